This is an optimization exercise on Yosys and OpenROAD, whose aim is small area and a short achievable clock period, not a production implementation.
At most, simulation tests tie the RTL to the original design; equivalence was not proved.
Runs are listed by start time; runs that overlapped did not see each other's results, and the first one shown may already differ from the original design.
Not every run is shown, and edits may drop behaviour that the tests do not exercise.
The RTL of runs 2 to 5, 8 and 15 was laid out without a check of its function.
Power and IR drop assume default switching activity.

--- design/flow/design.v ---
`default_nettype none
module pong_sprite_renderer #(
    parameter int          N_SPRITES = 8,
    parameter int          IDX_W     = 3,
    parameter int          COORD_W   = 16,
    parameter logic [11:0] BG_COLOR  = 12'h111,
    parameter int          LATENCY   = 2
) (
    input  logic               clk,
    input  logic               rst,
    input  logic [COORD_W-1:0] h_cnt,
    input  logic [COORD_W-1:0] v_cnt,
    input  logic               pix_valid,
    input  logic [1:0]         sync_in,
    input  logic               frame_start,
    input  logic               wr_en,
    input  logic [IDX_W-1:0]   wr_idx,
    input  logic [COORD_W-1:0] wr_px,
    input  logic [COORD_W-1:0] wr_py,
    input  logic [COORD_W-1:0] wr_hw,
    input  logic [COORD_W-1:0] wr_hh,
    input  logic [11:0]        wr_color,
    input  logic               wr_enable,
    input  logic               cfg_commit,
    output logic               commit_pending,
    output logic [11:0]        rgb_out,
    output logic               rgb_valid,
    output logic [1:0]         sync_out
);
    localparam logic [IDX_W:0] c_N_SPR = (IDX_W+1)'(N_SPRITES);
    logic [COORD_W-1:0] r_sh_px    [N_SPRITES];
    logic [COORD_W-1:0] r_sh_py    [N_SPRITES];
    logic [COORD_W-1:0] r_sh_hw    [N_SPRITES];
    logic [COORD_W-1:0] r_sh_hh    [N_SPRITES];
    logic [11:0]        r_sh_color [N_SPRITES];
    logic               r_sh_en    [N_SPRITES];
    logic [COORD_W-1:0] r_act_px    [N_SPRITES];
    logic [COORD_W-1:0] r_act_py    [N_SPRITES];
    logic [COORD_W-1:0] r_act_hw    [N_SPRITES];
    logic [COORD_W-1:0] r_act_hh    [N_SPRITES];
    logic [11:0]        r_act_color [N_SPRITES];
    logic               r_act_en    [N_SPRITES];
    logic                 r_commit_pending;
    logic                 w_commit_now;
    logic                 w_wr_ok;
    logic [N_SPRITES-1:0] w_hit;
    logic [N_SPRITES-1:0] r_hit;
    logic                 r_vld_pipe  [LATENCY];
    logic [1:0]           r_sync_pipe [LATENCY];
    logic [11:0]          w_color;
    logic [11:0]          r_rgb;
    assign w_commit_now = frame_start && (r_commit_pending || cfg_commit);
    assign w_wr_ok      = wr_en && ({1'b0, wr_idx} < c_N_SPR);
    always_ff @(posedge clk or negedge rst) begin
        if (!rst) begin
            for (int i = 0; i < N_SPRITES; i++) begin
                r_sh_px[i]     <= '0;
                r_sh_py[i]     <= '0;
                r_sh_hw[i]     <= '0;
                r_sh_hh[i]     <= '0;
                r_sh_color[i]  <= '0;
                r_sh_en[i]     <= 1'b0;
                r_act_px[i]    <= '0;
                r_act_py[i]    <= '0;
                r_act_hw[i]    <= '0;
                r_act_hh[i]    <= '0;
                r_act_color[i] <= '0;
                r_act_en[i]    <= 1'b0;
            end
            r_commit_pending <= 1'b0;
        end else begin
            if (w_wr_ok) begin
                r_sh_px[wr_idx]    <= wr_px;
                r_sh_py[wr_idx]    <= wr_py;
                r_sh_hw[wr_idx]    <= wr_hw;
                r_sh_hh[wr_idx]    <= wr_hh;
                r_sh_color[wr_idx] <= wr_color;
                r_sh_en[wr_idx]    <= wr_enable;
            end
            if (w_commit_now) begin
                for (int i = 0; i < N_SPRITES; i++) begin
                    r_act_px[i]    <= r_sh_px[i];
                    r_act_py[i]    <= r_sh_py[i];
                    r_act_hw[i]    <= r_sh_hw[i];
                    r_act_hh[i]    <= r_sh_hh[i];
                    r_act_color[i] <= r_sh_color[i];
                    r_act_en[i]    <= r_sh_en[i];
                end
                r_commit_pending <= 1'b0;
            end else if (cfg_commit) begin
                r_commit_pending <= 1'b1;
            end
        end
    end
    generate
        for (genvar gi = 0; gi < N_SPRITES; gi++) begin : g_sprite
            logic [COORD_W:0] w_px;
            logic [COORD_W:0] w_py;
            logic [COORD_W:0] w_hw;
            logic [COORD_W:0] w_hh;
            logic             w_en;
            logic [COORD_W:0] w_h;
            logic [COORD_W:0] w_v;
            assign w_px = {1'b0, w_commit_now ? r_sh_px[gi] : r_act_px[gi]};
            assign w_py = {1'b0, w_commit_now ? r_sh_py[gi] : r_act_py[gi]};
            assign w_hw = {1'b0, w_commit_now ? r_sh_hw[gi] : r_act_hw[gi]};
            assign w_hh = {1'b0, w_commit_now ? r_sh_hh[gi] : r_act_hh[gi]};
            assign w_en = w_commit_now ? r_sh_en[gi] : r_act_en[gi];
            assign w_h  = {1'b0, h_cnt};
            assign w_v  = {1'b0, v_cnt};
            assign w_hit[gi] = w_en
                            && ((w_h + w_hw) > w_px) && (w_h < (w_px + w_hw))
                            && ((w_v + w_hh) > w_py) && (w_v < (w_py + w_hh));
        end
    endgenerate
    always_ff @(posedge clk or negedge rst) begin
        if (!rst) begin
            r_hit <= '0;
            for (int i = 0; i < LATENCY; i++) begin
                r_vld_pipe[i]  <= 1'b0;
                r_sync_pipe[i] <= 2'b00;
            end
        end else begin
            r_hit          <= w_hit;
            r_vld_pipe[0]  <= pix_valid;
            r_sync_pipe[0] <= sync_in;
            for (int i = 1; i < LATENCY; i++) begin
                r_vld_pipe[i]  <= r_vld_pipe[i-1];
                r_sync_pipe[i] <= r_sync_pipe[i-1];
            end
        end
    end
    always_comb begin
        w_color = BG_COLOR;
        for (int i = N_SPRITES - 1; i >= 0; i--) begin
            if (r_hit[i]) begin
                w_color = r_act_color[i];
            end
        end
    end
    always_ff @(posedge clk or negedge rst) begin
        if (!rst) begin
            r_rgb <= 12'h000;
        end else begin
            r_rgb <= r_vld_pipe[0] ? w_color : 12'h000;
        end
    end
    assign commit_pending = r_commit_pending;
    assign rgb_out        = r_rgb;
    assign rgb_valid      = r_vld_pipe[LATENCY-1];
    assign sync_out       = r_sync_pipe[LATENCY-1];
endmodule
`default_nettype wire
--- design/flow/run.sh ---
#!/bin/bash
# synth_recipe.tcl (not shown) runs the flow's synth.tcl, then flattens the netlist and writes it again
# the make line also repeats each setting of config.mk as NAME=value (left out here)
make -C /OpenROAD-flow-scripts/flow DESIGN_CONFIG=/design/flow/config.mk WORK_HOME=/design/flow/orfs CLKGATE_MAP_FILE= SYNTH_SCRIPT=/design/flow/synth_recipe.tcl finish
--- design/flow/config.mk ---
export PLATFORM = sky130hd
export DESIGN_NAME = pong_sprite_renderer
export DESIGN_NICKNAME = pong_sprite_renderer
export VERILOG_FILES = /design/flow/design.v
export SDC_FILE = /design/flow/constraint.sdc
export NUM_CORES = 4
export LEC_CHECK = 0
export CAP_MARGIN = 20
export CORE_MARGIN = 2
export CORE_UTILIZATION = 40
export SLEW_MARGIN = 20
--- design/flow/constraint.sdc ---
create_clock -name core_clock -period 6.5 [get_ports {clk}]
set_input_delay 1.3000 -clock core_clock [delete_from_list [all_inputs] [get_ports {clk}]]
set_output_delay 1.3000 -clock core_clock [all_outputs]
set_load 0.01 [all_outputs]
==> qor.txt, run 1 <==
status -> timing/DRC/antenna clean
GP Congestion -> 0.9084
TritonCTS clock tree -> built
CTS sink count -> 1259
max frequency -> 0.1604 GHz
Initial Utilization -> 40.22%
largest net degree at the start of global routing -> 187
Leakage -> 45.55 nW
Internal -> 26.90 mW
# DRC -> 0
Post-synth ARST share -> 100.0%
startpoint of the worst hold path -> r_sync_pipe[0][0]
antenna violations before repair -> 43
worst skew pair latency -> 0.81 ns
max-cap violations -> 0
Worst-path clk slew -> 0.06 ns
Crit Path Class -> in -> reg
Slew Limit Headroom -> 15.12%
internal reg-to-reg setup slack -> 0.77 ns
WHS -> 0.3512 ns
#FFs+latches synth -> 1259
Slew Limit Fails -> 0
TritonCTS Buffers -> 149
crit-path max FO -> 14
CTS Root Cell -> clkbuf_16
DIE AREA -> 0.2017 mm²
grt ovf -> 0
CTS H-tree lvls -> 4
Crit Reg-Reg Startpoint -> r_commit_pending
Seq pwr share -> 24.3%
yosys warns -> 15
final hold viol count -> 0
GRT Total Usage -> 23.79%
Synth cell types -> 76
post-route ant nets -> 0
DP Area -> 0.09005 mm²
leading area contributor after synthesis -> dfrtp_1
sw frac -> 38.88%
Worst Path Arrival -> 6.92 ns
RR Endpoint -> r_hit[7]
leading cell type in the layout, fill and taps excluded -> dfrtp_1
top_reg_cell synth -> dfrtp_1
FP Rows -> 163
post-CTS setup buffer count -> 0
DP HPWL -> 177.2 mm
iteration count of the initial detailed-routing pass -> 8
first-pass GRT wire length -> 369.8 mm
Synth top area share -> 39.76%
vias per cell -> 5.495
Core Region -> 0.1970 mm²
Syn Nets -> 8270
vias in the first global route -> 61139
IO Count -> 136
Nets -> 9244
Worst Tran Pin Value -> 1.269 ns
Synth Instances -> 7102
share of layout cells above drive strength 1 -> 26.72%
hold endpoint -> r_sync_pipe[1][0]
cell count of the worst hold path -> 0
Worst Hold Class -> reg -> reg
Iter 0 DRT Violations -> 4120
synth top area cells -> dfrtp_1 40%, ha_1 16%, mux2_2 15%, a21oi_1 2.9%, xnor2_1 2.6%
minimum clock period -> 6.235 ns
Setup crit start kind -> input pin
unrepaired setup endpoints after global routing -> false
CP Data Required Time -> 7.19 ns
combinational share of power -> 55.9%
syn_area_per_cell -> 11.16 µm²
Die Width -> 449.1 µm
Clk pwr share -> 19.8%
post-CTS sizing -> 0
CTS max path bufs -> 3
FF-to-FF path depth -> 24
Netlist Area Pre-Place -> 0.07923 mm²
CP Capture Type -> flip-flop
most frequent cells in the layout -> 1259 x dfrtp_1, 1049 x mux2_2, 1016 x ha_1
wire length per cell -> 22.21 µm
period utilisation layout -> 95.92%
hold buffer count at cts -> 0
Total Wirelength -> 240.8 mm
Power Density -> 462.4 mW/mm²
sequential area share after synthesis -> 39.76%
EDFF count, synth -> 0
die extent in y -> 449.1 µm
routed vias -> 59566
port bufs -> 135
peak supply drop -> 0.3569 mV
final instance area -> 0.09520 mm²
Psw -> 17.12 mW
Final Skew -> 0.03058 ns
area growth from synthesis to layout -> 20.15%
# setup viols final -> 0
[power groups by stage]
stage	logic, mW	clock network [mW]	registers (mW)
3_5_place_dp	24.3	0	10.8
2_1_floorplan	16.2	0	10.5
5_1_grt	27.6	9.29	10.9
6_report	24.6	8.72	10.7
4_1_cts	24.5	8.94	10.7
3_3_place_gp	23.8	0	10.7
[sequential cells by signal (all words and copies together), names as in the netlist]
register and cells:
r_sh_color 96, r_commit_pending 1, r_rgb 12, r_hit 8
r_act_py 128, r_sh_en 8, r_act_px 128, r_vld_pipe 2
r_sh_px 128, r_sh_hh 128, r_act_hh 128, r_act_hw 128
r_act_color 96, r_sh_hw 128, r_sync_pipe 4, r_act_en 8
r_sh_py 128
[how the worst max path moves through the flow]
stage          endpoint  cells past startpoint        from  slack (ns)
2_1_floorplan  r_hit[5]                     21  cfg_commit       -0.01
3_3_place_gp   r_hit[5]                     20  cfg_commit       -1.29
3_5_place_dp   r_hit[0]                     25  cfg_commit       -0.68
4_1_cts        r_hit[0]                     25  cfg_commit        0.18
5_1_grt        r_hit[0]                     25  cfg_commit       0.005
6_report       r_hit[7]                     25  cfg_commit        0.26
[cell families after synthesis]
| kind of cell | Yosys count | synth area share (%) |
|---|---|---|
| flops | 1259 | 39.76 |
| mux | 1233 | 17.23 |
| compound gates | 1452 | 11.79 |
| xor+xnor | 412 | 4.554 |
| buf+inv | 569 | 2.721 |
| fa+ha+maj | 1048 | 16.85 |
| simple gates | 1129 | 7.089 |
[worst max-delay path: stages]
cell,delay (ns)
clkdlybuf4s50_1,0.45
o21ai_4,0.18
buf_12,0.20
buf_4,0.16
buf_4,0.27
mux2_2,0.39
ha_1,0.28
o21ai_0,0.08
nor2_1,0.11
o41ai_1,0.38
buf_4,0.19
o21ai_0,0.15
o41ai_1,0.34
buf_4,0.19
o21bai_1,0.06
a21oi_1,0.21
xnor2_1,0.10
ha_1,0.30
nand4_1,0.13
nor4_1,0.39
a21oi_1,0.12
a221o_1,0.35
o221ai_1,0.27
buf_12,0.20
nor3_1,0.09
[through the flow]
step | worst slack [ns] | cells | TNS [ns] | total power [mW] | utilization (%)
floorplan | -0.01360 | 7102 | -0.01360 | 26.73 | -
global placement | -1.290 | 10564 | -4.019 | 34.51 | 45.72
detailed placement | -0.6781 | 10565 | -3.824 | 35.14 | 45.71
CTS | 0.1831 | 10829 | 0 | 44.16 | 48.30
global route | 0.005199 | 10830 | 0 | 47.76 | 48.31
finish | 0.2649 | 10841 | 0 | 44.02 | 48.32
[layout make-up]
type	instances	area, µm²
tap	2640	3303
sequential	1259	31510
fill	17977	101800
clock inverter	62	883.3
antenna	12	30.03
multi-input combinational	5274	45620
timing repair buffer	972	8059
clock buffer	202	4219
inverter	420	1577
[synth_stat cells, types with 9 or more instances]
cell / number
mux2i_1: 184
o31a_1: 11
clkbuf_1: 115
buf_2: 16
o31ai_1: 19
nand3_1: 109
a41oi_1: 11
a211o_1: 11
a211oi_1: 78
o41ai_1: 17
a31o_2: 17
a221oi_1: 16
a2111oi_0: 19
a31oi_1: 41
o21bai_1: 65
a21boi_0: 10
fa_1: 32
a21o_1: 161
or2_2: 19
inv_1: 419
and4_1: 11
dfrtp_1: 1259
nand4_1: 65
nor2_1: 279
or3_1: 32
xor2_1: 181
nor4_1: 18
o2111ai_1: 24
o211a_1: 9
a311oi_1: 9
nor2b_1: 78
and2_1: 17
o211ai_1: 37
nand2b_1: 77
nor3_1: 144
xnor2_1: 231
mux2_2: 1049
a21oi_1: 457
o311ai_0: 9
ha_1: 1016
and3_1: 46
buf_1: 18
o21ai_0: 294
o21a_1: 67
nand2_1: 205
[layer usage]
metal	global-route usage (%)	wire [µm]	share of wire, %
met2	38.92	111400	46
met5	0	23	0.0096
met1	32.91	111100	46
met3	2.947	11300	4.7
met4	7.039	7033	2.9
==> run 2, diff against run 1 <==
==> design/flow/design.v (replaced) <==
`default_nettype none
module pong_sprite_renderer #(
    parameter int          N_SPRITES = 8,
    parameter int          IDX_W     = 3,
    parameter int          COORD_W   = 16,
    parameter logic [11:0] BG_COLOR  = 12'h111,
    parameter int          LATENCY   = 2
) (
    input  logic               clk,
    input  logic               rst,
    input  logic [COORD_W-1:0] h_cnt,
    input  logic [COORD_W-1:0] v_cnt,
    input  logic               pix_valid,
    input  logic [1:0]         sync_in,
    input  logic               frame_start,
    input  logic               wr_en,
    input  logic [IDX_W-1:0]   wr_idx,
    input  logic [COORD_W-1:0] wr_px,
    input  logic [COORD_W-1:0] wr_py,
    input  logic [COORD_W-1:0] wr_hw,
    input  logic [COORD_W-1:0] wr_hh,
    input  logic [11:0]        wr_color,
    input  logic               wr_enable,
    input  logic               cfg_commit,
    output logic               commit_pending,
    output logic [11:0]        rgb_out,
    output logic               rgb_valid,
    output logic [1:0]         sync_out
);
    localparam int CW = COORD_W;
    logic [CW-1:0]    r_h, r_v;
    logic             r_vld0, r_vld1;
    logic [1:0]       r_sync0, r_sync1;
    logic             r_commit_pending;
    logic             r_commit;           
    logic             r_wr;
    logic [IDX_W-1:0] r_wr_idx;
    logic [CW-1:0]    r_wr_px, r_wr_py, r_wr_hw, r_wr_hh;
    logic [11:0]      r_wr_color;
    logic             r_wr_enable;
    logic w_commit_now;
    assign w_commit_now = frame_start && (r_commit_pending || cfg_commit);
    always_ff @(posedge clk or negedge rst) begin
        if (!rst) begin
            r_vld0           <= 1'b0;
            r_vld1           <= 1'b0;
            r_sync0          <= 2'b00;
            r_sync1          <= 2'b00;
            r_commit_pending <= 1'b0;
            r_commit         <= 1'b0;
            r_wr             <= 1'b0;
        end else begin
            r_vld0           <= pix_valid;
            r_vld1           <= r_vld0;
            r_sync0          <= sync_in;
            r_sync1          <= r_sync0;
            r_commit_pending <= !w_commit_now && (r_commit_pending || cfg_commit);
            r_commit         <= w_commit_now;
            r_wr             <= wr_en && ({1'b0, wr_idx} < (IDX_W+1)'(N_SPRITES));
        end
    end
    always_ff @(posedge clk) begin
        r_h         <= h_cnt;
        r_v         <= v_cnt;
        r_wr_idx    <= wr_idx;
        r_wr_px     <= wr_px;
        r_wr_py     <= wr_py;
        r_wr_hw     <= wr_hw;
        r_wr_hh     <= wr_hh;
        r_wr_color  <= wr_color;
        r_wr_enable <= wr_enable;
    end
    logic [CW:0]   w_dlo_h, w_dhi_h, w_dlo_v, w_dhi_v;
    logic [CW-1:0] w_lo_h, w_hi_h, w_lo_v, w_hi_v;
    logic          w_en;
    assign w_dlo_h = {1'b0, r_wr_px} - {1'b0, r_wr_hw};
    assign w_dhi_h = {1'b0, r_wr_px} + {1'b0, r_wr_hw} - 1'b1;
    assign w_dlo_v = {1'b0, r_wr_py} - {1'b0, r_wr_hh};
    assign w_dhi_v = {1'b0, r_wr_py} + {1'b0, r_wr_hh} - 1'b1;
    assign w_lo_h  = w_dlo_h[CW] ? {CW{1'b0}} : w_dlo_h[CW-1:0] + 1'b1;
    assign w_lo_v  = w_dlo_v[CW] ? {CW{1'b0}} : w_dlo_v[CW-1:0] + 1'b1;
    assign w_hi_h  = w_dhi_h[CW] ? {CW{1'b1}} : w_dhi_h[CW-1:0];
    assign w_hi_v  = w_dhi_v[CW] ? {CW{1'b1}} : w_dhi_v[CW-1:0];
    assign w_en   = r_wr_enable && (r_wr_hw != '0) && (r_wr_hh != '0);
    logic [CW-1:0] r_sh_lo_h [N_SPRITES];
    logic [CW-1:0] r_sh_hi_h [N_SPRITES];
    logic [CW-1:0] r_sh_lo_v [N_SPRITES];
    logic [CW-1:0] r_sh_hi_v [N_SPRITES];
    logic [11:0]   r_sh_color[N_SPRITES];
    logic          r_sh_en   [N_SPRITES];
    logic [CW-1:0] r_act_lo_h [N_SPRITES];
    logic [CW-1:0] r_act_hi_h [N_SPRITES];
    logic [CW-1:0] r_act_lo_v [N_SPRITES];
    logic [CW-1:0] r_act_hi_v [N_SPRITES];
    logic [11:0]   r_act_color[N_SPRITES];
    logic          r_act_en   [N_SPRITES];
    logic [CW-1:0] e_lo_h [N_SPRITES];
    logic [CW-1:0] e_hi_h [N_SPRITES];
    logic [CW-1:0] e_lo_v [N_SPRITES];
    logic [CW-1:0] e_hi_v [N_SPRITES];
    logic [11:0]   e_color[N_SPRITES];
    logic          e_en   [N_SPRITES];
    logic [N_SPRITES-1:0] w_hit;
    generate
        for (genvar gi = 0; gi < N_SPRITES; gi++) begin : g_sprite
            logic w_sel;
            assign w_sel = r_wr && (r_wr_idx == IDX_W'(gi));
            always_ff @(posedge clk or negedge rst) begin
                if (!rst) begin
                    r_sh_en[gi]  <= 1'b0;
                    r_act_en[gi] <= 1'b0;
                end else begin
                    if (w_sel) r_sh_en[gi] <= w_en;
                    r_act_en[gi] <= e_en[gi];
                end
            end
            always_ff @(posedge clk) begin
                if (w_sel) begin
                    r_sh_lo_h[gi]  <= w_lo_h;
                    r_sh_hi_h[gi]  <= w_hi_h;
                    r_sh_lo_v[gi]  <= w_lo_v;
                    r_sh_hi_v[gi]  <= w_hi_v;
                    r_sh_color[gi] <= r_wr_color;
                end
                r_act_lo_h[gi]  <= e_lo_h[gi];
                r_act_hi_h[gi]  <= e_hi_h[gi];
                r_act_lo_v[gi]  <= e_lo_v[gi];
                r_act_hi_v[gi]  <= e_hi_v[gi];
                r_act_color[gi] <= e_color[gi];
            end
            assign e_lo_h[gi]  = r_commit ? r_sh_lo_h[gi]  : r_act_lo_h[gi];
            assign e_hi_h[gi]  = r_commit ? r_sh_hi_h[gi]  : r_act_hi_h[gi];
            assign e_lo_v[gi]  = r_commit ? r_sh_lo_v[gi]  : r_act_lo_v[gi];
            assign e_hi_v[gi]  = r_commit ? r_sh_hi_v[gi]  : r_act_hi_v[gi];
            assign e_color[gi] = r_commit ? r_sh_color[gi] : r_act_color[gi];
            assign e_en[gi]    = r_commit ? r_sh_en[gi]    : r_act_en[gi];
            assign w_hit[gi] = e_en[gi]
                            && (r_h >= e_lo_h[gi]) && (r_h <= e_hi_h[gi])
                            && (r_v >= e_lo_v[gi]) && (r_v <= e_hi_v[gi]);
        end
    endgenerate
    logic [11:0] w_c01, w_c23, w_c45, w_c67, w_c03, w_c47, w_c07;
    logic        w_h01, w_h23, w_h45, w_h67, w_h03;
    logic [11:0] w_color;
    logic [11:0] r_rgb;
    assign w_h01 = w_hit[0] | w_hit[1];
    assign w_h23 = w_hit[2] | w_hit[3];
    assign w_h45 = w_hit[4] | w_hit[5];
    assign w_h67 = w_hit[6] | w_hit[7];
    assign w_h03 = w_h01 | w_h23;
    assign w_c01 = w_hit[0] ? e_color[0] : e_color[1];
    assign w_c23 = w_hit[2] ? e_color[2] : e_color[3];
    assign w_c45 = w_hit[4] ? e_color[4] : e_color[5];
    assign w_c67 = w_hit[6] ? e_color[6] : (w_hit[7] ? e_color[7] : BG_COLOR);
    assign w_c03 = w_h01 ? w_c01 : w_c23;
    assign w_c47 = w_h45 ? w_c45 : w_c67;
    assign w_c07 = w_h03 ? w_c03 : w_c47;
    assign w_color = w_c07;
    always_ff @(posedge clk or negedge rst) begin
        if (!rst) begin
            r_rgb <= 12'h000;
        end else begin
            r_rgb <= r_vld0 ? w_color : 12'h000;
        end
    end
    assign commit_pending = r_commit_pending;
    assign rgb_out        = r_rgb;
    assign rgb_valid      = r_vld1;
    assign sync_out       = r_sync1;
endmodule
`default_nettype wire
==> run 2 against run 1 <==
  * Critical endpoint is now r_rgb[8]
  * First-iteration DRC count down 44%
  * Setup slack better by 0.94 ns
  * Combinational power down 87%
  * Register-to-register slack better by 0.44 ns
  * Worst hold slack worse by 0.00051 ns
  * Sequential cell count up 106
  * Clock skew down 0.0031 ns
  * Still clean
  * Largest power group is now sequential cells
  * Area after synthesis down 26%
  * Core utilization down 1.6 points
  * Maximum frequency up 18%
  * Design area down 29%
==> qor.txt, run 2 <==
status -> timing/DRC/antenna clean (unchanged)
#FFs+latches synth -> 1365 (was 1259)
syn_area_per_cell -> 12.54 µm² (was 11.16 µm²)
internal reg-to-reg setup slack -> 1.21 ns (was 0.77 ns)
area growth from synthesis to layout -> 15.90% (was 20.15%)
# setup viols final -> 0 (unchanged)
most used standard cell by instance count after synthesis -> dfxtp_1 (was dfrtp_1)
Crit Path Class -> reg -> reg (was in -> reg)
Antenna Cells -> 0 (was 12)
post-CTS setup buffer count -> 0 (unchanged)
TritonCTS clock tree -> built (unchanged)
top_reg_cell synth -> dfxtp_1 (was dfrtp_1)
Iter 0 DRT Violations -> 2294 (was 4120)
CTS Root Cell -> clkbuf_16 (unchanged)
die extent in y -> 386.9 µm (was 449.1 µm)
vias per cell -> 5.085 (was 5.495)
startpoint of the worst hold path -> r_sync0[1] (was r_sync_pipe[0][0])
antenna violations before repair -> 3 (was 43)
final hold viol count -> 0 (unchanged)
DP Area -> 0.06291 mm² (was 0.09005 mm²)
Setup crit start kind -> flip-flop (was input pin)
yosys warns -> 19 (was 15)
Worst Tran Pin Value -> 1.170 ns (was 1.269 ns)
minimum clock period -> 5.295 ns (was 6.235 ns)
Leakage -> 28.90 nW (was 45.55 nW)
Slew Limit Fails -> 0 (unchanged)
vias in the first global route -> 35172 (was 61139)
Post-synth ARST share -> 2.711% (was 100.0%)
filler instances -> 13041 (was 17977)
wire length per cell -> 20.75 µm (was 22.21 µm)
RR Endpoint -> r_rgb[8] (was r_hit[7])
Crit Reg-Reg Startpoint -> r_commit (was r_commit_pending)
Synth top cells by count -> 720 x dfxtp_1, 651 x inv_1, 608 x edfxtp_1, 608 x ha_1, 493 x mux2i_1 (was 1259 x dfrtp_1, 1049 x mux2_2, 1016 x ha_1, 457 x a21oi_1, 419 x inv_1)
final setup TNS -> 0 ns (unchanged)
Die Width -> 386.9 µm (was 449.1 µm)
first-pass GRT wire length -> 218.2 mm (was 369.8 mm)
FP Rows -> 140 (was 163)
peak supply drop -> 0.1912 mV (was 0.3569 mV)
crit-path max FO -> 69 (was 14)
Worst-path clk slew -> 0.06 ns (about the same)
max-cap violations -> 0 (unchanged)
CP Capture Type -> flip-flop (unchanged)
Netlist Area Pre-Place -> 0.05865 mm² (was 0.07923 mm²)
Nets -> 5697 (was 9244)
hold endpoint -> r_sync1[1] (was r_sync_pipe[1][0])
leading cell type in the layout, fill and taps excluded -> dfxtp_1 (was dfrtp_1)
CTS sink count -> 1365 (was 1259)
met2 WL -> 63.97 mm (was 111.4 mm)
routed vias -> 35645 (was 59566)
Slew Limit Headroom -> 21.74% (was 15.12%)
Core Region -> 0.1456 mm² (was 0.1970 mm²)
iteration count of the initial detailed-routing pass -> 6 (was 8)
Worst Hold Class -> reg -> reg (unchanged)
post-CTS sizing -> 0 (unchanged)
hold buffer count at cts -> 0 (unchanged)
DIE AREA -> 0.1497 mm² (was 0.2017 mm²)
leading area contributor after synthesis -> edfxtp_1 (was dfrtp_1)
most frequent cells in the layout -> 720 x dfxtp_1, 651 x inv_1, 608 x ha_1, 608 x edfxtp_1, 492 x mux2i_1 (was 1259 x dfrtp_1, 1049 x mux2_2, 1016 x ha_1)
CTS H-tree lvls -> 4 (unchanged)
DP HPWL -> 97.62 mm (was 177.2 mm)
# DRC -> 0 (unchanged)
period utilisation layout -> 81.46% (was 95.92%)
CP Data Required Time -> 7.18 ns (was 7.19 ns)
EDFF count, synth -> 608 (was 0)
GRT Total Usage -> 19.27% (was 23.79%)
met3 wire len -> 7.558 mm (was 11.30 mm)
Total Wirelength -> 145.5 mm (was 240.8 mm)
TritonCTS Buffers -> 150 (was 149)
synth top area cells -> edfxtp_1 31%, dfxtp_1 25%, ha_1 13%, mux2i_1 8.4%, inv_1 4.2% (was dfrtp_1 40%, ha_1 16%, mux2_2 15%, a21oi_1 2.9%, xnor2_1 2.6%)
grt ovf -> 0 (unchanged)
FF-to-FF path depth -> 13 (was 24)
worst skew pair latency -> 0.78 ns (was 0.81 ns)
port bufs -> 135 (unchanged)
Synth Instances -> 4675 (was 7102)
IO Count -> 136 (unchanged)
Final Skew -> 0.02747 ns (was 0.03058 ns)
Top Layer Used -> met4 (was met5)
final instance area -> 0.06797 mm² (was 0.09520 mm²)
met1 wire length -> 70.31 mm (was 111.1 mm)
post-route ant nets -> 0 (unchanged)
GP Congestion -> 0.8220 (was 0.9084)
Synth top area share -> 31.13% (was 39.76%)
largest net degree at the start of global routing -> 70 (was 187)
Syn Nets -> 5407 (was 8270)
max frequency -> 0.1889 GHz (was 0.1604 GHz)
unrepaired setup endpoints after global routing -> false (unchanged)
cell count of the worst hold path -> 0 (unchanged)
Initial Utilization -> 40.29% (was 40.22%)
CTS max path bufs -> 3 (unchanged)
Power Density -> 322.5 mW/mm² (was 462.4 mW/mm²)
share of layout cells above drive strength 1 -> 10.09% (was 26.72%)
Worst Path Arrival -> 5.98 ns (was 6.92 ns)
sequential area share after synthesis -> 57.29% (was 39.76%)
Synth cell types -> 83 (was 76)
==> run 2: changes by cell type in the layout (fill, tap and decap cells not counted), moves of 93 or more <==
cell | previous run | this run
dfrtp_1 | 1259 | 36
mux2_2 | 1049 | 132
dfxtp_1 | 0 | 720
buf_4 | 801 | 88
edfxtp_1 | 0 | 608
ha_1 | 1016 | 608
mux2i_1 | 184 | 492
a21oi_1 | 457 | 197
inv_1 | 419 | 651
o21ai_0 | 293 | 97
xnor2_1 | 231 | 39
xor2_1 | 181 | 24
nor2_1 | 279 | 142
nor3_1 | 142 | 49
==> run 2: critical path, cell delays in order, from the launching register on <==
cell	delay, ns
dfrtp_4	0.86
buf_12	0.47
mux2i_1	0.31
ha_1	0.28
nor2b_1	0.14
o211ai_1	0.16
a21oi_1	0.11
o31ai_1	0.71
a21oi_1	0.34
nor4b_2	0.36
buf_4	0.25
and3_1	0.56
o21ai_0	0.29
o22ai_1	0.25
==> run 2: power breakdown <==
group | total (mW) | switching, mW | internal [mW]
logic | 3.25 | 2.04 | 1.21
registers | 10.1 | 0.232 | 9.83
clock network | 8.61 | 3.54 | 5.06
total | 21.9 | 5.81 | 16.1
==> run 2: routing by layer <==
metal,vias to the layer above,track usage [%]
li1,17305,-
met1,17365,27.64
met2,790,29.65
met3,185,3.363
met4,0,5.861
met5,-,0
==> run 2: through the flow <==
step                hold WS (ns)  instances  power, mW  util [%]  setup WS (ns)
finish                    0.3507       7010      21.92     46.70          1.205
global route              0.3684       7010      22.89     46.70          1.100
CTS                       0.3534       7010      22.15     46.68          1.343
detailed placement        0.3464       6730      13.49     43.22          1.379
global placement          0.3352       6727      13.41     43.19         0.9514
floorplan                 0.3312       4675      12.25         -          1.961
==> run 2: layout make-up <==
type                       count  area [µm²]  share of cell area, %
sequential                  1365       33600                  49.43
multi-input combinational   2566       22330                  32.85
clock buffer                 215        4322                  6.358
inverter                     651        2444                  3.595
tap                         1917        2399                  3.529
timing repair buffer         231        2162                  3.181
clock inverter                65       716.9                  1.055
==> run 2: cell families (layout without fill, tap and decap cells) <==
| kind of cell | Yosys count | in the layout | synth area share [%] |
|---|---|---|---|
| flops | 1365 | 1365 | 57.29 |
| buf+inv | 744 | 1162 | 4.892 |
| simple gates | 641 | 641 | 5.660 |
| mux | 625 | 625 | 10.95 |
| compound gates | 623 | 623 | 7.132 |
| fa+ha+maj | 612 | 612 | 13.11 |
| xor+xnor | 65 | 65 | 0.9707 |
==> run 2: how the worst max path moves through the flow <==
stage	startpoint	endpoint	slack [ns]	cells past startpoint
after global routing	r_commit	r_rgb[11]	1.10	15
final	r_commit	r_rgb[8]	1.21	13
after detailed placement	r_commit	r_rgb[8]	1.38	13
after floorplan	r_commit	r_rgb[10]	1.96	17
after global placement	r_commit	r_rgb[4]	0.95	12
after CTS	r_commit	r_rgb[3]	1.34	11
==> run 3, diff against run 2 <==
==> design/flow/design.v (replaced) <==
`default_nettype none
module pong_sprite_renderer #(
    parameter int          N_SPRITES = 8,
    parameter int          IDX_W     = 3,
    parameter int          COORD_W   = 16,
    parameter logic [11:0] BG_COLOR  = 12'h111,
    parameter int          LATENCY   = 2
) (
    input  logic               clk,
    input  logic               rst,
    input  logic [COORD_W-1:0] h_cnt,
    input  logic [COORD_W-1:0] v_cnt,
    input  logic               pix_valid,
    input  logic [1:0]         sync_in,
    input  logic               frame_start,
    input  logic               wr_en,
    input  logic [IDX_W-1:0]   wr_idx,
    input  logic [COORD_W-1:0] wr_px,
    input  logic [COORD_W-1:0] wr_py,
    input  logic [COORD_W-1:0] wr_hw,
    input  logic [COORD_W-1:0] wr_hh,
    input  logic [11:0]        wr_color,
    input  logic               wr_enable,
    input  logic               cfg_commit,
    output logic               commit_pending,
    output logic [11:0]        rgb_out,
    output logic               rgb_valid,
    output logic [1:0]         sync_out
);
    localparam int CW = COORD_W;
    logic r_commit_pending;
    logic w_commit_now;
    logic w_wr_ok;
    assign w_commit_now = frame_start && (r_commit_pending || cfg_commit);
    assign w_wr_ok      = wr_en && ({1'b0, wr_idx} < (IDX_W+1)'(N_SPRITES));
    logic [CW:0]   w_dlo_h, w_dhi_h, w_dlo_v, w_dhi_v;
    logic [CW-1:0] w_lo_h, w_hi_h, w_lo_v, w_hi_v;
    logic          w_en;
    assign w_dlo_h = {1'b0, wr_px} - {1'b0, wr_hw};
    assign w_dhi_h = {1'b0, wr_px} + {1'b0, wr_hw} - 1'b1;
    assign w_dlo_v = {1'b0, wr_py} - {1'b0, wr_hh};
    assign w_dhi_v = {1'b0, wr_py} + {1'b0, wr_hh} - 1'b1;
    assign w_lo_h  = w_dlo_h[CW] ? {CW{1'b0}} : w_dlo_h[CW-1:0] + 1'b1;
    assign w_lo_v  = w_dlo_v[CW] ? {CW{1'b0}} : w_dlo_v[CW-1:0] + 1'b1;
    assign w_hi_h  = w_dhi_h[CW] ? {CW{1'b1}} : w_dhi_h[CW-1:0];
    assign w_hi_v  = w_dhi_v[CW] ? {CW{1'b1}} : w_dhi_v[CW-1:0];
    assign w_en    = wr_enable && (wr_hw != '0) && (wr_hh != '0);
    logic [CW-1:0] r_sh_lo_h [N_SPRITES];
    logic [CW-1:0] r_sh_hi_h [N_SPRITES];
    logic [CW-1:0] r_sh_lo_v [N_SPRITES];
    logic [CW-1:0] r_sh_hi_v [N_SPRITES];
    logic [11:0]   r_sh_color[N_SPRITES];
    logic          r_sh_en   [N_SPRITES];
    logic [CW-1:0] r_act_lo_h [N_SPRITES];
    logic [CW-1:0] r_act_hi_h [N_SPRITES];
    logic [CW-1:0] r_act_lo_v [N_SPRITES];
    logic [CW-1:0] r_act_hi_v [N_SPRITES];
    logic [11:0]   r_act_color[N_SPRITES];
    logic          r_act_en   [N_SPRITES];
    always_ff @(posedge clk or negedge rst) begin
        if (!rst) begin
            r_commit_pending <= 1'b0;
        end else if (w_commit_now) begin
            r_commit_pending <= 1'b0;
        end else if (cfg_commit) begin
            r_commit_pending <= 1'b1;
        end
    end
    logic [CW-1:0] r_h, r_v;
    logic          r_vld0, r_vld1;
    logic [1:0]    r_sync0, r_sync1;
    always_ff @(posedge clk or negedge rst) begin
        if (!rst) begin
            r_vld0  <= 1'b0;
            r_vld1  <= 1'b0;
            r_sync0 <= 2'b00;
            r_sync1 <= 2'b00;
        end else begin
            r_vld0  <= pix_valid;
            r_vld1  <= r_vld0;
            r_sync0 <= sync_in;
            r_sync1 <= r_sync0;
        end
    end
    always_ff @(posedge clk) begin
        r_h <= h_cnt;
        r_v <= v_cnt;
    end
    logic [N_SPRITES-1:0] w_hit;
    generate
        for (genvar gi = 0; gi < N_SPRITES; gi++) begin : g_sprite
            logic w_sel;
            assign w_sel = w_wr_ok && (wr_idx == IDX_W'(gi));
            always_ff @(posedge clk or negedge rst) begin
                if (!rst) begin
                    r_sh_en[gi]  <= 1'b0;
                    r_act_en[gi] <= 1'b0;
                end else begin
                    if (w_sel)        r_sh_en[gi]  <= w_en;
                    if (w_commit_now) r_act_en[gi] <= r_sh_en[gi];
                end
            end
            always_ff @(posedge clk) begin
                if (w_sel) begin
                    r_sh_lo_h[gi]  <= w_lo_h;
                    r_sh_hi_h[gi]  <= w_hi_h;
                    r_sh_lo_v[gi]  <= w_lo_v;
                    r_sh_hi_v[gi]  <= w_hi_v;
                    r_sh_color[gi] <= wr_color;
                end
                if (w_commit_now) begin
                    r_act_lo_h[gi]  <= r_sh_lo_h[gi];
                    r_act_hi_h[gi]  <= r_sh_hi_h[gi];
                    r_act_lo_v[gi]  <= r_sh_lo_v[gi];
                    r_act_hi_v[gi]  <= r_sh_hi_v[gi];
                    r_act_color[gi] <= r_sh_color[gi];
                end
            end
            logic w_ge_h, w_le_h, w_ge_v, w_le_v;
            always_comb begin
                w_ge_h = 1'b1;
                w_le_h = 1'b1;
                w_ge_v = 1'b1;
                w_le_v = 1'b1;
                for (int b = 0; b < CW; b++) begin
                    w_ge_h = (r_h[b] & ~r_act_lo_h[gi][b]) | ((r_h[b] | ~r_act_lo_h[gi][b]) & w_ge_h);
                    w_le_h = (r_act_hi_h[gi][b] & ~r_h[b]) | ((r_act_hi_h[gi][b] | ~r_h[b]) & w_le_h);
                    w_ge_v = (r_v[b] & ~r_act_lo_v[gi][b]) | ((r_v[b] | ~r_act_lo_v[gi][b]) & w_ge_v);
                    w_le_v = (r_act_hi_v[gi][b] & ~r_v[b]) | ((r_act_hi_v[gi][b] | ~r_v[b]) & w_le_v);
                end
            end
            assign w_hit[gi] = r_act_en[gi] && w_ge_h && w_le_h && w_ge_v && w_le_v;
        end
    endgenerate
    logic [11:0] w_c01, w_c23, w_c45, w_c67, w_c03, w_c47, w_color;
    logic        w_h01, w_h23, w_h45, w_h03;
    logic [11:0] r_rgb;
    assign w_h01   = w_hit[0] | w_hit[1];
    assign w_h23   = w_hit[2] | w_hit[3];
    assign w_h45   = w_hit[4] | w_hit[5];
    assign w_h03   = w_h01 | w_h23;
    assign w_c01   = w_hit[0] ? r_act_color[0] : r_act_color[1];
    assign w_c23   = w_hit[2] ? r_act_color[2] : r_act_color[3];
    assign w_c45   = w_hit[4] ? r_act_color[4] : r_act_color[5];
    assign w_c67   = w_hit[6] ? r_act_color[6] : (w_hit[7] ? r_act_color[7] : BG_COLOR);
    assign w_c03   = w_h01 ? w_c01 : w_c23;
    assign w_c47   = w_h45 ? w_c45 : w_c67;
    assign w_color = w_h03 ? w_c03 : w_c47;
    always_ff @(posedge clk or negedge rst) begin
        if (!rst) begin
            r_rgb <= 12'h000;
        end else begin
            r_rgb <= r_vld0 ? w_color : 12'h000;
        end
    end
    assign commit_pending = r_commit_pending;
    assign rgb_out        = r_rgb;
    assign rgb_valid      = r_vld1;
    assign sync_out       = r_sync1;
endmodule
`default_nettype wire
==> run 3 against run 2 <==
  * Still clean
  * Maximum frequency is 1.0% lower
  * Via count is 17% lower
  * Count of clock-buffer cells in the layout is 36 lower
  * Sequential share of layout area is 14 points higher
  * Largest power group unchanged
  * Highest routed layer unchanged
==> qor.txt, run 3 <==
top_reg_cell synth -> edfxtp_1 (was dfxtp_1)
CP Capture Type -> flip-flop (unchanged)
Clk pwr share -> 39.3% (about the same)
final instance area -> 0.06000 mm² (was 0.06797 mm²)
Crit Path Class -> in -> reg (was reg -> reg)
max-cap violations -> 0 (unchanged)
Worst Hold Class -> reg -> reg (unchanged)
most frequent cells in the layout -> 1216 x edfxtp_1, 250 x inv_1, 141 x clkbuf_16 (was 720 x dfxtp_1, 651 x inv_1, 608 x ha_1, 608 x edfxtp_1, 492 x mux2i_1)
Leakage -> 20.34 nW (was 28.90 nW)
final hold viol count -> 0 (unchanged)
Internal -> 14.48 mW (was 16.11 mW)
sw frac -> 23.86% (was 26.52%)
crit-path max FO -> 8 (was 69)
post-CTS setup buffer count -> 0 (unchanged)
hold endpoint -> r_sync1[1] (unchanged)
Worst-path clk slew -> 0.06 ns (about the same)
iteration count of the initial detailed-routing pass -> 6 (unchanged)
yosys warns -> 13 (was 19)
Seq. cell area -> 0.03803 mm² (was 0.03360 mm²)
DIE AREA -> 0.1324 mm² (was 0.1497 mm²)
startpoint of the worst hold path -> r_sync0[1] (unchanged)
Netlist Area Pre-Place -> 0.05180 mm² (was 0.05865 mm²)
cell count of the worst hold path -> 0 (unchanged)
Synth top cells by count -> 1216 x edfxtp_1, 251 x inv_1, 143 x nor2_1, 138 x maj3_1, 120 x a21oi_1 (was 720 x dfxtp_1, 651 x inv_1, 608 x edfxtp_1, 608 x ha_1, 493 x mux2i_1)
CTS max path bufs -> 3 (unchanged)
DP Area -> 0.05568 mm² (was 0.06291 mm²)
Setup crit start kind -> input pin (was flip-flop)
Antenna Cells -> 0 (unchanged)
Psw -> 4.536 mW (was 5.814 mW)
FP Rows -> 132 (was 140)
peak supply drop -> 0.3105 mV (was 0.1912 mV)
RR Endpoint -> r_rgb[2] (was r_rgb[8])
Initial Utilization -> 40.16% (was 40.29%)
Crit Reg-Reg Startpoint -> r_v[9] (was r_commit)
Synth cell types -> 96 (was 83)
area of the multi-input gates -> 0.01238 mm² (was 0.02233 mm²)
filler instances -> 11081 (was 13041)
post-placement cell count -> 5231 (was 6730)
# DRC -> 0 (unchanged)
Nets -> 3850 (was 5697)
Slew Limit Fails -> 0 (unchanged)
die extent in y -> 363.9 µm (was 386.9 µm)
Syn Nets -> 3588 (was 5407)
fin cells -> 5479 (was 7010)
Synth top area share -> 70.49% (was 31.13%)
Power Total -> 19.01 mW (was 21.92 mW)
IO Count -> 136 (unchanged)
CP Data Required Time -> 6.91 ns (was 7.18 ns)
status -> timing/DRC/antenna clean (unchanged)
Total Wirelength -> 128.5 mm (was 145.5 mm)
Synth Instances -> 3368 (was 4675)
CTS sink count -> 1283 (was 1365)
Worst Path Arrival -> 5.76 ns (was 5.98 ns)
internal reg-to-reg setup slack -> 1.32 ns (was 1.21 ns)
first-pass GRT wire length -> 189.4 mm (was 218.2 mm)
CTS Root Cell -> clkbuf_16 (unchanged)
# setup viols final -> 0 (unchanged)
combinational share of power -> 9.1% (was 14.8%)
most used standard cell by instance count after synthesis -> edfxtp_1 (was dfxtp_1)
port bufs -> 135 (unchanged)
hold buffer count at cts -> 0 (unchanged)
vias in the first global route -> 29800 (was 35172)
syn_area_per_cell -> 15.38 µm² (was 12.54 µm²)
TritonCTS clock tree -> built (unchanged)
wire length per cell -> 23.45 µm (was 20.75 µm)
unrepaired setup endpoints after global routing -> false (unchanged)
post-route setup slack -> 1.150 ns (was 1.205 ns)
area growth from synthesis to layout -> 15.83% (was 15.90%)
GRT Total Usage -> 19.41% (was 19.27%)
leading area contributor after synthesis -> edfxtp_1 (unchanged)
WHS -> 0.3574 ns (was 0.3507 ns)
GP Congestion -> 0.8412 (was 0.8220)
post-CTS sizing -> 0 (unchanged)
largest net degree at the start of global routing -> 186 (was 70)
antenna violations before repair -> 0 (was 3)
FF-to-FF path depth -> 9 (was 13)
period utilisation layout -> 82.31% (was 81.46%)
Slew Limit Headroom -> 23.46% (was 21.74%)
Seq pwr share -> 51.5% (was 45.9%)
TritonCTS Buffers -> 139 (was 150)
Die Width -> 363.9 µm (was 386.9 µm)
Final Skew -> 0.02354 ns (was 0.02747 ns)
worst skew pair latency -> 0.77 ns (was 0.78 ns)
final setup TNS -> 0 ns (unchanged)
Power Density -> 316.9 mW/mm² (was 322.5 mW/mm²)
max frequency -> 0.1869 GHz (was 0.1889 GHz)
Post-synth ARST share -> 2.728% (was 2.711%)
minimum clock period -> 5.350 ns (was 5.295 ns)
share of layout cells above drive strength 1 -> 9.874% (was 10.09%)
post-route ant nets -> 0 (unchanged)
#FFs+latches synth -> 1283 (was 1365)
sequential area share after synthesis -> 73.41% (was 57.29%)
Core Region -> 0.1290 mm² (was 0.1456 mm²)
share of the core filled with cells -> 46.52% (was 46.70%)
synth top area cells -> edfxtp_1 70%, maj3_1 2.7%, ha_1 2.3%, inv_1 1.8%, dfrtp_1 1.7% (was edfxtp_1 31%, dfxtp_1 25%, ha_1 13%, mux2i_1 8.4%, inv_1 4.2%)
Worst Tran Pin Value -> 1.148 ns (was 1.170 ns)
pre-CTS WS -> 0.4447 ns (was 1.379 ns)
leading cell type in the layout, fill and taps excluded -> edfxtp_1 (was dfxtp_1)
routed vias -> 29550 (was 35645)
EDFF count, synth -> 1216 (was 608)
vias per cell -> 5.393 (was 5.085)
DP HPWL -> 84.58 mm (was 97.62 mm)
CTS H-tree lvls -> 4 (unchanged)
Iter 0 DRT Violations -> 2466 (was 2294)
grt ovf -> 0 (unchanged)
run 3: cell count changes in the layout (fill, tap and decap cells not counted), sizes merged, moves of 56 or more:
cell	change
inv	-394
o22ai	+56
dfxtp	-688
maj3	+153
edfxtp	+608
ha	-512
nor2b	+68
a21oi	-76
mux2i	-493
nand2b	+91
mux2	-104
run 3: critical path: stages:
cell             delay, ns
clkdlybuf4s50_1       0.53
inv_1                 0.06
ha_1                  0.31
inv_1                 0.06
ha_1                  0.16
inv_1                 0.05
fa_1                  0.38
nor2b_1               0.26
o21ai_0               0.15
a21boi_0              0.39
o21ai_0               0.17
a21boi_0              0.40
o21ai_0               0.18
a21o_1                0.23
a31oi_1               0.29
nor4_1                0.11
or4_1                 0.70
run 3: how the worst max path moves through the flow:
stage               start                 to  slack, ns  depth (start not counted)
3_5_place_dp     wr_hh[0]   r_sh_lo_v[2][15]       0.44                         14
5_1_grt          wr_py[1]   r_sh_hi_v[0][15]       0.84                         17
3_3_place_gp     wr_py[1]   r_sh_hi_v[2][15]       0.38                         17
6_report         wr_py[1]   r_sh_hi_v[7][15]       1.15                         17
4_1_cts          wr_py[1]   r_sh_hi_v[7][15]       1.23                         17
2_1_floorplan  cfg_commit  r_act_color[0][0]      -4.68                          2
run 3: logic make-up (layout without fill, tap and decap cells):
logic type      count (synthesis)  count (layout)  synth area share [%]
compound gates                667             667                 9.210
flops                        1283            1283                 73.41
xor+xnor                       60              60                 1.068
mux                            28              28                0.6086
buf+inv                       368             737                 2.843
fa+ha+maj                     253             253                 5.466
simple gates                  709             709                 7.391
run 3: area by class of cell:
type,instances,share of cell area [%]
clock buffer,179,6.185
clock inverter,69,1.013
tap,1742,3.632
sequential,1283,63.38
inverter,267,1.677
multi-input combinational,1717,20.63
timing repair buffer,222,3.478
run 3: power by group through the flow:
stage	clock, mW	sequential [mW]	combinational, mW
after floorplan	0	9.98	1.03
after global placement	0	9.95	1.72
after detailed placement	0	9.97	1.74
after CTS	7.65	9.80	1.75
after global routing	7.96	9.83	1.89
final	7.48	9.80	1.73
run 3: per-layer routing:
layer  share of wire [%]  vias to the layer above  global-route usage [%]
met5                   0                        -                       0
met4                 3.4                        0                   7.388
met3                 5.1                      216                   2.775
met2                  49                      965                   33.22
met1                  42                    14876                   25.01
li1                    -                    13493                       -
==> run 4, diff against run 3 <==
--- a/design/flow/config.mk
+++ b/design/flow/config.mk
@@ -7,5 +7,6 @@
 export LEC_CHECK = 0
 export CAP_MARGIN = 20
 export CORE_MARGIN = 2
-export CORE_UTILIZATION = 40
+export CORE_UTILIZATION = 60
+export SETUP_SLACK_MARGIN = 3.7
 export SLEW_MARGIN = 20
==> run 4 against run 3 <==
  * Area after synthesis stayed put
  * Sequential power hardly changed
  * Register-to-register slack better by 1.4 ns
  * Critical path type unchanged
  * Critical endpoint is now r_sh_lo_h[4][14]
  * Highest routed layer unchanged
==> qor.txt, run 4 <==
status -> timing/DRC/antenna clean (unchanged)
FP Rows -> 107 (was 132)
period utilisation layout -> 61.46% (was 82.31%)
IO Count -> 136 (unchanged)
Synth top cells by count -> 1216 x edfxtp_1, 251 x inv_1, 143 x nor2_1, 138 x maj3_1, 120 x a21oi_1 (unchanged)
most used standard cell by instance count after synthesis -> edfxtp_1 (unchanged)
largest net degree at the start of global routing -> 170 (was 186)
CP Data Required Time -> 6.96 ns (was 6.91 ns)
iteration count of the initial detailed-routing pass -> 7 (was 6)
XOR/XNOR Fraction of Synth Area -> 1.068% (unchanged)
Synth cell types -> 96 (unchanged)
grt ovf -> 0 (unchanged)
largest family of logic cells by synthesized area -> compound AO/OA/AOI/OAI gates (unchanged)
final setup TNS -> 0 ns (unchanged)
Crit Path Class -> in -> reg (unchanged)
final hold viol count -> 0 (unchanged)
leading area contributor after synthesis -> edfxtp_1 (unchanged)
Synth top area share -> 70.49% (unchanged)
antenna violations before repair -> 2 (was 0)
Nets -> 4143 (was 3850)
TritonCTS Buffers -> 132 (was 139)
worst path cell trace -> buf_8 > inv_4 > ha_4 > inv_2 > fa_2 > nor2b_4 > o21a_1 > o21ai_2 > buf_6 > a211oi_4 > or4b_4 > buf_4 > a21oi_2 > nor2_1 > nor4_4 > xor2_2 > nor2_4 (was clkdlybuf4s50_1 > inv_1 > ha_1 > inv_1 > ha_1 > inv_1 > fa_1 > nor2b_1 > o21ai_0 > a21boi_0 > o21ai_0 > a21boi_0 > o21ai_0 > a21o_1 > a31oi_1 > nor4_1 > or4_1)
leading cell type in the layout, fill and taps excluded -> edfxtp_1 (unchanged)
syn_area_per_cell -> 15.38 µm² (unchanged)
vias per cell -> 6.207 (was 5.393)
GP Congestion -> 0.9251 (was 0.8412)
Core Region -> 0.08541 mm² (was 0.1290 mm²)
simple-gate portion of the synthesized area -> 7.391% (unchanged)
post-route ant nets -> 0 (unchanged)
Syn Nets -> 3588 (unchanged)
top_reg_cell synth -> edfxtp_1 (unchanged)
Initial Utilization -> 60.65% (was 40.16%)
first-pass GRT wire length -> 204.0 mm (was 189.4 mm)
area growth from synthesis to layout -> 24.90% (was 15.83%)
Setup crit start kind -> input pin (unchanged)
DP HPWL -> 85.26 mm (was 84.58 mm)
Final Skew -> 0.02775 ns (was 0.02354 ns)
EDFF count, synth -> 1216 (unchanged)
filler instances -> 5025 (was 11081)
yosys warns -> 13 (unchanged)
Worst-path clk slew -> 0.06 ns (about the same)
CP Capture Type -> flip-flop (unchanged)
CTS sink count -> 1283 (unchanged)
max-cap violations -> 0 (unchanged)
die extent in y -> 297.8 µm (was 363.9 µm)
Total Wirelength -> 140.0 mm (was 128.5 mm)
GRT Total Usage -> 31.30% (was 19.41%)
DIE AREA -> 0.08871 mm² (was 0.1324 mm²)
CTS H-tree lvls -> 4 (unchanged)
mux share of post-synthesis cell area -> 0.6087% (unchanged)
Iter 0 DRT Violations -> 3528 (was 2466)
CP max stage delay -> 0.59 ns (was 0.70 ns)
CTS max path bufs -> 3 (unchanged)
wire length per cell -> 27.08 µm (was 23.45 µm)
most frequent cells in the layout -> 1216 x edfxtp_1, 232 x buf_4, 182 x inv_1 (was 1216 x edfxtp_1, 250 x inv_1, 141 x clkbuf_16)
Worst Path Arrival -> 4.45 ns (was 5.76 ns)
unrepaired setup endpoints after global routing -> true (was false)
CTS Root Cell -> clkbuf_16 (unchanged)
hold buffer count at cts -> 0 (unchanged)
max frequency -> 0.2503 GHz (was 0.1869 GHz)
Post-synth ARST share -> 2.728% (unchanged)
Worst Hold Class -> reg -> reg (unchanged)
Die Width -> 297.8 µm (was 363.9 µm)
synth top area cells -> edfxtp_1 70%, maj3_1 2.7%, ha_1 2.3%, inv_1 1.8%, dfrtp_1 1.7% (unchanged)
slowest CP cell -> or4b_4 (was or4_1)
share of layout cells above drive strength 1 -> 26.11% (was 9.874%)
Worst Tran Pin Value -> 1.090 ns (was 1.148 ns)
routed vias -> 32086 (was 29550)
compound-gate portion of the synthesized area -> 9.209% (unchanged)
crit-path max FO -> 8 (unchanged)
# setup viols final -> 0 (unchanged)
sequential area share after synthesis -> 73.41% (unchanged)
Synth Instances -> 3368 (unchanged)
Netlist Area Pre-Place -> 0.05180 mm² (unchanged)
# DRC -> 0 (unchanged)
adder-cell share of the synthesized area -> 5.466% (unchanged)
Leakage -> 22.44 nW (was 20.34 nW)
Antenna Cells -> 0 (unchanged)
CP top delay family -> simple AND/OR/NAND/NOR gates (was compound AO/OA/AOI/OAI gates)
port bufs -> 135 (unchanged)
TritonCTS clock tree -> built (unchanged)
Slew Limit Headroom -> 27.31% (was 23.46%)
worst skew pair latency -> 0.74 ns (was 0.77 ns)
peak supply drop -> 0.3367 mV (was 0.3105 mV)
Power Density -> 305.0 mW/mm² (was 316.9 mW/mm²)
Slew Limit Fails -> 0 (unchanged)
#FFs+latches synth -> 1283 (unchanged)
share of the core filled with cells -> 75.75% (was 46.52%)
minimum clock period -> 3.995 ns (was 5.350 ns)
vias in the first global route -> 32741 (was 29800)
CP bufs+invs -> 5 (was 4)
run 4: report_power, final:
part / leakage [nW] / switching, mW / internal [mW]
logic: 8.46 / 1.49 / 1.06
registers: 11.9 / 0.178 / 9.63
clock network: 2.08 / 3.04 / 4.34
total: 22.4 / 4.71 / 15.0
run 4: per-stage QoR:
stage          power (mW)  hold slack, ns  setup slack (ns)  cell area (µm²)  cells
3_3_place_gp        11.62          0.3424            0.5752            54850   4616
2_1_floorplan       11.01          0.3312            -4.677            51930   3368
4_1_cts             19.59          0.3576             2.598            63880   5126
6_report            19.73          0.3538             2.505            64700   5169
5_1_grt             20.29          0.3678             2.431            64700   5169
3_5_place_dp        11.69          0.3517            0.5046            54880   4617
run 4: metal layers:
layer	track usage (%)	wire (µm)	vias up
met1	39.14	52550	16199
met5	0	0	-
met2	54.29	71200	1478
li1	-	-	14089
met3	4.638	9519	320
met4	14.26	6721	0
run 4: worst register-to-register path: cells and delay by family, from the launching register on:
kind | cells | cell delay (ns)
simple gates | 4 | 1.15
compound gates | 4 | 1.34
fa+ha+maj | 1 | 0.39
flops | 1 | 0.36
buf+inv | 3 | 0.43
run 4: cell families after synthesis:
group	count (synthesis)
multiplexers	28
adder cells (fa/ha/maj)	253
flip-flops	1283
AND/OR/NAND/NOR	709
XOR/XNOR	60
buffers and inverters	368
AO/OA/AOI/OAI	667
run 4: final cells by class:
type,count,area [µm²],share of cell area [%]
timing repair inverter,3,17.52,0.02707
clock buffer,177,3681,5.689
inverter,267,1121,1.733
sequential,1283,38090,58.87
multi-input combinational,1721,14760,22.82
tap,1144,1431,2.212
clock inverter,59,570.5,0.8818
timing repair buffer,515,5025,7.766
run 4: path summary, 6_finish.rpt:
path / slack, ns / endpoint / cells past startpoint / from
setup / recovery: 2.51 / r_sh_lo_h[4][14] / 17 / wr_px[0]
hold / removal: 0.35 / r_sync1[1] / 0 / r_sync0[1]
hold reg to reg: 0.35 / r_sync1[1] / 0 / r_sync0[1]
max in group asynchronous: 5.17 / r_act_en[5] / 1 / rst
min in group asynchronous: 0.69 / r_vld0 / 1 / rst
setup reg to reg: 2.73 / r_rgb[8] / 12 / r_h[7]
run 4: repair_timing:
action                     in CTS  in global routing
setup buffers                 264                 42
setup endpoints to repair    1293                676
pin swaps                     196                 98
gates resized for setup       737                106
gates cloned                    9                  1
hold endpoints to repair        0                  0
==> run 5, diff against run 4 <==
--- a/design/flow/config.mk
+++ b/design/flow/config.mk
@@ -8,5 +8,7 @@
 export CAP_MARGIN = 20
 export CORE_MARGIN = 2
 export CORE_UTILIZATION = 60
+export CTS_BUF_LIST = sky130_fd_sc_hd__clkbuf_8 sky130_fd_sc_hd__clkbuf_4
+export CTS_CLUSTER_SIZE = 20
 export SETUP_SLACK_MARGIN = 3.7
 export SLEW_MARGIN = 20
==> run 5 against run 4 <==
  * Final cell count grew 3.2%
  * Synthesized cell count is the same
  * Clock power shrank about 10%
  * Sequential share of layout area shrank 0.26 points
  * Global-route usage shrank 0.28 points
  * Critical path depth grew 1
  * Core utilization grew 0.35 points
  * Wire length grew 0.65%
  * Area after synthesis is the same
  * Die area is the same
  * Highest routed layer is now met5
  * Maximum frequency grew 5.8%
==> qor.txt, run 5 <==
Power Density -> 292.3 mW/mm² (was 305.0 mW/mm²)
DP HPWL -> 85.26 mm (unchanged)
die extent in y -> 297.8 µm (unchanged)
wire length per cell -> 26.42 µm (was 27.08 µm)
CP Data Required Time -> 7.08 ns (was 6.96 ns)
met1 wire length -> 52.80 mm (was 52.55 mm)
sequential area share after synthesis -> 73.41% (unchanged)
Synth cell types -> 96 (unchanged)
top_reg_cell synth -> edfxtp_1 (unchanged)
post-route setup slack -> 2.724 ns (was 2.505 ns)
Slew Limit Headroom -> 30.75% (was 27.31%)
Synth top area share -> 70.49% (unchanged)
post-route ant nets -> 0 (unchanged)
iteration count of the initial detailed-routing pass -> 7 (unchanged)
fin cells -> 5333 (was 5169)
leading cell type in the layout, fill and taps excluded -> edfxtp_1 (unchanged)
DIE AREA -> 0.08871 mm² (unchanged)
slowest CP cell -> or4b_4 (unchanged)
first-pass GRT wire length -> 202.6 mm (was 204.0 mm)
syn_area_per_cell -> 15.38 µm² (unchanged)
worst skew pair latency -> 0.87 ns (was 0.74 ns)
#FFs+latches synth -> 1283 (unchanged)
TritonCTS Buffers -> 194 (was 132)
Synth Instances -> 3368 (unchanged)
Initial Utilization -> 60.65% (unchanged)
share of layout cells above drive strength 1 -> 30.38% (was 26.11%)
post-placement cell count -> 4617 (unchanged)
yosys warns -> 13 (unchanged)
worst path cell trace -> buf_8 > inv_4 > ha_4 > inv_2 > fa_2 > nor2b_4 > o21a_1 > o21ai_2 > buf_6 > a211oi_4 > or4b_4 > and3_4 > buf_4 > o22ai_2 > buf_4 > o21a_1 > nor3_4 > buf_8 (was buf_8 > inv_4 > ha_4 > inv_2 > fa_2 > nor2b_4 > o21a_1 > o21ai_2 > buf_6 > a211oi_4 > or4b_4 > buf_4 > a21oi_2 > nor2_1 > nor4_4 > xor2_2 > nor2_4)
synth top area cells -> edfxtp_1 70%, maj3_1 2.7%, ha_1 2.3%, inv_1 1.8%, dfrtp_1 1.7% (unchanged)
vias per cell -> 6.082 (was 6.207)
Slew Limit Fails -> 0 (unchanged)
Nets -> 4242 (was 4143)
WHS -> 0.3546 ns (was 0.3538 ns)
period utilisation layout -> 58.10% (was 61.46%)
CP max stage delay -> 0.61 ns (was 0.59 ns)
met3 wire len -> 9.180 mm (was 9.519 mm)
antenna violations before repair -> 4 (was 2)
final instance area -> 0.06500 mm² (was 0.06470 mm²)
crit-path max FO -> 8 (unchanged)
routed vias -> 32433 (was 32086)
# setup viols final -> 0 (unchanged)
Iter 0 DRT Violations -> 3585 (was 3528)
FP Rows -> 107 (unchanged)
most frequent cells in the layout -> 1216 x edfxtp_1, 262 x buf_4, 211 x clkbuf_8 (was 1216 x edfxtp_1, 232 x buf_4, 182 x inv_1)
max-cap violations -> 0 (unchanged)
GRT Total Usage -> 31.02% (was 31.30%)
peak supply drop -> 0.2587 mV (was 0.3367 mV)
hold buffer count at cts -> 0 (unchanged)
CTS sink count -> 1283 (unchanged)
EDFF count, synth -> 1216 (unchanged)
most used standard cell by instance count after synthesis -> edfxtp_1 (unchanged)
Leakage -> 22.71 nW (was 22.44 nW)
final setup TNS -> 0 ns (unchanged)
Post-synth ARST share -> 2.728% (unchanged)
CP bufs+invs -> 7 (was 5)
DP Area -> 0.05488 mm² (unchanged)
vias in the first global route -> 32977 (was 32741)
max frequency -> 0.2648 GHz (was 0.2503 GHz)
Crit Path Class -> in -> reg (unchanged)
met2 WL -> 72.26 mm (was 71.20 mm)
Top Layer Used -> met5 (was met4)
largest net degree at the start of global routing -> 170 (unchanged)
CTS Root Cell -> clkbuf_8 (was clkbuf_16)
Final Skew -> 0.05069 ns (was 0.02775 ns)
minimum clock period -> 3.776 ns (was 3.995 ns)
TritonCTS clock tree -> built (unchanged)
port bufs -> 135 (unchanged)
Worst-path clk slew -> 0.06 ns (about the same)
CTS max path bufs -> 3 (unchanged)
Setup crit start kind -> input pin (unchanged)
unrepaired setup endpoints after global routing -> true (unchanged)
Worst Path Arrival -> 4.35 ns (was 4.45 ns)
Synth top cells by count -> 1216 x edfxtp_1, 251 x inv_1, 143 x nor2_1, 138 x maj3_1, 120 x a21oi_1 (unchanged)
pre-CTS WS -> 0.5046 ns (unchanged)
status -> timing/DRC/antenna clean (unchanged)
Core Region -> 0.08541 mm² (unchanged)
final hold viol count -> 0 (unchanged)
CP top delay family -> simple AND/OR/NAND/NOR gates (unchanged)
Worst Tran Pin Value -> 1.039 ns (was 1.090 ns)
grt ovf -> 0 (unchanged)
IO Count -> 136 (unchanged)
Die Width -> 297.8 µm (unchanged)
GP Congestion -> 0.9251 (unchanged)
Total Wirelength -> 140.9 mm (was 140.0 mm)
area growth from synthesis to layout -> 25.48% (was 24.90%)
Netlist Area Pre-Place -> 0.05180 mm² (unchanged)
CTS H-tree lvls -> 4 (unchanged)
leading area contributor after synthesis -> edfxtp_1 (unchanged)
# DRC -> 0 (unchanged)
Syn Nets -> 3588 (unchanged)
Worst Hold Class -> reg -> reg (unchanged)
CP Capture Type -> flip-flop (unchanged)
==> run 5: cell counts after synthesis <==
Identical to the previous run, type by type.
==> run 5: routing by layer <==
metal / up-vias / track usage, %
met4: 2 / 14.47
met2: 1451 / 54.06
met5: - / 0
li1: 14339 / -
met3: 340 / 5.003
met1: 16301 / 38.11
==> run 5: what timing repair did <==
action | 4_1_cts | 5_1_grt
setup buffers | 250 | 92
setup endpoints to repair | 939 | 525
gates resized for setup | 783 | 179
pin swaps | 193 | 144
gates cloned | 8 | 3
==> run 5: kinds of logic (layout without fill, tap and decap cells) <==
kind of cell,Yosys count,after routing,synth area share (%)
XOR/XNOR,60,60,1.068
multiplexers,28,28,0.6086
buffers and inverters,368,1185,2.843
flip-flops,1283,1283,73.41
AND/OR/NAND/NOR,709,711,7.391
AO/OA/AOI/OAI,667,667,9.210
other,0,2,0
adder cells (fa/ha/maj),253,253,5.466
==> run 5: cell type report <==
| cell class | instances | area [µm²] |
|---|---|---|
| sequential | 1283 | 38100 |
| fill | 5046 | 20410 |
| multi-input combinational | 1719 | 14980 |
| timing repair buffer | 554 | 5391 |
| clock buffer | 287 | 3475 |
| tap | 1144 | 1431 |
| inverter | 267 | 1126 |
| clock inverter | 74 | 476.7 |
| timing repair inverter | 3 | 17.52 |
| antenna | 2 | 5.005 |
==> run 5: final timing paths <==
path	cells past startpoint	slack (ns)	endpoint	from
max	18	2.72	r_sh_lo_h[6][13]	wr_px[0]
min	0	0.35	r_sync1[1]	r_sync0[1]
max reg2reg	14	2.83	r_rgb[9]	r_v[11]
min reg2reg	0	0.35	r_sync1[1]	r_sync0[1]
max in group asynchronous	1	5.29	r_act_en[5]	rst
min in group asynchronous	1	0.59	r_rgb[9]	rst
==> run 5: per-stage QoR <==
step	total power, mW	util, %
2_1_floorplan	11.01	-
6_report	19.00	76.11
5_1_grt	19.60	76.11
4_1_cts	18.82	74.32
3_3_place_gp	11.62	64.21
3_5_place_dp	11.69	64.25
==> run 5: where the power goes <==
| group | leakage (nW) | internal [mW] | switching, mW |
|---|---|---|---|
| sequential | 11.9 | 9.63 | 0.170 |
| combinational | 8.71 | 1.07 | 1.51 |
| clock | 2.09 | 3.56 | 3.05 |
==> run 5: worst register-to-register path: stages, from the launching register on <==
cell and delay [ns]:
dfxtp_2 0.33, buf_8 0.11, clkinvlp_4 0.12, buf_6 0.14, a222oi_1 0.59, o21ai_1 0.19, o2bb2ai_2 0.20, or4_4 0.58
a221oi_4 0.35, buf_12 0.14, or4_4 0.20, buf_6 0.12, buf_6 0.10, o31ai_4 0.06, a211oi_2 0.31
==> run 6, diff against run 5 <==
--- a/design/flow/design.v
+++ b/design/flow/design.v
@@ -33,28 +33,24 @@
     logic w_wr_ok;
     assign w_commit_now = frame_start && (r_commit_pending || cfg_commit);
     assign w_wr_ok      = wr_en && ({1'b0, wr_idx} < (IDX_W+1)'(N_SPRITES));
-    logic [CW:0]   w_dlo_h, w_dhi_h, w_dlo_v, w_dhi_v;
-    logic [CW-1:0] w_lo_h, w_hi_h, w_lo_v, w_hi_v;
-    logic          w_en;
+    logic [CW:0] w_lo_h, w_hi_h, w_lo_v, w_hi_v;    
+    logic [CW:0] w_dlo_h, w_dlo_v;
     assign w_dlo_h = {1'b0, wr_px} - {1'b0, wr_hw};
-    assign w_dhi_h = {1'b0, wr_px} + {1'b0, wr_hw} - 1'b1;
     assign w_dlo_v = {1'b0, wr_py} - {1'b0, wr_hh};
-    assign w_dhi_v = {1'b0, wr_py} + {1'b0, wr_hh} - 1'b1;
-    assign w_lo_h  = w_dlo_h[CW] ? {CW{1'b0}} : w_dlo_h[CW-1:0] + 1'b1;
-    assign w_lo_v  = w_dlo_v[CW] ? {CW{1'b0}} : w_dlo_v[CW-1:0] + 1'b1;
-    assign w_hi_h  = w_dhi_h[CW] ? {CW{1'b1}} : w_dhi_h[CW-1:0];
-    assign w_hi_v  = w_dhi_v[CW] ? {CW{1'b1}} : w_dhi_v[CW-1:0];
-    assign w_en    = wr_enable && (wr_hw != '0) && (wr_hh != '0);
-    logic [CW-1:0] r_sh_lo_h [N_SPRITES];
-    logic [CW-1:0] r_sh_hi_h [N_SPRITES];
-    logic [CW-1:0] r_sh_lo_v [N_SPRITES];
-    logic [CW-1:0] r_sh_hi_v [N_SPRITES];
+    assign w_lo_h  = w_dlo_h;                        
+    assign w_lo_v  = w_dlo_v;
+    assign w_hi_h  = {1'b0, wr_px} + {1'b0, wr_hw};  
+    assign w_hi_v  = {1'b0, wr_py} + {1'b0, wr_hh};
+    logic [CW:0]   r_sh_lo_h [N_SPRITES];
+    logic [CW:0]   r_sh_hi_h [N_SPRITES];
+    logic [CW:0]   r_sh_lo_v [N_SPRITES];
+    logic [CW:0]   r_sh_hi_v [N_SPRITES];
     logic [11:0]   r_sh_color[N_SPRITES];
     logic          r_sh_en   [N_SPRITES];
-    logic [CW-1:0] r_act_lo_h [N_SPRITES];
-    logic [CW-1:0] r_act_hi_h [N_SPRITES];
-    logic [CW-1:0] r_act_lo_v [N_SPRITES];
-    logic [CW-1:0] r_act_hi_v [N_SPRITES];
+    logic [CW:0]   r_act_lo_h [N_SPRITES];
+    logic [CW:0]   r_act_hi_h [N_SPRITES];
+    logic [CW:0]   r_act_lo_v [N_SPRITES];
+    logic [CW:0]   r_act_hi_v [N_SPRITES];
     logic [11:0]   r_act_color[N_SPRITES];
     logic          r_act_en   [N_SPRITES];
     always_ff @(posedge clk or negedge rst) begin
@@ -66,7 +62,7 @@
             r_commit_pending <= 1'b1;
         end
     end
-    logic [CW-1:0] r_h, r_v;
+    logic [CW-1:0] r_h, r_v, r_hn, r_vn;    
     logic          r_vld0, r_vld1;
     logic [1:0]    r_sync0, r_sync1;
     always_ff @(posedge clk or negedge rst) begin
@@ -83,8 +79,10 @@
         end
     end
     always_ff @(posedge clk) begin
-        r_h <= h_cnt;
-        r_v <= v_cnt;
+        r_h  <= h_cnt;
+        r_v  <= v_cnt;
+        r_hn <= ~h_cnt;
+        r_vn <= ~v_cnt;
     end
     logic [N_SPRITES-1:0] w_hit;
     generate
@@ -96,7 +94,7 @@
                     r_sh_en[gi]  <= 1'b0;
                     r_act_en[gi] <= 1'b0;
                 end else begin
-                    if (w_sel)        r_sh_en[gi]  <= w_en;
+                    if (w_sel)        r_sh_en[gi]  <= wr_enable;
                     if (w_commit_now) r_act_en[gi] <= r_sh_en[gi];
                 end
             end
@@ -116,20 +114,22 @@
                     r_act_color[gi] <= r_sh_color[gi];
                 end
             end
-            logic w_ge_h, w_le_h, w_ge_v, w_le_v;
+            logic w_gt_h, w_lt_h, w_gt_v, w_lt_v;
             always_comb begin
-                w_ge_h = 1'b1;
-                w_le_h = 1'b1;
-                w_ge_v = 1'b1;
-                w_le_v = 1'b1;
+                w_gt_h = 1'b0;
+                w_lt_h = 1'b0;
+                w_gt_v = 1'b0;
+                w_lt_v = 1'b0;
                 for (int b = 0; b < CW; b++) begin
-                    w_ge_h = (r_h[b] & ~r_act_lo_h[gi][b]) | ((r_h[b] | ~r_act_lo_h[gi][b]) & w_ge_h);
-                    w_le_h = (r_act_hi_h[gi][b] & ~r_h[b]) | ((r_act_hi_h[gi][b] | ~r_h[b]) & w_le_h);
-                    w_ge_v = (r_v[b] & ~r_act_lo_v[gi][b]) | ((r_v[b] | ~r_act_lo_v[gi][b]) & w_ge_v);
-                    w_le_v = (r_act_hi_v[gi][b] & ~r_v[b]) | ((r_act_hi_v[gi][b] | ~r_v[b]) & w_le_v);
+                    w_gt_h = (r_h[b] & ~r_act_lo_h[gi][b]) | ((r_h[b] | ~r_act_lo_h[gi][b]) & w_gt_h);
+                    w_lt_h = (r_act_hi_h[gi][b] & r_hn[b]) | ((r_act_hi_h[gi][b] | r_hn[b]) & w_lt_h);
+                    w_gt_v = (r_v[b] & ~r_act_lo_v[gi][b]) | ((r_v[b] | ~r_act_lo_v[gi][b]) & w_gt_v);
+                    w_lt_v = (r_act_hi_v[gi][b] & r_vn[b]) | ((r_act_hi_v[gi][b] | r_vn[b]) & w_lt_v);
                 end
             end
-            assign w_hit[gi] = r_act_en[gi] && w_ge_h && w_le_h && w_ge_v && w_le_v;
+            assign w_hit[gi] = r_act_en[gi]
+                            && (r_act_lo_h[gi][CW] || w_gt_h) && (r_act_hi_h[gi][CW] || w_lt_h)
+                            && (r_act_lo_v[gi][CW] || w_gt_v) && (r_act_hi_v[gi][CW] || w_lt_v);
         end
     endgenerate
     logic [11:0] w_c01, w_c23, w_c45, w_c67, w_c03, w_c47, w_color;
==> design/flow/config.mk (replaced) <==
export PLATFORM = sky130hd
export DESIGN_NAME = pong_sprite_renderer
export DESIGN_NICKNAME = pong_sprite_renderer
export VERILOG_FILES = /design/flow/design.v
export SDC_FILE = /design/flow/constraint.sdc
export NUM_CORES = 4
export LEC_CHECK = 0
export CAP_MARGIN = 20
export CORE_MARGIN = 2
export CORE_UTILIZATION = 70
export SETUP_SLACK_MARGIN = 3.5
export SLEW_MARGIN = 20
==> run 6 against run 5 <==
  * Still clean on timing, DRC and antenna
  * Core utilization is 9.0 points higher
  * Setup slack better by 0.20 ns
  * Combinational power is 16% lower
  * Global-route usage is 3.4 points higher
  * Critical path depth is 6 lower
  * Design area is 4.5% lower
  * Clock power is 13% higher
  * Wire length is 5.7% lower
  * Count of clock-buffer cells in the layout is 112 lower
  * Worst hold slack better by 0.0027 ns
  * Largest power group unchanged
  * Highest routed layer unchanged
==> qor.txt, run 6 <==
Worst-path clk slew -> 0.06 ns (about the same)
syn_area_per_cell -> 16.11 µm² (was 15.38 µm²)
final hold viol count -> 0 (unchanged)
Total Wirelength -> 132.9 mm (was 140.9 mm)
combinational share of power -> 10.8% (was 13.6%)
leading area contributor after synthesis -> edfxtp_1 (unchanged)
iteration count of the initial detailed-routing pass -> 6 (was 7)
leading cell type in the layout, fill and taps excluded -> edfxtp_1 (unchanged)
Synth Instances -> 3198 (was 3368)
Initial Utilization -> 70.62% (was 60.65%)
Nets -> 3760 (was 4242)
CTS sink count -> 1347 (was 1283)
TritonCTS Buffers -> 132 (was 194)
grt ovf -> 0 (unchanged)
CP Data Required Time -> 7.10 ns (was 7.08 ns)
top flop regs -> r_act_hi_h x136, r_sh_hi_h x136, r_sh_hi_v x136
top_reg_cell synth -> edfxtp_1 (unchanged)
Post-synth ARST share -> 2.598% (was 2.728%)
synth top area cells -> edfxtp_1 73%, dfxtp_1 2.5%, dfrtp_1 1.7%, maj3_1 1.6%, ha_1 1.6% (was edfxtp_1 70%, maj3_1 2.7%, ha_1 2.3%, inv_1 1.8%, dfrtp_1 1.7%)
Clk pwr share -> 37.4% (was 34.8%)
period utilisation layout -> 55.03% (was 58.10%)
CTS H-tree lvls -> 4 (unchanged)
yosys warns -> 13 (unchanged)
routed vias -> 31061 (was 32433)
IO Count -> 136 (unchanged)
DIE AREA -> 0.07580 mm² (was 0.08871 mm²)
# DRC -> 0 (unchanged)
Crit Path Class -> reg -> reg (was in -> reg)
GP Congestion -> 0.9197 (was 0.9251)
Iter 0 DRT Violations -> 3899 (was 3585)
Final Skew -> 0.02336 ns (was 0.05069 ns)
Synth top area share -> 72.73% (was 70.49%)
Synth top cells by count -> 1248 x edfxtp_1, 199 x inv_1, 144 x nor2_1, 137 x a21oi_1, 127 x o21ai_0 (was 1216 x edfxtp_1, 251 x inv_1, 143 x nor2_1, 138 x maj3_1, 120 x a21oi_1)
antenna violations before repair -> 3 (was 4)
Slew Limit Headroom -> 24.47% (was 30.75%)
Power Density -> 323.4 mW/mm² (was 292.3 mW/mm²)
max frequency -> 0.2796 GHz (was 0.2648 GHz)
port bufs -> 135 (unchanged)
Synth cell types -> 98 (was 96)
# setup viols final -> 0 (unchanged)
sequential area share after synthesis -> 76.92% (was 73.41%)
filler instances -> 3177 (was 5046)
WHS -> 0.3573 ns (was 0.3546 ns)
peak supply drop -> 0.3014 mV (was 0.2587 mV)
most frequent cells in the layout -> 1248 x edfxtp_1, 170 x inv_1, 155 x buf_4 (was 1216 x edfxtp_1, 262 x buf_4, 211 x clkbuf_8)
status -> timing/DRC/antenna clean (unchanged)
most used standard cell by instance count after synthesis -> edfxtp_1 (unchanged)
wire length per cell -> 28.64 µm (was 26.42 µm)
Core Region -> 0.07296 mm² (was 0.08541 mm²)
Die Width -> 275.3 µm (was 297.8 µm)
Syn Nets -> 3386 (was 3588)
area growth from synthesis to layout -> 20.51% (was 25.48%)
GRT Total Usage -> 34.45% (was 31.02%)
Seq pwr share -> 51.8% (was 51.6%)
max-cap violations -> 0 (unchanged)
Worst Path Arrival -> 4.17 ns (was 4.35 ns)
Netlist Area Pre-Place -> 0.05153 mm² (was 0.05180 mm²)
vias in the first global route -> 30524 (was 32977)
minimum clock period -> 3.577 ns (was 3.776 ns)
CTS max path bufs -> 3 (unchanged)
Worst Hold Class -> reg -> reg (unchanged)
Worst Tran Pin Value -> 1.132 ns (was 1.039 ns)
Power Total -> 20.08 mW (was 19.00 mW)
vias per cell -> 6.693 (was 6.082)
Setup crit start kind -> flip-flop (was input pin)
post-route ant nets -> 0 (unchanged)
final instance area -> 0.06209 mm² (was 0.06500 mm²)
Psw -> 4.877 mW (was 4.736 mW)
largest net degree at the start of global routing -> 201 (was 170)
EDFF count, synth -> 1248 (was 1216)
Leakage -> 21.32 nW (was 22.71 nW)
CP Capture Type -> flip-flop (unchanged)
sw frac -> 24.29% (was 24.93%)
share of layout cells above drive strength 1 -> 22.33% (was 30.38%)
#FFs+latches synth -> 1347 (was 1283)
TritonCTS clock tree -> built (unchanged)
DP Area -> 0.05405 mm² (was 0.05488 mm²)
die extent in y -> 275.3 µm (was 297.8 µm)
crit-path max FO -> 19 (was 8)
FP Rows -> 99 (was 107)
CTS Root Cell -> clkbuf_16 (was clkbuf_8)
worst skew pair latency -> 0.73 ns (was 0.87 ns)
DP HPWL -> 76.53 mm (was 85.26 mm)
Internal -> 15.21 mW (was 14.26 mW)
first-pass GRT wire length -> 188.4 mm (was 202.6 mm)
unrepaired setup endpoints after global routing -> true (unchanged)
Slew Limit Fails -> 0 (unchanged)
-- run 6: changes by cell type in the layout (fill, tap and decap cells not counted), moves of 35 or more --
cell / before / now
buf_4: 262 / 155
buf_6: 117 / 21
clkbuf_16: 1 / 135
clkbuf_4: 76 / 0
clkbuf_8: 211 / 9
clkdlybuf4s50_1: 73 / 108
dfxtp_2: 6 / 45
maj3_1: 131 / 80
nand2b_1: 112 / 56
nor2b_1: 100 / 51
-- run 6: cell type report --
| class | count | area [µm²] | area share [%] |
|---|---|---|---|
| Sequential cell | 1347 | 39730 | 63.99 |
| Timing Repair Buffer | 330 | 3193 | 5.142 |
| Timing Repair inverter | 1 | 5.005 | 0.008060 |
| Clock buffer | 175 | 3597 | 5.793 |
| Multi-Input combinational cell | 1547 | 12800 | 20.61 |
| Tap cell | 959 | 1200 | 1.932 |
| Antenna cell | 1 | 2.502 | 0.004030 |
| Inverter | 213 | 875.8 | 1.411 |
| Clock inverter | 68 | 690.7 | 1.112 |
-- run 6: logic make-up (layout without fill, tap and decap cells) --
family / after synthesis / count (layout) / share of synthesized area, %
xor gates and xnor gates: 42 / 42 / 0.7139
AOI/OAI and AO/OA: 757 / 758 / 10.09
buffers and inverters: 311 / 787 / 2.440
adders and majority gates: 164 / 164 / 3.604
muxes: 38 / 38 / 0.7989
and+or+nand+nor: 539 / 545 / 5.435
other: 0 / 1 / 0
DFF: 1347 / 1347 / 76.92
-- run 6: worst paths after layout --
kind / from / to / slack [ns] / cells after the start
worst max-delay path: r_hn[14] / r_rgb[7] / 2.92 / 12
min in group asynchronous: rst / r_rgb[10] / 0.70 / 1
max in group asynchronous: rst / r_rgb[0] / 5.21 / 1
worst min-delay path: r_sync0[0] / r_sync1[0] / 0.36 / 0
worst max register to register: r_hn[14] / r_rgb[7] / 2.92 / 12
worst min register to register: r_sync0[0] / r_sync1[0] / 0.36 / 0
-- run 6: what timing repair did --
item / CTS / global route
setup buffers: 99 / 66
hold buffers: 0 / 0
hold endpoints to repair: 0 / 0
cloned: 9 / 3
pin swaps: 116 / 92
resized for setup: 455 / 145
endpoints found under the setup margin: 564 / 359
-- run 6: critical path: stages, from the launching register on --
cell and delay [ns]:
dfxtp_4 0.50, a22oi_1 0.20, o221ai_2 0.30, o22ai_1 0.16
or4b_4 0.52, a41o_2 0.32, nor4_4 0.23, buf_4 0.22
clkbuf_16 0.16, mux2_1 0.33, mux2i_1 0.18, o21ai_0 0.16
o2bb2ai_2 0.16
-- run 6: power groups by stage --
stage                     clock, mW  combinational [mW]  sequential (mW)
final                          7.50                2.17             10.4
after global routing           7.89                2.27             10.4
after CTS                      7.54                1.91             10.4
after detailed placement          0                1.54             10.6
after global placement            0                1.50             10.5
after floorplan                   0               0.945             10.5
-- run 6: per-stage QoR --
stage | utilization [%] | TNS, ns | cells | worst slack (ns)
final | 85.11 | 0 | 4641 | 2.923
after global routing | 85.10 | 0 | 4640 | 2.877
after CTS | 83.46 | 0 | 4571 | 3.004
after detailed placement | 74.08 | 0 | 4220 | 1.049
after global placement | 74.08 | 0 | 4220 | 1.176
after floorplan | - | -3069.41 | 3198 | -4.919
-- run 6: layer usage --
metal | GRT usage [%] | part of all wire [%] | up-vias
met5 | 0 | 0.026 | -
met4 | 17.18 | 4.9 | 6
met2 | 58.11 | 51 | 1919
met3 | 6.177 | 8.5 | 391
li1 | - | - | 13252
met1 | 43.59 | 36 | 15493
==> run 7, diff against run 6 <==
--- a/design/flow/config.mk
+++ b/design/flow/config.mk
@@ -7,6 +7,8 @@
 export LEC_CHECK = 0
 export CAP_MARGIN = 20
 export CORE_MARGIN = 2
-export CORE_UTILIZATION = 70
+export CORE_UTILIZATION = 60
+export CTS_BUF_LIST = sky130_fd_sc_hd__clkbuf_8 sky130_fd_sc_hd__clkbuf_4
+export CTS_CLUSTER_SIZE = 20
 export SETUP_SLACK_MARGIN = 3.5
 export SLEW_MARGIN = 20
==> run 7 against run 6 <==
  * Maximum frequency is 4.4% higher
  * Critical path depth decreased by 1
  * Register-to-register slack improved by 0.15 ns
  * First-iteration DRC count down 32%
  * Area after synthesis unchanged
  * Worst hold slack worse by 0.0023 ns
  * Global-route usage decreased by 6.0 points
  * Sequential power about the same
  * Clock skew increased by 0.0011 ns
  * Sequential share of layout area is 0.45 points higher
  * Combinational power down 9.7%
==> qor.txt, run 7 <==
status -> timing/DRC/antenna clean (unchanged)
max frequency -> 0.2919 GHz (was 0.2796 GHz)
Iter 0 DRT Violations -> 2647 (was 3899)
GRT Total Usage -> 28.44% (was 34.45%)
vias in the first global route -> 30013 (was 30524)
Core Region -> 0.08515 mm² (was 0.07296 mm²)
crit-path max FO -> 24 (was 19)
FP Rows -> 107 (was 99)
GP Congestion -> 0.9793 (was 0.9197)
Slew Limit Fails -> 0 (unchanged)
CTS Root Cell -> clkbuf_8 (was clkbuf_16)
CTS max path bufs -> 3 (unchanged)
most used standard cell by instance count after synthesis -> edfxtp_1 (unchanged)
synth top area cells -> edfxtp_1 73%, dfxtp_1 2.5%, dfrtp_1 1.7%, maj3_1 1.6%, ha_1 1.6% (unchanged)
most frequent cells in the layout -> 1248 x edfxtp_1, 232 x clkbuf_8, 174 x inv_1 (was 1248 x edfxtp_1, 170 x inv_1, 155 x buf_4)
Power Total -> 19.45 mW (was 20.08 mW)
final setup TNS -> 0 ns (unchanged)
minimum clock period -> 3.426 ns (was 3.577 ns)
Worst Tran Pin Value -> 1.016 ns (was 1.132 ns)
port bufs -> 135 (unchanged)
IO Count -> 136 (unchanged)
CTS H-tree lvls -> 4 (unchanged)
hold buffer count at cts -> 0 (unchanged)
grt met3 use -> 4.835% (was 6.177%)
Syn Nets -> 3386 (unchanged)
Die Width -> 297.0 µm (was 275.3 µm)
sequential area share after synthesis -> 76.92% (unchanged)
antenna violations before repair -> 6 (was 3)
Synth top cells by count -> 1248 x edfxtp_1, 199 x inv_1, 144 x nor2_1, 137 x a21oi_1, 127 x o21ai_0 (unchanged)
DP HPWL -> 80.73 mm (was 76.53 mm)
TritonCTS Buffers -> 206 (was 132)
final hold viol count -> 0 (unchanged)
top_reg_cell synth -> edfxtp_1 (unchanged)
Synth top area share -> 72.73% (unchanged)
met2 Usage GRT -> 47.81% (was 58.11%)
max-cap violations -> 0 (unchanged)
Synth cell types -> 98 (unchanged)
CP Capture Type -> flip-flop (unchanged)
DIE AREA -> 0.08824 mm² (was 0.07580 mm²)
pre-CTS WS -> 1.172 ns (was 1.049 ns)
Synth Instances -> 3198 (unchanged)
share of layout cells above drive strength 1 -> 23.48% (was 22.33%)
worst skew pair latency -> 0.86 ns (was 0.73 ns)
syn_area_per_cell -> 16.11 µm² (unchanged)
leading area contributor after synthesis -> edfxtp_1 (unchanged)
Worst Hold Class -> reg -> reg (unchanged)
#FFs+latches synth -> 1347 (unchanged)
unrepaired setup endpoints after global routing -> true (unchanged)
peak supply drop -> 0.2541 mV (was 0.3014 mV)
period utilisation layout -> 52.70% (was 55.03%)
# setup viols final -> 0 (unchanged)
post-route ant nets -> 0 (unchanged)
yosys warns -> 13 (unchanged)
routed vias -> 29703 (was 31061)
post-placement cell count -> 4415 (was 4220)
top flop regs -> r_act_hi_h x136, r_sh_hi_h x136, r_sh_hi_v x136 (unchanged)
Post-synth ARST share -> 2.598% (unchanged)
fin cells -> 4940 (was 4641)
leading cell type in the layout, fill and taps excluded -> edfxtp_1 (unchanged)
Final Skew -> 0.02448 ns (was 0.02336 ns)
met1 Usage GRT -> 36.68% (was 43.59%)
Most Crowded Layer GR -> met2 (unchanged)
area growth from synthesis to layout -> 19.69% (was 20.51%)
# DRC -> 0 (unchanged)
CP Data Required Time -> 7.27 ns (was 7.10 ns)
first-pass GRT wire length -> 184.5 mm (was 188.4 mm)
TritonCTS clock tree -> built (unchanged)
Crit Path Class -> reg -> reg (unchanged)
CTS sink count -> 1347 (unchanged)
grt ovf -> 0 (unchanged)
Slew Limit Headroom -> 31.77% (was 24.47%)
iteration count of the initial detailed-routing pass -> 7 (was 6)
Setup crit start kind -> flip-flop (unchanged)
Nets -> 3806 (was 3760)
Initial Utilization -> 60.51% (was 70.62%)
share of the core filled with cells -> 72.43% (was 85.11%)
post-route setup slack -> 3.074 ns (was 2.923 ns)
EDFF count, synth -> 1248 (unchanged)
vias per cell -> 6.013 (was 6.693)
Total Wirelength -> 125.6 mm (was 132.9 mm)
largest net degree at the start of global routing -> 155 (was 201)
wire length per cell -> 25.43 µm (was 28.64 µm)
Worst Path Arrival -> 4.20 ns (was 4.17 ns)
Worst-path clk slew -> 0.06 ns (about the same)
die extent in y -> 297.0 µm (was 275.3 µm)
Netlist Area Pre-Place -> 0.05153 mm² (unchanged)
Power Density -> 315.3 mW/mm² (was 323.4 mW/mm²)
Leakage -> 21.28 nW (was 21.32 nW)
run 7: area by class of cell:
cell class | instances | area, µm²
well taps | 1144 | 1431
fillers | 5390 | 23470
flip-flops and latches | 1347 | 39740
clock buffers | 291 | 3636
multi-input cells | 1543 | 12440
inverters | 213 | 864.6
repair inverters | 1 | 7.507
repair buffers | 306 | 2895
diodes | 2 | 5.005
clock inverters | 93 | 659.4
run 7: cells by family (layout without fill, tap and decap cells):
group,after synthesis,count (layout),synth area share (%)
adder cells (fa/ha/maj),164,164,3.604
XOR/XNOR,42,42,0.7139
flip-flops,1347,1347,76.92
AO/OA/AOI/OAI,757,758,10.09
multiplexers,38,38,0.7989
buffers and inverters,311,904,2.440
other,0,2,0
AND/OR/NAND/NOR,539,541,5.435
run 7: critical path, stage by stage, from the launching register on:
cell,delay (ns)
edfxtp_1,0.41
nand2b_4,0.16
maj3_2,0.31
maj3_2,0.37
maj3_2,0.36
o21ai_4,0.32
nor3b_4,0.30
nand4_2,0.13
buf_6,0.24
and3b_1,0.17
or4_1,0.40
o2bb2ai_1,0.18
run 7: worst paths after layout:
path	startpoint	end	slack [ns]	cells after the start
max	r_act_hi_v[4][0]	r_rgb[1]	3.07	11
min	r_sync0[1]	r_sync1[1]	0.35	0
max reg2reg	r_act_hi_v[4][0]	r_rgb[1]	3.07	11
min reg2reg	r_sync0[1]	r_sync1[1]	0.35	0
max in group asynchronous	rst	r_act_en[7]	5.34	1
min in group asynchronous	rst	r_sync1[0]	0.58	1
run 7: metrics by stage:
stage	hold slack (ns)	cell area, µm²
final	0.3550	61670
after global routing	0.3760	61670
after CTS	0.3590	60830
after detailed placement	0.3364	54370
after global placement	0.3436	54350
after floorplan	0.3312	51650
run 7: where the power goes:
group	total (mW)	leakage, nW	switching [mW]	internal, mW
Clock	7.11	2.26	3.18	3.93
Combinational	1.96	6.41	1.21	0.749
Sequential	10.4	12.6	0.266	10.1
Total	19.4	21.3	4.65	14.8
run 7: routing by layer:
layer,share of wire [%],up-vias
li1,-,13350
met1,40,14943
met2,50,1130
met3,6.0,278
met4,4.3,2
met5,0.010,-
run 7: repair_timing:
item                                    4_1_cts  5_1_grt
endpoints found under the setup margin     1014      332
setup buffers                                91       42
pin swaps                                   112       79
cloned                                        5        0
gates resized for setup                     409      101
==> run 8, diff against run 7 <==
--- a/design/flow/design.v
+++ b/design/flow/design.v
@@ -114,19 +114,20 @@
                     r_act_color[gi] <= r_sh_color[gi];
                 end
             end
+            logic [CW-1:0] g0_lh, p0_lh, g0_hh, p0_hh, g0_lv, p0_lv, g0_hv, p0_hv;
+            assign g0_lh = r_h & ~r_act_lo_h[gi][CW-1:0];
+            assign p0_lh = r_h | ~r_act_lo_h[gi][CW-1:0];
+            assign g0_hh = r_act_hi_h[gi][CW-1:0] & r_hn;
+            assign p0_hh = r_act_hi_h[gi][CW-1:0] | r_hn;
+            assign g0_lv = r_v & ~r_act_lo_v[gi][CW-1:0];
+            assign p0_lv = r_v | ~r_act_lo_v[gi][CW-1:0];
+            assign g0_hv = r_act_hi_v[gi][CW-1:0] & r_vn;
+            assign p0_hv = r_act_hi_v[gi][CW-1:0] | r_vn;
             logic w_gt_h, w_lt_h, w_gt_v, w_lt_v;
-            always_comb begin
-                w_gt_h = 1'b0;
-                w_lt_h = 1'b0;
-                w_gt_v = 1'b0;
-                w_lt_v = 1'b0;
-                for (int b = 0; b < CW; b++) begin
-                    w_gt_h = (r_h[b] & ~r_act_lo_h[gi][b]) | ((r_h[b] | ~r_act_lo_h[gi][b]) & w_gt_h);
-                    w_lt_h = (r_act_hi_h[gi][b] & r_hn[b]) | ((r_act_hi_h[gi][b] | r_hn[b]) & w_lt_h);
-                    w_gt_v = (r_v[b] & ~r_act_lo_v[gi][b]) | ((r_v[b] | ~r_act_lo_v[gi][b]) & w_gt_v);
-                    w_lt_v = (r_act_hi_v[gi][b] & r_vn[b]) | ((r_act_hi_v[gi][b] | r_vn[b]) & w_lt_v);
-                end
-            end
+            pong_gt_tree #(.W(CW)) u_gt_h (.g(g0_lh), .p(p0_lh), .gt(w_gt_h));
+            pong_gt_tree #(.W(CW)) u_lt_h (.g(g0_hh), .p(p0_hh), .gt(w_lt_h));
+            pong_gt_tree #(.W(CW)) u_gt_v (.g(g0_lv), .p(p0_lv), .gt(w_gt_v));
+            pong_gt_tree #(.W(CW)) u_lt_v (.g(g0_hv), .p(p0_hv), .gt(w_lt_v));
             assign w_hit[gi] = r_act_en[gi]
                             && (r_act_lo_h[gi][CW] || w_gt_h) && (r_act_hi_h[gi][CW] || w_lt_h)
                             && (r_act_lo_v[gi][CW] || w_gt_v) && (r_act_hi_v[gi][CW] || w_lt_v);
@@ -158,4 +159,46 @@
     assign rgb_valid      = r_vld1;
     assign sync_out       = r_sync1;
 endmodule
+module pong_gt_tree #(
+    parameter int W = 16
+) (
+    input  logic [W-1:0] g,
+    input  logic [W-1:0] p,
+    output logic         gt
+);
+    generate
+        if (W == 1) begin : g_leaf
+            assign gt = g[0];
+        end else begin : g_node
+            localparam int WL = W / 2;
+            logic [W-WL-1:0] gh, ph;
+            logic gl, gu, pu;
+            pong_gt_tree #(.W(WL)) u_lo (.g(g[WL-1:0]), .p(p[WL-1:0]), .gt(gl));
+            pong_gp_tree #(.W(W-WL)) u_hi (.g(g[W-1:WL]), .p(p[W-1:WL]), .go(gu), .po(pu));
+            assign gt = gu | (pu & gl);
+        end
+    endgenerate
+endmodule
+module pong_gp_tree #(
+    parameter int W = 8
+) (
+    input  logic [W-1:0] g,
+    input  logic [W-1:0] p,
+    output logic         go,
+    output logic         po
+);
+    generate
+        if (W == 1) begin : g_leaf
+            assign go = g[0];
+            assign po = p[0];
+        end else begin : g_node
+            localparam int WL = W / 2;
+            logic gl, pl, gu, pu;
+            pong_gp_tree #(.W(WL))   u_lo (.g(g[WL-1:0]), .p(p[WL-1:0]), .go(gl), .po(pl));
+            pong_gp_tree #(.W(W-WL)) u_hi (.g(g[W-1:WL]), .p(p[W-1:WL]), .go(gu), .po(pu));
+            assign go = gu | (pu & gl);
+            assign po = pu & pl;
+        end
+    endgenerate
+endmodule
 `default_nettype wire
==> run 8 against run 7 <==
  * Combinational power is 4% higher
  * Total power is 1.1% higher
  * Critical path depth rose by 1
  * First-iteration DRC count grew 42%
  * Core utilization is 0.34 points lower
  * Non-clock buffer count down 49
  * Clock power is 2% higher
  * Largest cell class unchanged
  * Area after synthesis up 0.33%
  * Worst hold slack better by 0.0033 ns
  * Largest power group unchanged
  * Sequential power barely moved
  * Sequential cell count did not move
  * Die area rose by 0.33%
==> qor.txt, run 8 <==
CTS H-tree lvls -> 4 (unchanged)
GRT Total Usage -> 28.89% (was 28.44%)
max-cap violations -> 0 (unchanged)
most used cell, CP -> buf_12 (was maj3_2)
leading cell type in the layout, fill and taps excluded -> edfxtp_1 (unchanged)
port bufs -> 135 (unchanged)
yosys warns -> 13 (unchanged)
Syn Nets -> 3399 (was 3386)
synth top area cells -> edfxtp_1 72%, dfxtp_1 2.5%, dfrtp_1 1.7%, maj3_1 1.6%, ha_1 1.5% (was edfxtp_1 73%, dfxtp_1 2.5%, dfrtp_1 1.7%, maj3_1 1.6%, ha_1 1.6%)
DP HPWL -> 80.17 mm (was 80.73 mm)
area growth from synthesis to layout -> 18.92% (was 19.69%)
#FFs+latches synth -> 1347 (unchanged)
Seq. cell area -> 0.03972 mm² (was 0.03974 mm²)
CP Data Required Time -> 7.26 ns (was 7.27 ns)
filler instances -> 5403 (was 5390)
Total Wirelength -> 129.8 mm (was 125.6 mm)
most frequent cells in the layout -> 1248 x edfxtp_1, 228 x clkbuf_8, 158 x nor2_1 (was 1248 x edfxtp_1, 232 x clkbuf_8, 174 x inv_1)
most used standard cell by instance count after synthesis -> edfxtp_1 (unchanged)
sequential area share after synthesis -> 76.66% (was 76.92%)
Worst Tran Pin Value -> 1.058 ns (was 1.016 ns)
final hold viol count -> 0 (unchanged)
Power Density -> 319.9 mW/mm² (was 315.3 mW/mm²)
Synth top cells by count -> 1248 x edfxtp_1, 170 x inv_1, 165 x nor2_1, 145 x a21oi_1, 113 x o21ai_0 (was 1248 x edfxtp_1, 199 x inv_1, 144 x nor2_1, 137 x a21oi_1, 127 x o21ai_0)
max frequency -> 0.2871 GHz (was 0.2919 GHz)
WHS -> 0.3582 ns (was 0.3550 ns)
Die Width -> 297.5 µm (was 297.0 µm)
DP Area -> 0.05450 mm² (was 0.05437 mm²)
slowest CP cell -> dfxtp_2 (was edfxtp_1)
leading area contributor after synthesis -> edfxtp_1 (unchanged)
# setup viols final -> 0 (unchanged)
FF-to-FF path depth -> 12 (was 11)
fin cells -> 4895 (was 4940)
FP Rows -> 107 (unchanged)
area of the multi-input gates -> 0.01254 mm² (was 0.01244 mm²)
Iter 0 DRT Violations -> 3761 (was 2647)
Leakage -> 21.25 nW (was 21.28 nW)
antenna violations before repair -> 5 (was 6)
CTS Root Cell -> clkbuf_8 (unchanged)
Synth cell types -> 87 (was 98)
syn_area_per_cell -> 16.10 µm² (was 16.11 µm²)
post-placement cell count -> 4412 (was 4415)
Crit Reg-Reg Startpoint -> r_hn[15] (was r_act_hi_v[4][0])
Setup crit start kind -> flip-flop (unchanged)
Core Region -> 0.08528 mm² (was 0.08515 mm²)
DIE AREA -> 0.08853 mm² (was 0.08824 mm²)
CTS max path bufs -> 3 (unchanged)
Most Crowded Layer GR -> met2 (unchanged)
unrepaired setup endpoints after global routing -> true (unchanged)
Worst Path Arrival -> 4.25 ns (was 4.20 ns)
post-route ant nets -> 0 (unchanged)
final instance area -> 0.06148 mm² (was 0.06167 mm²)
top_reg_cell synth -> edfxtp_1 (unchanged)
CP max stage delay -> 0.56 ns (was 0.41 ns)
period utilisation layout -> 53.59% (was 52.70%)
internal reg-to-reg setup slack -> 3.02 ns (was 3.07 ns)
grt ovf -> 0 (unchanged)
routed vias -> 30231 (was 29703)
Slew Limit Headroom -> 28.95% (was 31.77%)
grt met3 use -> 4.572% (was 4.835%)
worst path cell trace -> o22ai_1 > or3_1 > nor4_2 > a31oi_2 > a21oi_2 > buf_4 > nand3_2 > buf_12 > and4_4 > buf_12 > and3b_2 > a221oi_2 (was nand2b_4 > maj3_2 > maj3_2 > maj3_2 > o21ai_4 > nor3b_4 > nand4_2 > buf_6 > and3b_1 > or4_1 > o2bb2ai_1)
minimum clock period -> 3.484 ns (was 3.426 ns)
cell count of the worst hold path -> 0 (unchanged)
Synth Instances -> 3211 (was 3198)
die extent in y -> 297.5 µm (was 297.0 µm)
TritonCTS clock tree -> built (unchanged)
peak supply drop -> 0.3002 mV (was 0.2541 mV)
CTS sink count -> 1347 (unchanged)
Worst Hold Class -> reg -> reg (unchanged)
# DRC -> 0 (unchanged)
TritonCTS Buffers -> 204 (was 206)
IO Count -> 136 (unchanged)
hold endpoint -> r_sync1[1] (unchanged)
CP Capture Type -> flip-flop (unchanged)
RR Endpoint -> r_rgb[5] (was r_rgb[1])
Crit Path Class -> reg -> reg (unchanged)
iteration count of the initial detailed-routing pass -> 6 (was 7)
wire length per cell -> 26.52 µm (was 25.43 µm)
largest net degree at the start of global routing -> 206 (was 155)
vias in the first global route -> 29923 (was 30013)
Worst-path clk slew -> 0.06 ns (about the same)
first-pass GRT wire length -> 187.6 mm (was 184.5 mm)
met1 Usage GRT -> 41.75% (was 36.68%)
Netlist Area Pre-Place -> 0.05170 mm² (was 0.05153 mm²)
Final Skew -> 0.02802 ns (was 0.02448 ns)
EDFF count, synth -> 1248 (unchanged)
GP Congestion -> 0.9030 (was 0.9793)
status -> timing/DRC/antenna clean (unchanged)
startpoint of the worst hold path -> r_sync0[1] (unchanged)
Nets -> 3760 (was 3806)
Initial Utilization -> 60.62% (was 60.51%)
met2 Usage GRT -> 45.32% (was 47.81%)
worst skew pair latency -> 0.87 ns (was 0.86 ns)
share of layout cells above drive strength 1 -> 22.17% (was 23.48%)
Synth top area share -> 72.49% (was 72.73%)
vias per cell -> 6.176 (was 6.013)
crit-path max FO -> 17 (was 24)
Post-synth ARST share -> 2.598% (unchanged)
hold buffer count at cts -> 0 (unchanged)
Slew Limit Fails -> 0 (unchanged)
-- run 8: report_power, final --
group          total, mW  switching [mW]  leakage, nW  internal (mW)
Sequential          10.4           0.273         12.6           10.1
Clock               7.23            3.20         2.32           4.04
Combinational       2.04            1.27         6.31          0.775
Total               19.7            4.74         21.2           14.9
-- run 8: cells by family after synthesis --
group,synth area share (%)
flops,76.66
fa+ha+maj,3.459
mux,0.7938
compound gates,10.58
simple gates,5.632
xor+xnor,0.7454
buf+inv,2.130
-- run 8: how the worst max path moves through the flow --
stage / start / end / slack, ns / cells past startpoint
final: r_hn[15] / r_rgb[5] / 3.02 / 12
after global routing: r_h[14] / r_rgb[5] / 2.91 / 13
after CTS: r_act_lo_v[4][3] / r_rgb[1] / 2.99 / 11
after detailed placement: wr_hh[0] / r_sh_hi_v[6][16] / 1.27 / 14
after global placement: wr_py[0] / r_sh_hi_v[2][16] / 1.38 / 14
after floorplan: cfg_commit / r_act_color[0][0] / -4.92 / 2
-- run 8: timing repair --
action	in CTS	in global routing
setup buffers	59	31
pin swaps	93	103
resized for setup	358	127
gates cloned	6	1
setup endpoints to repair	671	300
-- run 8: final cells by class --
| type | instances | area share [%] |
|---|---|---|
| multi-input combinational | 1583 | 20.40 |
| antenna | 2 | 0.008141 |
| tap | 1144 | 2.328 |
| timing repair buffer | 257 | 4.351 |
| inverter | 179 | 1.205 |
| clock inverter | 77 | 1.032 |
| sequential | 1347 | 64.62 |
| clock buffer | 306 | 6.057 |
-- run 8: per-stage QoR --
step                setup WS, ns  setup TNS [ns]  utilization, %  total power, mW
floorplan                 -4.919        -3069.41               -            11.50
global placement           1.384               0           63.89            12.16
detailed placement         1.271               0           63.91            12.21
CTS                        2.986               0           71.16            19.67
global route               2.909               0           72.09            20.33
finish                     3.016               0           72.09            19.67
-- run 8: routing by layer --
| layer | share of wire (%) | routed length, µm |
|---|---|---|
| met2 | 47 | 61360 |
| met3 | 7.5 | 9798 |
| met1 | 42 | 54750 |
| met4 | 3.0 | 3864 |
| met5 | 0.022 | 28 |
-- run 8: critical path: cells and delay by family (launching register included) --
family                 cells  cell delay [ns]
and+or+nand+nor            5             1.39
DFF                        1             0.56
buffers and inverters      3             0.51
AOI/OAI and AO/OA          4             0.90
==> run 9, diff against run 8 <==
==> design/flow/design.v: back to that of run 6 <==
--- a/design/flow/config.mk
+++ b/design/flow/config.mk
@@ -8,7 +8,7 @@
 export CAP_MARGIN = 20
 export CORE_MARGIN = 2
 export CORE_UTILIZATION = 60
-export CTS_BUF_LIST = sky130_fd_sc_hd__clkbuf_8 sky130_fd_sc_hd__clkbuf_4
-export CTS_CLUSTER_SIZE = 20
+export CTS_CLUSTER_DIAMETER = 150
+export CTS_CLUSTER_SIZE = 25
 export SETUP_SLACK_MARGIN = 3.5
 export SLEW_MARGIN = 20
==> run 9 against run 8 <==
  * Still clean
  * Sequential share of layout area increased by 2.0 points
  * Clock skew about the same
  * Setup slack got worse by 0.015 ns
  * Non-clock buffer count increased by 75
  * Count of clock-buffer cells in the layout decreased by 197
  * Combinational power about the same
  * Clock power decreased by 41%
  * Critical path type is now in -> reg
  * Largest cell class unchanged
  * Highest routed layer is now met4
==> qor.txt, run 9 <==
Final Skew -> 0.02772 ns (was 0.02802 ns)
filler instances -> 5498 (was 5403)
fin cells -> 4694 (was 4895)
area of the multi-input gates -> 0.01258 mm² (was 0.01254 mm²)
CTS H-tree lvls -> 2 (was 4)
internal reg-to-reg setup slack -> 3.07 ns (was 3.02 ns)
adder-cell share of the synthesized area -> 3.604% (was 3.459%)
status -> timing/DRC/antenna clean (unchanged)
Worst Hold Class -> reg -> reg (unchanged)
minimum clock period -> 3.499 ns (was 3.484 ns)
largest family of logic cells by synthesized area -> compound AO/OA/AOI/OAI gates (unchanged)
Post-synth ARST share -> 2.598% (unchanged)
TritonCTS Buffers -> 59 (was 204)
iteration count of the initial detailed-routing pass -> 6 (unchanged)
most frequent cells in the layout -> 1248 x edfxtp_1, 173 x inv_1, 148 x buf_4 (was 1248 x edfxtp_1, 228 x clkbuf_8, 158 x nor2_1)
Crit Path Class -> in -> reg (was reg -> reg)
final setup TNS -> 0 ns (unchanged)
period utilisation layout -> 53.82% (was 53.59%)
share of layout cells above drive strength 1 -> 18.91% (was 22.17%)
Syn Nets -> 3386 (was 3399)
Setup crit start kind -> input pin (was flip-flop)
Netlist Area Pre-Place -> 0.05153 mm² (was 0.05170 mm²)
wire length per cell -> 26.48 µm (was 26.52 µm)
Core Region -> 0.08515 mm² (was 0.08528 mm²)
Worst-path clk slew -> 0.09 ns (was 0.06 ns)
leading area contributor after synthesis -> edfxtp_1 (unchanged)
XOR/XNOR Fraction of Synth Area -> 0.7139% (was 0.7454%)
routed vias -> 29022 (was 30231)
Synth top cells by count -> 1248 x edfxtp_1, 199 x inv_1, 144 x nor2_1, 137 x a21oi_1, 127 x o21ai_0 (was 1248 x edfxtp_1, 170 x inv_1, 165 x nor2_1, 145 x a21oi_1, 113 x o21ai_0)
vias per cell -> 6.183 (was 6.176)
crit-path max FO -> 8 (was 17)
GP Congestion -> 0.9793 (was 0.9030)
post-route ant nets -> 0 (unchanged)
mux share of post-synthesis cell area -> 0.7989% (was 0.7938%)
Slew Limit Headroom -> 30.27% (was 28.95%)
sequential area share after synthesis -> 76.92% (was 76.66%)
Synth top area share -> 72.73% (was 72.49%)
simple-gate portion of the synthesized area -> 5.435% (was 5.632%)
grt ovf -> 0 (unchanged)
CTS max path bufs -> 3 (unchanged)
port bufs -> 135 (unchanged)
CP Capture Type -> flip-flop (unchanged)
DP HPWL -> 80.73 mm (was 80.17 mm)
post-placement cell count -> 4415 (was 4412)
worst skew pair latency -> 0.68 ns (was 0.87 ns)
Slew Limit Fails -> 0 (unchanged)
Initial Utilization -> 60.51% (was 60.62%)
Setup crit end -> r_sh_hi_v[1][16] (was r_rgb[5])
FP Rows -> 107 (unchanged)
Worst Tran Pin Value -> 1.042 ns (was 1.058 ns)
Leakage -> 20.09 nW (was 21.25 nW)
Crit Reg-Reg Startpoint -> r_act_hi_v[4][0] (was r_hn[15])
top_reg_cell synth -> edfxtp_1 (unchanged)
unrepaired setup endpoints after global routing -> true (unchanged)
Worst Setup SP -> wr_hh[0] (was r_hn[15])
max frequency -> 0.2858 GHz (was 0.2871 GHz)
Synth cell types -> 98 (was 87)
Power Density -> 279.7 mW/mm² (was 319.9 mW/mm²)
top flop regs -> r_act_hi_h x136, r_sh_hi_h x136, r_sh_hi_v x136
synth top area cells -> edfxtp_1 73%, dfxtp_1 2.5%, dfrtp_1 1.7%, maj3_1 1.6%, ha_1 1.6% (was edfxtp_1 72%, dfxtp_1 2.5%, dfrtp_1 1.7%, maj3_1 1.6%, ha_1 1.5%)
area growth from synthesis to layout -> 15.71% (was 18.92%)
IO Count -> 136 (unchanged)
vias in the first global route -> 28479 (was 29923)
RR Endpoint -> r_rgb[7] (was r_rgb[5])
FF-to-FF path depth -> 11 (was 12)
final hold viol count -> 0 (unchanged)
leading cell type in the layout, fill and taps excluded -> edfxtp_1 (unchanged)
compound-gate portion of the synthesized area -> 10.09% (was 10.58%)
Die Width -> 297.0 µm (was 297.5 µm)
most used standard cell by instance count after synthesis -> edfxtp_1 (unchanged)
# setup viols final -> 0 (unchanged)
TritonCTS clock tree -> built (unchanged)
CP Data Required Time -> 6.88 ns (was 7.26 ns)
syn_area_per_cell -> 16.11 µm² (was 16.10 µm²)
Total Wirelength -> 124.3 mm (was 129.8 mm)
#FFs+latches synth -> 1347 (unchanged)
Nets -> 3686 (was 3760)
hold buffer count at cts -> 0 (unchanged)
GRT Total Usage -> 27.70% (was 28.89%)
Synth Instances -> 3198 (was 3211)
CTS Root Cell -> clkbuf_16 (was clkbuf_8)
antenna violations before repair -> 3 (was 5)
# DRC -> 0 (unchanged)
die extent in y -> 297.0 µm (was 297.5 µm)
DIE AREA -> 0.08824 mm² (was 0.08853 mm²)
peak supply drop -> 0.2878 mV (was 0.3002 mV)
max-cap violations -> 0 (unchanged)
EDFF count, synth -> 1248 (unchanged)
Iter 0 DRT Violations -> 2853 (was 3761)
Seq. cell area -> 0.03973 mm² (was 0.03972 mm²)
Worst Path Arrival -> 3.88 ns (was 4.25 ns)
largest net degree at the start of global routing -> 155 (was 206)
yosys warns -> 13 (unchanged)
first-pass GRT wire length -> 180.5 mm (was 187.6 mm)
CTS sink count -> 1347 (unchanged)
## run 9: timing repair
| action | CTS | global route |
|---|---|---|
| pin swaps | 117 | 109 |
| cloned | 5 | 3 |
| resized for setup | 440 | 130 |
| setup buffers | 102 | 56 |
| setup endpoints to repair | 1163 | 344 |
## run 9: worst min-delay path by stage
stage / startpoint / endpoint / slack, ns / cells past startpoint
final: r_sync0[0] / r_sync1[0] / 0.36 / 0
after global routing: r_sync0[0] / r_sync1[0] / 0.38 / 0
after CTS: r_sync0[0] / r_sync1[0] / 0.37 / 0
after detailed placement: r_sync0[1] / r_sync1[1] / 0.34 / 0
after global placement: r_sync0[1] / r_sync1[1] / 0.34 / 0
after floorplan: r_sync0[0] / r_sync1[0] / 0.33 / 0
## run 9: cell families (layout without fill, tap and decap cells)
logic type / count (synthesis) / after routing
AOI/OAI and AO/OA: 757 / 758
xor gates and xnor gates: 42 / 42
adders and majority gates: 164 / 164
buffers and inverters: 311 / 658
DFF: 1347 / 1347
muxes: 38 / 38
other: 0 / 1
and+or+nand+nor: 539 / 542
## run 9: critical path: stages
cell and delay, ns:
buf_8 0.10, ha_4 0.15, inv_2 0.05, fa_2 0.22, o21bai_1 0.08, a21o_1 0.18
a21oi_2 0.15, o21bai_2 0.09, a21oi_1 0.14, nor2_1 0.08, or3_4 0.39, a2111oi_4 0.39
o41ai_4 0.10, a221o_2 0.44
## run 9: power breakdown
| group | switching, mW | internal, mW | leakage, nW |
|---|---|---|---|
| registers | 0.266 | 10.1 | 12.6 |
| logic | 1.23 | 0.833 | 6.66 |
| clock network | 2.48 | 1.77 | 0.813 |
## run 9: stage by stage
step           hold slack (ns)  setup WS [ns]  total power, mW  area (µm²)  utilization, %
3_3_place_gp            0.3436          1.333            12.08       54350           63.83
3_5_place_dp            0.3364          1.172            12.14       54370           63.86
5_1_grt                 0.3838          2.964            17.23       59620           70.02
6_report                0.3619          3.001            16.68       59620           70.02
2_1_floorplan           0.3312         -4.919            11.45       51650               -
4_1_cts                 0.3675          3.019            16.62       58560           68.78
## run 9: layout make-up
class | instances | area share (%)
flip-flops and latches | 1347 | 66.65
clock inverters | 3 | 0.05037
well taps | 1144 | 2.401
repair buffers | 332 | 5.498
multi-input cells | 1544 | 21.11
repair inverters | 1 | 0.01259
diodes | 1 | 0.004197
clock buffers | 109 | 2.827
inverters | 213 | 1.454
## run 9: per-layer routing
metal	track usage [%]	wire, µm	up-vias
met2	47.40	62130	1083
met1	37.26	49830	14714
li1	-	-	13009
met4	10.02	4898	0
met5	0	0	-
met3	2.965	7434	216
==> run 10, diff against run 9 <==
==> design/flow/flow/run.sh (new file) <==
#!/bin/bash
# Standard synthesis, then the combinational logic re-mapped by ABC for delay
# (flip-flop instances untouched), then the standard layout from floorplan on.
set -euo pipefail
here=$(pwd)
bash standard.sh synth > "$here/synth_std.log" 2>&1
R=$here/orfs/results/$FLOW_PLATFORM/pong_sprite_renderer/base
O=$here/orfs/objects/$FLOW_PLATFORM/pong_sprite_renderer/base
cp "$R/1_2_yosys.v" "$here/1_2_yosys_std.v"
YOSYS=yosys
[ -x "$FLOW_HOME/../tools/install/yosys/bin/yosys" ] && YOSYS="$FLOW_HOME/../tools/install/yosys/bin/yosys"
export REMAP_LIB="$FLOW_HOME/platforms/sky130hd/lib/sky130_fd_sc_hd__tt_025C_1v80.lib"
export REMAP_IN="$here/1_2_yosys_std.v"
export REMAP_OUT="$here/1_2_yosys_remap.v"
export REMAP_TOP="$FLOW_TOP"
export REMAP_CONSTR="$O/abc.constr"
export REMAP_SCRIPT="$here/flow/remap.abc"
export REMAP_DONTUSE="$(grep -o -- '-dont_use [A-Za-z0-9_]*' "$here/orfs/logs/$FLOW_PLATFORM/pong_sprite_renderer/base/1_2_yosys.log" | sort -u | tr '\n' ' ')"
"$YOSYS" -c "$here/flow/remap.tcl" > "$here/remap.log" 2>&1
cp "$REMAP_OUT" "$R/1_2_yosys.v"
touch "$R/1_2_yosys.v"
bash standard.sh > "$here/layout.log" 2>&1
==> design/flow/flow/remap.abc (new file) <==
strash
dc2
dch -f
map -D 1500
topo
buffer -p
upsize -D 1500
dnsize -D 1500
==> design/flow/flow/remap.tcl (new file) <==
# Re-map the combinational logic of the standard synthesis netlist with ABC,
# keeping every flip-flop (and tie) cell instance, with its name and cell type.
yosys -import
set lib $::env(REMAP_LIB)
read_liberty -ignore_miss_func -ignore_miss_dir -setattr liberty_cell $lib
read_verilog $::env(REMAP_IN)
hierarchy -top $::env(REMAP_TOP)
setattr -mod -set keep_hierarchy 1 sky130_fd_sc_hd__df* sky130_fd_sc_hd__edf* sky130_fd_sc_hd__conb_1
flatten
opt_clean -purge
techmap
opt -fast
abc -liberty $lib {*}$::env(REMAP_DONTUSE) -constr $::env(REMAP_CONSTR) -script $::env(REMAP_SCRIPT)
opt_clean -purge
setundef -zero
hilomap -singleton -hicell sky130_fd_sc_hd__conb_1 HI -locell sky130_fd_sc_hd__conb_1 LO
insbuf -buf sky130_fd_sc_hd__buf_4 A X
splitnets
opt_clean -purge
yosys rename -enumerate
check
blackbox sky130_fd_sc_hd__*
stat -liberty $lib
write_verilog -noattr -nohex -nodec $::env(REMAP_OUT)
==> design/flow/standard.sh (new file) <==
#!/bin/bash
# synth_recipe.tcl (not shown) runs the flow's synth.tcl, then flattens the netlist and writes it again
# the make line also repeats each setting of config.mk as NAME=value (left out here)
make -C /OpenROAD-flow-scripts/flow DESIGN_CONFIG=/design/flow/config.mk WORK_HOME=/design/flow/orfs CLKGATE_MAP_FILE= SYNTH_SCRIPT=/design/flow/synth_recipe.tcl "${@:-finish}"
--- a/design/flow/config.mk
+++ b/design/flow/config.mk
@@ -8,7 +8,7 @@
 export CAP_MARGIN = 20
 export CORE_MARGIN = 2
 export CORE_UTILIZATION = 60
-export CTS_CLUSTER_DIAMETER = 150
-export CTS_CLUSTER_SIZE = 25
+export CTS_BUF_LIST = sky130_fd_sc_hd__clkbuf_8 sky130_fd_sc_hd__clkbuf_4
+export CTS_CLUSTER_SIZE = 20
 export SETUP_SLACK_MARGIN = 3.5
 export SLEW_MARGIN = 20
removed: design/flow/run.sh
==> run 10 against run 9 <==
  * Total power rose by 14%
  * Via count down 0.48%
  * Sequential power is essentially flat
  * Maximum frequency increased by 6.5%
  * Sequential cell count did not move
  * Worst hold slack lost 0.012 ns
  * Final cell count is 3.3% higher
  * Clock power increased by 64%
  * Die area down 4.4%
  * Area after synthesis is 4.5% lower
  * Critical path type unchanged
  * Critical endpoint is now r_sh_lo_v[5][16]
  * Highest routed layer unchanged
==> qor.txt, run 10 <==
status -> timing/DRC/antenna clean (unchanged)
vias per cell -> 5.956 (was 6.183)
CTS Root Cell -> clkbuf_8 (was clkbuf_16)
Worst Tran Pin Value -> 0.9739 ns (was 1.042 ns)
unrepaired setup endpoints after global routing -> true (unchanged)
CTS H-tree lvls -> 4 (was 2)
FP Rows -> 105 (was 107)
WHS -> 0.3504 ns (was 0.3619 ns)
max frequency -> 0.3044 GHz (was 0.2858 GHz)
vias in the first global route -> 29583 (was 28479)
Setup crit start kind -> input pin (unchanged)
final setup TNS -> 0 ns (unchanged)
combinational share of power -> 8.9% (was 12.4%)
Crit Path Class -> in -> reg (unchanged)
CTS max path bufs -> 3 (unchanged)
DIE AREA -> 0.08435 mm² (was 0.08824 mm²)
Iter 0 DRT Violations -> 2421 (was 2853)
final hold viol count -> 0 (unchanged)
worst skew pair latency -> 0.83 ns (was 0.68 ns)
CP Capture Type -> flip-flop (unchanged)
minimum clock period -> 3.286 ns (was 3.499 ns)
IO Count -> 136 (unchanged)
CTS sink count -> 1347 (unchanged)
FF-to-FF path depth -> 13 (was 11)
share of layout cells above drive strength 1 -> 24.40% (was 18.91%)
Power Density -> 317.4 mW/mm² (was 279.7 mW/mm²)
antenna violations before repair -> 4 (was 3)
# setup viols final -> 0 (unchanged)
Syn Nets -> 3249 (was 3386)
wire length per cell -> 24.32 µm (was 26.48 µm)
Nets -> 3731 (was 3686)
Leakage -> 21.05 nW (was 20.09 nW)
Worst Path Arrival -> 3.87 ns (was 3.88 ns)
# DRC -> 0 (unchanged)
Crit Reg-Reg Startpoint -> r_h[15] (was r_act_hi_v[4][0])
period utilisation layout -> 50.55% (was 53.82%)
Seq pwr share -> 54.3% (was 62.1%)
Psw -> 4.400 mW (was 3.984 mW)
GRT Total Usage -> 27.76% (was 27.70%)
CP Data Required Time -> 7.08 ns (was 6.88 ns)
TritonCTS Buffers -> 204 (was 59)
iteration count of the initial detailed-routing pass -> 5 (was 6)
Clk pwr share -> 36.8% (was 25.5%)
area of the multi-input gates -> 0.01002 mm² (was 0.01258 mm²)
filler instances -> 5110 (was 5498)
Synth Instances -> 3129 (was 3198)
Core Region -> 0.08172 mm² (was 0.08515 mm²)
Die Width -> 290.4 µm (was 297.0 µm)
most frequent cells in the layout -> 1248 x edfxtp_1, 227 x inv_1, 226 x nor2_1 (was 1248 x edfxtp_1, 173 x inv_1, 148 x buf_4)
peak supply drop -> 0.2227 mV (was 0.2878 mV)
largest net degree at the start of global routing -> 100 (was 155)
grt ovf -> 0 (unchanged)
Slew Limit Fails -> 0 (unchanged)
crit-path max FO -> 8 (unchanged)
routed vias -> 28882 (was 29022)
port bufs -> 135 (unchanged)
Internal -> 14.53 mW (was 12.69 mW)
die extent in y -> 290.4 µm (was 297.0 µm)
area growth from synthesis to layout -> 21.16% (was 15.71%)
Final Skew -> 0.02697 ns (was 0.02772 ns)
yosys warns -> 13 (unchanged)
Slew Limit Headroom -> 34.85% (was 30.27%)
top flop regs -> r_act_hi_h x136, r_sh_hi_h x136, r_sh_hi_v x136 (unchanged)
TritonCTS clock tree -> built (unchanged)
Worst Setup SP -> wr_hh[11] (was wr_hh[0])
first-pass GRT wire length -> 173.8 mm (was 180.5 mm)
Total Wirelength -> 117.9 mm (was 124.3 mm)
leading cell type in the layout, fill and taps excluded -> edfxtp_1 (unchanged)
DP HPWL -> 69.19 mm (was 80.73 mm)
hold buffer count at cts -> 0 (unchanged)
max-cap violations -> 0 (unchanged)
RR Endpoint -> r_rgb[1] (was r_rgb[7])
post-route ant nets -> 0 (unchanged)
GP Congestion -> 0.8953 (was 0.9793)
share of the core filled with cells -> 72.99% (was 70.02%)
Initial Utilization -> 60.24% (was 60.51%)
syn_area_per_cell -> 15.73 µm² (was 16.11 µm²)
sw frac -> 23.24% (was 23.89%)
Netlist Area Pre-Place -> 0.04923 mm² (was 0.05153 mm²)
Seq. cell area -> 0.03968 mm² (was 0.03973 mm²)
Worst Hold Class -> reg -> reg (unchanged)
Worst-path clk slew -> 0.06 ns (was 0.09 ns)
internal reg-to-reg setup slack -> 3.26 ns (was 3.07 ns)
Setup crit end -> r_sh_lo_v[5][16] (was r_sh_hi_v[1][16])
==> run 10: worst max-delay path, cell delays in order <==
cell	delay [ns]
clkdlybuf4s50_1	0.51
inv_1	0.05
nor2_1	0.53
nor2_1	0.28
inv_1	0.31
a31oi_4	0.18
o21bai_4	0.20
a21oi_4	0.10
o21bai_4	0.18
a21oi_2	0.08
buf_6	0.14
==> run 10: power groups by stage <==
stage / combinational (mW) / sequential [mW] / clock [mW]
after floorplan: 0.763 / 10.4 / 0
after global placement: 1.27 / 10.4 / 0
after detailed placement: 1.29 / 10.4 / 0
after CTS: 1.55 / 10.3 / 7.07
after global routing: 1.82 / 10.3 / 7.45
final: 1.69 / 10.3 / 6.97
==> run 10: worst min-delay path by stage <==
stage,slack (ns),endpoint,cells past startpoint,from
after floorplan,0.33,r_sync1[0],0,r_sync0[0]
after global placement,0.34,r_sync1[1],0,r_sync0[1]
after detailed placement,0.34,r_sync1[0],0,r_sync0[0]
after CTS,0.35,r_sync1[0],0,r_sync0[0]
after global routing,0.36,r_sync1[0],0,r_sync0[0]
final,0.35,r_sync1[0],0,r_sync0[0]
==> run 10: layout make-up <==
class	count	share of cell area (%)
antenna	4	0.01678
sequential	1347	66.54
clock buffer	328	6.478
multi-input combinational	1442	16.81
clock inverter	42	0.4720
tap	1070	2.245
timing repair inverter	3	0.03356
inverter	266	1.836
timing repair buffer	347	5.578
==> run 10: through the flow <==
step                      worst slack [ns]  power (mW)  instances  cell area, µm²
after floorplan                     -4.963       11.20       3129           49330
after global placement               1.563       11.69       4283           52020
after detailed placement             1.357       11.74       4283           52020
after CTS                            3.253       18.89       4815           58660
after global routing                 3.097       19.58       4849           59640
final                                3.214       18.93       4849           59640
==> run 10: repair_timing <==
item                       CTS  global route
pin swaps                  119           115
setup endpoints to repair  914           312
cloned                       8             1
setup buffers              154            29
gates resized for setup    404           162
==> run 10: per-layer routing <==
| layer | vias to the layer above | share of wire (%) | wire, µm | global-route usage, % |
|---|---|---|---|---|
| li1 | 13019 | - | - | - |
| met1 | 14513 | 40 | 47350 | 36.92 |
| met2 | 1088 | 50 | 59140 | 47.00 |
| met3 | 262 | 6.5 | 7662 | 4.451 |
| met4 | 0 | 3.2 | 3794 | 9.946 |
| met5 | - | 0 | 0 | 0 |
==> run 11, diff against run 10 <==
--- a/design/flow/config.mk
+++ b/design/flow/config.mk
@@ -8,7 +8,7 @@
 export CAP_MARGIN = 20
 export CORE_MARGIN = 2
 export CORE_UTILIZATION = 60
-export CTS_BUF_LIST = sky130_fd_sc_hd__clkbuf_8 sky130_fd_sc_hd__clkbuf_4
-export CTS_CLUSTER_SIZE = 20
+export CTS_CLUSTER_DIAMETER = 150
+export CTS_CLUSTER_SIZE = 25
 export SETUP_SLACK_MARGIN = 3.5
 export SLEW_MARGIN = 20
==> run 11 against run 10 <==
  * Still clean on timing, DRC and antenna
  * Design area fell by 3.7%
  * Maximum frequency fell by 0.80%
  * Synthesized cell count did not move
  * Setup slack got worse by 0.027 ns
  * Core utilization fell by 2.7 points
  * Non-clock buffer count rose by 3
  * First-iteration DRC count rose by 3.4%
  * Critical path type is now reg -> reg
  * Critical endpoint is now r_rgb[9]
  * Largest cell class unchanged
  * Largest power group unchanged
==> qor.txt, run 11 <==
Leakage -> 19.66 nW (was 21.05 nW)
crit-path max FO -> 10 (was 8)
Crit Reg-Reg Startpoint -> r_h[15] (unchanged)
FP Rows -> 105 (unchanged)
Worst Tran Pin Value -> 0.9551 ns (was 0.9739 ns)
iteration count of the initial detailed-routing pass -> 5 (unchanged)
die extent in y -> 290.4 µm (unchanged)
most used cell, CP -> nand2_8
syn_area_per_cell -> 15.73 µm² (unchanged)
hold buffer count at cts -> 0 (unchanged)
yosys warns -> 13 (unchanged)
Top Layer Used -> met4 (unchanged)
vias in the first global route -> 28189 (was 29583)
vias per cell -> 6.079 (was 5.956)
met3 wire len -> 5.765 mm (was 7.662 mm)
CP Data Required Time -> 7.08 ns (about the same)
Iter 0 DRT Violations -> 2504 (was 2421)
max-cap violations -> 0 (unchanged)
# setup viols final -> 0 (unchanged)
Die Width -> 290.4 µm (unchanged)
Worst Hold Class -> reg -> reg (unchanged)
WHS -> 0.3603 ns (was 0.3504 ns)
Netlist Area Pre-Place -> 0.04923 mm² (unchanged)
Slew Limit Fails -> 0 (unchanged)
worst skew pair latency -> 0.67 ns (was 0.83 ns)
CTS Root Cell -> clkbuf_16 (was clkbuf_8)
CTS sink count -> 1347 (unchanged)
post-route ant nets -> 0 (unchanged)
peak supply drop -> 0.2743 mV (was 0.2227 mV)
CTS max path bufs -> 3 (unchanged)
CTS H-tree lvls -> 2 (was 4)
Setup crit start kind -> flip-flop (was input pin)
pre-CTS WS -> 1.357 ns (unchanged)
share of layout cells above drive strength 1 -> 18.70% (was 24.40%)
Psw -> 3.798 mW (was 4.400 mW)
routed vias -> 27904 (was 28882)
post-route setup slack -> 3.188 ns (was 3.214 ns)
GRT Total Usage -> 26.67% (was 27.76%)
CP max stage delay -> 0.49 ns (was 0.53 ns)
Crit Path Class -> reg -> reg (was in -> reg)
worst path cell trace -> inv_2 > nand2_1 > o21ai_0 > a311oi_2 > o2111ai_1 > a31oi_1 > o2111ai_2 > buf_12 > and2_4 > buf_6 > nand2_8 > nand2_8 > o32ai_4 (was clkdlybuf4s50_1 > inv_1 > nor2_1 > nor2_1 > inv_1 > a31oi_4 > o21bai_4 > a21oi_4 > o21bai_4 > a21oi_2 > buf_6)
status -> timing/DRC/antenna clean (unchanged)
Total Wirelength -> 114.4 mm (was 117.9 mm)
grt ovf -> 0 (unchanged)
Worst Setup SP -> r_h[15] (was wr_hh[11])
top flop regs -> r_act_hi_h x136, r_sh_hi_h x136, r_sh_hi_v x136 (unchanged)
met1 wire length -> 47.41 mm (was 47.35 mm)
Synth Instances -> 3129 (unchanged)
sw frac -> 23.35% (was 23.24%)
startpoint of the worst hold path -> r_sync0[0] (unchanged)
antenna violations before repair -> 2 (was 4)
period utilisation layout -> 50.96% (was 50.55%)
final hold viol count -> 0 (unchanged)
Worst-path clk slew -> 0.10 ns (was 0.06 ns)
DIE AREA -> 0.08435 mm² (unchanged)
first-pass GRT wire length -> 168.0 mm (was 173.8 mm)
port bufs -> 135 (unchanged)
TritonCTS clock tree -> built (unchanged)
met2 WL -> 58.07 mm (was 59.14 mm)
Seq pwr share -> 63.1% (was 54.3%)
DP HPWL -> 69.19 mm (unchanged)
Slew Limit Headroom -> 36.33% (was 34.85%)
most frequent cells in the layout -> 1248 x edfxtp_1, 231 x inv_1, 220 x nor2_1 (was 1248 x edfxtp_1, 227 x inv_1, 226 x nor2_1)
Syn Nets -> 3249 (unchanged)
area growth from synthesis to layout -> 16.62% (was 21.16%)
slowest CP cell -> a311oi_2 (was nor2_1)
wire length per cell -> 24.92 µm (was 24.32 µm)
IO Count -> 136 (unchanged)
share of the core filled with cells -> 70.25% (was 72.99%)
Power Density -> 283.4 mW/mm² (was 317.4 mW/mm²)
TritonCTS Buffers -> 59 (was 204)
Internal -> 12.47 mW (was 14.53 mW)
CP Capture Type -> flip-flop (unchanged)
Initial Utilization -> 60.24% (unchanged)
GP Congestion -> 0.8953 (unchanged)
Core Region -> 0.08172 mm² (unchanged)
Power Total -> 16.27 mW (was 18.93 mW)
minimum clock period -> 3.312 ns (was 3.286 ns)
Nets -> 3588 (was 3731)
Worst Path Arrival -> 3.89 ns (was 3.87 ns)
Clk pwr share -> 26.3% (was 36.8%)
Final Skew -> 0.03177 ns (was 0.02697 ns)
# DRC -> 0 (unchanged)
max frequency -> 0.3019 GHz (was 0.3044 GHz)
unrepaired setup endpoints after global routing -> true (unchanged)
largest net degree at the start of global routing -> 100 (unchanged)
combinational share of power -> 10.6% (was 8.9%)
leading cell type in the layout, fill and taps excluded -> edfxtp_1 (unchanged)
==> run 11: worst paths after layout <==
kind	end	slack, ns	cells past startpoint
min	r_sync1[0]	0.36	0
min reg2reg	r_sync1[0]	0.36	0
max in group asynchronous	r_act_en[0]	5.11	1
min in group asynchronous	r_sync0[1]	0.75	1
max	r_rgb[9]	3.19	13
max reg2reg	r_rgb[9]	3.19	13
==> run 11: power groups by stage <==
stage	Sequential, mW	Combinational (mW)	Clock [mW]
after global routing	10.3	1.86	4.64
after CTS	10.3	1.58	4.36
after floorplan	10.4	0.763	0
after detailed placement	10.4	1.29	0
after global placement	10.4	1.27	0
final	10.3	1.73	4.28
==> run 11: per-layer routing <==
layer	global-route usage, %	vias to the layer above
met5	0	-
met4	7.052	0
met3	3.304	202
met2	46.15	832
met1	36.33	14248
li1	-	12622
==> run 11: cell type report <==
cell class / instances / area [µm²]
sequential: 1347 / 39700
fill: 5262 / 24310
multi-input combinational: 1441 / 10150
timing repair buffer: 350 / 3403
clock buffer: 110 / 1710
tap: 1070 / 1339
inverter: 266 / 1077
timing repair inverter: 3 / 20.02
clock inverter: 1 / 5.005
antenna: 2 / 5.005
==> run 11: what timing repair did <==
action	4_1_cts	5_1_grt
hold endpoints to repair	0	0
setup buffers	146	41
cloned	5	2
gates resized for setup	418	152
endpoints found under the setup margin	1040	364
pin swaps	122	125
==> run 11: critical path, delay by kind of cell, from the launching register on <==
family                 cells  cell delay (ns)
AO/OA/AOI/OAI              6             1.77
flip-flops                 1             0.43
AND/OR/NAND/NOR            4             0.53
buffers and inverters      3             0.46
==> run 11: per-stage QoR <==
step	std cells	area (µm²)	setup TNS, ns
2_1_floorplan	3129	49330	-3253.51
3_3_place_gp	4283	52020	0
3_5_place_dp	4283	52020	0
4_1_cts	4545	56330	0
5_1_grt	4590	57410	0
6_report	4590	57410	0
==> run 12, diff against run 11 <==
--- a/design/flow/design.v
+++ b/design/flow/design.v
@@ -34,13 +34,10 @@
     assign w_commit_now = frame_start && (r_commit_pending || cfg_commit);
     assign w_wr_ok      = wr_en && ({1'b0, wr_idx} < (IDX_W+1)'(N_SPRITES));
     logic [CW:0] w_lo_h, w_hi_h, w_lo_v, w_hi_v;    
-    logic [CW:0] w_dlo_h, w_dlo_v;
-    assign w_dlo_h = {1'b0, wr_px} - {1'b0, wr_hw};
-    assign w_dlo_v = {1'b0, wr_py} - {1'b0, wr_hh};
-    assign w_lo_h  = w_dlo_h;                        
-    assign w_lo_v  = w_dlo_v;
-    assign w_hi_h  = {1'b0, wr_px} + {1'b0, wr_hw};  
-    assign w_hi_v  = {1'b0, wr_py} + {1'b0, wr_hh};
+    pong_add #(.W(CW)) u_lo_h (.a(wr_px), .b(~wr_hw), .ci(1'b1), .s(w_lo_h[CW-1:0]), .co(w_lo_h[CW]), .inv_co(1'b1));
+    pong_add #(.W(CW)) u_lo_v (.a(wr_py), .b(~wr_hh), .ci(1'b1), .s(w_lo_v[CW-1:0]), .co(w_lo_v[CW]), .inv_co(1'b1));
+    pong_add #(.W(CW)) u_hi_h (.a(wr_px), .b(wr_hw),  .ci(1'b0), .s(w_hi_h[CW-1:0]), .co(w_hi_h[CW]), .inv_co(1'b0));
+    pong_add #(.W(CW)) u_hi_v (.a(wr_py), .b(wr_hh),  .ci(1'b0), .s(w_hi_v[CW-1:0]), .co(w_hi_v[CW]), .inv_co(1'b0));
     logic [CW:0]   r_sh_lo_h [N_SPRITES];
     logic [CW:0]   r_sh_hi_h [N_SPRITES];
     logic [CW:0]   r_sh_lo_v [N_SPRITES];
@@ -114,19 +111,20 @@
                     r_act_color[gi] <= r_sh_color[gi];
                 end
             end
+            logic [CW-1:0] g0_lh, p0_lh, g0_hh, p0_hh, g0_lv, p0_lv, g0_hv, p0_hv;
+            assign g0_lh = r_h & ~r_act_lo_h[gi][CW-1:0];
+            assign p0_lh = r_h | ~r_act_lo_h[gi][CW-1:0];
+            assign g0_hh = r_act_hi_h[gi][CW-1:0] & r_hn;
+            assign p0_hh = r_act_hi_h[gi][CW-1:0] | r_hn;
+            assign g0_lv = r_v & ~r_act_lo_v[gi][CW-1:0];
+            assign p0_lv = r_v | ~r_act_lo_v[gi][CW-1:0];
+            assign g0_hv = r_act_hi_v[gi][CW-1:0] & r_vn;
+            assign p0_hv = r_act_hi_v[gi][CW-1:0] | r_vn;
             logic w_gt_h, w_lt_h, w_gt_v, w_lt_v;
-            always_comb begin
-                w_gt_h = 1'b0;
-                w_lt_h = 1'b0;
-                w_gt_v = 1'b0;
-                w_lt_v = 1'b0;
-                for (int b = 0; b < CW; b++) begin
-                    w_gt_h = (r_h[b] & ~r_act_lo_h[gi][b]) | ((r_h[b] | ~r_act_lo_h[gi][b]) & w_gt_h);
-                    w_lt_h = (r_act_hi_h[gi][b] & r_hn[b]) | ((r_act_hi_h[gi][b] | r_hn[b]) & w_lt_h);
-                    w_gt_v = (r_v[b] & ~r_act_lo_v[gi][b]) | ((r_v[b] | ~r_act_lo_v[gi][b]) & w_gt_v);
-                    w_lt_v = (r_act_hi_v[gi][b] & r_vn[b]) | ((r_act_hi_v[gi][b] | r_vn[b]) & w_lt_v);
-                end
-            end
+            pong_gt_tree #(.W(CW)) u_gt_h (.g(g0_lh), .p(p0_lh), .gt(w_gt_h));
+            pong_gt_tree #(.W(CW)) u_lt_h (.g(g0_hh), .p(p0_hh), .gt(w_lt_h));
+            pong_gt_tree #(.W(CW)) u_gt_v (.g(g0_lv), .p(p0_lv), .gt(w_gt_v));
+            pong_gt_tree #(.W(CW)) u_lt_v (.g(g0_hv), .p(p0_hv), .gt(w_lt_v));
             assign w_hit[gi] = r_act_en[gi]
                             && (r_act_lo_h[gi][CW] || w_gt_h) && (r_act_hi_h[gi][CW] || w_lt_h)
                             && (r_act_lo_v[gi][CW] || w_gt_v) && (r_act_hi_v[gi][CW] || w_lt_v);
@@ -158,4 +156,76 @@
     assign rgb_valid      = r_vld1;
     assign sync_out       = r_sync1;
 endmodule
+module pong_gt_tree #(
+    parameter int W = 16
+) (
+    input  logic [W-1:0] g,
+    input  logic [W-1:0] p,
+    output logic         gt
+);
+    generate
+        if (W == 1) begin : g_leaf
+            assign gt = g[0];
+        end else begin : g_node
+            localparam int WL = W / 2;
+            logic [W-WL-1:0] gh, ph;
+            logic gl, gu, pu;
+            pong_gt_tree #(.W(WL)) u_lo (.g(g[WL-1:0]), .p(p[WL-1:0]), .gt(gl));
+            pong_gp_tree #(.W(W-WL)) u_hi (.g(g[W-1:WL]), .p(p[W-1:WL]), .go(gu), .po(pu));
+            assign gt = gu | (pu & gl);
+        end
+    endgenerate
+endmodule
+module pong_gp_tree #(
+    parameter int W = 8
+) (
+    input  logic [W-1:0] g,
+    input  logic [W-1:0] p,
+    output logic         go,
+    output logic         po
+);
+    generate
+        if (W == 1) begin : g_leaf
+            assign go = g[0];
+            assign po = p[0];
+        end else begin : g_node
+            localparam int WL = W / 2;
+            logic gl, pl, gu, pu;
+            pong_gp_tree #(.W(WL))   u_lo (.g(g[WL-1:0]), .p(p[WL-1:0]), .go(gl), .po(pl));
+            pong_gp_tree #(.W(W-WL)) u_hi (.g(g[W-1:WL]), .p(p[W-1:WL]), .go(gu), .po(pu));
+            assign go = gu | (pu & gl);
+            assign po = pu & pl;
+        end
+    endgenerate
+endmodule
+module pong_add #(
+    parameter int W = 16
+) (
+    input  logic [W-1:0] a,
+    input  logic [W-1:0] b,
+    input  logic         ci,
+    input  logic         inv_co,
+    output logic [W-1:0] s,
+    output logic         co
+);
+    logic [W-1:0] p, g, gg, pp;
+    logic [W:0]   c;
+    always_comb begin
+        p = a ^ b;
+        g = a & b;
+        gg = g;
+        pp = p;
+        gg[0] = g[0] | (p[0] & ci);
+        for (int d = 1; d < W; d = d * 2) begin
+            for (int i = W - 1; i >= d; i--) begin
+                gg[i] = gg[i] | (pp[i] & gg[i-d]);
+                pp[i] = pp[i] & pp[i-d];
+            end
+        end
+        c[0] = ci;
+        for (int i = 0; i < W; i++) c[i+1] = gg[i];
+        s  = p ^ c[W-1:0];
+        co = c[W] ^ inv_co;
+    end
+endmodule
 `default_nettype wire
==> run 12 against run 11 <==
  * First-iteration DRC count rose by 4.9%
  * Sequential share of layout area rose by 0.44 points
  * Sequential cell count did not move
  * Non-clock buffer count fell by 15
  * Design area fell by 0.65%
  * Critical endpoint is now r_sh_hi_h[0][15]
  * Largest power group unchanged
==> qor.txt, run 12 <==
fin cells -> 4630 (was 4590)
max frequency -> 0.2965 GHz (was 0.3019 GHz)
hold buffer count at cts -> 0 (unchanged)
CTS Root Cell -> clkbuf_16 (unchanged)
peak supply drop -> 0.2336 mV (was 0.2743 mV)
GP Congestion -> 0.9312 (was 0.8953)
Die Width -> 291.1 µm (was 290.4 µm)
area growth from synthesis to layout -> 15.33% (was 16.62%)
Total Wirelength -> 110.6 mm (was 114.4 mm)
CTS sink count -> 1347 (unchanged)
routed vias -> 27943 (was 27904)
worst skew pair latency -> 0.69 ns (was 0.67 ns)
# DRC -> 0 (unchanged)
unrepaired setup endpoints after global routing -> true (unchanged)
DP Area -> 0.05220 mm² (was 0.05202 mm²)
status -> timing/DRC/antenna clean (unchanged)
Worst Path Arrival -> 3.90 ns (was 3.89 ns)
Worst-path clk slew -> 0.09 ns (was 0.10 ns)
Synth Instances -> 3178 (was 3129)
Core Region -> 0.08185 mm² (was 0.08172 mm²)
Initial Utilization -> 60.42% (was 60.24%)
Slew Limit Fails -> 0 (unchanged)
Syn Nets -> 3298 (was 3249)
Power Total -> 16.18 mW (was 16.27 mW)
yosys warns -> 14 (was 13)
syn_area_per_cell -> 15.56 µm² (was 15.73 µm²)
wire length per cell -> 23.88 µm (was 24.92 µm)
# setup viols final -> 0 (unchanged)
GRT Total Usage -> 25.59% (was 26.67%)
first-pass GRT wire length -> 163.2 mm (was 168.0 mm)
filler instances -> 5337 (was 5262)
max-cap violations -> 0 (unchanged)
IO Count -> 136 (unchanged)
Netlist Area Pre-Place -> 0.04945 mm² (was 0.04923 mm²)
sw frac -> 23.25% (was 23.35%)
Internal -> 12.42 mW (was 12.47 mW)
Iter 0 DRT Violations -> 2627 (was 2504)
CTS max path bufs -> 3 (unchanged)
CP Capture Type -> flip-flop (unchanged)
Final Skew -> 0.02974 ns (was 0.03177 ns)
antenna violations before repair -> 2 (unchanged)
most frequent cells in the layout -> 1248 x edfxtp_1, 260 x nand2_1, 238 x inv_1 (was 1248 x edfxtp_1, 231 x inv_1, 220 x nor2_1)
largest net degree at the start of global routing -> 184 (was 100)
CTS H-tree lvls -> 2 (unchanged)
die extent in y -> 291.1 µm (was 290.4 µm)
Leakage -> 19.69 nW (was 19.66 nW)
minimum clock period -> 3.373 ns (was 3.312 ns)
combinational share of power -> 10.4% (was 10.6%)
final instance area -> 0.05703 mm² (was 0.05741 mm²)
post-route ant nets -> 0 (unchanged)
Slew Limit Headroom -> 34.92% (was 36.33%)
top flop regs -> r_act_lo_h x136, r_act_lo_v x136, r_sh_lo_h x136 (was r_act_hi_h x136, r_sh_hi_h x136, r_sh_hi_v x136)
Worst Hold Class -> reg -> reg (unchanged)
Setup crit start kind -> input pin (was flip-flop)
final hold viol count -> 0 (unchanged)
share of layout cells above drive strength 1 -> 16.75% (was 18.70%)
DIE AREA -> 0.08473 mm² (was 0.08435 mm²)
period utilisation layout -> 51.89% (was 50.96%)
Seq. cell area -> 0.03969 mm² (was 0.03970 mm²)
TritonCTS clock tree -> built (unchanged)
leading cell type in the layout, fill and taps excluded -> edfxtp_1 (unchanged)
vias in the first global route -> 28189 (unchanged)
Seq pwr share -> 63.4% (was 63.1%)
grt ovf -> 0 (unchanged)
Crit Path Class -> in -> reg (was reg -> reg)
crit-path max FO -> 8 (was 10)
DP HPWL -> 68.07 mm (was 69.19 mm)
Power Density -> 283.7 mW/mm² (was 283.4 mW/mm²)
Worst Tran Pin Value -> 0.9692 ns (was 0.9551 ns)
Psw -> 3.762 mW (was 3.798 mW)
area of the multi-input gates -> 0.009916 mm² (was 0.01015 mm²)
post-placement cell count -> 4337 (was 4283)
Clk pwr share -> 26.3% (about the same)
vias per cell -> 6.035 (was 6.079)
TritonCTS Buffers -> 59 (unchanged)
iteration count of the initial detailed-routing pass -> 6 (was 5)
port bufs -> 135 (unchanged)
Nets -> 3630 (was 3588)
CP Data Required Time -> 7.03 ns (was 7.08 ns)
FP Rows -> 105 (unchanged)
==> run 12: cell count changes in the layout (fill, tap and decap cells not counted), sizes merged, moves of 10 or more <==
cell    before  now
nand2      244  285
o221ai      44   55
a21oi      112  127
o22ai      156  124
inv        252  262
nand3       36   48
nor2       254  277
o21ai      130  147
buf        228  212
nand4       18    6
a22oi      105  115
==> run 12: final cells by class <==
class	instances	share of cell area (%)
inverters	276	1.974
clock inverters	3	0.05265
well taps	1070	2.347
diodes	1	0.004388
repair buffers	335	5.695
multi-input cells	1490	17.39
flip-flops and latches	1347	69.59
repair inverters	1	0.01316
clock buffers	107	2.942
==> run 12: worst max-delay path, cell delays in order <==
cell and delay (ns):
buf_8 0.10, nand2_2 0.08, nand2_2 0.10, o21ai_4 0.08
nor2_4 0.11, nor2_2 0.07, nor3_2 0.24, nor2_2 0.09
inv_2 0.07, a21oi_4 0.05, o221ai_2 0.19, nand3_2 0.14
a31oi_4 0.23, o21bai_4 0.11, nand2_1 0.11, nand3_2 0.11
a21oi_4 0.18, buf_6 0.13, nand4_1 0.07, o211ai_1 0.14
buf_4 0.19
==> run 12: power by group through the flow <==
stage,registers (mW),logic [mW],clock network (mW)
final,10.3,1.68,4.25
after CTS,10.3,1.56,4.33
after floorplan,10.4,0.786,0
after global routing,10.3,1.80,4.64
after global placement,10.4,1.28,0
after detailed placement,10.4,1.32,0
==> run 12: final timing paths <==
check | start | end | slack, ns | cells after the start
max | wr_px[1] | r_sh_hi_h[0][15] | 3.13 | 21
min | r_sync0[0] | r_sync1[0] | 0.36 | 0
max reg2reg | r_vn[9] | r_rgb[11] | 3.19 | 12
min reg2reg | r_sync0[0] | r_sync1[0] | 0.36 | 0
max in group asynchronous | rst | r_act_en[4] | 5.17 | 1
min in group asynchronous | rst | r_vld0 | 0.76 | 1
==> run 12: stage by stage <==
stage / worst slack, ns / hold slack [ns] / util (%) / TNS, ns
floorplan: -4.963 / 0.3312 / - / -3253.51
detailed placement: 1.549 / 0.3405 / 63.77 / 0
CTS: 3.147 / 0.3609 / 68.63 / 0
global route: 3.041 / 0.3691 / 69.68 / 0
global placement: 1.707 / 0.3320 / 63.77 / 0
finish: 3.127 / 0.3572 / 69.68 / 0
==> run 12: metal layers <==
metal  GRT usage, %  vias up  part of all wire, %
li1               -    12716                    -
met1          34.04    14008                   39
met2          44.51      986                   51
met3          2.955      233                  6.1
met4          8.303        0                  3.5
met5              0        -                    0
==> run 12: repair_timing <==
item                                    4_1_cts  5_1_grt
hold endpoints to repair                      0        0
gates cloned                                  1        3
gates resized for setup                     381      108
pin swaps                                    98       61
setup buffers                               137       41
endpoints found under the setup margin      916      653
==> run 13, diff against run 12 <==
==> design/flow/flow/remap.abc (replaced) <==
&get -n
&st
&syn2
&sopb
&put
dch -f
map -D 1000
topo
buffer -p
upsize -D 1000
dnsize -D 1000
==> run 13 against run 12 <==
  * Via count up 15%
  * Total power grew 2.0%
  * Sequential power about the same
  * Clock skew is 0.010 ns lower
  * Non-clock buffer count down 112
  * Still clean on timing, DRC and antenna
  * Die area rose by 6.5%
  * Synthesized cell count grew 20%
  * Register-to-register slack improved by 0.38 ns
  * Critical path depth down 8
  * Highest routed layer unchanged
  * Largest cell class unchanged
  * Core utilization fell by 2.0 points
  * Sequential share of layout area is 2.1 points lower
  * Wire length increased by 22%
==> qor.txt, run 13 <==
status -> timing/DRC/antenna clean (unchanged)
# DRC -> 0 (unchanged)
share of layout cells above drive strength 1 -> 11.20% (was 16.75%)
final hold viol count -> 0 (unchanged)
Power Density -> 280.4 mW/mm² (was 283.7 mW/mm²)
max frequency -> 0.3395 GHz (was 0.2965 GHz)
Iter 0 DRT Violations -> 3582 (was 2627)
Crit Reg-Reg Startpoint -> r_v[15] (was r_vn[9])
FF-to-FF path depth -> 13 (was 12)
largest net degree at the start of global routing -> 99 (was 184)
die extent in y -> 300.3 µm (was 291.1 µm)
TritonCTS Buffers -> 59 (unchanged)
Total Wirelength -> 134.8 mm (was 110.6 mm)
minimum clock period -> 2.945 ns (was 3.373 ns)
cell count of the worst hold path -> 0 (unchanged)
DP HPWL -> 90.03 mm (was 68.07 mm)
worst skew pair latency -> 0.68 ns (was 0.69 ns)
Core Region -> 0.08689 mm² (was 0.08185 mm²)
DIE AREA -> 0.09021 mm² (was 0.08473 mm²)
# setup viols final -> 0 (unchanged)
Worst Hold Class -> reg -> reg (unchanged)
area growth from synthesis to layout -> 11.66% (was 15.33%)
Worst-path clk slew -> 0.10 ns (was 0.09 ns)
Worst Tran Pin Value -> 1.070 ns (was 0.9692 ns)
peak supply drop -> 0.2867 mV (was 0.2336 mV)
CP Data Required Time -> 6.95 ns (was 7.03 ns)
syn_area_per_cell -> 13.78 µm² (was 15.56 µm²)
post-route setup slack -> 3.555 ns (was 3.127 ns)
IO Count -> 136 (unchanged)
Syn Nets -> 3945 (was 3298)
vias in the first global route -> 31524 (was 28189)
Initial Utilization -> 60.64% (was 60.42%)
TritonCTS clock tree -> built (unchanged)
CTS H-tree lvls -> 2 (unchanged)
port bufs -> 135 (unchanged)
CTS sink count -> 1347 (unchanged)
Final Skew -> 0.01956 ns (was 0.02974 ns)
Slew Limit Headroom -> 28.18% (was 34.92%)
share of the core filled with cells -> 67.72% (was 69.68%)
CTS Root Cell -> clkbuf_16 (unchanged)
GRT Total Usage -> 29.78% (was 25.59%)
Die Width -> 300.3 µm (was 291.1 µm)
wire length per cell -> 25.74 µm (was 23.88 µm)
max-cap violations -> 0 (unchanged)
WHS -> 0.3637 ns (was 0.3572 ns)
post-route ant nets -> 0 (unchanged)
Synth Instances -> 3825 (was 3178)
internal reg-to-reg setup slack -> 3.57 ns (was 3.19 ns)
RR Endpoint -> r_rgb[7] (was r_rgb[11])
Power Total -> 16.50 mW (was 16.18 mW)
top flop regs -> r_act_lo_h x136, r_act_lo_v x136, r_sh_lo_h x136 (unchanged)
iteration count of the initial detailed-routing pass -> 6 (unchanged)
grt ovf -> 0 (unchanged)
GP Congestion -> 0.9484 (was 0.9312)
routed vias -> 32225 (was 27943)
Setup crit start kind -> input pin (unchanged)
antenna violations before repair -> 0 (was 2)
startpoint of the worst hold path -> r_sync0[1] (was r_sync0[0])
Nets -> 4149 (was 3630)
final instance area -> 0.05884 mm² (was 0.05703 mm²)
first-pass GRT wire length -> 196.7 mm (was 163.2 mm)
period utilisation layout -> 45.31% (was 51.89%)
unrepaired setup endpoints after global routing -> true (unchanged)
most frequent cells in the layout -> 1248 x edfxtp_1, 501 x nand2_1, 307 x inv_1 (was 1248 x edfxtp_1, 260 x nand2_1, 238 x inv_1)
hold endpoint -> r_sync1[1] (was r_sync1[0])
crit-path max FO -> 8 (unchanged)
leading cell type in the layout, fill and taps excluded -> edfxtp_1 (unchanged)
pre-CTS WS -> 1.879 ns (was 1.549 ns)
Netlist Area Pre-Place -> 0.05269 mm² (was 0.04945 mm²)
CP Capture Type -> flip-flop (unchanged)
vias per cell -> 6.155 (was 6.035)
yosys warns -> 14 (unchanged)
DP Area -> 0.05530 mm² (was 0.05220 mm²)
Worst Path Arrival -> 3.39 ns (was 3.90 ns)
Slew Limit Fails -> 0 (unchanged)
CTS max path bufs -> 3 (unchanged)
Leakage -> 20.91 nW (was 19.69 nW)
Crit Path Class -> in -> reg (unchanged)
FP Rows -> 108 (was 105)
## run 13: cell types whose count changed in the layout (fill, tap and decap cells not counted), moves of 22 or more
cell	change
nand2_1	+241
nand3_1	+112
buf_4	-100
nand4_1	+100
inv_1	+69
nor2_1	+55
inv_2	+33
a21oi_1	+25
o221ai_1	-25
a221oi_1	-22
## run 13: power breakdown
group / switching, mW / total [mW] / leakage, nW / internal (mW)
registers: 0.249 / 10.3 / 12.5 / 10.0
logic: 1.26 / 1.87 / 7.55 / 0.612
clock network: 2.54 / 4.33 / 0.823 / 1.79
total: 4.04 / 16.5 / 20.9 / 12.5
## run 13: critical path, stage by stage
cell             delay (ns)
clkdlybuf4s50_1        0.52
inv_1                  0.09
nand2_2                0.09
nand2_2                0.09
nor2_1                 0.10
nand4_1                0.19
nand2_2                0.18
nand4_1                0.18
buf_4                  0.20
nand3_4                0.08
buf_6                  0.12
xor2_4                 0.07
buf_12                 0.17
## run 13: stage by stage
stage | TNS (ns) | instances
finish | 0 | 5236
global route | 0 | 5235
detailed placement | 0 | 5054
floorplan | -3253.51 | 3825
global placement | 0 | 5054
CTS | 0 | 5206
## run 13: worst max path at each step
stage,startpoint,to,slack [ns],cells after the start
floorplan,cfg_commit,r_act_color[0][0],-4.96,3
CTS,wr_hh[8],r_sh_hi_v[5][15],3.33,11
detailed placement,wr_hw[0],r_sh_hi_h[5][13],1.88,12
global route,wr_py[5],r_sh_lo_v[7][13],3.42,14
finish,wr_hh[5],r_sh_lo_v[2][12],3.55,13
global placement,wr_px[0],r_sh_hi_h[7][13],2.01,12
## run 13: per-layer routing
metal	global-route usage, %	vias to the layer above	wire, µm
met5	0	-	0
met4	11.23	0	5594
met3	2.934	249	7479
met2	52.13	1157	69130
met1	38.87	16190	52590
li1	-	14629	-
## run 13: layout make-up
cell class,count,area [µm²]
sequential,1347,39690
fill,5990,28050
multi-input combinational,2037,12230
timing repair buffer,223,2351
clock buffer,110,1710
tap,1155,1445
inverter,361,1380
clock inverter,2,25.02
antenna,1,2.502
## run 13: timing repair
action                                  4_1_cts  5_1_grt
setup buffers                                37       28
resized for setup                           175      135
cloned                                        3        1
hold buffers                                  0        0
endpoints found under the setup margin      774      686
pin swaps                                    34       32
==> run 14, diff against run 13 <==
--- a/design/flow/config.mk
+++ b/design/flow/config.mk
@@ -10,5 +10,5 @@
 export CORE_UTILIZATION = 60
 export CTS_CLUSTER_DIAMETER = 150
 export CTS_CLUSTER_SIZE = 25
-export SETUP_SLACK_MARGIN = 3.5
+export SETUP_SLACK_MARGIN = 3.9
 export SLEW_MARGIN = 20
==> run 14 against run 13 <==
  * Synthesized cell count is the same
  * Wire length grew 4.0%
  * Critical endpoint is now r_sh_hi_v[0][7]
  * Non-clock buffer count is 106 higher
  * Core utilization grew 2.7 points
  * Still clean
  * Critical path type unchanged
  * Design area up 4.0%
  * Combinational power up 13%
  * Highest routed layer unchanged
  * Largest cell class unchanged
==> qor.txt, run 14 <==
area growth from synthesis to layout -> 16.15% (was 11.66%)
CP Data Required Time -> 6.93 ns (was 6.95 ns)
hold buffer count at cts -> 0 (unchanged)
WHS -> 0.3666 ns (was 0.3637 ns)
FF-to-FF path depth -> 14 (was 13)
Slew Limit Headroom -> 37.61% (was 28.18%)
worst skew pair latency -> 0.69 ns (was 0.68 ns)
IO Count -> 136 (unchanged)
Syn Nets -> 3945 (unchanged)
iteration count of the initial detailed-routing pass -> 8 (was 6)
Initial Utilization -> 60.64% (unchanged)
area of the multi-input gates -> 0.01340 mm² (was 0.01223 mm²)
Crit Reg-Reg Startpoint -> r_act_lo_h[0][0] (was r_v[15])
Worst Tran Pin Value -> 0.9327 ns (was 1.070 ns)
most used cell, CP -> buf_4 (was nand2_2)
Die Width -> 300.3 µm (unchanged)
Total Wirelength -> 140.1 mm (was 134.8 mm)
Power Density -> 273.6 mW/mm² (was 280.4 mW/mm²)
vias per cell -> 6.159 (was 6.155)
cell count of the worst hold path -> 0 (unchanged)
RR Endpoint -> r_rgb[5] (was r_rgb[7])
yosys warns -> 14 (unchanged)
GRT Total Usage -> 30.55% (was 29.78%)
minimum clock period -> 2.711 ns (was 2.945 ns)
TritonCTS clock tree -> built (unchanged)
worst path cell trace -> buf_4 > nand2_2 > nand2_1 > and3_4 > o22ai_4 > o21ai_4 > buf_4 > o21ai_1 > o21ai_2 > xnor2_2 > buf_4 (was clkdlybuf4s50_1 > inv_1 > nand2_2 > nand2_2 > nor2_1 > nand4_1 > nand2_2 > nand4_1 > buf_4 > nand3_4 > buf_6 > xor2_4 > buf_12)
die extent in y -> 300.3 µm (unchanged)
first-pass GRT wire length -> 201.3 mm (was 196.7 mm)
CTS sink count -> 1347 (unchanged)
Netlist Area Pre-Place -> 0.05269 mm² (unchanged)
Worst Path Arrival -> 3.14 ns (was 3.39 ns)
startpoint of the worst hold path -> r_sync0[1] (unchanged)
Nets -> 4256 (was 4149)
Iter 0 DRT Violations -> 3705 (was 3582)
max frequency -> 0.3689 GHz (was 0.3395 GHz)
Worst Hold Class -> reg -> reg (unchanged)
status -> timing/DRC/antenna clean (unchanged)
CP max stage delay -> 0.43 ns (was 0.52 ns)
Setup crit start kind -> input pin (unchanged)
TritonCTS Buffers -> 59 (unchanged)
crit-path max FO -> 8 (unchanged)
Final Skew -> 0.02491 ns (was 0.01956 ns)
Worst-path clk slew -> 0.10 ns (about the same)
internal reg-to-reg setup slack -> 3.89 ns (was 3.57 ns)
largest net degree at the start of global routing -> 99 (unchanged)
max-cap violations -> 0 (unchanged)
post-route ant nets -> 0 (unchanged)
share of layout cells above drive strength 1 -> 19.58% (was 11.20%)
final instance area -> 0.06120 mm² (was 0.05884 mm²)
DP HPWL -> 90.03 mm (unchanged)
unrepaired setup endpoints after global routing -> true (unchanged)
Seq. cell area -> 0.03982 mm² (was 0.03969 mm²)
hold endpoint -> r_sync1[1] (unchanged)
# DRC -> 0 (unchanged)
antenna violations before repair -> 0 (unchanged)
syn_area_per_cell -> 13.78 µm² (unchanged)
Slew Limit Fails -> 0 (unchanged)
DP Area -> 0.05530 mm² (unchanged)
CTS Root Cell -> clkbuf_16 (unchanged)
Crit Path Class -> in -> reg (unchanged)
DIE AREA -> 0.09021 mm² (unchanged)
wire length per cell -> 26.22 µm (was 25.74 µm)
Power Total -> 16.74 mW (was 16.50 mW)
grt ovf -> 0 (unchanged)
peak supply drop -> 0.2830 mV (was 0.2867 mV)
Core Region -> 0.08689 mm² (unchanged)
leading cell type in the layout, fill and taps excluded -> edfxtp_1 (unchanged)
Leakage -> 21.69 nW (was 20.91 nW)
final setup TNS -> 0 ns (unchanged)
vias in the first global route -> 32125 (was 31524)
routed vias -> 32919 (was 32225)
# setup viols final -> 0 (unchanged)
final hold viol count -> 0 (unchanged)
filler instances -> 5728 (was 5990)
Synth Instances -> 3825 (unchanged)
most frequent cells in the layout -> 1248 x edfxtp_1, 463 x nand2_1, 295 x inv_1 (was 1248 x edfxtp_1, 501 x nand2_1, 307 x inv_1)
CTS max path bufs -> 3 (unchanged)
CTS H-tree lvls -> 2 (unchanged)
slowest CP cell -> o21ai_1 (was clkdlybuf4s50_1)
top flop regs -> r_act_lo_h x136, r_act_lo_v x136, r_sh_lo_h x136 (unchanged)
CP Capture Type -> flip-flop (unchanged)
GP Congestion -> 0.9484 (unchanged)
period utilisation layout -> 41.71% (was 45.31%)
FP Rows -> 108 (unchanged)
port bufs -> 135 (unchanged)
[run 14: power by group]
part	internal (mW)	leakage, nW	switching, mW
sequential	10.0	12.6	0.248
combinational	0.735	8.32	1.38
clock	1.79	0.823	2.55
total	12.6	21.7	4.18
[run 14: timing repair]
action	4_1_cts	5_1_grt
endpoints found under the setup margin	1547	790
setup buffers	99	68
gates cloned	7	2
pin swaps	98	118
endpoints found under the hold margin	0	0
gates resized for setup	594	311
[run 14: per-layer routing]
layer / part of all wire [%] / vias to the layer above / GRT usage [%]
met5: 0 / - / 0
met4: 4.3 / 0 / 11.94
met3: 6.0 / 286 / 3.114
met2: 51 / 1299 / 53.45
met1: 38 / 16474 / 39.65
li1: - / 14860 / -
[run 14: per-stage QoR]
step	cells	worst slack [ns]	utilization [%]
2_1_floorplan	3825	-4.963	-
3_3_place_gp	5054	2.007	63.64
3_5_place_dp	5054	1.879	63.64
4_1_cts	5272	3.767	68.57
5_1_grt	5342	3.690	70.43
6_report	5345	3.789	70.44
[run 14: worst max path at each step]
stage                     cells after the start           endpoint  startpoint  slack (ns)
after floorplan                               3  r_act_color[0][0]  cfg_commit       -4.96
after global placement                       12   r_sh_hi_h[7][13]    wr_px[0]        2.01
after detailed placement                     12   r_sh_hi_h[5][13]    wr_hw[0]        1.88
after CTS                                     9   r_sh_hi_h[2][15]    wr_px[7]        3.77
after global routing                         14   r_sh_lo_v[5][15]    wr_py[0]        3.69
final                                        11    r_sh_hi_v[0][7]    wr_hh[0]        3.79
[run 14: cell type report]
| class | count | area share (%) |
|---|---|---|
| sequential | 1347 | 65.06 |
| multi-input combinational | 2038 | 21.89 |
| timing repair buffer | 329 | 5.465 |
| clock buffer | 110 | 2.795 |
| inverter | 361 | 2.378 |
| tap | 1155 | 2.361 |
| clock inverter | 2 | 0.04089 |
| antenna | 3 | 0.01227 |
[run 14: critical path, delay by kind of cell]
kind                      cells  cell delay [ns]
buffers and inverters         3             0.44
xor gates and xnor gates      1             0.15
and+or+nand+nor               3             0.39
AOI/OAI and AO/OA             4             0.86
==> run 15, diff against run 14 <==
--- a/design/flow/design.v
+++ b/design/flow/design.v
@@ -59,7 +59,7 @@
             r_commit_pending <= 1'b1;
         end
     end
-    logic [CW-1:0] r_h, r_v, r_hn, r_vn;    
+    logic [CW-1:0] r_h, r_v;
     logic          r_vld0, r_vld1;
     logic [1:0]    r_sync0, r_sync1;
     always_ff @(posedge clk or negedge rst) begin
@@ -76,10 +76,8 @@
         end
     end
     always_ff @(posedge clk) begin
-        r_h  <= h_cnt;
-        r_v  <= v_cnt;
-        r_hn <= ~h_cnt;
-        r_vn <= ~v_cnt;
+        r_h <= h_cnt;
+        r_v <= v_cnt;
     end
     logic [N_SPRITES-1:0] w_hit;
     generate
@@ -114,12 +112,12 @@
             logic [CW-1:0] g0_lh, p0_lh, g0_hh, p0_hh, g0_lv, p0_lv, g0_hv, p0_hv;
             assign g0_lh = r_h & ~r_act_lo_h[gi][CW-1:0];
             assign p0_lh = r_h | ~r_act_lo_h[gi][CW-1:0];
-            assign g0_hh = r_act_hi_h[gi][CW-1:0] & r_hn;
-            assign p0_hh = r_act_hi_h[gi][CW-1:0] | r_hn;
+            assign g0_hh = r_act_hi_h[gi][CW-1:0] & ~r_h;
+            assign p0_hh = r_act_hi_h[gi][CW-1:0] | ~r_h;
             assign g0_lv = r_v & ~r_act_lo_v[gi][CW-1:0];
             assign p0_lv = r_v | ~r_act_lo_v[gi][CW-1:0];
-            assign g0_hv = r_act_hi_v[gi][CW-1:0] & r_vn;
-            assign p0_hv = r_act_hi_v[gi][CW-1:0] | r_vn;
+            assign g0_hv = r_act_hi_v[gi][CW-1:0] & ~r_v;
+            assign p0_hv = r_act_hi_v[gi][CW-1:0] | ~r_v;
             logic w_gt_h, w_lt_h, w_gt_v, w_lt_v;
             pong_gt_tree #(.W(CW)) u_gt_h (.g(g0_lh), .p(p0_lh), .gt(w_gt_h));
             pong_gt_tree #(.W(CW)) u_lt_h (.g(g0_hh), .p(p0_hh), .gt(w_lt_h));
==> run 15 against run 14 <==
  * Count of clock-buffer cells in the layout fell by 5
  * Die area down 3.2%
  * Non-clock buffer count grew 124
  * Largest power group unchanged
  * Design area grew 0.37%
  * Global-route usage is 1.2 points higher
  * Setup slack worse by 0.21 ns
  * Sequential power hardly changed
==> qor.txt, run 15 <==
# setup viols final -> 0 (unchanged)
leading cell type in the layout, fill and taps excluded -> edfxtp_1 (unchanged)
yosys warns -> 14 (unchanged)
grt ovf -> 0 (unchanged)
Crit Reg-Reg Startpoint -> r_h[12] (was r_act_lo_h[0][0])
status -> timing/DRC/antenna clean (unchanged)
CP top delay family -> simple AND/OR/NAND/NOR gates (was compound AO/OA/AOI/OAI gates)
vias per cell -> 6.379 (was 6.159)
Die Width -> 295.4 µm (was 300.3 µm)
final setup TNS -> 0 ns (unchanged)
CP Data Required Time -> 7.07 ns (was 6.93 ns)
Syn Nets -> 3717 (was 3945)
TritonCTS clock tree -> built (unchanged)
Iter 0 DRT Violations -> 3861 (was 3705)
peak supply drop -> 0.2366 mV (was 0.2830 mV)
CTS Root Cell -> clkbuf_16 (unchanged)
Antenna Cells -> 0 (was 3)
wire length per cell -> 27.23 µm (was 26.22 µm)
iteration count of the initial detailed-routing pass -> 9 (was 8)
DIE AREA -> 0.08728 mm² (was 0.09021 mm²)
hold buffer count at cts -> 0 (unchanged)
largest net degree at the start of global routing -> 102 (was 99)
Setup crit start kind -> flip-flop (was input pin)
TritonCTS Buffers -> 58 (was 59)
startpoint of the worst hold path -> r_sync0[0] (was r_sync0[1])
Core Region -> 0.08382 mm² (was 0.08689 mm²)
DP HPWL -> 81.43 mm (was 90.03 mm)
die extent in y -> 295.4 µm (was 300.3 µm)
period utilisation layout -> 44.87% (was 41.71%)
post-placement cell count -> 4793 (was 5054)
final instance area -> 0.06143 mm² (was 0.06120 mm²)
pre-CTS WS -> 1.656 ns (was 1.879 ns)
share of layout cells above drive strength 1 -> 23.66% (was 19.58%)
Total Wirelength -> 141.8 mm (was 140.1 mm)
fin cells -> 5209 (was 5345)
minimum clock period -> 2.917 ns (was 2.711 ns)
# DRC -> 0 (unchanged)
CP Capture Type -> flip-flop (unchanged)
final hold viol count -> 0 (unchanged)
GRT Total Usage -> 31.73% (was 30.55%)
most frequent cells in the layout -> 1248 x edfxtp_1, 351 x nand2_1, 282 x inv_1 (was 1248 x edfxtp_1, 463 x nand2_1, 295 x inv_1)
DP Area -> 0.05364 mm² (was 0.05530 mm²)
Slew Limit Headroom -> 33.10% (was 37.61%)
unrepaired setup endpoints after global routing -> true (unchanged)
Leakage -> 21.50 nW (was 21.69 nW)
Initial Utilization -> 60.79% (was 60.64%)
Worst Tran Pin Value -> 1.000 ns (was 0.9327 ns)
share of the core filled with cells -> 73.29% (was 70.44%)
CP max stage delay -> 0.42 ns (was 0.43 ns)
Worst-path clk slew -> 0.10 ns (about the same)
Power Total -> 16.62 mW (was 16.74 mW)
Final Skew -> 0.03720 ns (was 0.02491 ns)
IO Count -> 136 (unchanged)
post-route setup slack -> 3.583 ns (was 3.789 ns)
CTS sink count -> 1315 (was 1347)
first-pass GRT wire length -> 202.0 mm (was 201.3 mm)
CTS H-tree lvls -> 2 (unchanged)
Synth Instances -> 3597 (was 3825)
antenna violations before repair -> 1 (was 0)
vias in the first global route -> 32373 (was 32125)
slowest CP cell -> dfxtp_4 (was o21ai_1)
CTS max path bufs -> 3 (unchanged)
Netlist Area Pre-Place -> 0.05096 mm² (was 0.05269 mm²)
GP Congestion -> 0.9122 (was 0.9484)
Worst Path Arrival -> 3.48 ns (was 3.14 ns)
Slew Limit Fails -> 0 (unchanged)
FP Rows -> 106 (was 108)
post-route ant nets -> 0 (unchanged)
max frequency -> 0.3429 GHz (was 0.3689 GHz)
Nets -> 4146 (was 4256)
Power Density -> 270.5 mW/mm² (was 273.6 mW/mm²)
worst skew pair latency -> 0.69 ns (about the same)
routed vias -> 33229 (was 32919)
Worst Setup SP -> r_h[12] (was wr_hh[0])
Worst Hold Class -> reg -> reg (unchanged)
most used cell, CP -> nand4_1 (was buf_4)
syn_area_per_cell -> 14.17 µm² (was 13.78 µm²)
worst path cell trace -> inv_8 > o21ai_0 > nand4_1 > nand4_1 > nand4_1 > a21oi_2 > o211ai_4 > buf_12 > inv_4 > a21oi_4 > buf_12 > buf_8 > nand4_1 > nand4_1 (was buf_4 > nand2_2 > nand2_1 > and3_4 > o22ai_4 > o21ai_4 > buf_4 > o21ai_1 > o21ai_2 > xnor2_2 > buf_4)
Crit Path Class -> reg -> reg (was in -> reg)
port bufs -> 135 (unchanged)
WHS -> 0.3607 ns (was 0.3666 ns)
area growth from synthesis to layout -> 20.55% (was 16.15%)
CP bufs+invs -> 5 (was 3)
crit-path max FO -> 26 (was 8)
max-cap violations -> 0 (unchanged)
-- run 15: final cells by class --
cell class / count / area [µm²]
flip-flops and latches: 1315 / 39090
clock buffers: 105 / 1628
repair buffers: 453 / 4766
well taps: 1134 / 1419
multi-input cells: 1828 / 12840
clock inverters: 4 / 45.04
fillers: 5155 / 22390
repair inverters: 13 / 90.09
inverters: 357 / 1553
-- run 15: what timing repair did --
item	4_1_cts	5_1_grt
pin swaps	143	137
gates cloned	28	4
setup endpoints to repair	1576	749
gates resized for setup	793	247
setup buffers	218	57
-- run 15: per-layer routing --
metal  track usage [%]  wire length (µm)  vias to the layer above
met5                 0                13                        -
met4             12.74              6640                        2
met3             4.293             12170                      374
met2             52.71             68800                     1798
li1                  -                 -                    14405
met1             42.94             54200                    16650
-- run 15: power breakdown --
part | internal, mW | total [mW] | leakage [nW] | switching, mW
clock | 1.72 | 4.24 | 0.792 | 2.53
combinational | 0.850 | 2.35 | 8.42 | 1.50
sequential | 9.83 | 10.0 | 12.3 | 0.195
-- run 15: worst paths after layout --
check | end | slack (ns) | cells past startpoint
worst min-delay path | r_sync1[0] | 0.36 | 0
worst max-delay path | r_rgb[8] | 3.58 | 14
worst min register to register | r_sync1[0] | 0.36 | 0
min in group asynchronous | r_vld1 | 0.70 | 1
max in group asynchronous | r_act_en[3] | 5.25 | 1
worst max register to register | r_rgb[8] | 3.58 | 14
==> run 16, diff against run 15 <==
--- a/design/flow/design.v
+++ b/design/flow/design.v
@@ -59,7 +59,7 @@
             r_commit_pending <= 1'b1;
         end
     end
-    logic [CW-1:0] r_h, r_v;
+    logic [CW-1:0] r_h, r_v, r_hn, r_vn;    
     logic          r_vld0, r_vld1;
     logic [1:0]    r_sync0, r_sync1;
     always_ff @(posedge clk or negedge rst) begin
@@ -76,8 +76,10 @@
         end
     end
     always_ff @(posedge clk) begin
-        r_h <= h_cnt;
-        r_v <= v_cnt;
+        r_h  <= h_cnt;
+        r_v  <= v_cnt;
+        r_hn <= ~h_cnt;
+        r_vn <= ~v_cnt;
     end
     logic [N_SPRITES-1:0] w_hit;
     generate
@@ -112,12 +114,12 @@
             logic [CW-1:0] g0_lh, p0_lh, g0_hh, p0_hh, g0_lv, p0_lv, g0_hv, p0_hv;
             assign g0_lh = r_h & ~r_act_lo_h[gi][CW-1:0];
             assign p0_lh = r_h | ~r_act_lo_h[gi][CW-1:0];
-            assign g0_hh = r_act_hi_h[gi][CW-1:0] & ~r_h;
-            assign p0_hh = r_act_hi_h[gi][CW-1:0] | ~r_h;
+            assign g0_hh = r_act_hi_h[gi][CW-1:0] & r_hn;
+            assign p0_hh = r_act_hi_h[gi][CW-1:0] | r_hn;
             assign g0_lv = r_v & ~r_act_lo_v[gi][CW-1:0];
             assign p0_lv = r_v | ~r_act_lo_v[gi][CW-1:0];
-            assign g0_hv = r_act_hi_v[gi][CW-1:0] & ~r_v;
-            assign p0_hv = r_act_hi_v[gi][CW-1:0] | ~r_v;
+            assign g0_hv = r_act_hi_v[gi][CW-1:0] & r_vn;
+            assign p0_hv = r_act_hi_v[gi][CW-1:0] | r_vn;
             logic w_gt_h, w_lt_h, w_gt_v, w_lt_v;
             pong_gt_tree #(.W(CW)) u_gt_h (.g(g0_lh), .p(p0_lh), .gt(w_gt_h));
             pong_gt_tree #(.W(CW)) u_lt_h (.g(g0_hh), .p(p0_hh), .gt(w_lt_h));
--- a/design/flow/config.mk
+++ b/design/flow/config.mk
@@ -10,5 +10,5 @@
 export CORE_UTILIZATION = 60
 export CTS_CLUSTER_DIAMETER = 150
 export CTS_CLUSTER_SIZE = 25
-export SETUP_SLACK_MARGIN = 3.9
+export SETUP_SLACK_MARGIN = 4.3
 export SLEW_MARGIN = 20
==> run 16 against run 15 <==
  * Count of clock-buffer cells in the layout rose by 5
  * Sequential cell count rose by 32
  * Via count rose by 3.1%
  * Wire length rose by 6.8%
  * Global-route usage rose by 0.50 points
  * First-iteration DRC count rose by 6.7%
  * Final cell count rose by 5.1%
  * Non-clock buffer count rose by 3
  * Combinational power rose by 5%
  * Clock skew fell by 0.015 ns
  * Critical path depth did not move
==> qor.txt, run 16 <==
antenna violations before repair -> 0 (was 1)
filler instances -> 5374 (was 5155)
Worst-path clk slew -> 0.09 ns (was 0.10 ns)
# setup viols final -> 0 (unchanged)
DIE AREA -> 0.09021 mm² (was 0.08728 mm²)
RR Endpoint -> r_rgb[2] (was r_rgb[8])
CP bufs+invs -> 2 (was 5)
Internal -> 12.76 mW (was 12.40 mW)
GRT Total Usage -> 32.23% (was 31.73%)
syn_area_per_cell -> 13.78 µm² (was 14.17 µm²)
Core Region -> 0.08689 mm² (was 0.08382 mm²)
Worst Hold Class -> reg -> reg (unchanged)
CTS Root Cell -> clkbuf_16 (unchanged)
vias per cell -> 6.257 (was 6.379)
Psw -> 4.344 mW (was 4.218 mW)
FP Rows -> 108 (was 106)
Power Density -> 267.4 mW/mm² (was 270.5 mW/mm²)
Final Skew -> 0.02188 ns (was 0.03720 ns)
Clk pwr share -> 25.5% (about the same)
port bufs -> 135 (unchanged)
Initial Utilization -> 60.64% (was 60.79%)
CP max stage delay -> 0.24 ns (was 0.42 ns)
most frequent cells in the layout -> 1248 x edfxtp_1, 436 x nand2_1, 284 x inv_1 (was 1248 x edfxtp_1, 351 x nand2_1, 282 x inv_1)
largest net degree at the start of global routing -> 99 (was 102)
FF-to-FF path depth -> 12 (was 14)
# DRC -> 0 (unchanged)
most used cell, CP -> nand2_2 (was nand4_1)
yosys warns -> 14 (unchanged)
leading cell type in the layout, fill and taps excluded -> edfxtp_1 (unchanged)
TritonCTS Buffers -> 59 (was 58)
period utilisation layout -> 41.53% (was 44.87%)
CTS max path bufs -> 3 (unchanged)
CP top delay family -> simple AND/OR/NAND/NOR gates (unchanged)
GP Congestion -> 0.9484 (was 0.9122)
status -> timing/DRC/antenna clean (unchanged)
vias in the first global route -> 33007 (was 32373)
Crit Path Class -> in -> reg (was reg -> reg)
top flop regs -> r_act_lo_h x136, r_act_lo_v x136, r_sh_lo_h x136
Worst Path Arrival -> 3.12 ns (was 3.48 ns)
final hold viol count -> 0 (unchanged)
hold buffer count at cts -> 0 (unchanged)
Nets -> 4386 (was 4146)
Iter 0 DRT Violations -> 4120 (was 3861)
max-cap violations -> 0 (unchanged)
DP HPWL -> 90.03 mm (was 81.43 mm)
combinational share of power -> 14.4% (was 14.1%)
cell count of the worst hold path -> 0 (unchanged)
WHS -> 0.3616 ns (was 0.3607 ns)
Slew Limit Fails -> 0 (unchanged)
share of layout cells above drive strength 1 -> 24.99% (was 23.66%)
post-route ant nets -> 0 (unchanged)
Syn Nets -> 3945 (was 3717)
Crit Reg-Reg Startpoint -> r_v[15] (was r_h[12])
Netlist Area Pre-Place -> 0.05269 mm² (was 0.05096 mm²)
iteration count of the initial detailed-routing pass -> 7 (was 9)
CP Capture Type -> flip-flop (unchanged)
die extent in y -> 300.3 µm (was 295.4 µm)
TritonCTS clock tree -> built (unchanged)
Worst Setup SP -> wr_py[0] (was r_h[12])
max frequency -> 0.3704 GHz (was 0.3429 GHz)
Leakage -> 22.82 nW (was 21.50 nW)
Total Wirelength -> 151.5 mm (was 141.8 mm)
peak supply drop -> 0.2849 mV (was 0.2366 mV)
minimum clock period -> 2.700 ns (was 2.917 ns)
final setup TNS -> 0 ns (unchanged)
routed vias -> 34247 (was 33229)
Seq pwr share -> 60.1% (was 60.3%)
area growth from synthesis to layout -> 21.43% (was 20.55%)
worst skew pair latency -> 0.69 ns (about the same)
CTS H-tree lvls -> 2 (unchanged)
IO Count -> 136 (unchanged)
internal reg-to-reg setup slack -> 3.83 ns (was 3.58 ns)
Synth Instances -> 3825 (was 3597)
slowest CP cell -> o211ai_1 (was dfxtp_4)
CTS sink count -> 1347 (was 1315)
hold endpoint -> r_sync1[1] (was r_sync1[0])
crit-path max FO -> 8 (was 26)
wire length per cell -> 27.67 µm (was 27.23 µm)
grt ovf -> 0 (unchanged)
Power Total -> 17.11 mW (was 16.62 mW)
Setup crit start kind -> input pin (was flip-flop)
Die Width -> 300.3 µm (was 295.4 µm)
unrepaired setup endpoints after global routing -> true (unchanged)
startpoint of the worst hold path -> r_sync0[1] (was r_sync0[0])
Worst Tran Pin Value -> 0.8439 ns (was 1.000 ns)
CP Data Required Time -> 6.92 ns (was 7.07 ns)
Slew Limit Headroom -> 43.33% (was 33.10%)
worst path cell trace -> buf_8 > inv_4 > nand2_4 > o211ai_1 > o21a_1 > nand3_2 > nand4_1 > nand2_2 > nand4_1 > nand4_1 > nand2_2 > nand2_2 > nand2_2 > nand2_4 (was inv_8 > o21ai_0 > nand4_1 > nand4_1 > nand4_1 > a21oi_2 > o211ai_4 > buf_12 > inv_4 > a21oi_4 > buf_12 > buf_8 > nand4_1 > nand4_1)
sw frac -> 25.39% (was 25.38%)
first-pass GRT wire length -> 210.6 mm (was 202.0 mm)
==> run 16: layout make-up <==
cell class	count	area (µm²)	share of cell area, %
clock inverters	2	25.02	0.03911
clock buffers	110	1710	2.673
diodes	1	2.502	0.003911
flip-flops and latches	1347	39830	62.25
multi-input cells	2041	14350	22.42
repair buffers	456	5102	7.975
inverters	361	1518	2.372
well taps	1155	1445	2.259
==> run 16: repair_timing <==
item	CTS	global route
cloned	25	8
pin swaps	165	179
setup buffers	162	111
gates resized for setup	880	338
endpoints found under the setup margin	1782	923
==> run 16: power groups by stage <==
| stage | registers, mW | clock network, mW | logic, mW |
|---|---|---|---|
| after detailed placement | 10.5 | 0 | 1.62 |
| after floorplan | 10.5 | 0 | 0.990 |
| after global placement | 10.5 | 0 | 1.59 |
| after CTS | 10.3 | 4.38 | 2.12 |
| final | 10.3 | 4.36 | 2.47 |
| after global routing | 10.3 | 4.67 | 2.60 |
==> run 16: worst max-delay path by stage <==
stage                   endpoint  cells past startpoint  slack (ns)
6_report        r_sh_lo_v[5][15]                     14        3.80
3_5_place_dp    r_sh_hi_h[5][13]                     12        1.88
5_1_grt         r_sh_lo_v[5][15]                     14        3.73
2_1_floorplan  r_act_color[0][0]                      3       -4.96
3_3_place_gp    r_sh_hi_h[7][13]                     12        2.01
4_1_cts         r_sh_hi_v[5][15]                     12        3.88
==> run 16: routing by layer <==
layer | track usage (%) | part of all wire, %
met3 | 4.184 | 7.5
met1 | 40.74 | 37
met4 | 15.70 | 6.1
met2 | 55.42 | 50
met5 | 0 | 0
==> run 16: per-stage QoR <==
stage,worst slack (ns),cell area (µm²),utilization [%],instances
after floorplan,-4.963,52800,-,3825
after global placement,2.007,55300,63.64,5054
after global routing,3.726,63980,73.63,5472
after detailed placement,1.879,55300,63.64,5054
final,3.800,63980,73.64,5473
after CTS,3.885,61440,70.72,5353
==> run 17, diff against run 16 <==
--- a/design/flow/config.mk
+++ b/design/flow/config.mk
@@ -10,5 +10,6 @@
 export CORE_UTILIZATION = 60
 export CTS_CLUSTER_DIAMETER = 150
 export CTS_CLUSTER_SIZE = 25
-export SETUP_SLACK_MARGIN = 4.3
+export PLACE_DENSITY = 0.72
+export SETUP_SLACK_MARGIN = 3.9
 export SLEW_MARGIN = 20
==> run 17 against run 16 <==
  * Design area fell by 4.7%
  * Largest power group unchanged
  * Still clean on timing, DRC and antenna
  * Setup slack got worse by 0.028 ns
  * Sequential share of layout area rose by 3.1 points
==> qor.txt, run 17 <==
post-route ant nets -> 0 (unchanged)
TritonCTS clock tree -> built (unchanged)
port bufs -> 135 (unchanged)
RR Endpoint -> r_rgb[7] (was r_rgb[2])
yosys warns -> 14 (unchanged)
leading cell type in the layout, fill and taps excluded -> edfxtp_1 (unchanged)
first-pass GRT wire length -> 192.3 mm (was 210.6 mm)
Worst Tran Pin Value -> 1.103 ns (was 0.8439 ns)
CTS H-tree lvls -> 2 (unchanged)
CTS sink count -> 1347 (unchanged)
max-cap violations -> 0 (unchanged)
vias per cell -> 6.167 (was 6.257)
CP max stage delay -> 0.27 ns (was 0.24 ns)
area of the multi-input gates -> 0.01321 mm² (was 0.01435 mm²)
share of layout cells above drive strength 1 -> 19.74% (was 24.99%)
crit-path max FO -> 8 (unchanged)
Netlist Area Pre-Place -> 0.05269 mm² (unchanged)
Antenna Cells -> 0 (was 1)
CTS Root Cell -> clkbuf_16 (unchanged)
vias in the first global route -> 31736 (was 33007)
filler instances -> 5633 (was 5374)
most frequent cells in the layout -> 1248 x edfxtp_1, 472 x nand2_1, 287 x inv_1 (was 1248 x edfxtp_1, 436 x nand2_1, 284 x inv_1)
peak supply drop -> 0.2345 mV (was 0.2849 mV)
CTS max path bufs -> 3 (unchanged)
Crit Path Class -> in -> reg (unchanged)
FF-to-FF path depth -> 15 (was 12)
max frequency -> 0.3666 GHz (was 0.3704 GHz)
Initial Utilization -> 60.64% (unchanged)
# setup viols final -> 0 (unchanged)
period utilisation layout -> 41.97% (was 41.53%)
DP HPWL -> 86.56 mm (was 90.03 mm)
FP Rows -> 108 (unchanged)
minimum clock period -> 2.728 ns (was 2.700 ns)
CP Data Required Time -> 6.94 ns (was 6.92 ns)
Worst Setup SP -> wr_py[1] (was wr_py[0])
Syn Nets -> 3945 (unchanged)
TritonCTS Buffers -> 59 (unchanged)
antenna violations before repair -> 1 (was 0)
area growth from synthesis to layout -> 15.67% (was 21.43%)
worst skew pair latency -> 0.67 ns (was 0.69 ns)
GP Congestion -> 0.9261 (was 0.9484)
worst path cell trace -> buf_8 > inv_8 > nor2_4 > o211ai_1 > o21a_1 > nand3_2 > nand4_1 > and2_1 > o21ai_1 > a211oi_2 > nor2_2 > buf_12 (was buf_8 > inv_4 > nand2_4 > o211ai_1 > o21a_1 > nand3_2 > nand4_1 > nand2_2 > nand4_1 > nand4_1 > nand2_2 > nand2_2 > nand2_2 > nand2_4)
fin cells -> 5359 (was 5473)
Power Density -> 272.9 mW/mm² (was 267.4 mW/mm²)
IO Count -> 136 (unchanged)
routed vias -> 33048 (was 34247)
Final Skew -> 0.01896 ns (was 0.02188 ns)
post-route setup slack -> 3.772 ns (was 3.800 ns)
Crit Reg-Reg Startpoint -> r_h[3] (was r_v[15])
Setup crit start kind -> input pin (unchanged)
grt ovf -> 0 (unchanged)
DP Area -> 0.05539 mm² (was 0.05530 mm²)
Seq. cell area -> 0.03982 mm² (was 0.03983 mm²)
CP Capture Type -> flip-flop (unchanged)
Nets -> 4274 (was 4386)
Slew Limit Headroom -> 25.96% (was 43.33%)
Synth Instances -> 3825 (unchanged)
wire length per cell -> 24.98 µm (was 27.67 µm)
GRT Total Usage -> 29.08% (was 32.23%)
final hold viol count -> 0 (unchanged)
Slew Limit Fails -> 0 (unchanged)
Leakage -> 21.62 nW (was 22.82 nW)
# DRC -> 0 (unchanged)
iteration count of the initial detailed-routing pass -> 10 (was 7)
DIE AREA -> 0.09021 mm² (unchanged)
internal reg-to-reg setup slack -> 3.91 ns (was 3.83 ns)
Die Width -> 300.3 µm (unchanged)
die extent in y -> 300.3 µm (unchanged)
Worst Hold Class -> reg -> reg (unchanged)
Iter 0 DRT Violations -> 3864 (was 4120)
Setup crit end -> r_sh_lo_v[1][11] (was r_sh_lo_v[5][15])
unrepaired setup endpoints after global routing -> true (unchanged)
final instance area -> 0.06095 mm² (was 0.06398 mm²)
Power Total -> 16.63 mW (was 17.11 mW)
top flop regs -> r_act_lo_h x136, r_act_lo_v x136, r_sh_lo_h x136 (unchanged)
largest net degree at the start of global routing -> 128 (was 99)
Total Wirelength -> 133.9 mm (was 151.5 mm)
slowest CP cell -> a211oi_2 (was o211ai_1)
Worst-path clk slew -> 0.10 ns (was 0.09 ns)
pre-CTS WS -> 1.884 ns (was 1.879 ns)
Worst Path Arrival -> 3.17 ns (was 3.12 ns)
post-placement cell count -> 5056 (was 5054)
status -> timing/DRC/antenna clean (unchanged)
Core Region -> 0.08689 mm² (unchanged)
syn_area_per_cell -> 13.78 µm² (unchanged)
## run 17: metrics by stage
stage / TNS (ns) / util, % / hold slack [ns]
after floorplan: -3253.51 / - / 0.3312
after global placement: 0 / 63.74 / 0.3336
after detailed placement: 0 / 63.74 / 0.3347
after CTS: 0 / 68.35 / 0.3563
after global routing: 0 / 70.15 / 0.3663
final: 0 / 70.15 / 0.3562
## run 17: critical path, delay by kind of cell
kind	cells	cell delay (ns)
simple gates	5	0.65
compound gates	4	0.89
buf+inv	3	0.32
## run 17: worst min-delay path by stage
stage	start	to	slack [ns]	depth (start not counted)
final	r_sync0[1]	r_sync1[1]	0.36	0
after global routing	r_sync0[0]	r_sync1[0]	0.37	0
after CTS	r_sync0[1]	r_sync1[1]	0.36	0
after detailed placement	r_sync0[1]	r_sync1[1]	0.33	0
after global placement	r_sync0[0]	r_sync1[0]	0.33	0
after floorplan	r_sync0[0]	r_sync1[0]	0.33	0
## run 17: area by class of cell
cell class	instances	share of cell area (%)
flip-flops and latches	1347	65.33
multi-input cells	2038	21.68
repair buffers	346	5.409
clock buffers	108	2.724
inverters	361	2.416
well taps	1155	2.371
clock inverters	3	0.06159
repair inverters	1	0.01437
## run 17: metal layers
metal	vias to the layer above	GRT usage (%)	wire, µm	part of all wire, %
met5	-	0	14	0.010
met4	2	11.95	6043	4.5
met3	299	3.382	9927	7.4
met2	1565	51.61	69140	52
met1	16321	36.48	48750	36
li1	14861	-	-	-
## run 17: where the power goes
part	switching, mW	internal [mW]
Sequential	0.236	10.0
Clock	2.54	1.74
Combinational	1.36	0.726
## run 17: what timing repair did
item | 4_1_cts | 5_1_grt
resized for setup | 557 | 308
pin swaps | 95 | 102
endpoints found under the setup margin | 1502 | 940
hold buffers | 0 | 0
setup buffers | 84 | 102
cloned | 4 | 2
==> run 18, diff against run 17 <==
==> design/flow/flow/remap.abc (replaced) <==
&get -n
&st
&syn2
&sopb
&syn2
&sopb
&put
dch -f
map -D 1000
topo
buffer -p
upsize -D 1000
dnsize -D 1000
==> run 18 against run 17 <==
  * Still clean on timing, DRC and antenna
  * Wire length increased by 2.6%
  * Count of clock-buffer cells in the layout increased by 2
  * Global-route usage increased by 0.24 points
  * Non-clock buffer count decreased by 17
  * Sequential power about the same
  * Area after synthesis decreased by 0.34%
  * Setup slack got worse by 0.14 ns
  * Synthesized cell count decreased by 0.37%
  * Sequential share of layout area decreased by 0.10 points
  * Worst hold slack improved by 0.0023 ns
==> qor.txt, run 18 <==
status -> timing/DRC/antenna clean (unchanged)
Setup crit start kind -> input pin (unchanged)
max-cap violations -> 0 (unchanged)
Core Region -> 0.08675 mm² (was 0.08689 mm²)
Nets -> 4250 (was 4274)
grt ovf -> 0 (unchanged)
die extent in y -> 299.8 µm (was 300.3 µm)
Syn Nets -> 3931 (was 3945)
GP Congestion -> 0.9284 (was 0.9261)
Total Wirelength -> 137.4 mm (was 133.9 mm)
Netlist Area Pre-Place -> 0.05252 mm² (was 0.05269 mm²)
Initial Utilization -> 60.53% (was 60.64%)
unrepaired setup endpoints after global routing -> true (unchanged)
yosys warns -> 14 (unchanged)
CP Data Required Time -> 6.93 ns (was 6.94 ns)
max frequency -> 0.3485 GHz (was 0.3666 GHz)
vias per cell -> 6.239 (was 6.167)
final hold viol count -> 0 (unchanged)
wire length per cell -> 25.74 µm (was 24.98 µm)
CTS H-tree lvls -> 2 (unchanged)
post-route ant nets -> 0 (unchanged)
CP Capture Type -> flip-flop (unchanged)
Slew Limit Fails -> 0 (unchanged)
internal reg-to-reg setup slack -> 3.77 ns (was 3.91 ns)
TritonCTS Buffers -> 59 (unchanged)
first-pass GRT wire length -> 193.6 mm (was 192.3 mm)
syn_area_per_cell -> 13.78 µm² (about the same)
Die Width -> 299.8 µm (was 300.3 µm)
FP Rows -> 108 (unchanged)
Most Crowded Layer GR -> met2 (unchanged)
vias in the first global route -> 31660 (was 31736)
leading cell type in the layout, fill and taps excluded -> edfxtp_1 (unchanged)
filler instances -> 5591 (was 5633)
IO Count -> 136 (unchanged)
# setup viols final -> 0 (unchanged)
iteration count of the initial detailed-routing pass -> 5 (was 10)
GRT Total Usage -> 29.32% (was 29.08%)
Iter 0 DRT Violations -> 3955 (was 3864)
met2 Usage GRT -> 49.10% (was 51.61%)
Leakage -> 21.71 nW (was 21.62 nW)
antenna violations before repair -> 5 (was 1)
Worst Tran Pin Value -> 1.111 ns (was 1.103 ns)
minimum clock period -> 2.870 ns (was 2.728 ns)
Worst Hold Class -> reg -> reg (unchanged)
final setup TNS -> 0 ns (unchanged)
share of the core filled with cells -> 70.35% (was 70.15%)
share of layout cells above drive strength 1 -> 19.07% (was 19.74%)
met1 Usage GRT -> 38.69% (was 36.48%)
largest net degree at the start of global routing -> 115 (was 128)
most frequent cells in the layout -> 1248 x edfxtp_1, 444 x nand2_1, 335 x inv_1 (was 1248 x edfxtp_1, 472 x nand2_1, 287 x inv_1)
TritonCTS clock tree -> built (unchanged)
Crit Path Class -> in -> reg (unchanged)
CTS max path bufs -> 3 (unchanged)
# DRC -> 0 (unchanged)
CTS Root Cell -> clkbuf_16 (unchanged)
Power Density -> 273.4 mW/mm² (was 272.9 mW/mm²)
Synth Instances -> 3811 (was 3825)
Worst Path Arrival -> 3.30 ns (was 3.17 ns)
area growth from synthesis to layout -> 16.22% (was 15.67%)
Worst-path clk slew -> 0.10 ns (about the same)
Final Skew -> 0.02643 ns (was 0.01896 ns)
period utilisation layout -> 44.15% (was 41.97%)
top flop regs -> r_act_lo_h x136, r_act_lo_v x136, r_sh_lo_h x136 (unchanged)
DIE AREA -> 0.08991 mm² (was 0.09021 mm²)
Slew Limit Headroom -> 25.42% (was 25.96%)
crit-path max FO -> 8 (unchanged)
grt met3 use -> 4.885% (was 3.382%)
routed vias -> 33303 (was 33048)
peak supply drop -> 0.2318 mV (was 0.2345 mV)
hold buffer count at cts -> 0 (unchanged)
worst skew pair latency -> 0.68 ns (was 0.67 ns)
CTS sink count -> 1347 (unchanged)
DP HPWL -> 83.01 mm (was 86.56 mm)
port bufs -> 135 (unchanged)
## run 18: cell types whose count changed in the layout (fill, tap and decap cells not counted), sizes merged, moves of 10 or more
cell / before / now
buf: 243 / 214
nand2: 529 / 500
o211ai: 65 / 44
a22oi: 95 / 75
inv: 356 / 375
o21ai: 126 / 144
nand4: 114 / 98
nor2: 323 / 307
o2bb2ai: 20 / 4
a21oi: 144 / 158
clkinvlp: 2 / 14
dlygate4sd2: 4 / 15
xor2: 31 / 41
## run 18: per-stage QoR
step	instances	setup WS (ns)	power [mW]	cell area, µm²	hold slack [ns]
after floorplan	3811	-4.963	11.43	52620	0.3312
after global placement	5040	1.847	12.01	55210	0.3370
after detailed placement	5040	1.768	12.07	55210	0.3451
after CTS	5257	3.831	16.48	59480	0.3630
after global routing	5335	3.655	17.16	61030	0.3655
final	5338	3.630	16.68	61030	0.3584
## run 18: critical path: stages
cell       delay, ns
buf_8           0.11
inv_6           0.06
nor2_4          0.03
inv_2           0.08
nand2_4         0.07
nor4_4          0.34
o2111ai_2       0.24
nand4_1         0.22
buf_4           0.17
o2111ai_4       0.16
a41oi_2         0.23
o211ai_1        0.10
buf_4           0.18
## run 18: repair_timing
action | CTS | global route
endpoints found under the hold margin | 0 | 0
endpoints found under the setup margin | 1576 | 620
setup buffers | 96 | 71
pin swaps | 88 | 102
cloned | 10 | 7
resized for setup | 553 | 266
## run 18: layout make-up
type	instances	area, µm²	share of cell area, %
Antenna cell	3	7.507	0.01230
Timing Repair inverter	4	26.28	0.04305
Tap cell	1155	1445	2.368
Clock buffer	110	1710	2.802
Multi-Input combinational cell	2003	13080	21.42
Clock inverter	1	5.005	0.008200
Timing Repair Buffer	329	3426	5.613
Inverter	386	1529	2.505
Sequential cell	1347	39810	65.23
## run 18: power breakdown
part | switching, mW | internal [mW]
combinational | 1.37 | 0.714
sequential | 0.245 | 10.0
clock | 2.53 | 1.79
total | 4.14 | 12.5
## run 18: per-layer routing
| metal | vias to the layer above | wire length, µm |
|---|---|---|
| li1 | 14768 | - |
| met1 | 16429 | 51090 |
| met2 | 1760 | 67210 |
| met3 | 344 | 12890 |
| met4 | 2 | 6188 |
| met5 | - | 13 |
## run 18: final timing paths
path,cells after the start,to,startpoint
hold reg to reg,0,r_sync1[0],r_sync0[0]
hold / removal,0,r_sync1[0],r_sync0[0]
max in group asynchronous,1,r_commit_pending,rst
setup / recovery,13,r_sh_lo_v[0][15],wr_py[5]
setup reg to reg,11,r_rgb[8],r_h[14]
min in group asynchronous,1,r_sync1[0],rst
==> run 19, diff against run 18 <==
==> design/flow/flow/remap.abc (replaced) <==
&get -n
&st
&syn2
&sopb
&put
dch -f
map -D 1000
topo
buffer -p
upsize -D 1000
dnsize -D 1000
--- a/design/flow/config.mk
+++ b/design/flow/config.mk
@@ -7,9 +7,9 @@
 export LEC_CHECK = 0
 export CAP_MARGIN = 20
 export CORE_MARGIN = 2
-export CORE_UTILIZATION = 60
+export CORE_UTILIZATION = 66
 export CTS_CLUSTER_DIAMETER = 150
 export CTS_CLUSTER_SIZE = 25
-export PLACE_DENSITY = 0.72
+export PLACE_DENSITY = 0.76
 export SETUP_SLACK_MARGIN = 3.9
 export SLEW_MARGIN = 20
==> run 19 against run 18 <==
  * Sequential cell count did not move
  * Via count decreased by 0.12%
  * Worst hold slack improved by 0.0083 ns
  * Core utilization is 6.3 points higher
  * First-iteration DRC count is 12% lower
  * Setup slack improved by 0.15 ns
  * Largest cell class unchanged
  * Still clean
  * Die area shrank 8.7%
==> qor.txt, run 19 <==
share of the core filled with cells -> 76.62% (was 70.35%)
Nets -> 4245 (was 4250)
Slew Limit Fails -> 0 (unchanged)
final instance area -> 0.06053 mm² (was 0.06103 mm²)
Die Width -> 286.6 µm (was 299.8 µm)
post-route setup slack -> 3.778 ns (was 3.630 ns)
pre-CTS WS -> 1.824 ns (was 1.768 ns)
Slew Limit Headroom -> 35.82% (was 25.42%)
CTS Root Cell -> clkbuf_16 (unchanged)
Power Density -> 274.3 mW/mm² (was 273.4 mW/mm²)
vias per cell -> 6.364 (was 6.239)
wire length per cell -> 25.73 µm (was 25.74 µm)
hold buffer count at cts -> 0 (unchanged)
Core Region -> 0.07900 mm² (was 0.08675 mm²)
Synth Instances -> 3825 (was 3811)
port bufs -> 135 (unchanged)
CP bufs+invs -> 2 (was 5)
# DRC -> 0 (unchanged)
antenna violations before repair -> 1 (was 5)
DIE AREA -> 0.08211 mm² (was 0.08991 mm²)
worst path cell trace -> inv_2 > nand2_1 > o211ai_1 > o21ai_2 > o211ai_1 > a21oi_2 > nand4_1 > nand4_4 > nor2_4 > buf_12 > o211ai_1 > o2bb2ai_2 (was buf_8 > inv_6 > nor2_4 > inv_2 > nand2_4 > nor4_4 > o2111ai_2 > nand4_1 > buf_4 > o2111ai_4 > a41oi_2 > o211ai_1 > buf_4)
iteration count of the initial detailed-routing pass -> 8 (was 5)
combinational share of power -> 12.4% (was 12.5%)
worst skew pair latency -> 0.69 ns (was 0.68 ns)
Initial Utilization -> 66.70% (was 60.53%)
max-cap violations -> 0 (unchanged)
GRT Total Usage -> 31.77% (was 29.32%)
DP Area -> 0.05516 mm² (was 0.05521 mm²)
share of layout cells above drive strength 1 -> 18.44% (was 19.07%)
post-route ant nets -> 0 (unchanged)
GP Congestion -> 0.9376 (was 0.9284)
minimum clock period -> 2.722 ns (was 2.870 ns)
crit-path max FO -> 9 (was 8)
CTS H-tree lvls -> 2 (unchanged)
IO Count -> 136 (unchanged)
vias in the first global route -> 32098 (was 31660)
TritonCTS clock tree -> built (unchanged)
WHS -> 0.3667 ns (was 0.3584 ns)
FF-to-FF path depth -> 12 (was 11)
largest net degree at the start of global routing -> 167 (was 115)
Worst Tran Pin Value -> 0.9558 ns (was 1.111 ns)
status -> timing/DRC/antenna clean (unchanged)
TritonCTS Buffers -> 59 (unchanged)
Leakage -> 21.49 nW (was 21.71 nW)
slowest CP cell -> dfxtp_4 (was nor4_4)
Netlist Area Pre-Place -> 0.05269 mm² (was 0.05252 mm²)
most used cell, CP -> o211ai_1 (was buf_4)
Syn Nets -> 3945 (was 3931)
FP Rows -> 103 (was 108)
# setup viols final -> 0 (unchanged)
Clk pwr share -> 25.7% (was 25.9%)
DP HPWL -> 84.12 mm (was 83.01 mm)
CP top delay family -> compound AO/OA/AOI/OAI gates (unchanged)
cell count of the worst hold path -> 0 (unchanged)
CTS max path bufs -> 3 (unchanged)
most frequent cells in the layout -> 1248 x edfxtp_1, 475 x nand2_1, 297 x inv_1 (was 1248 x edfxtp_1, 444 x nand2_1, 335 x inv_1)
Internal -> 12.49 mW (was 12.54 mW)
CP Data Required Time -> 7.07 ns (was 6.93 ns)
Psw -> 4.113 mW (was 4.141 mW)
period utilisation layout -> 41.87% (was 44.15%)
Final Skew -> 0.03583 ns (was 0.02643 ns)
die extent in y -> 286.6 µm (was 299.8 µm)
Setup crit start kind -> flip-flop (was input pin)
Worst Hold Class -> reg -> reg (unchanged)
top flop regs -> r_act_lo_h x136, r_act_lo_v x136, r_sh_lo_h x136 (unchanged)
Iter 0 DRT Violations -> 3466 (was 3955)
CTS sink count -> 1347 (unchanged)
final hold viol count -> 0 (unchanged)
max frequency -> 0.3674 GHz (was 0.3485 GHz)
Seq pwr share -> 61.9% (was 61.7%)
Total Wirelength -> 134.5 mm (was 137.4 mm)
peak supply drop -> 0.2244 mV (was 0.2318 mV)
grt ovf -> 0 (unchanged)
routed vias -> 33264 (was 33303)
Worst Path Arrival -> 3.29 ns (was 3.30 ns)
CP max stage delay -> 0.41 ns (was 0.34 ns)
area growth from synthesis to layout -> 14.87% (was 16.22%)
yosys warns -> 14 (unchanged)
number of cells on the critical path -> 12 (was 13)
Crit Path Class -> reg -> reg (was in -> reg)
sw frac -> 24.78% (was 24.82%)
unrepaired setup endpoints after global routing -> true (unchanged)
syn_area_per_cell -> 13.78 µm² (about the same)
CP Capture Type -> flip-flop (unchanged)
first-pass GRT wire length -> 190.9 mm (was 193.6 mm)
Worst-path clk slew -> 0.10 ns (about the same)
leading cell type in the layout, fill and taps excluded -> edfxtp_1 (unchanged)
[run 19: cell count changes in the layout (fill, tap and decap cells not counted), sizes merged, moves of 10 or more]
cell | previous run | this run
a21oi | 158 | 144
o2bb2ai | 4 | 20
o21ai | 144 | 126
nand2 | 500 | 529
a22oi | 75 | 95
nor2 | 307 | 324
o211ai | 44 | 65
clkinvlp | 14 | 3
inv | 375 | 358
xor2 | 41 | 31
nand4 | 98 | 113
[run 19: worst register-to-register path, cell delays in order (launching register included)]
cell	delay (ns)
dfxtp_4	0.41
inv_2	0.12
nand2_1	0.10
o211ai_1	0.15
o21ai_2	0.41
o211ai_1	0.24
a21oi_2	0.23
nand4_1	0.30
nand4_4	0.20
nor2_4	0.05
buf_12	0.16
o211ai_1	0.12
o2bb2ai_2	0.11
[run 19: per-stage QoR]
step                total power, mW  instances  setup TNS (ns)
global route                  17.08       5226               0
finish                        16.60       5227               0
detailed placement            12.07       4944               0
global placement              12.01       4944               0
floorplan                     11.45       3825        -3253.51
CTS                           16.41       5142               0
[run 19: final timing paths]
path	end	slack, ns	from
max reg2reg	r_rgb[1]	3.78	r_v[13]
min in group asynchronous	r_vld1	0.69	rst
max in group asynchronous	r_act_en[2]	5.30	rst
min reg2reg	r_sync1[0]	0.37	r_sync0[0]
max	r_rgb[1]	3.78	r_v[13]
min	r_sync1[0]	0.37	r_sync0[0]
[run 19: cell type report]
type,count,area [µm²]
timing repair buffer,316,3079
timing repair inverter,2,12.51
inverter,361,1450
clock inverter,4,53.80
sequential,1347,39810
multi-input combinational,2038,13150
antenna,1,2.502
clock buffer,108,1660
fill,4527,18470
tap,1050,1314
[run 19: metal layers]
| metal | vias up | global-route usage [%] | share of wire, % | wire length [µm] |
|---|---|---|---|---|
| met1 | 16362 | 39.62 | 36 | 47870 |
| met2 | 1713 | 55.78 | 51 | 68820 |
| met3 | 383 | 4.141 | 7.8 | 10470 |
| li1 | 14804 | - | - | - |
| met5 | - | 0 | 0.0097 | 13 |
| met4 | 2 | 14.54 | 5.4 | 7304 |
[run 19: power groups by stage]
stage | logic (mW) | registers (mW) | clock network (mW)
floorplan | 0.990 | 10.5 | 0
CTS | 1.84 | 10.3 | 4.29
finish | 2.05 | 10.3 | 4.27
detailed placement | 1.59 | 10.5 | 0
global placement | 1.55 | 10.5 | 0
global route | 2.18 | 10.3 | 4.58
[run 19: timing repair]
action	4_1_cts	5_1_grt
setup buffers	78	81
gates cloned	8	3
endpoints found under the setup margin	1543	755
gates resized for setup	543	261
endpoints found under the hold margin	0	0
pin swaps	96	108
==> run 20, diff against run 19 <==
--- a/design/flow/config.mk
+++ b/design/flow/config.mk
@@ -7,9 +7,9 @@
 export LEC_CHECK = 0
 export CAP_MARGIN = 20
 export CORE_MARGIN = 2
-export CORE_UTILIZATION = 66
+export CORE_UTILIZATION = 60
 export CTS_CLUSTER_DIAMETER = 150
 export CTS_CLUSTER_SIZE = 25
-export PLACE_DENSITY = 0.76
-export SETUP_SLACK_MARGIN = 3.9
+export PLACE_DENSITY = 0.72
+export SETUP_SLACK_MARGIN = 4.05
 export SLEW_MARGIN = 20
==> run 20 against run 19 <==
  * Die area is 9.9% higher
  * Critical path type is now in -> reg
  * Non-clock buffer count is 144 higher
  * Maximum frequency is 0.17% lower
  * Area after synthesis stayed put
  * Wire length is 7.1% higher
  * Global-route usage is 1.2 points lower
  * Still clean on timing, DRC and antenna
  * Core utilization is 3.7 points lower
  * Via count is 2.9% higher
  * Sequential share of layout area is 2.9 points lower
  * Largest power group unchanged
==> qor.txt, run 20 <==
Core Region -> 0.08689 mm² (was 0.07900 mm²)
leading cell type in the layout, fill and taps excluded -> edfxtp_1 (unchanged)
Final Skew -> 0.01890 ns (was 0.03583 ns)
Initial Utilization -> 60.64% (was 66.70%)
Slew Limit Fails -> 0 (unchanged)
Iter 0 DRT Violations -> 4386 (was 3466)
Syn Nets -> 3945 (unchanged)
iteration count of the initial detailed-routing pass -> 7 (was 8)
CTS Root Cell -> clkbuf_16 (unchanged)
IO Count -> 136 (unchanged)
area growth from synthesis to layout -> 20.25% (was 14.87%)
RR Endpoint -> r_rgb[0] (was r_rgb[1])
hold endpoint -> r_sync1[1] (was r_sync1[0])
crit-path max FO -> 8 (was 9)
pre-CTS WS -> 1.884 ns (was 1.824 ns)
startpoint of the worst hold path -> r_sync0[1] (was r_sync0[0])
Antenna Cells -> 0 (was 1)
GP Congestion -> 0.9261 (was 0.9376)
CTS sink count -> 1347 (unchanged)
Worst Hold Class -> reg -> reg (unchanged)
first-pass GRT wire length -> 201.4 mm (was 190.9 mm)
final hold viol count -> 0 (unchanged)
internal reg-to-reg setup slack -> 3.84 ns (was 3.78 ns)
largest net degree at the start of global routing -> 128 (was 167)
wire length per cell -> 26.32 µm (was 25.73 µm)
Nets -> 4388 (was 4245)
TritonCTS clock tree -> built (unchanged)
Netlist Area Pre-Place -> 0.05269 mm² (unchanged)
max frequency -> 0.3668 GHz (was 0.3674 GHz)
area of the multi-input gates -> 0.01406 mm² (was 0.01315 mm²)
post-route ant nets -> 0 (unchanged)
Die Width -> 300.3 µm (was 286.6 µm)
syn_area_per_cell -> 13.78 µm² (unchanged)
CP Data Required Time -> 6.92 ns (was 7.07 ns)
# DRC -> 0 (unchanged)
die extent in y -> 300.3 µm (was 286.6 µm)
routed vias -> 34221 (was 33264)
FF-to-FF path depth -> 13 (was 12)
cell count of the worst hold path -> 0 (unchanged)
Total Wirelength -> 144.1 mm (was 134.5 mm)
Crit Path Class -> in -> reg (was reg -> reg)
most frequent cells in the layout -> 1248 x edfxtp_1, 446 x nand2_1, 287 x inv_1 (was 1248 x edfxtp_1, 475 x nand2_1, 297 x inv_1)
Worst Path Arrival -> 3.14 ns (was 3.29 ns)
CTS H-tree lvls -> 2 (unchanged)
antenna violations before repair -> 1 (unchanged)
Slew Limit Headroom -> 37.16% (was 35.82%)
CTS max path bufs -> 3 (unchanged)
max-cap violations -> 0 (unchanged)
FP Rows -> 108 (was 103)
minimum clock period -> 2.726 ns (was 2.722 ns)
CP Capture Type -> flip-flop (unchanged)
grt ovf -> 0 (unchanged)
share of the core filled with cells -> 72.92% (was 76.62%)
Worst Tran Pin Value -> 0.9359 ns (was 0.9558 ns)
vias per cell -> 6.253 (was 6.364)
DP HPWL -> 86.56 mm (was 84.12 mm)
port bufs -> 135 (unchanged)
slowest CP cell -> o211ai_1 (was dfxtp_4)
Power Density -> 267.0 mW/mm² (was 274.3 mW/mm²)
final setup TNS -> 0 ns (unchanged)
vias in the first global route -> 32783 (was 32098)
Power Total -> 16.92 mW (was 16.60 mW)
Synth Instances -> 3825 (unchanged)
Worst-path clk slew -> 0.09 ns (was 0.10 ns)
post-route setup slack -> 3.774 ns (was 3.778 ns)
worst path cell trace -> buf_8 > inv_8 > nor2_4 > o211ai_1 > o21a_1 > nand3_2 > nand4_1 > nand2_2 > nand4_1 > nand4_1 > nand2_2 > nand2_2 > nand2_2 > nand2_4 (was inv_2 > nand2_1 > o211ai_1 > o21ai_2 > o211ai_1 > a21oi_2 > nand4_1 > nand4_4 > nor2_4 > buf_12 > o211ai_1 > o2bb2ai_2)
most used cell, CP -> nand2_2 (was o211ai_1)
DIE AREA -> 0.09021 mm² (was 0.08211 mm²)
filler instances -> 5262 (was 4527)
GRT Total Usage -> 30.59% (was 31.77%)
status -> timing/DRC/antenna clean (unchanged)
TritonCTS Buffers -> 59 (unchanged)
yosys warns -> 14 (unchanged)
# setup viols final -> 0 (unchanged)
period utilisation layout -> 41.94% (was 41.87%)
unrepaired setup endpoints after global routing -> true (unchanged)
Leakage -> 22.62 nW (was 21.49 nW)
CP max stage delay -> 0.25 ns (was 0.41 ns)
peak supply drop -> 0.2424 mV (was 0.2244 mV)
Setup crit start kind -> input pin (was flip-flop)
Seq. cell area -> 0.03984 mm² (was 0.03981 mm²)
Crit Reg-Reg Startpoint -> r_v[14] (was r_v[13])
worst skew pair latency -> 0.69 ns (about the same)
top flop regs -> r_act_lo_h x136, r_act_lo_v x136, r_sh_lo_h x136 (unchanged)
share of layout cells above drive strength 1 -> 24.48% (was 18.44%)
run 20: layer usage:
| metal | vias up | part of all wire [%] | GRT usage [%] |
|---|---|---|---|
| met1 | 16915 | 36 | 38.55 |
| met5 | - | 0 | 0 |
| met4 | 0 | 5.4 | 13.51 |
| li1 | 15122 | - | - |
| met3 | 393 | 7.9 | 3.403 |
| met2 | 1791 | 51 | 53.79 |
run 20: power by group:
part / internal (mW) / switching, mW / total, mW
Clock: 1.75 / 2.56 / 4.30
Combinational: 0.863 / 1.48 / 2.34
Sequential: 10.0 / 0.238 / 10.3
run 20: repair_timing:
item,4_1_cts,5_1_grt
pin swaps,168,159
cloned,17,5
hold buffers,0,0
setup buffers,173,111
gates resized for setup,843,282
endpoints found under the setup margin,1674,947
run 20: final cells by class:
class / count / share of cell area, %
Clock inverter: 3 / 0.05924
Tap cell: 1155 / 2.281
Inverter: 361 / 2.419
Timing Repair Buffer: 460 / 7.553
Clock buffer: 108 / 2.620
Multi-Input combinational cell: 2038 / 22.18
Sequential cell: 1347 / 62.87
Timing Repair inverter: 1 / 0.009874
run 20: how the worst max path moves through the flow:
stage	startpoint	end	slack, ns	cells after the start
2_1_floorplan	cfg_commit	r_act_color[0][0]	-4.96	3
3_3_place_gp	wr_px[0]	r_sh_hi_h[2][13]	1.98	12
3_5_place_dp	wr_px[0]	r_sh_hi_h[2][13]	1.88	12
4_1_cts	wr_py[1]	r_sh_lo_v[1][15]	3.87	14
5_1_grt	wr_py[0]	r_sh_lo_v[1][15]	3.69	14
6_report	wr_py[1]	r_sh_lo_v[7][15]	3.77	14
run 20: metrics by stage:
step                      hold slack (ns)  area (µm²)  std cells
after detailed placement           0.3347       55390       5056
after global routing               0.3663       63360       5473
final                              0.3560       63360       5473
after floorplan                    0.3312       52800       3825
after global placement             0.3336       55390       5056
after CTS                          0.3563       61330       5357
run 20: critical path, delay by kind of cell:
family / cells / cell delay (ns)
buffers and inverters: 2 / 0.18
AND/OR/NAND/NOR: 10 / 1.15
AO/OA/AOI/OAI: 2 / 0.49
==> run 21, diff against run 20 <==
--- a/design/flow/config.mk
+++ b/design/flow/config.mk
@@ -11,5 +11,5 @@
 export CTS_CLUSTER_DIAMETER = 150
 export CTS_CLUSTER_SIZE = 25
 export PLACE_DENSITY = 0.72
-export SETUP_SLACK_MARGIN = 4.05
+export SETUP_SLACK_MARGIN = 3.75
 export SLEW_MARGIN = 20
==> run 21 against run 20 <==
  * Still clean
  * Total power is 2.6% lower
  * Clock power hardly changed
  * Design area shrank 6.1%
  * First-iteration DRC count shrank 18%
  * Critical endpoint is now r_sh_lo_h[3][15]
==> qor.txt, run 21 <==
startpoint of the worst hold path -> r_sync0[1] (unchanged)
pre-CTS WS -> 1.884 ns (unchanged)
Crit Path Class -> in -> reg (unchanged)
iteration count of the initial detailed-routing pass -> 8 (was 7)
final hold viol count -> 0 (unchanged)
most frequent cells in the layout -> 1248 x edfxtp_1, 486 x nand2_1, 303 x inv_1 (was 1248 x edfxtp_1, 446 x nand2_1, 287 x inv_1)
Setup crit start kind -> input pin (unchanged)
Core Region -> 0.08689 mm² (unchanged)
TritonCTS Buffers -> 59 (unchanged)
Power Density -> 277.1 mW/mm² (was 267.0 mW/mm²)
DP HPWL -> 86.56 mm (unchanged)
cell count of the worst hold path -> 0 (unchanged)
DP Area -> 0.05539 mm² (unchanged)
Worst Setup SP -> wr_px[12] (was wr_py[1])
Initial Utilization -> 60.64% (unchanged)
Slew Limit Fails -> 0 (unchanged)
Final Skew -> 0.01939 ns (was 0.01890 ns)
max-cap violations -> 0 (unchanged)
CTS sink count -> 1347 (unchanged)
unrepaired setup endpoints after global routing -> true (unchanged)
Die Width -> 300.3 µm (unchanged)
Slew Limit Headroom -> 22.39% (was 37.16%)
GP Congestion -> 0.9261 (unchanged)
status -> timing/DRC/antenna clean (unchanged)
yosys warns -> 14 (unchanged)
Iter 0 DRT Violations -> 3612 (was 4386)
FP Rows -> 108 (unchanged)
vias in the first global route -> 31163 (was 32783)
Power Total -> 16.49 mW (was 16.92 mW)
FF-to-FF path depth -> 11 (was 13)
Total Wirelength -> 130.7 mm (was 144.1 mm)
CP Capture Type -> flip-flop (unchanged)
Worst-path clk slew -> 0.10 ns (was 0.09 ns)
Antenna Cells -> 0 (unchanged)
Synth Instances -> 3825 (unchanged)
IO Count -> 136 (unchanged)
peak supply drop -> 0.2270 mV (was 0.2424 mV)
crit-path max FO -> 8 (unchanged)
CTS max path bufs -> 3 (unchanged)
Worst Tran Pin Value -> 1.156 ns (was 0.9359 ns)
leading cell type in the layout, fill and taps excluded -> edfxtp_1 (unchanged)
Worst Hold Class -> reg -> reg (unchanged)
minimum clock period -> 2.811 ns (was 2.726 ns)
Worst Path Arrival -> 3.21 ns (was 3.14 ns)
final instance area -> 0.05949 mm² (was 0.06336 mm²)
grt ovf -> 0 (unchanged)
port bufs -> 135 (unchanged)
CP Data Required Time -> 6.90 ns (was 6.92 ns)
CTS Root Cell -> clkbuf_16 (unchanged)
share of the core filled with cells -> 68.46% (was 72.92%)
DIE AREA -> 0.09021 mm² (unchanged)
Netlist Area Pre-Place -> 0.05269 mm² (unchanged)
TritonCTS clock tree -> built (unchanged)
Nets -> 4177 (was 4388)
CTS H-tree lvls -> 2 (unchanged)
first-pass GRT wire length -> 189.3 mm (was 201.4 mm)
wire length per cell -> 24.84 µm (was 26.32 µm)
post-route ant nets -> 0 (unchanged)
filler instances -> 5801 (was 5262)
post-route setup slack -> 3.689 ns (was 3.774 ns)
routed vias -> 32194 (was 34221)
Syn Nets -> 3945 (unchanged)
hold endpoint -> r_sync1[1] (unchanged)
top flop regs -> r_act_lo_h x136, r_act_lo_v x136, r_sh_lo_h x136 (unchanged)
hold buffer count at cts -> 0 (unchanged)
period utilisation layout -> 43.24% (was 41.94%)
die extent in y -> 300.3 µm (unchanged)
GRT Total Usage -> 28.60% (was 30.59%)
max frequency -> 0.3558 GHz (was 0.3668 GHz)
# setup viols final -> 0 (unchanged)
RR Endpoint -> r_rgb[0] (unchanged)
Crit Reg-Reg Startpoint -> r_vn[15] (was r_v[14])
worst skew pair latency -> 0.67 ns (was 0.69 ns)
internal reg-to-reg setup slack -> 3.76 ns (was 3.84 ns)
vias per cell -> 6.118 (was 6.253)
# DRC -> 0 (unchanged)
syn_area_per_cell -> 13.78 µm² (unchanged)
antenna violations before repair -> 0 (was 1)
Leakage -> 21.03 nW (was 22.62 nW)
share of layout cells above drive strength 1 -> 14.66% (was 24.48%)
largest net degree at the start of global routing -> 128 (unchanged)
area growth from synthesis to layout -> 12.89% (was 20.25%)
## run 21: cell types whose count changed in the layout (fill, tap and decap cells not counted), moves of 22 or more
cell and change:
nand2_1 +40, buf_4 -150, dlygate4sd2_1 +22, buf_6 -28, nand3_2 -22, buf_2 -29, a21oi_1 +24, dfxtp_4 -25
nor2_1 +25, nand3_1 +28
## run 21: metrics by stage
| stage | setup TNS [ns] | hold WS [ns] | instances |
|---|---|---|---|
| 2_1_floorplan | -3253.51 | 0.3312 | 3825 |
| 3_3_place_gp | 0 | 0.3336 | 5056 |
| 3_5_place_dp | 0 | 0.3347 | 5056 |
| 4_1_cts | 0 | 0.3563 | 5219 |
| 5_1_grt | 0 | 0.3666 | 5262 |
| 6_report | 0 | 0.3572 | 5262 |
## run 21: worst max-delay path, cell delays in order
cell,delay (ns)
clkdlybuf4s50_1,0.60
inv_1,0.15
nor2_1,0.35
a21oi_2,0.11
o21ai_0,0.09
o21ai_0,0.17
nor2_1,0.16
nor2_2,0.06
nand3_1,0.10
nand2_2,0.12
## run 21: area by class of cell
cell class / instances / area (µm²) / share of cell area, %
Timing Repair Buffer: 251 / 2476 / 4.163
Tap cell: 1155 / 1445 / 2.429
Inverter: 361 / 1455 / 2.446
Sequential cell: 1347 / 39770 / 66.85
Clock inverter: 3 / 37.54 / 0.06310
Multi-Input combinational cell: 2037 / 12650 / 21.26
Clock buffer: 108 / 1660 / 2.791
## run 21: per-layer routing
layer	share of wire, %	global-route usage (%)
met4	4.4	11.44
met1	37	36.28
met3	6.8	2.811
met5	0	0
met2	52	50.87
## run 21: repair_timing
action,4_1_cts,5_1_grt
setup buffers,49,42
gates cloned,3,1
resized for setup,328,236
endpoints found under the setup margin,1224,352
pin swaps,57,65
## run 21: worst max path at each step
stage                     slack [ns]           endpoint
after floorplan                -4.96  r_act_color[0][0]
after global placement          1.98   r_sh_hi_h[2][13]
after detailed placement        1.88   r_sh_hi_h[2][13]
after CTS                       3.73           r_rgb[5]
after global routing            3.58   r_sh_lo_h[2][15]
final                           3.69   r_sh_lo_h[3][15]
## run 21: power breakdown
part | switching, mW | total (mW) | internal, mW
clock | 2.52 | 4.27 | 1.74
sequential | 0.241 | 10.3 | 10.0
combinational | 1.29 | 1.94 | 0.649
total | 4.05 | 16.5 | 12.4
==> run 22, diff against run 21 <==
--- a/design/flow/config.mk
+++ b/design/flow/config.mk
@@ -11,5 +11,6 @@
 export CTS_CLUSTER_DIAMETER = 150
 export CTS_CLUSTER_SIZE = 25
 export PLACE_DENSITY = 0.72
-export SETUP_SLACK_MARGIN = 3.75
+export SETUP_SLACK_MARGIN = 3.9
 export SLEW_MARGIN = 20
+export TNS_END_PERCENT = 30
==> run 22 against run 21 <==
  * Sequential power barely moved
  * Design area is 1.7% higher
  * Clock power hardly changed
  * Die area unchanged
  * Worst hold slack got worse by 0.00066 ns
  * Sequential cell count unchanged
  * Largest power group unchanged
  * Highest routed layer is now met5
==> qor.txt, run 22 <==
status -> timing/DRC/antenna clean (unchanged)
post-placement cell count -> 5052 (was 5056)
unrepaired setup endpoints after global routing -> true (unchanged)
final instance area -> 0.06049 mm² (was 0.05949 mm²)
Worst Tran Pin Value -> 0.9278 ns (was 1.156 ns)
Seq. cell area -> 0.03981 mm² (was 0.03977 mm²)
area of the multi-input gates -> 0.01294 mm² (was 0.01265 mm²)
post-route ant nets -> 0 (unchanged)
# setup viols final -> 0 (unchanged)
Worst Path Arrival -> 1.53 ns (was 3.21 ns)
Final Skew -> 0.02950 ns (was 0.01939 ns)
Setup crit start kind -> flip-flop (was input pin)
CP Data Required Time -> 5.20 ns (was 6.90 ns)
Crit Path Class -> reg -> out (was in -> reg)
Worst-path clk slew -> 0.09 ns (was 0.10 ns)
first-pass GRT wire length -> 190.9 mm (was 189.3 mm)
slowest CP cell -> clkdlybuf4s50_1 (unchanged)
area growth from synthesis to layout -> 14.80% (was 12.89%)
FP Rows -> 108 (unchanged)
Slew Limit Fails -> 0 (unchanged)
peak supply drop -> 0.2413 mV (was 0.2270 mV)
GP Congestion -> 0.9329 (was 0.9261)
IO Count -> 136 (unchanged)
die extent in y -> 300.3 µm (unchanged)
CP bufs+invs -> 1 (was 2)
CTS sink count -> 1347 (unchanged)
Power Density -> 273.8 mW/mm² (was 277.1 mW/mm²)
final hold viol count -> 0 (unchanged)
Slew Limit Headroom -> 37.93% (was 22.39%)
share of layout cells above drive strength 1 -> 16.86% (was 14.66%)
DP HPWL -> 85.96 mm (was 86.56 mm)
vias per cell -> 6.185 (was 6.118)
iteration count of the initial detailed-routing pass -> 6 (was 8)
filler instances -> 5619 (was 5801)
antenna violations before repair -> 3 (was 0)
CTS H-tree lvls -> 2 (unchanged)
Synth Instances -> 3825 (unchanged)
Die Width -> 300.3 µm (unchanged)
TritonCTS Buffers -> 59 (unchanged)
crit-path max FO -> 1 (was 8)
fin cells -> 5314 (was 5262)
post-route setup slack -> 3.672 ns (was 3.689 ns)
grt ovf -> 0 (unchanged)
DIE AREA -> 0.09021 mm² (unchanged)
CP Capture Type -> primary output (was flip-flop)
Syn Nets -> 3945 (unchanged)
Total Wirelength -> 134.4 mm (was 130.7 mm)
Most Crowded Layer GR -> met2 (unchanged)
GRT Total Usage -> 28.82% (was 28.60%)
minimum clock period -> 2.828 ns (was 2.811 ns)
Nets -> 4228 (was 4177)
syn_area_per_cell -> 13.78 µm² (unchanged)
largest net degree at the start of global routing -> 214 (was 128)
most frequent cells in the layout -> 1248 x edfxtp_1, 477 x nand2_1, 299 x inv_1 (was 1248 x edfxtp_1, 486 x nand2_1, 303 x inv_1)
vias in the first global route -> 32029 (was 31163)
hold buffer count at cts -> 0 (unchanged)
CP max stage delay -> 0.53 ns (was 0.60 ns)
worst path cell trace -> clkdlybuf4s50_1 (was clkdlybuf4s50_1 > inv_1 > nor2_1 > a21oi_2 > o21ai_0 > o21ai_0 > nor2_1 > nor2_2 > nand3_1 > nand2_2)
met1 Usage GRT -> 35.29% (was 36.28%)
CTS max path bufs -> 3 (unchanged)
max frequency -> 0.3536 GHz (was 0.3558 GHz)
Iter 0 DRT Violations -> 3939 (was 3612)
Power Total -> 16.56 mW (was 16.49 mW)
DP Area -> 0.05525 mm² (was 0.05539 mm²)
Initial Utilization -> 60.64% (unchanged)
TritonCTS clock tree -> built (unchanged)
routed vias -> 32865 (was 32194)
top flop regs -> r_act_lo_h x136, r_act_lo_v x136, r_sh_lo_h x136 (unchanged)
max-cap violations -> 0 (unchanged)
Leakage -> 21.56 nW (was 21.03 nW)
met2 Usage GRT -> 51.07% (was 50.87%)
# DRC -> 0 (unchanged)
period utilisation layout -> 43.51% (was 43.24%)
worst skew pair latency -> 0.69 ns (was 0.67 ns)
Core Region -> 0.08689 mm² (unchanged)
CTS Root Cell -> clkbuf_16 (unchanged)
grt met3 use -> 3.859% (was 2.811%)
yosys warns -> 14 (unchanged)
leading cell type in the layout, fill and taps excluded -> edfxtp_1 (unchanged)
pre-CTS WS -> 1.809 ns (was 1.884 ns)
final setup TNS -> 0 ns (unchanged)
Worst Hold Class -> reg -> reg (unchanged)
wire length per cell -> 25.29 µm (was 24.84 µm)
port bufs -> 135 (unchanged)
CP top delay family -> buffers and inverters (was simple AND/OR/NAND/NOR gates)
Netlist Area Pre-Place -> 0.05269 mm² (unchanged)
-- run 22: metal layers --
layer / part of all wire, % / up-vias
met2: 51 / 1447
met3: 7.0 / 343
met4: 5.1 / 4
met1: 37 / 16282
li1: - / 14789
met5: 0.022 / -
-- run 22: final cells by class --
cell class                 count  share of cell area (%)
antenna                        1                0.004137
clock buffer                 108                   2.745
clock inverter                 3                 0.06205
inverter                     361                   2.383
multi-input combinational   2039                   21.39
sequential                  1347                   65.81
tap                         1155                   2.389
timing repair buffer         299                   5.215
timing repair inverter         1                0.008274
-- run 22: metrics by stage --
| step | hold slack, ns | util [%] |
|---|---|---|
| floorplan | 0.3312 | - |
| global placement | 0.3336 | 63.59 |
| detailed placement | 0.3365 | 63.59 |
| CTS | 0.3582 | 68.04 |
| global route | 0.3695 | 69.62 |
| finish | 0.3565 | 69.62 |
-- run 22: path summary, 6_finish.rpt --
path	start	to	slack (ns)	depth (start not counted)
worst max register to register	r_vn[14]	r_rgb[3]	3.83	11
worst max-delay path	r_rgb[0]	rgb_out[0]	3.67	1
max in group asynchronous	rst	r_sh_en[7]	5.27	1
worst min register to register	r_sync0[0]	r_sync1[0]	0.36	0
min in group asynchronous	rst	r_rgb[4]	0.71	1
worst min-delay path	r_sync0[0]	r_sync1[0]	0.36	0
-- run 22: report_power, final --
part | leakage (nW) | internal (mW) | switching (mW)
combinational | 8.20 | 0.698 | 1.34
sequential | 12.6 | 10.0 | 0.238
clock | 0.803 | 1.74 | 2.51
total | 21.6 | 12.5 | 4.08
-- run 22: repair_timing --
action	CTS	global route
cloned	7	9
setup buffers	73	58
setup endpoints to repair	1348	1159
gates resized for setup	498	211
pin swaps	88	70
==> run 23, diff against run 22 <==
--- a/design/flow/flow/run.sh
+++ b/design/flow/flow/run.sh
@@ -19,4 +19,7 @@
 "$YOSYS" -c "$here/flow/remap.tcl" > "$here/remap.log" 2>&1
 cp "$REMAP_OUT" "$R/1_2_yosys.v"
 touch "$R/1_2_yosys.v"
+# ports get the small plain buffer rather than the delay cell the
+# resizer picks by default
+export BUFFER_PORTS_ARGS="-buffer_cell sky130_fd_sc_hd__buf_2"
 bash standard.sh > "$here/layout.log" 2>&1
--- a/design/flow/config.mk
+++ b/design/flow/config.mk
@@ -13,4 +13,3 @@
 export PLACE_DENSITY = 0.72
 export SETUP_SLACK_MARGIN = 3.9
 export SLEW_MARGIN = 20
-export TNS_END_PERCENT = 30
==> run 23 against run 22 <==
  * Still clean on timing, DRC and antenna
  * Clock skew decreased by 0.0081 ns
  * First-iteration DRC count fell by 13%
  * Register-to-register slack gained 0.07 ns
  * Design area down 1.6%
  * Clock power barely moved
  * Non-clock buffer count fell by 42
  * Combinational power decreased by 4%
  * Via count shrank 0.16%
  * Largest power group unchanged
==> qor.txt, run 23 <==
Crit Reg-Reg Startpoint -> r_h[11] (was r_vn[14])
GP Congestion -> 0.9859 (was 0.9329)
peak supply drop -> 0.2286 mV (was 0.2413 mV)
CTS H-tree lvls -> 2 (unchanged)
Worst Tran Pin Value -> 1.071 ns (was 0.9278 ns)
CP Capture Type -> flip-flop (was primary output)
worst skew pair latency -> 0.67 ns (was 0.69 ns)
CP max stage delay -> 0.26 ns (was 0.53 ns)
wire length per cell -> 25.04 µm (was 25.29 µm)
period utilisation layout -> 42.24% (was 43.51%)
top flop regs -> r_act_lo_h x136, r_act_lo_v x136, r_sh_lo_h x136 (unchanged)
GRT Total Usage -> 28.80% (was 28.82%)
syn_area_per_cell -> 13.78 µm² (unchanged)
most frequent cells in the layout -> 1248 x edfxtp_1, 479 x nand2_1, 302 x inv_1 (was 1248 x edfxtp_1, 477 x nand2_1, 299 x inv_1)
vias per cell -> 6.222 (was 6.185)
largest net degree at the start of global routing -> 176 (was 214)
Syn Nets -> 3945 (unchanged)
Slew Limit Headroom -> 28.60% (was 37.93%)
CP Data Required Time -> 6.90 ns (was 5.20 ns)
CP bufs+invs -> 2 (was 1)
post-route ant nets -> 0 (unchanged)
CP top delay family -> simple AND/OR/NAND/NOR gates (was buffers and inverters)
startpoint of the worst hold path -> r_sync0[0] (unchanged)
max-cap violations -> 0 (unchanged)
TritonCTS Buffers -> 59 (unchanged)
die extent in y -> 300.3 µm (unchanged)
FP Rows -> 108 (unchanged)
Synth Instances -> 3825 (unchanged)
Slew Limit Fails -> 0 (unchanged)
max frequency -> 0.3643 GHz (was 0.3536 GHz)
TritonCTS clock tree -> built (unchanged)
port bufs -> 135 (unchanged)
Total Wirelength -> 132.1 mm (was 134.4 mm)
area of the multi-input gates -> 0.01293 mm² (was 0.01294 mm²)
final setup TNS -> 0 ns (unchanged)
leading cell type in the layout, fill and taps excluded -> edfxtp_1 (unchanged)
pre-CTS WS -> 2.345 ns (was 1.809 ns)
Leakage -> 21.12 nW (was 21.56 nW)
Seq. cell area -> 0.03981 mm² (about the same)
# setup viols final -> 0 (unchanged)
FF-to-FF path depth -> 12 (was 11)
Initial Utilization -> 60.64% (unchanged)
CTS max path bufs -> 3 (unchanged)
status -> timing/DRC/antenna clean (unchanged)
filler instances -> 5790 (was 5619)
antenna violations before repair -> 5 (was 3)
Setup crit start kind -> input pin (was flip-flop)
Power Density -> 277.0 mW/mm² (was 273.8 mW/mm²)
Iter 0 DRT Violations -> 3440 (was 3939)
slowest CP cell -> o211ai_1 (was clkdlybuf4s50_1)
RR Endpoint -> r_rgb[4] (was r_rgb[3])
# DRC -> 0 (unchanged)
DP HPWL -> 85.28 mm (was 85.96 mm)
CTS sink count -> 1347 (unchanged)
first-pass GRT wire length -> 191.0 mm (was 190.9 mm)
DIE AREA -> 0.09021 mm² (unchanged)
Core Region -> 0.08689 mm² (unchanged)
minimum clock period -> 2.745 ns (was 2.828 ns)
Crit Path Class -> in -> reg (was reg -> out)
routed vias -> 32814 (was 32865)
WHS -> 0.3621 ns (was 0.3565 ns)
Die Width -> 300.3 µm (unchanged)
Worst-path clk slew -> 0.10 ns (was 0.09 ns)
share of layout cells above drive strength 1 -> 18.23% (was 16.86%)
yosys warns -> 14 (unchanged)
final hold viol count -> 0 (unchanged)
fin cells -> 5274 (was 5314)
post-route setup slack -> 3.755 ns (was 3.672 ns)
most used cell, CP -> nand2_2
vias in the first global route -> 31818 (was 32029)
crit-path max FO -> 8 (was 1)
post-placement cell count -> 5050 (was 5052)
CTS Root Cell -> clkbuf_16 (unchanged)
hold buffer count at cts -> 0 (unchanged)
worst path cell trace -> buf_8 > inv_4 > nand2_4 > o211ai_1 > o21a_1 > nand3_2 > nand4_1 > nand2_2 > nand4_1 > nand4_1 > nand2_2 > nand2_2 > nand2_2 > nand2_4 (was clkdlybuf4s50_1)
Netlist Area Pre-Place -> 0.05269 mm² (unchanged)
hold endpoint -> r_sync1[0] (unchanged)
IO Count -> 136 (unchanged)
cell count of the worst hold path -> 0 (unchanged)
area growth from synthesis to layout -> 12.91% (was 14.80%)
grt ovf -> 0 (unchanged)
Final Skew -> 0.02145 ns (was 0.02950 ns)
Worst Hold Class -> reg -> reg (unchanged)
Worst Path Arrival -> 3.14 ns (was 1.53 ns)
internal reg-to-reg setup slack -> 3.90 ns (was 3.83 ns)
Nets -> 4184 (was 4228)
iteration count of the initial detailed-routing pass -> 6 (unchanged)
unrepaired setup endpoints after global routing -> true (unchanged)
## run 23: cell types whose count changed in the layout (fill, tap and decap cells not counted), sizes merged, moves of 4 or more
cell	previous run	this run
dlygate4sd2	13	0
clkbuf	119	110
buf	177	255
clkdlybuf4s50	74	0
diode	1	5
clkdlybuf4s15	8	0
dlymetal6s2s	15	0
## run 23: worst reg2reg max path, cell delays in order (launching register included)
cell      delay [ns]
dfxtp_1         0.37
inv_4           0.19
nand2_1         0.13
a21oi_1         0.32
nand4_1         0.20
a21oi_2         0.37
a211oi_4        0.13
buf_12          0.17
buf_4           0.15
nand4_1         0.09
nand4_1         0.12
nand4_1         0.12
o211a_1         0.19
## run 23: repair_timing
action                     in CTS  in global routing
pin swaps                      54                 98
setup endpoints to repair     753                541
gates cloned                    4                  2
setup buffers                  51                 51
gates resized for setup       269                287
## run 23: per-stage QoR
stage / util [%] / cell area, µm² / power [mW]
global route: 68.47 / 59490 / 16.98
detailed placement: 62.85 / 54610 / 12.03
CTS: 66.76 / 58010 / 16.34
finish: 68.47 / 59490 / 16.48
global placement: 62.85 / 54610 / 11.97
floorplan: - / 52800 / 11.45
## run 23: area by class of cell
cell class | instances | area share (%)
antenna | 5 | 0.02103
clock buffer | 108 | 2.791
multi-input combinational | 2037 | 21.73
timing repair inverter | 1 | 0.01052
inverter | 361 | 2.454
tap | 1155 | 2.429
clock inverter | 3 | 0.06309
sequential | 1347 | 66.92
timing repair buffer | 257 | 3.582
## run 23: how the worst max path moves through the flow
| stage | start | slack, ns | cells past startpoint | end |
|---|---|---|---|---|
| finish | wr_py[0] | 3.75 | 14 | r_sh_lo_v[2][15] |
| global route | wr_py[0] | 3.67 | 14 | r_sh_lo_v[2][15] |
| CTS | cfg_commit | 3.68 | 5 | r_act_lo_h[4][1] |
| detailed placement | wr_px[0] | 2.35 | 12 | r_sh_hi_h[5][13] |
| global placement | wr_px[0] | 2.44 | 12 | r_sh_hi_h[7][13] |
| floorplan | cfg_commit | -4.96 | 3 | r_act_color[0][0] |
## run 23: where the power goes
group	internal [mW]	switching, mW	total, mW	leakage [nW]
sequential	10.0	0.245	10.3	12.6
combinational	0.639	1.31	1.95	7.77
clock	1.75	2.50	4.25	0.803
## run 23: metal layers
layer  global-route usage, %  up-vias  wire length [µm]
met5                       0        -                13
met2                   50.30     1515             66700
met4                   13.48        2              7317
met1                   35.80    16280             48430
li1                        -    14677                 -
met3                   3.895      340              9612
==> run 24, diff against run 23 <==
--- a/design/flow/config.mk
+++ b/design/flow/config.mk
@@ -7,9 +7,9 @@
 export LEC_CHECK = 0
 export CAP_MARGIN = 20
 export CORE_MARGIN = 2
-export CORE_UTILIZATION = 60
+export CORE_UTILIZATION = 66
 export CTS_CLUSTER_DIAMETER = 150
 export CTS_CLUSTER_SIZE = 25
-export PLACE_DENSITY = 0.72
+export PLACE_DENSITY = 0.76
 export SETUP_SLACK_MARGIN = 3.9
 export SLEW_MARGIN = 20
==> run 24 against run 23 <==
  * Still clean
  * Maximum frequency grew 0.82%
  * Register-to-register slack lost 0.08 ns
  * Via count grew 0.13%
  * First-iteration DRC count grew 8.5%
  * Sequential cell count is the same
  * Non-clock buffer count shrank 9
  * Core utilization grew 6.1 points
  * Area after synthesis is the same
  * Total power shrank 0.22%
  * Global-route usage grew 2.1 points
  * Design area shrank 0.93%
  * Synthesized cell count is the same
==> qor.txt, run 24 <==
status -> timing/DRC/antenna clean (unchanged)
vias per cell -> 6.368 (was 6.222)
grt ovf -> 0 (unchanged)
Worst Hold Class -> reg -> reg (unchanged)
CP Capture Type -> flip-flop (unchanged)
worst skew pair latency -> 0.68 ns (was 0.67 ns)
CP top delay family -> compound AO/OA/AOI/OAI gates (was simple AND/OR/NAND/NOR gates)
Final Skew -> 0.01930 ns (was 0.02145 ns)
Iter 0 DRT Violations -> 3732 (was 3440)
IO Count -> 136 (unchanged)
Worst Path Arrival -> 3.12 ns (was 3.14 ns)
Syn Nets -> 3945 (unchanged)
port bufs -> 135 (unchanged)
CP max stage delay -> 0.24 ns (was 0.26 ns)
top flop regs -> r_act_lo_h x136, r_act_lo_v x136, r_sh_lo_h x136 (unchanged)
GP Congestion -> 0.9628 (was 0.9859)
iteration count of the initial detailed-routing pass -> 9 (was 6)
routed vias -> 32857 (was 32814)
area growth from synthesis to layout -> 11.85% (was 12.91%)
yosys warns -> 14 (unchanged)
wire length per cell -> 25.24 µm (was 25.04 µm)
CTS H-tree lvls -> 2 (unchanged)
most used cell, CP -> o21ai_4 (was nand2_2)
leading cell type in the layout, fill and taps excluded -> edfxtp_1 (unchanged)
Die Width -> 286.6 µm (was 300.3 µm)
DP Area -> 0.05448 mm² (was 0.05461 mm²)
antenna violations before repair -> 2 (was 5)
Total Wirelength -> 130.2 mm (was 132.1 mm)
Core Region -> 0.07900 mm² (was 0.08689 mm²)
peak supply drop -> 0.2168 mV (was 0.2286 mV)
CTS max path bufs -> 3 (unchanged)
unrepaired setup endpoints after global routing -> true (unchanged)
crit-path max FO -> 8 (unchanged)
share of the core filled with cells -> 74.61% (was 68.47%)
period utilisation layout -> 41.89% (was 42.24%)
TritonCTS Buffers -> 59 (unchanged)
Worst Tran Pin Value -> 1.044 ns (was 1.071 ns)
GRT Total Usage -> 30.93% (was 28.80%)
filler instances -> 4681 (was 5790)
# DRC -> 0 (unchanged)
Netlist Area Pre-Place -> 0.05269 mm² (unchanged)
slowest CP cell -> a31oi_4 (was o211ai_1)
Leakage -> 21.00 nW (was 21.12 nW)
final instance area -> 0.05894 mm² (was 0.05949 mm²)
post-route ant nets -> 0 (unchanged)
Crit Path Class -> in -> reg (unchanged)
Synth Instances -> 3825 (unchanged)
Slew Limit Headroom -> 30.39% (was 28.60%)
FP Rows -> 103 (was 108)
syn_area_per_cell -> 13.78 µm² (unchanged)
final hold viol count -> 0 (unchanged)
CTS sink count -> 1347 (unchanged)
hold buffer count at cts -> 0 (unchanged)
CTS Root Cell -> clkbuf_16 (unchanged)
DP HPWL -> 84.15 mm (was 85.28 mm)
Nets -> 4176 (was 4184)
CP Data Required Time -> 6.90 ns (about the same)
Worst-path clk slew -> 0.10 ns (about the same)
share of layout cells above drive strength 1 -> 17.38% (was 18.23%)
die extent in y -> 286.6 µm (was 300.3 µm)
vias in the first global route -> 31727 (was 31818)
TritonCTS clock tree -> built (unchanged)
Power Density -> 279.1 mW/mm² (was 277.0 mW/mm²)
Setup crit start kind -> input pin (unchanged)
Slew Limit Fails -> 0 (unchanged)
first-pass GRT wire length -> 186.1 mm (was 191.0 mm)
minimum clock period -> 2.723 ns (was 2.745 ns)
largest net degree at the start of global routing -> 199 (was 176)
most frequent cells in the layout -> 1248 x edfxtp_1, 484 x nand2_1, 309 x inv_1 (was 1248 x edfxtp_1, 479 x nand2_1, 302 x inv_1)
DIE AREA -> 0.08211 mm² (was 0.09021 mm²)
max-cap violations -> 0 (unchanged)
Initial Utilization -> 66.70% (was 60.64%)
CP bufs+invs -> 4 (was 2)
max frequency -> 0.3672 GHz (was 0.3643 GHz)
worst path cell trace -> buf_8 > inv_8 > buf_6 > o21ai_4 > and3_4 > o22ai_4 > buf_6 > o21ai_4 > nand3_4 > a31oi_4 > o21ai_4 > nand4_1 > nand3_4 (was buf_8 > inv_4 > nand2_4 > o211ai_1 > o21a_1 > nand3_2 > nand4_1 > nand2_2 > nand4_1 > nand4_1 > nand2_2 > nand2_2 > nand2_2 > nand2_4)
# setup viols final -> 0 (unchanged)
[run 24: cell count changes in the layout (fill, tap and decap cells not counted), sizes merged]
| cell | previous run | this run |
|---|---|---|
| diode | 5 | 3 |
| inv | 356 | 361 |
| clkbuf | 110 | 109 |
| clkinv | 7 | 3 |
| a21oi | 143 | 144 |
| buf | 255 | 247 |
[run 24: final timing paths]
kind | from | depth (start not counted) | slack [ns] | to
max | wr_py[1] | 13 | 3.78 | r_sh_hi_v[5][15]
min | r_sync0[0] | 0 | 0.36 | r_sync1[0]
max reg2reg | r_vn[14] | 10 | 3.82 | r_rgb[6]
min reg2reg | r_sync0[0] | 0 | 0.36 | r_sync1[0]
max in group asynchronous | rst | 1 | 5.25 | r_act_en[4]
min in group asynchronous | rst | 1 | 0.72 | r_rgb[11]
[run 24: metrics by stage]
step | hold WS [ns] | power, mW | std cells | worst slack (ns) | TNS (ns)
after global routing | 0.3766 | 16.90 | 5157 | 3.674 | 0
after global placement | 0.3314 | 11.94 | 4947 | 2.523 | 0
after CTS | 0.3621 | 16.28 | 5110 | 3.729 | 0
after detailed placement | 0.3403 | 12.00 | 4947 | 2.413 | 0
after floorplan | 0.3312 | 11.45 | 3825 | -4.963 | -3253.51
final | 0.3621 | 16.45 | 5160 | 3.777 | 0
[run 24: worst register-to-register path: stages, from the launching register on]
cell and delay (ns):
dfxtp_4 0.42, o22ai_1 0.26, nor2_1 0.09, a221oi_1 0.53, a21oi_1 0.20, nand3b_4 0.35
nand4_4 0.22, buf_12 0.17, nand3_1 0.09, a21oi_1 0.16, o2bb2ai_1 0.08
[run 24: layout make-up]
class	instances	area [µm²]	area share, %
Timing Repair Buffer	248	1918	3.254
Timing Repair inverter	1	7.507	0.01274
Clock inverter	4	53.80	0.09129
Sequential cell	1347	39790	67.52
Tap cell	1050	1314	2.229
Clock buffer	108	1660	2.817
Multi-Input combinational cell	2038	12750	21.63
Inverter	361	1431	2.429
Antenna cell	3	7.507	0.01274
[run 24: report_power, final]
| group | total (mW) | switching, mW | internal (mW) |
|---|---|---|---|
| clock network | 4.26 | 2.51 | 1.75 |
| registers | 10.3 | 0.252 | 10.0 |
| logic | 1.89 | 1.28 | 0.608 |
[run 24: repair_timing]
action / CTS / global route
cloned: 4 / 1
setup buffers: 47 / 46
pin swaps: 45 / 73
gates resized for setup: 220 / 249
endpoints found under the setup margin: 1100 / 461
[run 24: routing by layer]
layer	up-vias	GRT usage (%)	wire length (µm)
li1	14670	-	-
met1	16253	38.00	45950
met2	1587	54.50	67120
met3	347	4.396	10400
met4	0	14.45	6755
met5	-	0	0

afterwards: timing with drivers on the ports:
In the flow no input, the clock included, has a driving cell. The finished layouts below were timed again as built, in two steps. Step 1, drivers: a clkbuf_16 drives clk and a buf_2 each remaining input, both assumed. Step 2, shift: input delay + t, output delay - t, t = (earliest + latest rising clock arrival at the registers) / 2. This alone moves slack from input paths to output paths. Three values: ideal ports, drivers, drivers and shift; two values: the first two.
run | t, ns | slack for setup (ns) | hold slack, ns | worst setup path at the end
run 1 | 0.880 | 0.265 / 0.327 / -0.553 | 0.351 / 0.351 / 0.351 | input to register
run 2 | 0.847 | 1.205 / 1.205 / 1.205 | 0.351 / 0.351 / 0.351 | register to register
run 3 | 0.819 | 1.150 / 1.196 / 0.377 | 0.357 / 0.357 / 0.357 | input to register
run 4 | 0.796 | 2.505 / 2.535 / 1.739 | 0.354 / 0.354 / 0.354 | input to register
run 5 | 0.912 | 2.724 / 2.747 / 1.834 | 0.355 / 0.355 / 0.355 | input to register
run 6 | 0.784 | 2.923 / 2.923 / 2.184 | 0.357 / 0.357 / 0.357 | input to register
run 7 | 0.917 | 3.074 / 3.074 / 2.263 | 0.355 / 0.355 / 0.355 | input to register
run 8 | 0.917 | 3.016 / 3.016 / 2.429 | 0.358 / 0.358 / 0.358 | input to register
run 9 | 0.740 | 3.001 / 3.036 / 2.296 | 0.362 / 0.362 / 0.362 | input to register
run 10 | 0.893 | 3.214 / 3.257 / 2.367 | 0.350 / 0.350 / 0.350 | input to register
run 11 | 0.726 | 3.188 / 3.182 / 2.457 | 0.360 / 0.360 / 0.360 | input to register
run 12 | 0.737 | 3.127 / 3.134 / 2.397 | 0.357 / 0.357 / 0.357 | input to register
run 13 | 0.747 | 3.555 / 3.567 / 2.847 | 0.364 / 0.364 / 0.364 | input to register
run 14 | 0.752 | 3.789 / 3.827 / 3.074 | 0.367 / 0.367 / 0.367 | input to register
run 15 | 0.746 | 3.583 / 3.583 / 2.972 | 0.361 / 0.361 / 0.361 | input to register
run 16 | 0.754 | 3.800 / 3.827 / 3.081 | 0.362 / 0.362 / 0.362 | input to register
run 17 | 0.740 | 3.772 / 3.794 / 3.054 | 0.356 / 0.356 / 0.356 | input to register
run 18 | 0.738 | 3.630 / 3.660 / 2.922 | 0.358 / 0.358 / 0.358 | input to register
run 19 | 0.752 | 3.778 / 3.778 / 3.074 | 0.367 / 0.367 / 0.367 | input to register
run 20 | 0.742 | 3.774 / 3.801 / 3.058 | 0.356 / 0.356 / 0.356 | input to register
run 21 | 0.739 | 3.689 / 3.737 / 2.998 | 0.357 / 0.357 / 0.357 | input to register
run 22 | 0.738 | 3.672 / 3.607 / 2.995 | 0.357 / 0.357 / 0.357 | input to register
run 23 | 0.726 | 3.755 / 3.778 / 3.051 | 0.362 / 0.362 / 0.362 | input to register
run 24 | 0.743 | 3.777 / 3.771 / 3.028 | 0.362 / 0.362 / 0.362 | input to register
Met with ideal ports but missed after step 2: setup timing in run 1. The setup slack of run 5, which loses most, moves by +0.023 ns with the drivers and by -0.890 ns with both steps.
